Background: an optimization exercise with open tools, aiming at small area, a short achievable clock period and few clock cycles. Do not read the settings as production practice.
The RTL was checked by simulation tests, not by an equivalence proof against the original design.
The runs stand in the order in which they began. Some may have run side by side, so a run need not build on the results above it, and the first need not be the original design.
Not every run is shown, and edits may drop behaviour that the tests do not exercise.
Power and IR drop assume default switching activity.

File: flow/constraint.sdc
create_clock -name core_clock -period 10.0 [get_ports {clk}]
set_input_delay 2.0000 -clock core_clock [delete_from_list [all_inputs] [get_ports {clk}]]
set_output_delay 2.0000 -clock core_clock [all_outputs]
set_load 0.01 [all_outputs]
File: flow/design.v
package conv_pkg;
  typedef enum logic {
    MODE_CONV  = 1'b0,
    MODE_DENSE = 1'b1
  } mode_e;
  typedef enum logic [1:0] {
    S_IDLE  = 2'd0,
    S_RUN   = 2'd1,
    S_DRAIN = 2'd2,
    S_OUT   = 2'd3
  } state_e;
  function automatic int acc_w(input int data_w, input int wdepth);
    acc_w = 2 * data_w + $clog2(wdepth);
  endfunction
endpackage
module mac_lane
#(
  parameter int DATA_W = 23,
  parameter int WDEPTH = 16,
  parameter int ACC_W  = conv_pkg::acc_w(DATA_W, WDEPTH),
  parameter int AW     = $clog2(WDEPTH)
) (
  input  logic              clk,
  input  logic              rst_n,
  input  logic              wr_en,
  input  logic [AW-1:0]     wr_addr,
  input  logic [DATA_W-1:0] wr_data,
  input  logic              clr,
  input  logic              mul_en,
  input  logic [AW-1:0]     tap,
  input  logic [DATA_W-1:0] in_data,
  output logic [ACC_W-1:0]  acc
);
  localparam int PW = 2 * DATA_W;
  logic [WDEPTH-1:0][DATA_W-1:0] w_q;
  logic [WDEPTH-1:0][DATA_W-1:0] w_d;
  logic signed [PW-1:0] prod_q, prod_d;
  logic                 pv_q, pv_d;
  logic [ACC_W-1:0]     acc_q, acc_d;
  always_comb begin
    w_d = w_q;
    if (wr_en) begin
      w_d[wr_addr] = wr_data;
    end
  end
  always_comb begin
    prod_d = prod_q;
    pv_d   = mul_en;
    acc_d  = acc_q;
    if (mul_en) begin
      prod_d = $signed(in_data) * $signed(w_q[tap]);
    end
    if (clr) begin
      acc_d = '0;
      pv_d  = 1'b0;
    end else if (pv_q) begin
      acc_d = acc_q + {{(ACC_W - PW){prod_q[PW-1]}}, prod_q};
    end
  end
  always_ff @(posedge clk or negedge rst_n) begin
    if (!rst_n) begin
      w_q    <= '0;
      prod_q <= '0;
      pv_q   <= 1'b0;
      acc_q  <= '0;
    end else begin
      w_q    <= w_d;
      prod_q <= prod_d;
      pv_q   <= pv_d;
      acc_q  <= acc_d;
    end
  end
  assign acc = acc_q;
endmodule
module conv_mac_engine
#(
  parameter int DATA_W = 23,
  parameter int KSIZE  = 3,
  parameter int CH     = 2,
  parameter int WDEPTH = 16,
  parameter int ACC_W  = conv_pkg::acc_w(DATA_W, WDEPTH)
) (
  input  logic                       clk,
  input  logic                       rst_n,
  input  logic                       cfg_we,
  input  logic [$clog2(CH)-1:0]      cfg_ch,
  input  logic [$clog2(WDEPTH)-1:0]  cfg_addr,
  input  logic [DATA_W-1:0]          cfg_wdata,
  input  logic                       mode,
  input  logic [$clog2(WDEPTH):0]    len,
  input  logic                       start,
  input  logic                       in_valid,
  output logic                       in_ready,
  input  logic [DATA_W-1:0]          in_data,
  output logic                       out_valid,
  input  logic                       out_ready,
  output logic [CH*ACC_W-1:0]        out_data,
  output logic                       busy,
  output logic                       err
);
  localparam int AW = $clog2(WDEPTH);
  localparam int NK = KSIZE * KSIZE;
  localparam logic [AW:0] NK_L     = (AW + 1)'(NK);
  localparam logic [AW:0] WDEPTH_L = (AW + 1)'(WDEPTH);
  generate
    if (NK > WDEPTH) begin : g_bad_cfg
      $error("conv_mac_engine: KSIZE*KSIZE exceeds WDEPTH");
    end
  endgenerate
  conv_pkg::state_e      state_q, state_d;
  logic [AW:0] n_q, n_d;
  logic [AW:0] tap_q, tap_d;
  logic        err_q, err_d;
  logic        hs;
  logic        idle;
  logic        clr;
  logic        len_bad;
  assign idle     = (state_q == conv_pkg::S_IDLE);
  assign in_ready = (state_q == conv_pkg::S_RUN);
  assign out_valid = (state_q == conv_pkg::S_OUT);
  assign busy     = !idle;
  assign err      = err_q;
  assign hs       = in_valid && in_ready;
  assign len_bad  = (conv_pkg::mode_e'(mode) == conv_pkg::MODE_DENSE) && ((len == '0) || (len > WDEPTH_L));
  always_comb begin
    state_d = state_q;
    n_d     = n_q;
    tap_d   = tap_q;
    err_d   = 1'b0;
    clr     = 1'b0;
    unique case (state_q)
      conv_pkg::S_IDLE: begin
        if (start) begin
          if (len_bad) begin
            err_d = 1'b1;
          end else begin
            n_d     = (conv_pkg::mode_e'(mode) == conv_pkg::MODE_DENSE) ? len : NK_L;
            tap_d   = '0;
            clr     = 1'b1;
            state_d = conv_pkg::S_RUN;
          end
        end
      end
      conv_pkg::S_RUN: begin
        if (hs) begin
          tap_d = tap_q + 1'b1;
          if (tap_q == n_q - 1'b1) begin
            state_d = conv_pkg::S_DRAIN;
          end
        end
      end
      conv_pkg::S_DRAIN: begin
        state_d = conv_pkg::S_OUT;
      end
      conv_pkg::S_OUT: begin
        if (out_ready) begin
          state_d = conv_pkg::S_IDLE;
        end
      end
      default: state_d = conv_pkg::S_IDLE;
    endcase
    if (cfg_we && !idle) begin
      err_d = 1'b1;
    end
  end
  always_ff @(posedge clk or negedge rst_n) begin
    if (!rst_n) begin
      state_q <= conv_pkg::S_IDLE;
      n_q     <= '0;
      tap_q   <= '0;
      err_q   <= 1'b0;
    end else begin
      state_q <= state_d;
      n_q     <= n_d;
      tap_q   <= tap_d;
      err_q   <= err_d;
    end
  end
  generate
    for (genvar c = 0; c < CH; c++) begin : g_lane
      logic [ACC_W-1:0] acc_c;
      mac_lane #(
        .DATA_W (DATA_W),
        .WDEPTH (WDEPTH),
        .ACC_W  (ACC_W),
        .AW     (AW)
      ) u_lane (
        .clk     (clk),
        .rst_n   (rst_n),
        .wr_en   (cfg_we && idle && (cfg_ch == c)),
        .wr_addr (cfg_addr),
        .wr_data (cfg_wdata),
        .clr     (clr),
        .mul_en  (hs),
        .tap     (tap_q[AW-1:0]),
        .in_data (in_data),
        .acc     (acc_c)
      );
      assign out_data[c*ACC_W +: ACC_W] = acc_c;
    end
  endgenerate
endmodule
File: flow/config.mk
export PLATFORM = sky130hd
export DESIGN_NAME = conv_mac_engine
export DESIGN_NICKNAME = conv_mac_engine
export VERILOG_FILES = /design/flow/design.v
export SDC_FILE = /design/flow/constraint.sdc
export NUM_CORES = 4
export LEC_CHECK = 0
export CAP_MARGIN = 20
export CORE_MARGIN = 2
export CORE_UTILIZATION = 40
export SLEW_MARGIN = 20
File: flow/run.sh
#!/bin/bash
# synth_recipe.tcl (not shown) runs the flow's synth.tcl, then flattens the netlist and writes it again
# the make line also repeats each setting of config.mk as NAME=value (left out here)
make -C /OpenROAD-flow-scripts/flow DESIGN_CONFIG=/design/flow/config.mk WORK_HOME=/design/flow/orfs CLKGATE_MAP_FILE= SYNTH_SCRIPT=/design/flow/synth_recipe.tcl finish
==> impl_metrics.yaml, run 1 <==
logic_synthesis:
  synthCells: 8606
  synth.top_cell.area_share_pct: 27.86
  synth.area.mux_share_pct: 8.244
  syn_area_per_cell_um2: 9.833
  synth_compound_area_share_pct: 8.820
  ys_ff_latch: 942
  yosysWarnings: 2
  ys_types: 80
  synth.area.top_cells: "dfrtp_1, fa_1, nand2_1, mux4_2, inv_1"
  synth_area_um2: 84620
  seq_area_frac_synth_pct: 27.86
  synth_comb_area_leader: "adder cells"
  synthAdderAreaFrac_pct: 32.09
  synth-xor-area-share_pct: 2.008
  synth-async-reset-ratio_pct: 100.0
  yosys.area.top_type: "dfrtp_1"
  syn_nets: 10160
  synth-edff-count: 0
  yosys.area_share.simple_pct: 13.06
  ys.flop_type: "dfrtp_1"
clock_network:
  clock_latency_ps: 770
  ctsRootBufferMaster: "clkbuf_16"
  cts_resized: 0
  post_cts_buffers: 0
  cts_buffer_depth: 3
  cts_tree: "built"
  htree_num_levels: 3
  cts.sinks: 942
  ctsHoldBuffers: 0
  clk_pin_slew_ps: 60
  cts_made_buffers: 100
route:
  vias: 62550
  post_drt_wl_per_cell_um: 22.91
  avgViaCountPerCell: 5.476
  drtAntennaViolNets: 0
  drt_iter0_drc: 4972
  route.detailed.drc: 0
  firstDrtPassIters: 8
  drt-total-wl_um: 261800
power_and_ir_drop:
  p_clk_share_pct: 18.6
  totalPowerFinal_mw: 21.95
  switching_share_pct: 44.76
  powerDensity_nw_per_um2: 236.2
  seq_power_share_pct: 25.0
  power_leakage_nw: 44.57
  p_switching_mw: 9.824
  ir_worst_vdd_mv: 0.1556
  p_int_mw: 12.12
  combPwrFrac_pct: 56.4
setup_path:
  cp_top_family: "adder cells"
  critPathKind: "flop to flop"
  arrival_ps: 10020
  critPathSlowestCell: "mux4_2"
  cp-start-kind: "flop"
  crit_top_cell: "fa_1"
  crit_buf_inv: 4
  worstPathMaxFanout: 32
  critical-path-max-stage-delay_ps: 790
  crit_required_ps: 10560
  critPathCaptureType: "flop"
place:
  port_buffers: 166
  hpwlAfterDp_um: 185500
  post_dp_cell_area_um2: 89270
  gp_congestion: 0.8924
  pre_cts_ws_ps: 522.4
sta:
  rsz0062_at_grt: "false"
  relSlewSlack_pct: 17.99
  fin_skew_ps: 99.78
  fmaxAchievable_mhz: 105.7
  timing.final.crit_period_ps: 9465
  final.period_utilization_pct: 94.65
  worstMarginPinSlew_ps: 1226
  setup_violations: 0
  finalHoldViolCount: 0
  setup-tns-final_ps: 0
  setup_ws_ps: 535.1
  maxSlewViolCount: 0
die:
  ioPinCount: 167
  core-area_um2: 210000
  dieHeight_um: 464.0
  num_rows: 168
  die_area_um2: 215300
  die-width_um: 464.0
  start_util_pct: 40.30
global_route:
  grt_max_degree: 183
  grt_pass1_vias: 65860
  overflow: 0
  grt_usage_pct: 24.55
  antenna_found_initial: 21
  grt_pass1_wl_um: 404400
outcome:
  status: "timing/DRC/antenna clean"
final_layout:
  drive_gt1_share_pct: 8.649
  syn_to_final_growth_pct: 9.822
  final_cell_mix: "nand2_1, inv_1, fa_1, dfrtp_1, o21ai_0"
  fin_area_um2: 92930
  layout_commonest_cell: "nand2_1"
  post-route-util_pct: 44.26
  fin_nets: 10080
run:
  max-cap-violations: 0
hold_path:
  worstHoldPathType: "flop to flop"
[per-stage QoR]
stage	hold WS [ps]	std cells
floorplan	442.8	8606
global placement	455.4	11230
detailed placement	465.4	11230
CTS	479.0	11420
global route	492.4	11420
finish	475.1	11420
[cell families after synthesis]
kind of cell             Yosys count
XOR/XNOR                         194
flip-flops                       942
multiplexers                     399
buffers and inverters           1777
AND/OR/NAND/NOR                 2478
AO/OA/AOI/OAI                   1325
adder cells (fa/ha/maj)         1491
[worst paths after layout]
kind                                            from                           to  slack [ps]  cells past startpoint
setup / recovery                            tap_q[0]  g_lane[0].u_lane.prod_q[44]         540                     25
hold / removal             g_lane[0].u_lane.w_q[271]    g_lane[0].u_lane.w_q[271]         480                      2
setup reg to reg                            tap_q[0]  g_lane[0].u_lane.prod_q[44]         540                     25
hold reg to reg            g_lane[0].u_lane.w_q[271]    g_lane[0].u_lane.w_q[271]         480                      2
max in group asynchronous                      rst_n    g_lane[1].u_lane.w_q[228]        6560                      3
min in group asynchronous                      rst_n   g_lane[0].u_lane.acc_q[44]        1250                      1
[layer usage]
metal  wire [um]  track usage, %
met5          93               0
met4       11700           9.584
met3       19680           4.273
met2      124700           39.95
met1      105500           32.66
[area by class of cell]
| class | count | area (um2) |
|---|---|---|
| tap | 2805 | 3510 |
| inverter | 1296 | 4865 |
| multi-input combinational | 5887 | 54510 |
| clock inverter | 48 | 728.2 |
| timing repair buffer | 303 | 2830 |
| sequential | 942 | 23590 |
| clock buffer | 138 | 2895 |
| antenna | 4 | 10.01 |
| fill | 19910 | 117100 |
[flip-flops by register name (all words and copies together), names as in the netlist]
| register | cells |
|---|---|
| g_lane.u_lane.w_q | 736 |
| g_lane.u_lane.acc_q | 100 |
| g_lane.u_lane.prod_q | 92 |
| n_q | 5 |
| tap_q | 5 |
| state_q | 2 |
| err_q | 1 |
| g_lane.u_lane.pv_q | 1 |
[power groups by stage]
stage / Sequential, mW / Combinational [mW] / Clock [mW]
3_3_place_gp: 5.51 / 12.2 / 0
2_1_floorplan: 5.29 / 8.39 / 0
5_1_grt: 5.60 / 13.8 / 4.31
4_1_cts: 5.49 / 12.5 / 4.14
3_5_place_dp: 5.56 / 12.4 / 0
6_report: 5.49 / 12.4 / 4.09
[synth_stat cells (6+ instances only)]
| cell type | number |
|---|---|
| and3_1 | 18 |
| or2_2 | 17 |
| nor2_1 | 230 |
| o21ai_1 | 10 |
| buf_2 | 23 |
| nand2_1 | 1527 |
| o31ai_1 | 14 |
| a211o_1 | 6 |
| clkbuf_1 | 393 |
| a21o_1 | 72 |
| nand3_1 | 38 |
| mux2i_1 | 67 |
| nand4_1 | 33 |
| and2_1 | 482 |
| inv_1 | 1295 |
| o21ai_0 | 840 |
| o211ai_1 | 14 |
| dfrtp_1 | 942 |
| nand2b_1 | 21 |
| xnor2_1 | 133 |
| fa_1 | 1132 |
| nor3b_1 | 9 |
| or3_1 | 18 |
| buf_1 | 64 |
| o21bai_1 | 31 |
| a211oi_1 | 35 |
| nor3_1 | 44 |
| o21a_1 | 20 |
| ha_1 | 359 |
| xor2_1 | 61 |
| mux2_2 | 104 |
| a21boi_0 | 9 |
| o2111ai_1 | 6 |
| a21oi_1 | 181 |
| o22ai_1 | 10 |
| mux4_2 | 228 |
| nor4_1 | 8 |
| nor2b_1 | 18 |
| a31oi_1 | 21 |
[worst register-to-register path: stages (launching register included)]
cell and delay, ps:
dfrtp_4 710, buf_12 320, buf_12 330, mux4_2 600, mux4_2 790, and2_1 370, fa_1 550, fa_1 430
fa_1 460, fa_1 530, fa_1 440, fa_1 570, inv_1 80, fa_1 490, inv_1 40, ha_1 370
and3_1 240, and3_1 160, a32oi_1 50, o21a_1 160, a31oi_2 240, a41oi_2 270, o21ai_1 390, a32oi_1 180
nor4bb_1 160, a2111o_1 360
Testbench counts, summed over its fixed seeds: cycles 18,542.
==> run 2: changes to the inputs <==
==> flow/design.v (replaced) <==
package conv_pkg;
  typedef enum logic {
    MODE_CONV  = 1'b0,
    MODE_DENSE = 1'b1
  } mode_e;
  typedef enum logic [1:0] {
    S_IDLE  = 2'd0,
    S_RUN   = 2'd1,
    S_DRAIN = 2'd2,
    S_OUT   = 2'd3
  } state_e;
  function automatic int acc_w(input int data_w, input int wdepth);
    acc_w = 2 * data_w + $clog2(wdepth);
  endfunction
endpackage
module mac_lane (
  input  logic              clk,
  input  logic              rst_n,
  input  logic              wr_en,
  input  logic [3:0]        wr_addr,
  input  logic [22:0]       wr_data,
  input  logic [3:0]        tap,
  input  logic [11:0]       one,
  input  logic [11:0]       two,
  input  logic [11:0]       neg,
  input  logic              clr,
  output logic [49:0]       acc
);
  logic [15:0][22:0] w_q;
  logic [15:0]       wv_q;
  logic [22:0]       wsel_q;
  always_ff @(posedge clk) begin
    if (wr_en) w_q[wr_addr] <= wr_data;
  end
  always_ff @(posedge clk or negedge rst_n) begin
    if (!rst_n) wv_q <= '0;
    else if (wr_en) wv_q[wr_addr] <= 1'b1;
  end
  always_ff @(posedge clk) begin
    wsel_q <= wv_q[tap] ? w_q[tap] : 23'd0;
  end
  logic [23:0] pp0;
  logic [23:0] pp1;
  logic [23:0] pp2;
  logic [23:0] pp3;
  logic [23:0] pp4;
  logic [23:0] pp5;
  logic [23:0] pp6;
  logic [23:0] pp7;
  logic [23:0] pp8;
  logic [23:0] pp9;
  logic [23:0] pp10;
  logic [23:0] pp11;
  logic [23:0] wx;
  assign wx = {wsel_q[22], wsel_q};
  assign pp0[0] = (one[0] & wx[0]) ^ neg[0];
  assign pp0[22:1] = ({22{one[0]}} & wx[22:1] | {22{two[0]}} & wx[21:0]) ^ {22{neg[0]}};
  assign pp0[23] = ~(((one[0] | two[0]) & wx[23]) ^ neg[0]);
  assign pp1[0] = (one[1] & wx[0]) ^ neg[1];
  assign pp1[22:1] = ({22{one[1]}} & wx[22:1] | {22{two[1]}} & wx[21:0]) ^ {22{neg[1]}};
  assign pp1[23] = ~(((one[1] | two[1]) & wx[23]) ^ neg[1]);
  assign pp2[0] = (one[2] & wx[0]) ^ neg[2];
  assign pp2[22:1] = ({22{one[2]}} & wx[22:1] | {22{two[2]}} & wx[21:0]) ^ {22{neg[2]}};
  assign pp2[23] = ~(((one[2] | two[2]) & wx[23]) ^ neg[2]);
  assign pp3[0] = (one[3] & wx[0]) ^ neg[3];
  assign pp3[22:1] = ({22{one[3]}} & wx[22:1] | {22{two[3]}} & wx[21:0]) ^ {22{neg[3]}};
  assign pp3[23] = ~(((one[3] | two[3]) & wx[23]) ^ neg[3]);
  assign pp4[0] = (one[4] & wx[0]) ^ neg[4];
  assign pp4[22:1] = ({22{one[4]}} & wx[22:1] | {22{two[4]}} & wx[21:0]) ^ {22{neg[4]}};
  assign pp4[23] = ~(((one[4] | two[4]) & wx[23]) ^ neg[4]);
  assign pp5[0] = (one[5] & wx[0]) ^ neg[5];
  assign pp5[22:1] = ({22{one[5]}} & wx[22:1] | {22{two[5]}} & wx[21:0]) ^ {22{neg[5]}};
  assign pp5[23] = ~(((one[5] | two[5]) & wx[23]) ^ neg[5]);
  assign pp6[0] = (one[6] & wx[0]) ^ neg[6];
  assign pp6[22:1] = ({22{one[6]}} & wx[22:1] | {22{two[6]}} & wx[21:0]) ^ {22{neg[6]}};
  assign pp6[23] = ~(((one[6] | two[6]) & wx[23]) ^ neg[6]);
  assign pp7[0] = (one[7] & wx[0]) ^ neg[7];
  assign pp7[22:1] = ({22{one[7]}} & wx[22:1] | {22{two[7]}} & wx[21:0]) ^ {22{neg[7]}};
  assign pp7[23] = ~(((one[7] | two[7]) & wx[23]) ^ neg[7]);
  assign pp8[0] = (one[8] & wx[0]) ^ neg[8];
  assign pp8[22:1] = ({22{one[8]}} & wx[22:1] | {22{two[8]}} & wx[21:0]) ^ {22{neg[8]}};
  assign pp8[23] = ~(((one[8] | two[8]) & wx[23]) ^ neg[8]);
  assign pp9[0] = (one[9] & wx[0]) ^ neg[9];
  assign pp9[22:1] = ({22{one[9]}} & wx[22:1] | {22{two[9]}} & wx[21:0]) ^ {22{neg[9]}};
  assign pp9[23] = ~(((one[9] | two[9]) & wx[23]) ^ neg[9]);
  assign pp10[0] = (one[10] & wx[0]) ^ neg[10];
  assign pp10[22:1] = ({22{one[10]}} & wx[22:1] | {22{two[10]}} & wx[21:0]) ^ {22{neg[10]}};
  assign pp10[23] = ~(((one[10] | two[10]) & wx[23]) ^ neg[10]);
  assign pp11[0] = (one[11] & wx[0]) ^ neg[11];
  assign pp11[22:1] = ({22{one[11]}} & wx[22:1] | {22{two[11]}} & wx[21:0]) ^ {22{neg[11]}};
  assign pp11[23] = ~(((one[11] | two[11]) & wx[23]) ^ neg[11]);
  logic t1, t2, t3, t4, t5, t6, t7, t8, t9, t10, t11, t12, t13, t14, t15, t16, t17, t18, t19, t20, t21, t22, t23, t24, t25, t26, t27, t28, t29, t30, t31, t32, t33, t34, t35, t36, t37, t38, t39, t40, t41, t42, t43, t44, t45, t46, t47, t48, t49, t50, t51, t52, t53, t54, t55, t56, t57, t58, t59, t60, t61, t62, t63, t64, t65, t66, t67, t68, t69, t70, t71, t72, t73, t74, t75, t76, t77, t78, t79, t80, t81, t82, t83, t84, t85, t86, t87, t88, t89, t90, t91, t92, t93, t94, t95, t96, t97, t98, t99, t100, t101, t102, t103, t104, t105, t106, t107, t108, t109, t110, t111, t112, t113, t114, t115, t116, t117, t118, t119, t120, t121, t122, t123, t124, t125, t126, t127, t128, t129, t130, t131, t132, t133, t134, t135, t136, t137, t138, t139, t140, t141, t142, t143, t144, t145, t146, t147, t148, t149, t150, t151, t152, t153, t154, t155, t156, t157, t158, t159, t160, t161, t162, t163, t164, t165, t166, t167, t168, t169, t170, t171, t172, t173, t174, t175, t176, t177, t178, t179, t180, t181, t182, t183, t184, t185, t186, t187, t188, t189, t190, t191, t192, t193, t194, t195, t196, t197, t198, t199, t200, t201, t202, t203, t204, t205, t206, t207, t208, t209, t210, t211, t212, t213, t214, t215, t216, t217, t218, t219, t220, t221, t222, t223, t224, t225, t226, t227, t228, t229, t230, t231, t232, t233, t234, t235, t236, t237, t238, t239, t240, t241, t242, t243, t244, t245, t246, t247, t248, t249, t250, t251, t252, t253, t254, t255, t256, t257, t258, t259, t260, t261, t262, t263, t264, t265, t266, t267, t268, t269, t270, t271, t272, t273, t274, t275, t276, t277, t278, t279, t280, t281, t282, t283, t284, t285, t286, t287, t288, t289, t290, t291, t292, t293, t294, t295, t296, t297, t298, t299, t300, t301, t302, t303, t304, t305, t306, t307, t308, t309, t310, t311, t312, t313, t314, t315, t316, t317, t318, t319, t320, t321, t322, t323, t324, t325, t326, t327, t328, t329, t330, t331, t332, t333, t334, t335, t336, t337, t338, t339, t340, t341, t342, t343, t344, t345, t346, t347, t348, t349, t350, t351, t352, t353, t354, t355, t356, t357, t358, t359, t360, t361, t362, t363, t364, t365, t366, t367, t368, t369, t370, t371, t372, t373, t374, t375, t376, t377, t378, t379, t380, t381, t382, t383, t384, t385, t386, t387, t388, t389, t390, t391, t392, t393, t394, t395, t396, t397, t398, t399, t400, t401, t402, t403, t404, t405, t406, t407, t408, t409, t410, t411, t412, t413, t414, t415, t416, t417, t418, t419, t420, t421, t422, t423, t424, t425, t426, t427, t428, t429, t430, t431, t432, t433, t434, t435, t436, t437, t438, t439, t440, t441, t442, t443, t444, t445, t446, t447, t448, t449, t450, t451, t452, t453, t454, t455, t456, t457, t458, t459, t460, t461, t462, t463, t464, t465, t466, t467, t468, t469, t470, t471, t472, t473, t474, t475, t476, t477, t478, t479, t480, t481, t482, t483, t484;
  assign t1 = pp0[16] ^ pp1[14];
  assign t2 = pp0[16] & pp1[14];
  assign t3 = pp0[17] ^ pp1[15];
  assign t4 = pp0[17] & pp1[15];
  assign t5 = pp0[18] ^ pp1[16] ^ pp2[14];
  assign t6 = (pp0[18] & pp1[16]) | (pp0[18] & pp2[14]) | (pp1[16] & pp2[14]);
  assign t7 = pp3[12] ^ pp4[10];
  assign t8 = pp3[12] & pp4[10];
  assign t9 = pp0[19] ^ pp1[17] ^ pp2[15];
  assign t10 = (pp0[19] & pp1[17]) | (pp0[19] & pp2[15]) | (pp1[17] & pp2[15]);
  assign t11 = pp3[13] ^ pp4[11];
  assign t12 = pp3[13] & pp4[11];
  assign t13 = pp0[20] ^ pp1[18] ^ pp2[16];
  assign t14 = (pp0[20] & pp1[18]) | (pp0[20] & pp2[16]) | (pp1[18] & pp2[16]);
  assign t15 = pp3[14] ^ pp4[12] ^ pp5[10];
  assign t16 = (pp3[14] & pp4[12]) | (pp3[14] & pp5[10]) | (pp4[12] & pp5[10]);
  assign t17 = pp6[8] ^ pp7[6];
  assign t18 = pp6[8] & pp7[6];
  assign t19 = pp0[21] ^ pp1[19] ^ pp2[17];
  assign t20 = (pp0[21] & pp1[19]) | (pp0[21] & pp2[17]) | (pp1[19] & pp2[17]);
  assign t21 = pp3[15] ^ pp4[13] ^ pp5[11];
  assign t22 = (pp3[15] & pp4[13]) | (pp3[15] & pp5[11]) | (pp4[13] & pp5[11]);
  assign t23 = pp6[9] ^ pp7[7];
  assign t24 = pp6[9] & pp7[7];
  assign t25 = pp0[22] ^ pp1[20] ^ pp2[18];
  assign t26 = (pp0[22] & pp1[20]) | (pp0[22] & pp2[18]) | (pp1[20] & pp2[18]);
  assign t27 = pp3[16] ^ pp4[14] ^ pp5[12];
  assign t28 = (pp3[16] & pp4[14]) | (pp3[16] & pp5[12]) | (pp4[14] & pp5[12]);
  assign t29 = pp6[10] ^ pp7[8] ^ pp8[6];
  assign t30 = (pp6[10] & pp7[8]) | (pp6[10] & pp8[6]) | (pp7[8] & pp8[6]);
  assign t31 = pp9[4] ^ pp10[2];
  assign t32 = pp9[4] & pp10[2];
  assign t33 = pp0[23] ^ pp1[21] ^ pp2[19];
  assign t34 = (pp0[23] & pp1[21]) | (pp0[23] & pp2[19]) | (pp1[21] & pp2[19]);
  assign t35 = pp3[17] ^ pp4[15] ^ pp5[13];
  assign t36 = (pp3[17] & pp4[15]) | (pp3[17] & pp5[13]) | (pp4[15] & pp5[13]);
  assign t37 = pp6[11] ^ pp7[9] ^ pp8[7];
  assign t38 = (pp6[11] & pp7[9]) | (pp6[11] & pp8[7]) | (pp7[9] & pp8[7]);
  assign t39 = pp9[5] ^ pp10[3];
  assign t40 = pp9[5] & pp10[3];
  assign t41 = pp1[22] ^ pp2[20] ^ pp3[18];
  assign t42 = (pp1[22] & pp2[20]) | (pp1[22] & pp3[18]) | (pp2[20] & pp3[18]);
  assign t43 = pp4[16] ^ pp5[14] ^ pp6[12];
  assign t44 = (pp4[16] & pp5[14]) | (pp4[16] & pp6[12]) | (pp5[14] & pp6[12]);
  assign t45 = pp7[10] ^ pp8[8] ^ pp9[6];
  assign t46 = (pp7[10] & pp8[8]) | (pp7[10] & pp9[6]) | (pp8[8] & pp9[6]);
  assign t47 = pp1[23] ^ pp2[21] ^ pp3[19];
  assign t48 = (pp1[23] & pp2[21]) | (pp1[23] & pp3[19]) | (pp2[21] & pp3[19]);
  assign t49 = pp4[17] ^ pp5[15] ^ pp6[13];
  assign t50 = (pp4[17] & pp5[15]) | (pp4[17] & pp6[13]) | (pp5[15] & pp6[13]);
  assign t51 = pp7[11] ^ pp8[9];
  assign t52 = pp7[11] & pp8[9];
  assign t53 = pp2[22] ^ pp3[20] ^ pp4[18];
  assign t54 = (pp2[22] & pp3[20]) | (pp2[22] & pp4[18]) | (pp3[20] & pp4[18]);
  assign t55 = pp5[16] ^ pp6[14] ^ pp7[12];
  assign t56 = (pp5[16] & pp6[14]) | (pp5[16] & pp7[12]) | (pp6[14] & pp7[12]);
  assign t57 = pp2[23] ^ pp3[21] ^ pp4[19];
  assign t58 = (pp2[23] & pp3[21]) | (pp2[23] & pp4[19]) | (pp3[21] & pp4[19]);
  assign t59 = pp5[17] ^ pp6[15];
  assign t60 = pp5[17] & pp6[15];
  assign t61 = pp3[22] ^ pp4[20] ^ pp5[18];
  assign t62 = (pp3[22] & pp4[20]) | (pp3[22] & pp5[18]) | (pp4[20] & pp5[18]);
  assign t63 = pp3[23] ^ pp4[21];
  assign t64 = pp3[23] & pp4[21];
  assign t65 = pp0[10] ^ pp1[8];
  assign t66 = pp0[10] & pp1[8];
  assign t67 = pp0[11] ^ pp1[9];
  assign t68 = pp0[11] & pp1[9];
  assign t69 = pp0[12] ^ pp1[10] ^ pp2[8];
  assign t70 = (pp0[12] & pp1[10]) | (pp0[12] & pp2[8]) | (pp1[10] & pp2[8]);
  assign t71 = pp3[6] ^ pp4[4];
  assign t72 = pp3[6] & pp4[4];
  assign t73 = pp0[13] ^ pp1[11] ^ pp2[9];
  assign t74 = (pp0[13] & pp1[11]) | (pp0[13] & pp2[9]) | (pp1[11] & pp2[9]);
  assign t75 = pp3[7] ^ pp4[5];
  assign t76 = pp3[7] & pp4[5];
  assign t77 = pp0[14] ^ pp1[12] ^ pp2[10];
  assign t78 = (pp0[14] & pp1[12]) | (pp0[14] & pp2[10]) | (pp1[12] & pp2[10]);
  assign t79 = pp3[8] ^ pp4[6] ^ pp5[4];
  assign t80 = (pp3[8] & pp4[6]) | (pp3[8] & pp5[4]) | (pp4[6] & pp5[4]);
  assign t81 = pp6[2] ^ pp7[0];
  assign t82 = pp6[2] & pp7[0];
  assign t83 = pp0[15] ^ pp1[13] ^ pp2[11];
  assign t84 = (pp0[15] & pp1[13]) | (pp0[15] & pp2[11]) | (pp1[13] & pp2[11]);
  assign t85 = pp3[9] ^ pp4[7] ^ pp5[5];
  assign t86 = (pp3[9] & pp4[7]) | (pp3[9] & pp5[5]) | (pp4[7] & pp5[5]);
  assign t87 = pp6[3] ^ pp7[1];
  assign t88 = pp6[3] & pp7[1];
  assign t89 = t1 ^ pp2[12] ^ pp3[10];
  assign t90 = (t1 & pp2[12]) | (t1 & pp3[10]) | (pp2[12] & pp3[10]);
  assign t91 = pp4[8] ^ pp5[6] ^ pp6[4];
  assign t92 = (pp4[8] & pp5[6]) | (pp4[8] & pp6[4]) | (pp5[6] & pp6[4]);
  assign t93 = pp7[2] ^ pp8[0] ^ neg[8];
  assign t94 = (pp7[2] & pp8[0]) | (pp7[2] & neg[8]) | (pp8[0] & neg[8]);
  assign t95 = t2 ^ t3 ^ pp2[13];
  assign t96 = (t2 & t3) | (t2 & pp2[13]) | (t3 & pp2[13]);
  assign t97 = pp3[11] ^ pp4[9] ^ pp5[7];
  assign t98 = (pp3[11] & pp4[9]) | (pp3[11] & pp5[7]) | (pp4[9] & pp5[7]);
  assign t99 = pp6[5] ^ pp7[3] ^ pp8[1];
  assign t100 = (pp6[5] & pp7[3]) | (pp6[5] & pp8[1]) | (pp7[3] & pp8[1]);
  assign t101 = t4 ^ t5 ^ t7;
  assign t102 = (t4 & t5) | (t4 & t7) | (t5 & t7);
  assign t103 = pp5[8] ^ pp6[6] ^ pp7[4];
  assign t104 = (pp5[8] & pp6[6]) | (pp5[8] & pp7[4]) | (pp6[6] & pp7[4]);
  assign t105 = pp8[2] ^ pp9[0] ^ neg[9];
  assign t106 = (pp8[2] & pp9[0]) | (pp8[2] & neg[9]) | (pp9[0] & neg[9]);
  assign t107 = t6 ^ t8 ^ t9;
  assign t108 = (t6 & t8) | (t6 & t9) | (t8 & t9);
  assign t109 = t11 ^ pp5[9] ^ pp6[7];
  assign t110 = (t11 & pp5[9]) | (t11 & pp6[7]) | (pp5[9] & pp6[7]);
  assign t111 = pp7[5] ^ pp8[3] ^ pp9[1];
  assign t112 = (pp7[5] & pp8[3]) | (pp7[5] & pp9[1]) | (pp8[3] & pp9[1]);
  assign t113 = t10 ^ t12 ^ t13;
  assign t114 = (t10 & t12) | (t10 & t13) | (t12 & t13);
  assign t115 = t15 ^ t17 ^ pp8[4];
  assign t116 = (t15 & t17) | (t15 & pp8[4]) | (t17 & pp8[4]);
  assign t117 = pp9[2] ^ pp10[0] ^ neg[10];
  assign t118 = (pp9[2] & pp10[0]) | (pp9[2] & neg[10]) | (pp10[0] & neg[10]);
  assign t119 = t14 ^ t16 ^ t18;
  assign t120 = (t14 & t16) | (t14 & t18) | (t16 & t18);
  assign t121 = t19 ^ t21 ^ t23;
  assign t122 = (t19 & t21) | (t19 & t23) | (t21 & t23);
  assign t123 = pp8[5] ^ pp9[3] ^ pp10[1];
  assign t124 = (pp8[5] & pp9[3]) | (pp8[5] & pp10[1]) | (pp9[3] & pp10[1]);
  assign t125 = t20 ^ t22 ^ t24;
  assign t126 = (t20 & t22) | (t20 & t24) | (t22 & t24);
  assign t127 = t25 ^ t27 ^ t29;
  assign t128 = (t25 & t27) | (t25 & t29) | (t27 & t29);
  assign t129 = t31 ^ pp11[0] ^ neg[11];
  assign t130 = (t31 & pp11[0]) | (t31 & neg[11]) | (pp11[0] & neg[11]);
  assign t131 = t26 ^ t28 ^ t30;
  assign t132 = (t26 & t28) | (t26 & t30) | (t28 & t30);
  assign t133 = t32 ^ t33 ^ t35;
  assign t134 = (t32 & t33) | (t32 & t35) | (t33 & t35);
  assign t135 = t37 ^ t39 ^ pp11[1];
  assign t136 = (t37 & t39) | (t37 & pp11[1]) | (t39 & pp11[1]);
  assign t137 = t34 ^ t36 ^ t38;
  assign t138 = (t34 & t36) | (t34 & t38) | (t36 & t38);
  assign t139 = t40 ^ t41 ^ t43;
  assign t140 = (t40 & t41) | (t40 & t43) | (t41 & t43);
  assign t141 = t45 ^ pp10[4] ^ pp11[2];
  assign t142 = (t45 & pp10[4]) | (t45 & pp11[2]) | (pp10[4] & pp11[2]);
  assign t143 = t42 ^ t44 ^ t46;
  assign t144 = (t42 & t44) | (t42 & t46) | (t44 & t46);
  assign t145 = t47 ^ t49 ^ t51;
  assign t146 = (t47 & t49) | (t47 & t51) | (t49 & t51);
  assign t147 = pp9[7] ^ pp10[5] ^ pp11[3];
  assign t148 = (pp9[7] & pp10[5]) | (pp9[7] & pp11[3]) | (pp10[5] & pp11[3]);
  assign t149 = t48 ^ t50 ^ t52;
  assign t150 = (t48 & t50) | (t48 & t52) | (t50 & t52);
  assign t151 = t53 ^ t55 ^ pp8[10];
  assign t152 = (t53 & t55) | (t53 & pp8[10]) | (t55 & pp8[10]);
  assign t153 = pp9[8] ^ pp10[6] ^ pp11[4];
  assign t154 = (pp9[8] & pp10[6]) | (pp9[8] & pp11[4]) | (pp10[6] & pp11[4]);
  assign t155 = t54 ^ t56 ^ t57;
  assign t156 = (t54 & t56) | (t54 & t57) | (t56 & t57);
  assign t157 = t59 ^ pp7[13] ^ pp8[11];
  assign t158 = (t59 & pp7[13]) | (t59 & pp8[11]) | (pp7[13] & pp8[11]);
  assign t159 = pp9[9] ^ pp10[7] ^ pp11[5];
  assign t160 = (pp9[9] & pp10[7]) | (pp9[9] & pp11[5]) | (pp10[7] & pp11[5]);
  assign t161 = t58 ^ t60 ^ t61;
  assign t162 = (t58 & t60) | (t58 & t61) | (t60 & t61);
  assign t163 = pp6[16] ^ pp7[14] ^ pp8[12];
  assign t164 = (pp6[16] & pp7[14]) | (pp6[16] & pp8[12]) | (pp7[14] & pp8[12]);
  assign t165 = pp9[10] ^ pp10[8] ^ pp11[6];
  assign t166 = (pp9[10] & pp10[8]) | (pp9[10] & pp11[6]) | (pp10[8] & pp11[6]);
  assign t167 = t62 ^ t63 ^ pp5[19];
  assign t168 = (t62 & t63) | (t62 & pp5[19]) | (t63 & pp5[19]);
  assign t169 = pp6[17] ^ pp7[15] ^ pp8[13];
  assign t170 = (pp6[17] & pp7[15]) | (pp6[17] & pp8[13]) | (pp7[15] & pp8[13]);
  assign t171 = pp9[11] ^ pp10[9] ^ pp11[7];
  assign t172 = (pp9[11] & pp10[9]) | (pp9[11] & pp11[7]) | (pp10[9] & pp11[7]);
  assign t173 = t64 ^ pp4[22] ^ pp5[20];
  assign t174 = (t64 & pp4[22]) | (t64 & pp5[20]) | (pp4[22] & pp5[20]);
  assign t175 = pp6[18] ^ pp7[16] ^ pp8[14];
  assign t176 = (pp6[18] & pp7[16]) | (pp6[18] & pp8[14]) | (pp7[16] & pp8[14]);
  assign t177 = pp9[12] ^ pp10[10] ^ pp11[8];
  assign t178 = (pp9[12] & pp10[10]) | (pp9[12] & pp11[8]) | (pp10[10] & pp11[8]);
  assign t179 = pp4[23] ^ pp5[21] ^ pp6[19];
  assign t180 = (pp4[23] & pp5[21]) | (pp4[23] & pp6[19]) | (pp5[21] & pp6[19]);
  assign t181 = pp7[17] ^ pp8[15] ^ pp9[13];
  assign t182 = (pp7[17] & pp8[15]) | (pp7[17] & pp9[13]) | (pp8[15] & pp9[13]);
  assign t183 = pp10[11] ^ pp11[9];
  assign t184 = pp10[11] & pp11[9];
  assign t185 = pp5[22] ^ pp6[20] ^ pp7[18];
  assign t186 = (pp5[22] & pp6[20]) | (pp5[22] & pp7[18]) | (pp6[20] & pp7[18]);
  assign t187 = pp8[16] ^ pp9[14] ^ pp10[12];
  assign t188 = (pp8[16] & pp9[14]) | (pp8[16] & pp10[12]) | (pp9[14] & pp10[12]);
  assign t189 = pp5[23] ^ pp6[21] ^ pp7[19];
  assign t190 = (pp5[23] & pp6[21]) | (pp5[23] & pp7[19]) | (pp6[21] & pp7[19]);
  assign t191 = pp8[17] ^ pp9[15];
  assign t192 = pp8[17] & pp9[15];
  assign t193 = pp6[22] ^ pp7[20] ^ pp8[18];
  assign t194 = (pp6[22] & pp7[20]) | (pp6[22] & pp8[18]) | (pp7[20] & pp8[18]);
  assign t195 = pp6[23] ^ pp7[21];
  assign t196 = pp6[23] & pp7[21];
  assign t197 = pp0[6] ^ pp1[4];
  assign t198 = pp0[6] & pp1[4];
  assign t199 = pp0[7] ^ pp1[5];
  assign t200 = pp0[7] & pp1[5];
  assign t201 = pp0[8] ^ pp1[6] ^ pp2[4];
  assign t202 = (pp0[8] & pp1[6]) | (pp0[8] & pp2[4]) | (pp1[6] & pp2[4]);
  assign t203 = pp3[2] ^ pp4[0];
  assign t204 = pp3[2] & pp4[0];
  assign t205 = pp0[9] ^ pp1[7] ^ pp2[5];
  assign t206 = (pp0[9] & pp1[7]) | (pp0[9] & pp2[5]) | (pp1[7] & pp2[5]);
  assign t207 = pp3[3] ^ pp4[1];
  assign t208 = pp3[3] & pp4[1];
  assign t209 = t65 ^ pp2[6] ^ pp3[4];
  assign t210 = (t65 & pp2[6]) | (t65 & pp3[4]) | (pp2[6] & pp3[4]);
  assign t211 = pp4[2] ^ pp5[0] ^ neg[5];
  assign t212 = (pp4[2] & pp5[0]) | (pp4[2] & neg[5]) | (pp5[0] & neg[5]);
  assign t213 = t66 ^ t67 ^ pp2[7];
  assign t214 = (t66 & t67) | (t66 & pp2[7]) | (t67 & pp2[7]);
  assign t215 = pp3[5] ^ pp4[3] ^ pp5[1];
  assign t216 = (pp3[5] & pp4[3]) | (pp3[5] & pp5[1]) | (pp4[3] & pp5[1]);
  assign t217 = t68 ^ t69 ^ t71;
  assign t218 = (t68 & t69) | (t68 & t71) | (t69 & t71);
  assign t219 = pp5[2] ^ pp6[0] ^ neg[6];
  assign t220 = (pp5[2] & pp6[0]) | (pp5[2] & neg[6]) | (pp6[0] & neg[6]);
  assign t221 = t70 ^ t72 ^ t73;
  assign t222 = (t70 & t72) | (t70 & t73) | (t72 & t73);
  assign t223 = t75 ^ pp5[3] ^ pp6[1];
  assign t224 = (t75 & pp5[3]) | (t75 & pp6[1]) | (pp5[3] & pp6[1]);
  assign t225 = t74 ^ t76 ^ t77;
  assign t226 = (t74 & t76) | (t74 & t77) | (t76 & t77);
  assign t227 = t79 ^ t81 ^ neg[7];
  assign t228 = (t79 & t81) | (t79 & neg[7]) | (t81 & neg[7]);
  assign t229 = t78 ^ t80 ^ t82;
  assign t230 = (t78 & t80) | (t78 & t82) | (t80 & t82);
  assign t231 = t83 ^ t85 ^ t87;
  assign t232 = (t83 & t85) | (t83 & t87) | (t85 & t87);
  assign t233 = t84 ^ t86 ^ t88;
  assign t234 = (t84 & t86) | (t84 & t88) | (t86 & t88);
  assign t235 = t89 ^ t91 ^ t93;
  assign t236 = (t89 & t91) | (t89 & t93) | (t91 & t93);
  assign t237 = t90 ^ t92 ^ t94;
  assign t238 = (t90 & t92) | (t90 & t94) | (t92 & t94);
  assign t239 = t95 ^ t97 ^ t99;
  assign t240 = (t95 & t97) | (t95 & t99) | (t97 & t99);
  assign t241 = t96 ^ t98 ^ t100;
  assign t242 = (t96 & t98) | (t96 & t100) | (t98 & t100);
  assign t243 = t101 ^ t103 ^ t105;
  assign t244 = (t101 & t103) | (t101 & t105) | (t103 & t105);
  assign t245 = t102 ^ t104 ^ t106;
  assign t246 = (t102 & t104) | (t102 & t106) | (t104 & t106);
  assign t247 = t107 ^ t109 ^ t111;
  assign t248 = (t107 & t109) | (t107 & t111) | (t109 & t111);
  assign t249 = t108 ^ t110 ^ t112;
  assign t250 = (t108 & t110) | (t108 & t112) | (t110 & t112);
  assign t251 = t113 ^ t115 ^ t117;
  assign t252 = (t113 & t115) | (t113 & t117) | (t115 & t117);
  assign t253 = t114 ^ t116 ^ t118;
  assign t254 = (t114 & t116) | (t114 & t118) | (t116 & t118);
  assign t255 = t119 ^ t121 ^ t123;
  assign t256 = (t119 & t121) | (t119 & t123) | (t121 & t123);
  assign t257 = t120 ^ t122 ^ t124;
  assign t258 = (t120 & t122) | (t120 & t124) | (t122 & t124);
  assign t259 = t125 ^ t127 ^ t129;
  assign t260 = (t125 & t127) | (t125 & t129) | (t127 & t129);
  assign t261 = t126 ^ t128 ^ t130;
  assign t262 = (t126 & t128) | (t126 & t130) | (t128 & t130);
  assign t263 = t131 ^ t133 ^ t135;
  assign t264 = (t131 & t133) | (t131 & t135) | (t133 & t135);
  assign t265 = t132 ^ t134 ^ t136;
  assign t266 = (t132 & t134) | (t132 & t136) | (t134 & t136);
  assign t267 = t137 ^ t139 ^ t141;
  assign t268 = (t137 & t139) | (t137 & t141) | (t139 & t141);
  assign t269 = t138 ^ t140 ^ t142;
  assign t270 = (t138 & t140) | (t138 & t142) | (t140 & t142);
  assign t271 = t143 ^ t145 ^ t147;
  assign t272 = (t143 & t145) | (t143 & t147) | (t145 & t147);
  assign t273 = t144 ^ t146 ^ t148;
  assign t274 = (t144 & t146) | (t144 & t148) | (t146 & t148);
  assign t275 = t149 ^ t151 ^ t153;
  assign t276 = (t149 & t151) | (t149 & t153) | (t151 & t153);
  assign t277 = t150 ^ t152 ^ t154;
  assign t278 = (t150 & t152) | (t150 & t154) | (t152 & t154);
  assign t279 = t155 ^ t157 ^ t159;
  assign t280 = (t155 & t157) | (t155 & t159) | (t157 & t159);
  assign t281 = t156 ^ t158 ^ t160;
  assign t282 = (t156 & t158) | (t156 & t160) | (t158 & t160);
  assign t283 = t161 ^ t163 ^ t165;
  assign t284 = (t161 & t163) | (t161 & t165) | (t163 & t165);
  assign t285 = t162 ^ t164 ^ t166;
  assign t286 = (t162 & t164) | (t162 & t166) | (t164 & t166);
  assign t287 = t167 ^ t169 ^ t171;
  assign t288 = (t167 & t169) | (t167 & t171) | (t169 & t171);
  assign t289 = t168 ^ t170 ^ t172;
  assign t290 = (t168 & t170) | (t168 & t172) | (t170 & t172);
  assign t291 = t173 ^ t175 ^ t177;
  assign t292 = (t173 & t175) | (t173 & t177) | (t175 & t177);
  assign t293 = t174 ^ t176 ^ t178;
  assign t294 = (t174 & t176) | (t174 & t178) | (t176 & t178);
  assign t295 = t179 ^ t181 ^ t183;
  assign t296 = (t179 & t181) | (t179 & t183) | (t181 & t183);
  assign t297 = t180 ^ t182 ^ t184;
  assign t298 = (t180 & t182) | (t180 & t184) | (t182 & t184);
  assign t299 = t185 ^ t187 ^ pp11[10];
  assign t300 = (t185 & t187) | (t185 & pp11[10]) | (t187 & pp11[10]);
  assign t301 = t186 ^ t188 ^ t189;
  assign t302 = (t186 & t188) | (t186 & t189) | (t188 & t189);
  assign t303 = t191 ^ pp10[13] ^ pp11[11];
  assign t304 = (t191 & pp10[13]) | (t191 & pp11[11]) | (pp10[13] & pp11[11]);
  assign t305 = t190 ^ t192 ^ t193;
  assign t306 = (t190 & t192) | (t190 & t193) | (t192 & t193);
  assign t307 = pp9[16] ^ pp10[14] ^ pp11[12];
  assign t308 = (pp9[16] & pp10[14]) | (pp9[16] & pp11[12]) | (pp10[14] & pp11[12]);
  assign t309 = t194 ^ t195 ^ pp8[19];
  assign t310 = (t194 & t195) | (t194 & pp8[19]) | (t195 & pp8[19]);
  assign t311 = pp9[17] ^ pp10[15] ^ pp11[13];
  assign t312 = (pp9[17] & pp10[15]) | (pp9[17] & pp11[13]) | (pp10[15] & pp11[13]);
  assign t313 = t196 ^ pp7[22] ^ pp8[20];
  assign t314 = (t196 & pp7[22]) | (t196 & pp8[20]) | (pp7[22] & pp8[20]);
  assign t315 = pp9[18] ^ pp10[16] ^ pp11[14];
  assign t316 = (pp9[18] & pp10[16]) | (pp9[18] & pp11[14]) | (pp10[16] & pp11[14]);
  assign t317 = pp7[23] ^ pp8[21] ^ pp9[19];
  assign t318 = (pp7[23] & pp8[21]) | (pp7[23] & pp9[19]) | (pp8[21] & pp9[19]);
  assign t319 = pp10[17] ^ pp11[15];
  assign t320 = pp10[17] & pp11[15];
  assign t321 = pp8[22] ^ pp9[20] ^ pp10[18];
  assign t322 = (pp8[22] & pp9[20]) | (pp8[22] & pp10[18]) | (pp9[20] & pp10[18]);
  assign t323 = pp8[23] ^ pp9[21];
  assign t324 = pp8[23] & pp9[21];
  assign t325 = pp0[4] ^ pp1[2];
  assign t326 = pp0[4] & pp1[2];
  assign t327 = pp0[5] ^ pp1[3];
  assign t328 = pp0[5] & pp1[3];
  assign t329 = t197 ^ pp2[2] ^ pp3[0];
  assign t330 = (t197 & pp2[2]) | (t197 & pp3[0]) | (pp2[2] & pp3[0]);
  assign t331 = t198 ^ t199 ^ pp2[3];
  assign t332 = (t198 & t199) | (t198 & pp2[3]) | (t199 & pp2[3]);
  assign t333 = t200 ^ t201 ^ t203;
  assign t334 = (t200 & t201) | (t200 & t203) | (t201 & t203);
  assign t335 = t202 ^ t204 ^ t205;
  assign t336 = (t202 & t204) | (t202 & t205) | (t204 & t205);
  assign t337 = t206 ^ t208 ^ t209;
  assign t338 = (t206 & t208) | (t206 & t209) | (t208 & t209);
  assign t339 = t210 ^ t212 ^ t213;
  assign t340 = (t210 & t212) | (t210 & t213) | (t212 & t213);
  assign t341 = t214 ^ t216 ^ t217;
  assign t342 = (t214 & t216) | (t214 & t217) | (t216 & t217);
  assign t343 = t218 ^ t220 ^ t221;
  assign t344 = (t218 & t220) | (t218 & t221) | (t220 & t221);
  assign t345 = t222 ^ t224 ^ t225;
  assign t346 = (t222 & t224) | (t222 & t225) | (t224 & t225);
  assign t347 = t226 ^ t228 ^ t229;
  assign t348 = (t226 & t228) | (t226 & t229) | (t228 & t229);
  assign t349 = t230 ^ t232 ^ t233;
  assign t350 = (t230 & t232) | (t230 & t233) | (t232 & t233);
  assign t351 = t234 ^ t236 ^ t237;
  assign t352 = (t234 & t236) | (t234 & t237) | (t236 & t237);
  assign t353 = t238 ^ t240 ^ t241;
  assign t354 = (t238 & t240) | (t238 & t241) | (t240 & t241);
  assign t355 = t242 ^ t244 ^ t245;
  assign t356 = (t242 & t244) | (t242 & t245) | (t244 & t245);
  assign t357 = t246 ^ t248 ^ t249;
  assign t358 = (t246 & t248) | (t246 & t249) | (t248 & t249);
  assign t359 = t250 ^ t252 ^ t253;
  assign t360 = (t250 & t252) | (t250 & t253) | (t252 & t253);
  assign t361 = t254 ^ t256 ^ t257;
  assign t362 = (t254 & t256) | (t254 & t257) | (t256 & t257);
  assign t363 = t258 ^ t260 ^ t261;
  assign t364 = (t258 & t260) | (t258 & t261) | (t260 & t261);
  assign t365 = t262 ^ t264 ^ t265;
  assign t366 = (t262 & t264) | (t262 & t265) | (t264 & t265);
  assign t367 = t266 ^ t268 ^ t269;
  assign t368 = (t266 & t268) | (t266 & t269) | (t268 & t269);
  assign t369 = t270 ^ t272 ^ t273;
  assign t370 = (t270 & t272) | (t270 & t273) | (t272 & t273);
  assign t371 = t274 ^ t276 ^ t277;
  assign t372 = (t274 & t276) | (t274 & t277) | (t276 & t277);
  assign t373 = t278 ^ t280 ^ t281;
  assign t374 = (t278 & t280) | (t278 & t281) | (t280 & t281);
  assign t375 = t282 ^ t284 ^ t285;
  assign t376 = (t282 & t284) | (t282 & t285) | (t284 & t285);
  assign t377 = t286 ^ t288 ^ t289;
  assign t378 = (t286 & t288) | (t286 & t289) | (t288 & t289);
  assign t379 = t290 ^ t292 ^ t293;
  assign t380 = (t290 & t292) | (t290 & t293) | (t292 & t293);
  assign t381 = t294 ^ t296 ^ t297;
  assign t382 = (t294 & t296) | (t294 & t297) | (t296 & t297);
  assign t383 = t298 ^ t300 ^ t301;
  assign t384 = (t298 & t300) | (t298 & t301) | (t300 & t301);
  assign t385 = t302 ^ t304 ^ t305;
  assign t386 = (t302 & t304) | (t302 & t305) | (t304 & t305);
  assign t387 = t306 ^ t308 ^ t309;
  assign t388 = (t306 & t308) | (t306 & t309) | (t308 & t309);
  assign t389 = t310 ^ t312 ^ t313;
  assign t390 = (t310 & t312) | (t310 & t313) | (t312 & t313);
  assign t391 = t314 ^ t316 ^ t317;
  assign t392 = (t314 & t316) | (t314 & t317) | (t316 & t317);
  assign t393 = t318 ^ t320 ^ t321;
  assign t394 = (t318 & t320) | (t318 & t321) | (t320 & t321);
  assign t395 = t322 ^ t323 ^ pp10[19];
  assign t396 = (t322 & t323) | (t322 & pp10[19]) | (t323 & pp10[19]);
  assign t397 = t324 ^ pp9[22] ^ pp10[20];
  assign t398 = (t324 & pp9[22]) | (t324 & pp10[20]) | (pp9[22] & pp10[20]);
  assign t399 = pp9[23] ^ pp10[21];
  assign t400 = pp9[23] & pp10[21];
  assign t401 = pp0[2] ^ pp1[0];
  assign t402 = pp0[2] & pp1[0];
  assign t403 = pp0[3] ^ pp1[1];
  assign t404 = pp0[3] & pp1[1];
  assign t405 = t325 ^ pp2[0] ^ neg[2];
  assign t406 = (t325 & pp2[0]) | (t325 & neg[2]) | (pp2[0] & neg[2]);
  assign t407 = t326 ^ t327 ^ pp2[1];
  assign t408 = (t326 & t327) | (t326 & pp2[1]) | (t327 & pp2[1]);
  assign t409 = t328 ^ t329 ^ neg[3];
  assign t410 = (t328 & t329) | (t328 & neg[3]) | (t329 & neg[3]);
  assign t411 = t330 ^ t331 ^ pp3[1];
  assign t412 = (t330 & t331) | (t330 & pp3[1]) | (t331 & pp3[1]);
  assign t413 = t332 ^ t333 ^ neg[4];
  assign t414 = (t332 & t333) | (t332 & neg[4]) | (t333 & neg[4]);
  assign t415 = t334 ^ t335 ^ t207;
  assign t416 = (t334 & t335) | (t334 & t207) | (t335 & t207);
  assign t417 = t336 ^ t337 ^ t211;
  assign t418 = (t336 & t337) | (t336 & t211) | (t337 & t211);
  assign t419 = t338 ^ t339 ^ t215;
  assign t420 = (t338 & t339) | (t338 & t215) | (t339 & t215);
  assign t421 = t340 ^ t341 ^ t219;
  assign t422 = (t340 & t341) | (t340 & t219) | (t341 & t219);
  assign t423 = t342 ^ t343 ^ t223;
  assign t424 = (t342 & t343) | (t342 & t223) | (t343 & t223);
  assign t425 = t344 ^ t345 ^ t227;
  assign t426 = (t344 & t345) | (t344 & t227) | (t345 & t227);
  assign t427 = t346 ^ t347 ^ t231;
  assign t428 = (t346 & t347) | (t346 & t231) | (t347 & t231);
  assign t429 = t348 ^ t349 ^ t235;
  assign t430 = (t348 & t349) | (t348 & t235) | (t349 & t235);
  assign t431 = t350 ^ t351 ^ t239;
  assign t432 = (t350 & t351) | (t350 & t239) | (t351 & t239);
  assign t433 = t352 ^ t353 ^ t243;
  assign t434 = (t352 & t353) | (t352 & t243) | (t353 & t243);
  assign t435 = t354 ^ t355 ^ t247;
  assign t436 = (t354 & t355) | (t354 & t247) | (t355 & t247);
  assign t437 = t356 ^ t357 ^ t251;
  assign t438 = (t356 & t357) | (t356 & t251) | (t357 & t251);
  assign t439 = t358 ^ t359 ^ t255;
  assign t440 = (t358 & t359) | (t358 & t255) | (t359 & t255);
  assign t441 = t360 ^ t361 ^ t259;
  assign t442 = (t360 & t361) | (t360 & t259) | (t361 & t259);
  assign t443 = t362 ^ t363 ^ t263;
  assign t444 = (t362 & t363) | (t362 & t263) | (t363 & t263);
  assign t445 = t364 ^ t365 ^ t267;
  assign t446 = (t364 & t365) | (t364 & t267) | (t365 & t267);
  assign t447 = t366 ^ t367 ^ t271;
  assign t448 = (t366 & t367) | (t366 & t271) | (t367 & t271);
  assign t449 = t368 ^ t369 ^ t275;
  assign t450 = (t368 & t369) | (t368 & t275) | (t369 & t275);
  assign t451 = t370 ^ t371 ^ t279;
  assign t452 = (t370 & t371) | (t370 & t279) | (t371 & t279);
  assign t453 = t372 ^ t373 ^ t283;
  assign t454 = (t372 & t373) | (t372 & t283) | (t373 & t283);
  assign t455 = t374 ^ t375 ^ t287;
  assign t456 = (t374 & t375) | (t374 & t287) | (t375 & t287);
  assign t457 = t376 ^ t377 ^ t291;
  assign t458 = (t376 & t377) | (t376 & t291) | (t377 & t291);
  assign t459 = t378 ^ t379 ^ t295;
  assign t460 = (t378 & t379) | (t378 & t295) | (t379 & t295);
  assign t461 = t380 ^ t381 ^ t299;
  assign t462 = (t380 & t381) | (t380 & t299) | (t381 & t299);
  assign t463 = t382 ^ t383 ^ t303;
  assign t464 = (t382 & t383) | (t382 & t303) | (t383 & t303);
  assign t465 = t384 ^ t385 ^ t307;
  assign t466 = (t384 & t385) | (t384 & t307) | (t385 & t307);
  assign t467 = t386 ^ t387 ^ t311;
  assign t468 = (t386 & t387) | (t386 & t311) | (t387 & t311);
  assign t469 = t388 ^ t389 ^ t315;
  assign t470 = (t388 & t389) | (t388 & t315) | (t389 & t315);
  assign t471 = t390 ^ t391 ^ t319;
  assign t472 = (t390 & t391) | (t390 & t319) | (t391 & t319);
  assign t473 = t392 ^ t393 ^ pp11[16];
  assign t474 = (t392 & t393) | (t392 & pp11[16]) | (t393 & pp11[16]);
  assign t475 = t394 ^ t395 ^ pp11[17];
  assign t476 = (t394 & t395) | (t394 & pp11[17]) | (t395 & pp11[17]);
  assign t477 = t396 ^ t397 ^ pp11[18];
  assign t478 = (t396 & t397) | (t396 & pp11[18]) | (t397 & pp11[18]);
  assign t479 = t398 ^ t399 ^ pp11[19];
  assign t480 = (t398 & t399) | (t398 & pp11[19]) | (t399 & pp11[19]);
  assign t481 = t400 ^ pp10[22] ^ pp11[20];
  assign t482 = (t400 & pp10[22]) | (t400 & pp11[20]) | (pp10[22] & pp11[20]);
  assign t483 = pp10[23] ^ pp11[21];
  assign t484 = pp10[23] & pp11[21];
  logic [49:0] ps, pc;
  assign ps = {1'b0, 1'b0, 1'b0, 1'b0, pp11[23], t484, t482, t480, t478, t476, t474, t472, t470, t468, t466, t464, t462, t460, t458, t456, t454, t452, t450, t448, t446, t444, t442, t440, t438, t436, t434, t432, t430, t428, t426, t424, t422, t420, t418, t416, t414, t412, t410, t408, t406, t404, t402, t401, pp0[1], pp0[0]};
  assign pc = {1'b0, 1'b0, 1'b0, 1'b0, 1'b0, pp11[22], t483, t481, t479, t477, t475, t473, t471, t469, t467, t465, t463, t461, t459, t457, t455, t453, t451, t449, t447, t445, t443, t441, t439, t437, t435, t433, t431, t429, t427, t425, t423, t421, t419, t417, t415, t413, t411, t409, t407, t405, t403, neg[1], 1'b0, neg[0]};
  logic [49:0] ps_q, pc_q, acc_q;
  always_ff @(posedge clk) begin
    ps_q <= ps;
    pc_q <= pc;
    acc_q <= clr ? 50'd0 : acc_q + ps_q + pc_q + 50'd1078987413520384;
  end
  assign acc = acc_q;
endmodule
module conv_mac_engine
#(
  parameter int DATA_W = 23,
  parameter int KSIZE  = 3,
  parameter int CH     = 2,
  parameter int WDEPTH = 16,
  parameter int ACC_W  = conv_pkg::acc_w(DATA_W, WDEPTH)
) (
  input  logic                       clk,
  input  logic                       rst_n,
  input  logic                       cfg_we,
  input  logic [$clog2(CH)-1:0]      cfg_ch,
  input  logic [$clog2(WDEPTH)-1:0]  cfg_addr,
  input  logic [DATA_W-1:0]          cfg_wdata,
  input  logic                       mode,
  input  logic [$clog2(WDEPTH):0]    len,
  input  logic                       start,
  input  logic                       in_valid,
  output logic                       in_ready,
  input  logic [DATA_W-1:0]          in_data,
  output logic                       out_valid,
  input  logic                       out_ready,
  output logic [CH*ACC_W-1:0]        out_data,
  output logic                       busy,
  output logic                       err
);
  localparam int AW = $clog2(WDEPTH);
  localparam int NK = KSIZE * KSIZE;
  localparam int ND = (DATA_W + 1) / 2;
  logic          busy_q, rdy_q, ov_q, err_q;
  logic          p1_q, p2_q;
  logic [AW-1:0] tap_q, nm1_q;
  logic          hs, last, start_ok, len_bad;
  assign busy      = busy_q;
  assign in_ready  = rdy_q;
  assign out_valid = ov_q;
  assign err       = err_q;
  assign hs       = in_valid && rdy_q;
  assign last     = hs && (tap_q == nm1_q);
  assign len_bad  = mode && ((len == '0) || (len > WDEPTH));
  assign start_ok = start && !busy_q && !len_bad;
  always_ff @(posedge clk or negedge rst_n) begin
    if (!rst_n) begin
      busy_q <= 1'b0;
      rdy_q  <= 1'b0;
      ov_q   <= 1'b0;
      err_q  <= 1'b0;
      p1_q   <= 1'b0;
      p2_q   <= 1'b0;
      tap_q  <= '0;
      nm1_q  <= '0;
    end else begin
      busy_q <= start_ok || (busy_q && !(ov_q && out_ready));
      rdy_q  <= start_ok || (rdy_q && !last);
      p1_q   <= last;
      p2_q   <= p1_q;
      ov_q   <= p2_q || (ov_q && !out_ready);
      err_q  <= (start && !busy_q && len_bad) || (cfg_we && busy_q);
      tap_q  <= rdy_q ? tap_q + AW'(hs) : '0;
      if (!busy_q) nm1_q <= mode ? AW'(len - 1'b1) : AW'(NK - 1);
    end
  end
  logic [DATA_W:0]  xs;
  logic [ND-1:0]    one_d, two_d, neg_d, one_q, two_q, neg_q;
  assign xs = {in_data, 1'b0};
  generate
    for (genvar j = 0; j < ND; j++) begin : g_booth
      logic b0, b1, b2;
      assign b0 = xs[2*j];
      assign b1 = xs[2*j+1];
      assign b2 = xs[(2*j+2 <= DATA_W) ? 2*j+2 : DATA_W];
      assign one_d[j] = hs && (b1 ^ b0);
      assign two_d[j] = hs && ((b2 && !b1 && !b0) || (!b2 && b1 && b0));
      assign neg_d[j] = hs && b2;
    end
  endgenerate
  always_ff @(posedge clk or negedge rst_n) begin
    if (!rst_n) begin
      one_q <= '0;
      two_q <= '0;
      neg_q <= '0;
    end else begin
      one_q <= one_d;
      two_q <= two_d;
      neg_q <= neg_d;
    end
  end
  generate
    for (genvar gc = 0; gc < CH; gc++) begin : g_lane
      logic [ACC_W-1:0] acc_c;
      mac_lane u_lane (
        .clk     (clk),
        .rst_n   (rst_n),
        .wr_en   (cfg_we && !busy_q && (cfg_ch == gc)),
        .wr_addr (cfg_addr),
        .wr_data (cfg_wdata),
        .tap     (tap_q),
        .one     (one_q),
        .two     (two_q),
        .neg     (neg_q),
        .clr     (start_ok),
        .acc     (acc_c)
      );
      assign out_data[gc*ACC_W +: ACC_W] = acc_c;
    end
  endgenerate
endmodule
--- a/flow/config.mk
+++ b/flow/config.mk
@@ -10,2 +10,3 @@
 export CORE_UTILIZATION = 40
+export SETUP_SLACK_MARGIN = 5
 export SLEW_MARGIN = 20
==> impl_metrics.yaml, run 2 <==
logic_synthesis:
  synthCells: 7488
  synth.top_cell.area_share_pct: 28.50
  seq_area_frac_synth_pct: 39.48
  synth-async-reset-ratio_pct: 7.099
  synth-edff-count: 736
  syn_area_per_cell_um2: 10.36
  yosysWarnings: 2
  syn_nets: 8313
  synth_commonest_cells: "nand2_1, inv_1, edfxtp_1"
  yosys.area.top_type: "edfxtp_1"
  synth.area.top_cells: "edfxtp_1, fa_1, dfxtp_1, nand2_1, a22oi_1"
  ys_types: 91
  ys.flop_type: "edfxtp_1"
  ys_ff_latch: 1141
  synthMostInstantiatedCell: "nand2_1"
  synth_area_um2: 77550
die:
  dieHeight_um: 444.3
  core-area_um2: 192600
  num_rows: 161
  start_util_pct: 40.27
  die-width_um: 444.3
  die_area_um2: 197400
  ioPinCount: 167
setup_path:
  worstPathMaxFanout: 49
  critPathCaptureType: "flop"
  path_cells: "clkdlybuf4s50_1 -> inv_1 -> ha_2 -> nor2_1 -> a22o_2 -> buf_6 -> nand2_8 -> nand2_1 -> o21ai_0"
  arrival_ps: 5290
  ff2ff_setup_slack_ps: 5250
  critical-path-max-stage-delay_ps: 840
  crit_buf_inv: 3
  worstSetupPathDepth: 9
  reg2reg_to: "g_lane[1].u_lane.pc_q[22]"
  critPathSlowestCell: "clkdlybuf4s50_1"
  startpoint: "cfg_addr[0]"
  crit_required_ps: 10470
  cp_top_family: "buffers and inverters"
  r2r_start: "neg_q[3]"
  cp-start-kind: "input pin"
  reg2reg_depth: 11
  critPathKind: "input pin to flop"
  crit_path_end: "g_lane[0].u_lane.w_q[76]"
place:
  gp_congestion: 0.8718
  dp.cells: 9724
  pre_cts_ws_ps: 3753
  hpwlAfterDp_um: 149200
  post_dp_cell_area_um2: 81400
  port_buffers: 166
sta:
  fmaxAchievable_mhz: 207.3
  finalHoldViolCount: 0
  setup-tns-final_ps: 0
  fin_skew_ps: 32.73
  maxSlewViolCount: 0
  setup_ws_ps: 5175
  worstMarginPinSlew_ps: 1215
  relSlewSlack_pct: 19.03
  hold_ws_ps: 350.9
  rsz0062_at_grt: "false"
  final.period_utilization_pct: 48.25
  timing.final.crit_period_ps: 4825
  setup_violations: 0
final_layout:
  final_cell_mix: "nand2_1, inv_1, edfxtp_1, a22oi_1, fa_1"
  regMostFlops: "g_lane.u_lane.w_q"
  fin_nets: 8161
  largest_reg_flops: 736
  top_regs: "g_lane.u_lane.w_q x736, g_lane.u_lane.acc_q x100, g_lane.u_lane.ps_q x92"
  syn_to_final_growth_pct: 11.06
  multi_input_comb_area_um2: 41600
  post-route-util_pct: 44.72
  layout_commonest_cell: "nand2_1"
  layout.cells.non_filler: 9978
  drive_gt1_share_pct: 8.259
  regArea_um2: 30650
  fillers: 18080
  fin_area_um2: 86120
power_and_ir_drop:
  p_clk_share_pct: 15.3
  ir_worst_vdd_mv: 0.3989
  power_leakage_nw: 34.64
  combPwrFrac_pct: 64.3
  seq_power_share_pct: 20.4
  totalPowerFinal_mw: 33.76
  p_switching_mw: 15.85
  powerDensity_nw_per_um2: 392.0
  p_int_mw: 17.91
  switching_share_pct: 46.94
route:
  drtAntennaViolNets: 0
  firstDrtPassIters: 7
  drt-total-wl_um: 246000
  route.detailed.drc: 0
  post_drt_wl_per_cell_um: 24.65
  avgViaCountPerCell: 5.882
  drt_iter0_drc: 6516
  vias: 58690
hold_path:
  worstHoldPathType: "flop to flop"
clock_network:
  cts_tree: "built"
  clk_pin_slew_ps: 60
  cts.sinks: 1141
  htree_num_levels: 4
  cts_buffer_depth: 3
  cts_made_buffers: 135
  ctsHoldBuffers: 0
  clock_latency_ps: 790
  ctsRootBufferMaster: "clkbuf_16"
global_route:
  grt_pass1_vias: 60700
  grt_usage_pct: 24.66
  antenna_found_initial: 14
  grt_max_degree: 179
  overflow: 0
  grt_pass1_wl_um: 374100
run:
  max-cap-violations: 0
outcome:
  status: "timing/DRC/antenna clean"
run 2: cell types whose count changed after synthesis, sizes merged, moves of 102 or more:
| cell | change |
|---|---|
| xnor2 | +267 |
| nand2 | -391 |
| edfxtp | +736 |
| a32o | +182 |
| o21ai | -356 |
| a22oi | +515 |
| dfxtp | +324 |
| dfrtp | -861 |
| and2 | -468 |
| xor2 | +204 |
| buf | +102 |
| inv | -428 |
| fa | -636 |
run 2: cell families after synthesis:
kind of cell    after synthesis  share of synthesized area [%]
xor+xnor                    665                          7.521
flops                      1141                          39.48
fa+ha+maj                   762                          17.10
buf+inv                    1464                          7.233
simple gates               1535                          8.190
mux                         294                          6.136
compound gates             1627                          14.34
run 2: worst min path at each step:
stage | startpoint | cells past startpoint | slack [ps] | to
floorplan | p1_q | 0 | 330 | p2_q
global placement | p1_q | 0 | 340 | p2_q
detailed placement | p1_q | 0 | 340 | p2_q
CTS | p1_q | 0 | 350 | p2_q
global route | p1_q | 0 | 370 | p2_q
finish | p1_q | 0 | 350 | p2_q
run 2: cell type report:
class,count,share of cell area (%)
clock inverter,77,1.030
clock buffer,170,4.297
inverter,867,3.779
sequential,1141,35.59
antenna,6,0.01743
multi-input combinational,4883,48.30
timing repair buffer,308,3.317
tap,2526,3.670
run 2: repair_timing:
action                                  in CTS  in global routing
setup buffers                                0                  0
endpoints found under the setup margin     365                369
gates resized for setup                     10                 10
run 2: layer usage:
| layer | GRT usage [%] | up-vias | part of all wire (%) |
|---|---|---|---|
| met5 | 0 | - | 0.011 |
| met4 | 9.675 | 4 | 3.7 |
| met3 | 4.902 | 642 | 9.6 |
| met2 | 40.70 | 3103 | 48 |
| met1 | 31.83 | 29510 | 39 |
| li1 | - | 25440 | - |
run 2: power groups by stage:
stage               Sequential [mW]  Clock, mW  Combinational [mW]
global route                   6.98       5.43                24.3
finish                         6.89       5.15                21.7
CTS                            6.91       5.24                21.7
detailed placement             7.00          0                21.5
global placement               6.99          0                21.3
floorplan                      6.87          0                15.5
Testbench counts for the RTL of run 2, summed over its fixed seeds: cycles 20,142.
==> run 3: changes to the inputs <==
==> flow/design.v (replaced) <==
package conv_pkg;
  typedef enum logic {
    MODE_CONV  = 1'b0,
    MODE_DENSE = 1'b1
  } mode_e;
  typedef enum logic [1:0] {
    S_IDLE  = 2'd0,
    S_RUN   = 2'd1,
    S_DRAIN = 2'd2,
    S_OUT   = 2'd3
  } state_e;
  function automatic int acc_w(input int data_w, input int wdepth);
    acc_w = 2 * data_w + $clog2(wdepth);
  endfunction
endpackage
module mac_lane (
  input  logic              clk,
  input  logic              rst_n,
  input  logic              wr_en,
  input  logic [3:0]        wr_addr,
  input  logic [22:0]       wr_data,
  input  logic [15:0]       tap_oh,
  input  logic [22:0]       x,
  input  logic [24:0]       x3,
  input  logic              clr,
  output logic [49:0]       acc
);
  logic [15:0][22:0] w_q;
  logic [15:0]       wv_q;
  logic [15:0]       rsel;
  logic [22:0]       wrd;
  always_ff @(posedge clk) begin
    if (wr_en) w_q[wr_addr] <= wr_data;
  end
  always_ff @(posedge clk or negedge rst_n) begin
    if (!rst_n) wv_q <= '0;
    else if (wr_en) wv_q[wr_addr] <= 1'b1;
  end
  assign rsel = tap_oh & wv_q;
  always_comb begin
    wrd = '0;
    for (int k = 0; k < 16; k++) wrd = wrd | ({23{rsel[k]}} & w_q[k]);
  end
  logic [24:0] ws;
  logic [7:0] s1_d, s2_d, s3_d, s4_d;
  logic [7:0] s1, s2, s3, s4, neg;
  assign ws = {wrd[22], wrd, 1'b0};
  generate
    for (genvar j = 0; j < 8; j++) begin : g_enc
      logic [3:0] b;
      assign b = ws[3*j +: 4];
      always_comb begin
        case (b)
          4'd1, 4'd2, 4'd13, 4'd14: {s4_d[j], s3_d[j], s2_d[j], s1_d[j]} = 4'b0001;
          4'd3, 4'd4, 4'd11, 4'd12: {s4_d[j], s3_d[j], s2_d[j], s1_d[j]} = 4'b0010;
          4'd5, 4'd6, 4'd9,  4'd10: {s4_d[j], s3_d[j], s2_d[j], s1_d[j]} = 4'b0100;
          4'd7, 4'd8:              {s4_d[j], s3_d[j], s2_d[j], s1_d[j]} = 4'b1000;
          default:                 {s4_d[j], s3_d[j], s2_d[j], s1_d[j]} = 4'b0000;
        endcase
      end
    end
  endgenerate
  always_ff @(posedge clk) begin
    s1  <= s1_d;
    s2  <= s2_d;
    s3  <= s3_d;
    s4  <= s4_d;
    for (int j = 0; j < 8; j++) neg[j] <= ws[3*j+3];
  end
  logic [24:0] pp0;
  logic [24:0] pp1;
  logic [24:0] pp2;
  logic [24:0] pp3;
  logic [24:0] pp4;
  logic [24:0] pp5;
  logic [24:0] pp6;
  logic [24:0] pp7;
  logic [24:0] x1, x2, x4;
  assign x1 = {{2{x[22]}}, x};
  assign x2 = {x[22], x, 1'b0};
  assign x4 = {x, 2'b00};
  assign pp0 = {1'b1, 24'd0} ^ ({25{s1[0]}} & x1 | {25{s2[0]}} & x2 | {25{s3[0]}} & x3 | {25{s4[0]}} & x4) ^ {25{neg[0]}};
  assign pp1 = {1'b1, 24'd0} ^ ({25{s1[1]}} & x1 | {25{s2[1]}} & x2 | {25{s3[1]}} & x3 | {25{s4[1]}} & x4) ^ {25{neg[1]}};
  assign pp2 = {1'b1, 24'd0} ^ ({25{s1[2]}} & x1 | {25{s2[2]}} & x2 | {25{s3[2]}} & x3 | {25{s4[2]}} & x4) ^ {25{neg[2]}};
  assign pp3 = {1'b1, 24'd0} ^ ({25{s1[3]}} & x1 | {25{s2[3]}} & x2 | {25{s3[3]}} & x3 | {25{s4[3]}} & x4) ^ {25{neg[3]}};
  assign pp4 = {1'b1, 24'd0} ^ ({25{s1[4]}} & x1 | {25{s2[4]}} & x2 | {25{s3[4]}} & x3 | {25{s4[4]}} & x4) ^ {25{neg[4]}};
  assign pp5 = {1'b1, 24'd0} ^ ({25{s1[5]}} & x1 | {25{s2[5]}} & x2 | {25{s3[5]}} & x3 | {25{s4[5]}} & x4) ^ {25{neg[5]}};
  assign pp6 = {1'b1, 24'd0} ^ ({25{s1[6]}} & x1 | {25{s2[6]}} & x2 | {25{s3[6]}} & x3 | {25{s4[6]}} & x4) ^ {25{neg[6]}};
  assign pp7 = {1'b1, 24'd0} ^ ({25{s1[7]}} & x1 | {25{s2[7]}} & x2 | {25{s3[7]}} & x3 | {25{s4[7]}} & x4) ^ {25{neg[7]}};
  logic t1, t2, t3, t4, t5, t6, t7, t8, t9, t10, t11, t12, t13, t14, t15, t16, t17, t18, t19, t20, t21, t22, t23, t24, t25, t26, t27, t28, t29, t30, t31, t32, t33, t34, t35, t36, t37, t38, t39, t40, t41, t42, t43, t44, t45, t46, t47, t48, t49, t50, t51, t52, t53, t54, t55, t56, t57, t58, t59, t60, t61, t62, t63, t64, t65, t66, t67, t68, t69, t70, t71, t72, t73, t74, t75, t76, t77, t78, t79, t80, t81, t82, t83, t84, t85, t86, t87, t88, t89, t90, t91, t92, t93, t94, t95, t96, t97, t98, t99, t100, t101, t102, t103, t104, t105, t106, t107, t108, t109, t110, t111, t112, t113, t114, t115, t116, t117, t118, t119, t120, t121, t122, t123, t124, t125, t126, t127, t128, t129, t130, t131, t132, t133, t134, t135, t136, t137, t138, t139, t140, t141, t142, t143, t144, t145, t146, t147, t148, t149, t150, t151, t152, t153, t154, t155, t156, t157, t158, t159, t160, t161, t162, t163, t164, t165, t166, t167, t168, t169, t170, t171, t172, t173, t174, t175, t176, t177, t178, t179, t180, t181, t182, t183, t184, t185, t186, t187, t188, t189, t190, t191, t192, t193, t194, t195, t196, t197, t198, t199, t200, t201, t202, t203, t204, t205, t206, t207, t208, t209, t210, t211, t212, t213, t214, t215, t216, t217, t218, t219, t220, t221, t222, t223, t224, t225, t226, t227, t228, t229, t230, t231, t232, t233, t234, t235, t236, t237, t238, t239, t240, t241, t242, t243, t244, t245, t246, t247, t248, t249, t250, t251, t252, t253, t254, t255, t256, t257, t258, t259, t260, t261, t262, t263, t264, t265, t266, t267, t268, t269, t270, t271, t272, t273, t274, t275, t276, t277, t278, t279, t280, t281, t282, t283, t284, t285, t286, t287, t288, t289, t290, t291, t292, t293, t294, t295, t296, t297, t298, t299, t300, t301, t302, t303, t304, t305, t306, t307, t308, t309, t310, t311, t312, t313, t314, t315, t316, t317, t318, t319, t320, t321, t322, t323, t324, t325, t326, t327, t328;
  assign t1 = pp0[15] ^ pp1[12];
  assign t2 = pp0[15] & pp1[12];
  assign t3 = pp0[16] ^ pp1[13];
  assign t4 = pp0[16] & pp1[13];
  assign t5 = pp0[17] ^ pp1[14];
  assign t6 = pp0[17] & pp1[14];
  assign t7 = pp0[18] ^ pp1[15] ^ pp2[12];
  assign t8 = (pp0[18] & pp1[15]) | (pp0[18] & pp2[12]) | (pp1[15] & pp2[12]);
  assign t9 = pp3[9] ^ pp4[6];
  assign t10 = pp3[9] & pp4[6];
  assign t11 = pp0[19] ^ pp1[16] ^ pp2[13];
  assign t12 = (pp0[19] & pp1[16]) | (pp0[19] & pp2[13]) | (pp1[16] & pp2[13]);
  assign t13 = pp3[10] ^ pp4[7];
  assign t14 = pp3[10] & pp4[7];
  assign t15 = pp0[20] ^ pp1[17] ^ pp2[14];
  assign t16 = (pp0[20] & pp1[17]) | (pp0[20] & pp2[14]) | (pp1[17] & pp2[14]);
  assign t17 = pp3[11] ^ pp4[8];
  assign t18 = pp3[11] & pp4[8];
  assign t19 = pp0[21] ^ pp1[18] ^ pp2[15];
  assign t20 = (pp0[21] & pp1[18]) | (pp0[21] & pp2[15]) | (pp1[18] & pp2[15]);
  assign t21 = pp3[12] ^ pp4[9] ^ pp5[6];
  assign t22 = (pp3[12] & pp4[9]) | (pp3[12] & pp5[6]) | (pp4[9] & pp5[6]);
  assign t23 = pp6[3] ^ pp7[0];
  assign t24 = pp6[3] & pp7[0];
  assign t25 = pp0[22] ^ pp1[19] ^ pp2[16];
  assign t26 = (pp0[22] & pp1[19]) | (pp0[22] & pp2[16]) | (pp1[19] & pp2[16]);
  assign t27 = pp3[13] ^ pp4[10] ^ pp5[7];
  assign t28 = (pp3[13] & pp4[10]) | (pp3[13] & pp5[7]) | (pp4[10] & pp5[7]);
  assign t29 = pp6[4] ^ pp7[1];
  assign t30 = pp6[4] & pp7[1];
  assign t31 = pp0[23] ^ pp1[20] ^ pp2[17];
  assign t32 = (pp0[23] & pp1[20]) | (pp0[23] & pp2[17]) | (pp1[20] & pp2[17]);
  assign t33 = pp3[14] ^ pp4[11] ^ pp5[8];
  assign t34 = (pp3[14] & pp4[11]) | (pp3[14] & pp5[8]) | (pp4[11] & pp5[8]);
  assign t35 = pp6[5] ^ pp7[2];
  assign t36 = pp6[5] & pp7[2];
  assign t37 = ~(pp0[24] ^ pp1[21]);
  assign t38 = pp0[24] | pp1[21];
  assign t39 = pp2[18] ^ pp3[15] ^ pp4[12];
  assign t40 = (pp2[18] & pp3[15]) | (pp2[18] & pp4[12]) | (pp3[15] & pp4[12]);
  assign t41 = pp5[9] ^ pp6[6] ^ pp7[3];
  assign t42 = (pp5[9] & pp6[6]) | (pp5[9] & pp7[3]) | (pp6[6] & pp7[3]);
  assign t43 = ~(pp1[22] ^ pp2[19]);
  assign t44 = pp1[22] | pp2[19];
  assign t45 = pp3[16] ^ pp4[13] ^ pp5[10];
  assign t46 = (pp3[16] & pp4[13]) | (pp3[16] & pp5[10]) | (pp4[13] & pp5[10]);
  assign t47 = pp6[7] ^ pp7[4];
  assign t48 = pp6[7] & pp7[4];
  assign t49 = ~(pp1[23] ^ pp2[20]);
  assign t50 = pp1[23] | pp2[20];
  assign t51 = pp3[17] ^ pp4[14] ^ pp5[11];
  assign t52 = (pp3[17] & pp4[14]) | (pp3[17] & pp5[11]) | (pp4[14] & pp5[11]);
  assign t53 = pp6[8] ^ pp7[5];
  assign t54 = pp6[8] & pp7[5];
  assign t55 = pp1[24] ^ pp2[21] ^ pp3[18];
  assign t56 = (pp1[24] & pp2[21]) | (pp1[24] & pp3[18]) | (pp2[21] & pp3[18]);
  assign t57 = pp4[15] ^ pp5[12] ^ pp6[9];
  assign t58 = (pp4[15] & pp5[12]) | (pp4[15] & pp6[9]) | (pp5[12] & pp6[9]);
  assign t59 = ~(pp2[22] ^ pp3[19]);
  assign t60 = pp2[22] | pp3[19];
  assign t61 = pp4[16] ^ pp5[13];
  assign t62 = pp4[16] & pp5[13];
  assign t63 = ~(pp2[23] ^ pp3[20]);
  assign t64 = pp2[23] | pp3[20];
  assign t65 = pp4[17] ^ pp5[14];
  assign t66 = pp4[17] & pp5[14];
  assign t67 = pp2[24] ^ pp3[21] ^ pp4[18];
  assign t68 = (pp2[24] & pp3[21]) | (pp2[24] & pp4[18]) | (pp3[21] & pp4[18]);
  assign t69 = ~pp3[22];
  assign t70 = ~pp3[23];
  assign t71 = pp0[9] ^ pp1[6];
  assign t72 = pp0[9] & pp1[6];
  assign t73 = pp0[10] ^ pp1[7];
  assign t74 = pp0[10] & pp1[7];
  assign t75 = pp0[11] ^ pp1[8];
  assign t76 = pp0[11] & pp1[8];
  assign t77 = pp0[12] ^ pp1[9] ^ pp2[6];
  assign t78 = (pp0[12] & pp1[9]) | (pp0[12] & pp2[6]) | (pp1[9] & pp2[6]);
  assign t79 = pp3[3] ^ pp4[0];
  assign t80 = pp3[3] & pp4[0];
  assign t81 = pp0[13] ^ pp1[10] ^ pp2[7];
  assign t82 = (pp0[13] & pp1[10]) | (pp0[13] & pp2[7]) | (pp1[10] & pp2[7]);
  assign t83 = pp3[4] ^ pp4[1];
  assign t84 = pp3[4] & pp4[1];
  assign t85 = pp0[14] ^ pp1[11] ^ pp2[8];
  assign t86 = (pp0[14] & pp1[11]) | (pp0[14] & pp2[8]) | (pp1[11] & pp2[8]);
  assign t87 = pp3[5] ^ pp4[2];
  assign t88 = pp3[5] & pp4[2];
  assign t89 = t1 ^ pp2[9] ^ pp3[6];
  assign t90 = (t1 & pp2[9]) | (t1 & pp3[6]) | (pp2[9] & pp3[6]);
  assign t91 = pp4[3] ^ pp5[0] ^ neg[5];
  assign t92 = (pp4[3] & pp5[0]) | (pp4[3] & neg[5]) | (pp5[0] & neg[5]);
  assign t93 = t2 ^ t3 ^ pp2[10];
  assign t94 = (t2 & t3) | (t2 & pp2[10]) | (t3 & pp2[10]);
  assign t95 = pp3[7] ^ pp4[4] ^ pp5[1];
  assign t96 = (pp3[7] & pp4[4]) | (pp3[7] & pp5[1]) | (pp4[4] & pp5[1]);
  assign t97 = t4 ^ t5 ^ pp2[11];
  assign t98 = (t4 & t5) | (t4 & pp2[11]) | (t5 & pp2[11]);
  assign t99 = pp3[8] ^ pp4[5] ^ pp5[2];
  assign t100 = (pp3[8] & pp4[5]) | (pp3[8] & pp5[2]) | (pp4[5] & pp5[2]);
  assign t101 = t6 ^ t7 ^ t9;
  assign t102 = (t6 & t7) | (t6 & t9) | (t7 & t9);
  assign t103 = pp5[3] ^ pp6[0] ^ neg[6];
  assign t104 = (pp5[3] & pp6[0]) | (pp5[3] & neg[6]) | (pp6[0] & neg[6]);
  assign t105 = t8 ^ t10 ^ t11;
  assign t106 = (t8 & t10) | (t8 & t11) | (t10 & t11);
  assign t107 = t13 ^ pp5[4] ^ pp6[1];
  assign t108 = (t13 & pp5[4]) | (t13 & pp6[1]) | (pp5[4] & pp6[1]);
  assign t109 = t12 ^ t14 ^ t15;
  assign t110 = (t12 & t14) | (t12 & t15) | (t14 & t15);
  assign t111 = t17 ^ pp5[5] ^ pp6[2];
  assign t112 = (t17 & pp5[5]) | (t17 & pp6[2]) | (pp5[5] & pp6[2]);
  assign t113 = t16 ^ t18 ^ t19;
  assign t114 = (t16 & t18) | (t16 & t19) | (t18 & t19);
  assign t115 = t21 ^ t23 ^ neg[7];
  assign t116 = (t21 & t23) | (t21 & neg[7]) | (t23 & neg[7]);
  assign t117 = t20 ^ t22 ^ t24;
  assign t118 = (t20 & t22) | (t20 & t24) | (t22 & t24);
  assign t119 = t25 ^ t27 ^ t29;
  assign t120 = (t25 & t27) | (t25 & t29) | (t27 & t29);
  assign t121 = t26 ^ t28 ^ t30;
  assign t122 = (t26 & t28) | (t26 & t30) | (t28 & t30);
  assign t123 = t31 ^ t33 ^ t35;
  assign t124 = (t31 & t33) | (t31 & t35) | (t33 & t35);
  assign t125 = t32 ^ t34 ^ t36;
  assign t126 = (t32 & t34) | (t32 & t36) | (t34 & t36);
  assign t127 = t37 ^ t39 ^ t41;
  assign t128 = (t37 & t39) | (t37 & t41) | (t39 & t41);
  assign t129 = t38 ^ t40 ^ t42;
  assign t130 = (t38 & t40) | (t38 & t42) | (t40 & t42);
  assign t131 = t43 ^ t45 ^ t47;
  assign t132 = (t43 & t45) | (t43 & t47) | (t45 & t47);
  assign t133 = t44 ^ t46 ^ t48;
  assign t134 = (t44 & t46) | (t44 & t48) | (t46 & t48);
  assign t135 = t49 ^ t51 ^ t53;
  assign t136 = (t49 & t51) | (t49 & t53) | (t51 & t53);
  assign t137 = t50 ^ t52 ^ t54;
  assign t138 = (t50 & t52) | (t50 & t54) | (t52 & t54);
  assign t139 = t55 ^ t57 ^ pp7[6];
  assign t140 = (t55 & t57) | (t55 & pp7[6]) | (t57 & pp7[6]);
  assign t141 = t56 ^ t58 ^ t59;
  assign t142 = (t56 & t58) | (t56 & t59) | (t58 & t59);
  assign t143 = t61 ^ pp6[10] ^ pp7[7];
  assign t144 = (t61 & pp6[10]) | (t61 & pp7[7]) | (pp6[10] & pp7[7]);
  assign t145 = t60 ^ t62 ^ t63;
  assign t146 = (t60 & t62) | (t60 & t63) | (t62 & t63);
  assign t147 = t65 ^ pp6[11] ^ pp7[8];
  assign t148 = (t65 & pp6[11]) | (t65 & pp7[8]) | (pp6[11] & pp7[8]);
  assign t149 = t64 ^ t66 ^ t67;
  assign t150 = (t64 & t66) | (t64 & t67) | (t66 & t67);
  assign t151 = pp5[15] ^ pp6[12] ^ pp7[9];
  assign t152 = (pp5[15] & pp6[12]) | (pp5[15] & pp7[9]) | (pp6[12] & pp7[9]);
  assign t153 = t68 ^ t69 ^ pp4[19];
  assign t154 = (t68 & t69) | (t68 & pp4[19]) | (t69 & pp4[19]);
  assign t155 = pp5[16] ^ pp6[13] ^ pp7[10];
  assign t156 = (pp5[16] & pp6[13]) | (pp5[16] & pp7[10]) | (pp6[13] & pp7[10]);
  assign t157 = pp3[22] ^ t70 ^ pp4[20];
  assign t158 = (pp3[22] & t70) | (pp3[22] & pp4[20]) | (t70 & pp4[20]);
  assign t159 = pp5[17] ^ pp6[14] ^ pp7[11];
  assign t160 = (pp5[17] & pp6[14]) | (pp5[17] & pp7[11]) | (pp6[14] & pp7[11]);
  assign t161 = pp3[23] ^ pp3[24] ^ pp4[21];
  assign t162 = (pp3[23] & pp3[24]) | (pp3[23] & pp4[21]) | (pp3[24] & pp4[21]);
  assign t163 = pp5[18] ^ pp6[15] ^ pp7[12];
  assign t164 = (pp5[18] & pp6[15]) | (pp5[18] & pp7[12]) | (pp6[15] & pp7[12]);
  assign t165 = ~(pp4[22] ^ pp5[19]);
  assign t166 = pp4[22] | pp5[19];
  assign t167 = pp6[16] ^ pp7[13];
  assign t168 = pp6[16] & pp7[13];
  assign t169 = ~(pp4[23] ^ pp5[20]);
  assign t170 = pp4[23] | pp5[20];
  assign t171 = pp6[17] ^ pp7[14];
  assign t172 = pp6[17] & pp7[14];
  assign t173 = pp4[24] ^ pp5[21] ^ pp6[18];
  assign t174 = (pp4[24] & pp5[21]) | (pp4[24] & pp6[18]) | (pp5[21] & pp6[18]);
  assign t175 = ~pp5[22];
  assign t176 = ~pp5[23];
  assign t177 = pp0[6] ^ pp1[3];
  assign t178 = pp0[6] & pp1[3];
  assign t179 = pp0[7] ^ pp1[4];
  assign t180 = pp0[7] & pp1[4];
  assign t181 = pp0[8] ^ pp1[5];
  assign t182 = pp0[8] & pp1[5];
  assign t183 = t71 ^ pp2[3] ^ pp3[0];
  assign t184 = (t71 & pp2[3]) | (t71 & pp3[0]) | (pp2[3] & pp3[0]);
  assign t185 = t72 ^ t73 ^ pp2[4];
  assign t186 = (t72 & t73) | (t72 & pp2[4]) | (t73 & pp2[4]);
  assign t187 = t74 ^ t75 ^ pp2[5];
  assign t188 = (t74 & t75) | (t74 & pp2[5]) | (t75 & pp2[5]);
  assign t189 = t76 ^ t77 ^ t79;
  assign t190 = (t76 & t77) | (t76 & t79) | (t77 & t79);
  assign t191 = t78 ^ t80 ^ t81;
  assign t192 = (t78 & t80) | (t78 & t81) | (t80 & t81);
  assign t193 = t82 ^ t84 ^ t85;
  assign t194 = (t82 & t84) | (t82 & t85) | (t84 & t85);
  assign t195 = t86 ^ t88 ^ t89;
  assign t196 = (t86 & t88) | (t86 & t89) | (t88 & t89);
  assign t197 = t90 ^ t92 ^ t93;
  assign t198 = (t90 & t92) | (t90 & t93) | (t92 & t93);
  assign t199 = t94 ^ t96 ^ t97;
  assign t200 = (t94 & t96) | (t94 & t97) | (t96 & t97);
  assign t201 = t98 ^ t100 ^ t101;
  assign t202 = (t98 & t100) | (t98 & t101) | (t100 & t101);
  assign t203 = t102 ^ t104 ^ t105;
  assign t204 = (t102 & t104) | (t102 & t105) | (t104 & t105);
  assign t205 = t106 ^ t108 ^ t109;
  assign t206 = (t106 & t108) | (t106 & t109) | (t108 & t109);
  assign t207 = t110 ^ t112 ^ t113;
  assign t208 = (t110 & t112) | (t110 & t113) | (t112 & t113);
  assign t209 = t114 ^ t116 ^ t117;
  assign t210 = (t114 & t116) | (t114 & t117) | (t116 & t117);
  assign t211 = t118 ^ t120 ^ t121;
  assign t212 = (t118 & t120) | (t118 & t121) | (t120 & t121);
  assign t213 = t122 ^ t124 ^ t125;
  assign t214 = (t122 & t124) | (t122 & t125) | (t124 & t125);
  assign t215 = t126 ^ t128 ^ t129;
  assign t216 = (t126 & t128) | (t126 & t129) | (t128 & t129);
  assign t217 = t130 ^ t132 ^ t133;
  assign t218 = (t130 & t132) | (t130 & t133) | (t132 & t133);
  assign t219 = t134 ^ t136 ^ t137;
  assign t220 = (t134 & t136) | (t134 & t137) | (t136 & t137);
  assign t221 = t138 ^ t140 ^ t141;
  assign t222 = (t138 & t140) | (t138 & t141) | (t140 & t141);
  assign t223 = t142 ^ t144 ^ t145;
  assign t224 = (t142 & t144) | (t142 & t145) | (t144 & t145);
  assign t225 = t146 ^ t148 ^ t149;
  assign t226 = (t146 & t148) | (t146 & t149) | (t148 & t149);
  assign t227 = t150 ^ t152 ^ t153;
  assign t228 = (t150 & t152) | (t150 & t153) | (t152 & t153);
  assign t229 = t154 ^ t156 ^ t157;
  assign t230 = (t154 & t156) | (t154 & t157) | (t156 & t157);
  assign t231 = t158 ^ t160 ^ t161;
  assign t232 = (t158 & t160) | (t158 & t161) | (t160 & t161);
  assign t233 = t162 ^ t164 ^ t165;
  assign t234 = (t162 & t164) | (t162 & t165) | (t164 & t165);
  assign t235 = t166 ^ t168 ^ t169;
  assign t236 = (t166 & t168) | (t166 & t169) | (t168 & t169);
  assign t237 = t170 ^ t172 ^ t173;
  assign t238 = (t170 & t172) | (t170 & t173) | (t172 & t173);
  assign t239 = t174 ^ t175 ^ pp6[19];
  assign t240 = (t174 & t175) | (t174 & pp6[19]) | (t175 & pp6[19]);
  assign t241 = pp5[22] ^ t176 ^ pp6[20];
  assign t242 = (pp5[22] & t176) | (pp5[22] & pp6[20]) | (t176 & pp6[20]);
  assign t243 = pp5[23] ^ pp5[24] ^ pp6[21];
  assign t244 = (pp5[23] & pp5[24]) | (pp5[23] & pp6[21]) | (pp5[24] & pp6[21]);
  assign t245 = ~pp6[22];
  assign t246 = ~pp6[23];
  assign t247 = pp0[3] ^ pp1[0];
  assign t248 = pp0[3] & pp1[0];
  assign t249 = pp0[4] ^ pp1[1];
  assign t250 = pp0[4] & pp1[1];
  assign t251 = pp0[5] ^ pp1[2];
  assign t252 = pp0[5] & pp1[2];
  assign t253 = t177 ^ pp2[0] ^ neg[2];
  assign t254 = (t177 & pp2[0]) | (t177 & neg[2]) | (pp2[0] & neg[2]);
  assign t255 = t178 ^ t179 ^ pp2[1];
  assign t256 = (t178 & t179) | (t178 & pp2[1]) | (t179 & pp2[1]);
  assign t257 = t180 ^ t181 ^ pp2[2];
  assign t258 = (t180 & t181) | (t180 & pp2[2]) | (t181 & pp2[2]);
  assign t259 = t182 ^ t183 ^ neg[3];
  assign t260 = (t182 & t183) | (t182 & neg[3]) | (t183 & neg[3]);
  assign t261 = t184 ^ t185 ^ pp3[1];
  assign t262 = (t184 & t185) | (t184 & pp3[1]) | (t185 & pp3[1]);
  assign t263 = t186 ^ t187 ^ pp3[2];
  assign t264 = (t186 & t187) | (t186 & pp3[2]) | (t187 & pp3[2]);
  assign t265 = t188 ^ t189 ^ neg[4];
  assign t266 = (t188 & t189) | (t188 & neg[4]) | (t189 & neg[4]);
  assign t267 = t190 ^ t191 ^ t83;
  assign t268 = (t190 & t191) | (t190 & t83) | (t191 & t83);
  assign t269 = t192 ^ t193 ^ t87;
  assign t270 = (t192 & t193) | (t192 & t87) | (t193 & t87);
  assign t271 = t194 ^ t195 ^ t91;
  assign t272 = (t194 & t195) | (t194 & t91) | (t195 & t91);
  assign t273 = t196 ^ t197 ^ t95;
  assign t274 = (t196 & t197) | (t196 & t95) | (t197 & t95);
  assign t275 = t198 ^ t199 ^ t99;
  assign t276 = (t198 & t199) | (t198 & t99) | (t199 & t99);
  assign t277 = t200 ^ t201 ^ t103;
  assign t278 = (t200 & t201) | (t200 & t103) | (t201 & t103);
  assign t279 = t202 ^ t203 ^ t107;
  assign t280 = (t202 & t203) | (t202 & t107) | (t203 & t107);
  assign t281 = t204 ^ t205 ^ t111;
  assign t282 = (t204 & t205) | (t204 & t111) | (t205 & t111);
  assign t283 = t206 ^ t207 ^ t115;
  assign t284 = (t206 & t207) | (t206 & t115) | (t207 & t115);
  assign t285 = t208 ^ t209 ^ t119;
  assign t286 = (t208 & t209) | (t208 & t119) | (t209 & t119);
  assign t287 = t210 ^ t211 ^ t123;
  assign t288 = (t210 & t211) | (t210 & t123) | (t211 & t123);
  assign t289 = t212 ^ t213 ^ t127;
  assign t290 = (t212 & t213) | (t212 & t127) | (t213 & t127);
  assign t291 = t214 ^ t215 ^ t131;
  assign t292 = (t214 & t215) | (t214 & t131) | (t215 & t131);
  assign t293 = t216 ^ t217 ^ t135;
  assign t294 = (t216 & t217) | (t216 & t135) | (t217 & t135);
  assign t295 = t218 ^ t219 ^ t139;
  assign t296 = (t218 & t219) | (t218 & t139) | (t219 & t139);
  assign t297 = t220 ^ t221 ^ t143;
  assign t298 = (t220 & t221) | (t220 & t143) | (t221 & t143);
  assign t299 = t222 ^ t223 ^ t147;
  assign t300 = (t222 & t223) | (t222 & t147) | (t223 & t147);
  assign t301 = t224 ^ t225 ^ t151;
  assign t302 = (t224 & t225) | (t224 & t151) | (t225 & t151);
  assign t303 = t226 ^ t227 ^ t155;
  assign t304 = (t226 & t227) | (t226 & t155) | (t227 & t155);
  assign t305 = t228 ^ t229 ^ t159;
  assign t306 = (t228 & t229) | (t228 & t159) | (t229 & t159);
  assign t307 = t230 ^ t231 ^ t163;
  assign t308 = (t230 & t231) | (t230 & t163) | (t231 & t163);
  assign t309 = t232 ^ t233 ^ t167;
  assign t310 = (t232 & t233) | (t232 & t167) | (t233 & t167);
  assign t311 = t234 ^ t235 ^ t171;
  assign t312 = (t234 & t235) | (t234 & t171) | (t235 & t171);
  assign t313 = t236 ^ t237 ^ pp7[15];
  assign t314 = (t236 & t237) | (t236 & pp7[15]) | (t237 & pp7[15]);
  assign t315 = t238 ^ t239 ^ pp7[16];
  assign t316 = (t238 & t239) | (t238 & pp7[16]) | (t239 & pp7[16]);
  assign t317 = t240 ^ t241 ^ pp7[17];
  assign t318 = (t240 & t241) | (t240 & pp7[17]) | (t241 & pp7[17]);
  assign t319 = t242 ^ t243 ^ pp7[18];
  assign t320 = (t242 & t243) | (t242 & pp7[18]) | (t243 & pp7[18]);
  assign t321 = t244 ^ t245 ^ pp7[19];
  assign t322 = (t244 & t245) | (t244 & pp7[19]) | (t245 & pp7[19]);
  assign t323 = pp6[22] ^ t246 ^ pp7[20];
  assign t324 = (pp6[22] & t246) | (pp6[22] & pp7[20]) | (t246 & pp7[20]);
  assign t325 = pp6[23] ^ pp6[24] ^ pp7[21];
  assign t326 = (pp6[23] & pp6[24]) | (pp6[23] & pp7[21]) | (pp6[24] & pp7[21]);
  assign t327 = ~pp7[22];
  assign t328 = ~pp7[23];
  logic [49:0] ps, pc;
  assign ps = {1'b1, 1'b1, 1'b1, 1'b1, pp7[23], pp7[22], t326, t324, t322, t320, t318, t316, t314, t312, t310, t308, t306, t304, t302, t300, t298, t296, t294, t292, t290, t288, t286, t284, t282, t280, t278, t276, t274, t272, t270, t268, t266, t264, t262, t260, t258, t256, t254, t252, t250, t248, t247, pp0[2], pp0[1], pp0[0]};
  assign pc = {1'b0, 1'b0, 1'b0, 1'b0, pp7[24], t328, t327, t325, t323, t321, t319, t317, t315, t313, t311, t309, t307, t305, t303, t301, t299, t297, t295, t293, t291, t289, t287, t285, t283, t281, t279, t277, t275, t273, t271, t269, t267, t265, t263, t261, t259, t257, t255, t253, t251, t249, neg[1], 1'b0, 1'b0, neg[0]};
  logic [49:0] ps_q, pc_q, acc_q;
  always_ff @(posedge clk) begin
    ps_q <= ps;
    pc_q <= pc;
    acc_q <= clr ? 50'd0 : acc_q + ps_q + pc_q;
  end
  assign acc = acc_q;
endmodule
module conv_mac_engine
#(
  parameter int DATA_W = 23,
  parameter int KSIZE  = 3,
  parameter int CH     = 2,
  parameter int WDEPTH = 16,
  parameter int ACC_W  = conv_pkg::acc_w(DATA_W, WDEPTH)
) (
  input  logic                       clk,
  input  logic                       rst_n,
  input  logic                       cfg_we,
  input  logic [$clog2(CH)-1:0]      cfg_ch,
  input  logic [$clog2(WDEPTH)-1:0]  cfg_addr,
  input  logic [DATA_W-1:0]          cfg_wdata,
  input  logic                       mode,
  input  logic [$clog2(WDEPTH):0]    len,
  input  logic                       start,
  input  logic                       in_valid,
  output logic                       in_ready,
  input  logic [DATA_W-1:0]          in_data,
  output logic                       out_valid,
  input  logic                       out_ready,
  output logic [CH*ACC_W-1:0]        out_data,
  output logic                       busy,
  output logic                       err
);
  localparam int AW = $clog2(WDEPTH);
  localparam int NK = KSIZE * KSIZE;
  logic          busy_q, rdy_q, ov_q, err_q;
  logic          p1_q, p2_q;
  logic [AW-1:0] tap_q, nm1_q;
  logic [WDEPTH-1:0] toh_q;
  logic          hs, last, start_ok, len_bad;
  assign busy      = busy_q;
  assign in_ready  = rdy_q;
  assign out_valid = ov_q;
  assign err       = err_q;
  assign hs       = in_valid && rdy_q;
  assign last     = hs && (tap_q == nm1_q);
  assign len_bad  = mode && ((len == '0) || (len > WDEPTH));
  assign start_ok = start && !busy_q && !len_bad;
  always_ff @(posedge clk or negedge rst_n) begin
    if (!rst_n) begin
      busy_q <= 1'b0;
      rdy_q  <= 1'b0;
      ov_q   <= 1'b0;
      err_q  <= 1'b0;
      p1_q   <= 1'b0;
      p2_q   <= 1'b0;
      tap_q  <= '0;
      toh_q  <= WDEPTH'(1);
      nm1_q  <= '0;
    end else begin
      busy_q <= start_ok || (busy_q && !(ov_q && out_ready));
      rdy_q  <= start_ok || (rdy_q && !last);
      p1_q   <= last;
      p2_q   <= p1_q;
      ov_q   <= p2_q || (ov_q && !out_ready);
      err_q  <= (start && !busy_q && len_bad) || (cfg_we && busy_q);
      tap_q  <= rdy_q ? tap_q + AW'(hs) : '0;
      toh_q  <= !rdy_q ? WDEPTH'(1) : hs ? {toh_q[WDEPTH-2:0], toh_q[WDEPTH-1]} : toh_q;
      if (!busy_q) nm1_q <= mode ? AW'(len - 1'b1) : AW'(NK - 1);
    end
  end
  logic [DATA_W-1:0] x_q;
  logic [DATA_W+1:0] x3, x3_q;
  assign x3 = {{2{in_data[DATA_W-1]}}, in_data} + {in_data[DATA_W-1], in_data, 1'b0};
  always_ff @(posedge clk or negedge rst_n) begin
    if (!rst_n) begin
      x_q  <= '0;
      x3_q <= '0;
    end else begin
      x_q  <= hs ? in_data : '0;
      x3_q <= hs ? x3 : '0;
    end
  end
  generate
    for (genvar gc = 0; gc < CH; gc++) begin : g_lane
      logic [ACC_W-1:0] acc_c;
      mac_lane u_lane (
        .clk     (clk),
        .rst_n   (rst_n),
        .wr_en   (cfg_we && !busy_q && (cfg_ch == gc)),
        .wr_addr (cfg_addr),
        .wr_data (cfg_wdata),
        .tap_oh  (toh_q),
        .x       (x_q),
        .x3      (x3_q),
        .clr     (start_ok),
        .acc     (acc_c)
      );
      assign out_data[gc*ACC_W +: ACC_W] = acc_c;
    end
  endgenerate
endmodule
--- a/flow/config.mk
+++ b/flow/config.mk
@@ -9,3 +9,3 @@
 export CORE_MARGIN = 2
-export CORE_UTILIZATION = 40
+export CORE_UTILIZATION = 55
 export SETUP_SLACK_MARGIN = 5
==> impl_metrics.yaml, run 3 <==
sta:
  relSlewSlack_pct: 17.73
  final.period_utilization_pct: 49.16
  finalHoldViolCount: 0
  hold_ws_ps: 359.9
  timing.final.crit_period_ps: 4916
  worstMarginPinSlew_ps: 1232
  maxSlewViolCount: 0
  fmaxAchievable_mhz: 203.4
  rsz0062_at_grt: "false"
  setup_violations: 0
  fin_skew_ps: 28.17
  setup-tns-final_ps: 0
  setup_ws_ps: 5084
clock_network:
  ctsRootBufferMaster: "clkbuf_16"
  cts_tree: "built"
  cts.sinks: 1198
  ctsHoldBuffers: 0
  clock_latency_ps: 800
  htree_num_levels: 4
  cts_buffer_depth: 3
  clk_pin_slew_ps: 60
  cts_made_buffers: 136
setup_path:
  critPathKind: "input pin to flop"
  critPathCaptureType: "flop"
  critical-path-max-stage-delay_ps: 700
  crit_required_ps: 10530
  r2r_start: "x3_q[18]"
  ff2ff_setup_slack_ps: 5850
  reg2reg_to: "g_lane[0].u_lane.pc_q[21]"
  reg2reg_depth: 10
  startpoint: "cfg_addr[0]"
  critPathSlowestCell: "nand2_4"
  path_cells: "clkdlybuf4s50_1 -> inv_1 -> ha_2 -> nand3_1 -> o31ai_4 -> buf_6 -> nand2_4 -> a32o_1"
  cp-start-kind: "input pin"
  worstPathMaxFanout: 50
  arrival_ps: 5450
die:
  num_rows: 133
  ioPinCount: 167
  start_util_pct: 55.35
  dieHeight_um: 367.7
  die-width_um: 367.7
  die_area_um2: 135200
  core-area_um2: 131500
logic_synthesis:
  yosys.area.top_type: "edfxtp_1"
  syn_nets: 7656
  ys_types: 96
  synth.top_cell.area_share_pct: 30.37
  seq_area_frac_synth_pct: 43.83
  ys.flop_type: "edfxtp_1"
  synth_commonest_cells: "nand2_1, edfxtp_1, clkbuf_1"
  synth.area.top_cells: "edfxtp_1, dfxtp_1, fa_1, nand2_1, a221oi_1"
  syn_area_per_cell_um2: 10.35
  synth-async-reset-ratio_pct: 9.015
  synth-edff-count: 736
  ys_ff_latch: 1198
  synthCells: 7030
  synthMostInstantiatedCell: "nand2_1"
  synth_area_um2: 72760
  yosysWarnings: 2
route:
  drtAntennaViolNets: 0
  avgViaCountPerCell: 6.840
  post_drt_wl_per_cell_um: 30.47
  drt-total-wl_um: 265100
  firstDrtPassIters: 7
  vias: 59510
  route.detailed.drc: 0
  drt_iter0_drc: 8133
final_layout:
  fin_nets: 7459
  fillers: 11140
  drive_gt1_share_pct: 6.786
  layout_commonest_cell: "nand2_1"
  largest_reg_flops: 736
  top_regs: "g_lane.u_lane.w_q x736, g_lane.u_lane.acc_q x100, g_lane.u_lane.ps_q x92"
  regMostFlops: "g_lane.u_lane.w_q"
  syn_to_final_growth_pct: 10.07
  final_cell_mix: "nand2_1, edfxtp_1, o21ai_0, inv_1, dfxtp_1"
outcome:
  status: "timing/DRC/antenna clean"
place:
  port_buffers: 166
  hpwlAfterDp_um: 158800
  gp_congestion: 0.9154
  pre_cts_ws_ps: 3738
hold_path:
  worstHoldStart: "p1_q"
  hold_depth: 0
  min_to: "p2_q"
  worstHoldPathType: "flop to flop"
global_route:
  antenna_found_initial: 10
  grt_pass1_vias: 57580
  grt_usage_pct: 38.69
  overflow: 0
  grt_pass1_wl_um: 390000
  grt_max_degree: 185
power_and_ir_drop:
  ir_worst_vdd_mv: 0.2141
  powerDensity_nw_per_um2: 348.0
  power_leakage_nw: 32.19
run:
  max-cap-violations: 0
## run 3: timing repair
action | CTS | global route
endpoints found under the hold margin | 0 | 0
setup buffers | 3 | 1
pin swaps | 2 | 0
resized for setup | 7 | 7
cloned | 1 | 0
setup endpoints to repair | 580 | 335
## run 3: cells by family (layout without fill, tap and decap cells)
group	count (synthesis)	after routing	synth area share (%)
and+or+nand+nor	1583	1583	9.239
AOI/OAI and AO/OA	2082	2083	21.58
adders and majority gates	563	563	13.16
buffers and inverters	1053	963	5.460
muxes	41	41	0.5915
xor gates and xnor gates	510	510	6.139
DFF	1198	1198	43.83
other	0	5	0
## run 3: cell type report
type / instances / area [um2] / area share [%]
clock inverters: 70 / 590.6 / 0.7374
well taps: 1755 / 2196 / 2.742
diodes: 5 / 12.51 / 0.01562
clock buffers: 176 / 3774 / 4.712
inverters: 384 / 1441 / 1.800
flip-flops and latches: 1198 / 31900 / 39.83
repair buffers: 333 / 2964 / 3.701
multi-input cells: 4780 / 37210 / 46.46
## run 3: worst max path at each step
stage,endpoint,cells after the start,slack (ps)
4_1_cts,g_lane[1].u_lane.w_q[141],8,5070
3_3_place_gp,g_lane[0].u_lane.w_q[140],8,3800
5_1_grt,g_lane[0].u_lane.w_q[99],10,5020
6_report,g_lane[0].u_lane.w_q[233],8,5080
2_1_floorplan,g_lane[0].u_lane.wv_q[10],3,-2530
3_5_place_dp,g_lane[1].u_lane.w_q[311],9,3740
## run 3: layer usage
layer  part of all wire (%)  global-route usage (%)
met5                 0.0068                       0
met4                    7.5                   24.41
met3                     11                   8.317
met2                     45                   60.76
met1                     36                   48.78
## run 3: report_power, final
group | internal, mW | leakage [nW] | switching, mW | total (mW)
Sequential | 6.52 | 11.0 | 0.875 | 7.40
Clock | 2.79 | 2.15 | 2.17 | 4.96
Combinational | 6.18 | 19.0 | 9.33 | 15.5
## run 3: worst max-delay path: cells and delay by family
kind / cells / cell delay [ps]
simple gates: 2 / 890
compound gates: 2 / 570
buf+inv: 3 / 1550
fa+ha+maj: 1 / 380
## run 3: per-stage QoR
stage | power, mW | instances | instance area, um2 | utilization, %
finish | 27.87 | 8701 | 80090 | 60.92
global route | 29.92 | 8699 | 80090 | 60.92
CTS | 27.89 | 8694 | 80010 | 60.86
floorplan | 17.69 | 7030 | 72780 | -
global placement | 22.69 | 8444 | 75560 | 57.47
detailed placement | 22.88 | 8444 | 75560 | 57.48
Testbench counts for the RTL of run 3, summed over its fixed seeds: cycles 20,142.
==> run 4: changes to the inputs <==
==> flow/flow/run.sh (new file) <==
#!/bin/bash
set -euo pipefail
bash standard.sh SETUP_SLACK_MARGIN=6.4 cts > standard_cts.log 2>&1
bash standard.sh SETUP_SLACK_MARGIN=5.5 finish > standard_finish.log 2>&1
==> flow/standard.sh (new file) <==
#!/bin/bash
# synth_recipe.tcl (not shown) runs the flow's synth.tcl, then flattens the netlist and writes it again
# the make line also repeats each setting of config.mk as NAME=value (left out here)
make -C /OpenROAD-flow-scripts/flow DESIGN_CONFIG=/design/flow/config.mk WORK_HOME=/design/flow/orfs CLKGATE_MAP_FILE= SYNTH_SCRIPT=/design/flow/synth_recipe.tcl "${@:-finish}"
--- a/flow/config.mk
+++ b/flow/config.mk
@@ -9,4 +9,4 @@
 export CORE_MARGIN = 2
-export CORE_UTILIZATION = 55
-export SETUP_SLACK_MARGIN = 5
+export CORE_UTILIZATION = 50
+export CTS_BUF_LIST = sky130_fd_sc_hd__clkbuf_8
 export SLEW_MARGIN = 20
removed: flow/run.sh
==> impl_metrics.yaml, run 4 <==
die:
  num_rows: 139
  ioPinCount: 167
  core-area_um2: 144000
  start_util_pct: 50.53
  die-width_um: 385.5
  die_area_um2: 148600
  dieHeight_um: 385.5
setup_path:
  cp-start-kind: "input pin"
  critPathKind: "input pin to flop"
  critPathSlowestCell: "and3b_4"
  reg2reg_to: "g_lane[1].u_lane.pc_q[21]"
  path_cells: "clkdlybuf4s50_1 -> and3b_4 -> buf_16 -> buf_4"
  ff2ff_setup_slack_ps: 6280
  arrival_ps: 4380
  critPathCaptureType: "flop"
  worstPathMaxFanout: 74
  reg2reg_depth: 13
  critical-path-max-stage-delay_ps: 790
  crit_required_ps: 10610
  r2r_start: "x_q[16]"
power_and_ir_drop:
  powerDensity_nw_per_um2: 335.3
  switching_share_pct: 45.16
  seq_power_share_pct: 27.3
  p_switching_mw: 12.42
  power_leakage_nw: 33.18
  ir_worst_vdd_mv: 0.2303
  p_clk_share_pct: 16.1
  p_int_mw: 15.09
  combPwrFrac_pct: 56.7
clock_network:
  cts_tree: "built"
  clk_pin_slew_ps: 60
  cts_buffer_depth: 3
  htree_num_levels: 4
  clock_latency_ps: 970
  cts_made_buffers: 201
  ctsRootBufferMaster: "clkbuf_8"
  cts.sinks: 1198
final_layout:
  syn_to_final_growth_pct: 12.78
  regMostFlops: "g_lane.u_lane.w_q"
  largest_reg_flops: 736
  top_regs: "g_lane.u_lane.w_q x736, g_lane.u_lane.acc_q x100, g_lane.u_lane.ps_q x92"
  fin_nets: 7594
  final_cell_mix: "nand2_1, edfxtp_1, o21ai_0, inv_1, a22o_1"
  drive_gt1_share_pct: 12.81
  layout_commonest_cell: "nand2_1"
  layout.cells.non_filler: 9050
  post-route-util_pct: 56.99
logic_synthesis:
  synthCells: 7030
  synth.area.top_cells: "edfxtp_1, dfxtp_1, fa_1, nand2_1, a221oi_1"
  ys.flop_type: "edfxtp_1"
  seq_area_frac_synth_pct: 43.83
  synth-edff-count: 736
  synth_commonest_cells: "nand2_1, edfxtp_1, clkbuf_1"
  synthMostInstantiatedCell: "nand2_1"
  yosysWarnings: 2
  syn_area_per_cell_um2: 10.35
  ys_types: 96
  synth_area_um2: 72760
  syn_nets: 7656
  ys_ff_latch: 1198
  synth.top_cell.area_share_pct: 30.37
  synth-async-reset-ratio_pct: 9.015
  yosys.area.top_type: "edfxtp_1"
hold_path:
  hold_depth: 0
  min_to: "p2_q"
  worstHoldStart: "p1_q"
  worstHoldPathType: "flop to flop"
sta:
  timing.final.crit_period_ps: 3775
  maxSlewViolCount: 0
  final.period_utilization_pct: 37.75
  setup-tns-final_ps: 0
  worstMarginPinSlew_ps: 1014
  relSlewSlack_pct: 32.32
  fmaxAchievable_mhz: 264.9
  setup_violations: 0
  fin_skew_ps: 79.62
  rsz0062_at_grt: "false"
  finalHoldViolCount: 0
route:
  post_drt_wl_per_cell_um: 30.21
  avgViaCountPerCell: 6.728
  drtAntennaViolNets: 0
  drt_iter0_drc: 8424
  vias: 60880
  route.detailed.drc: 0
  firstDrtPassIters: 9
  drt-total-wl_um: 273400
place:
  hpwlAfterDp_um: 156600
  dp.cells: 8589
  gp_congestion: 0.9120
  port_buffers: 166
global_route:
  overflow: 0
  antenna_found_initial: 16
  grt_pass1_vias: 59110
  grt_usage_pct: 36.45
  grt_max_degree: 151
  grt_pass1_wl_um: 401600
outcome:
  status: "timing/DRC/antenna clean"
run:
  max-cap-violations: 0
## run 4: changes by cell type in the layout (fill, tap and decap cells not counted), moves of 55 or more
cell and change:
clkbuf_8 +211, inv_1 +69, dfxtp_1 -113, clkdlybuf4s50_1 -115
clkdlybuf4s15_2 +55, clkbuf_16 -141, dfxtp_2 +90
## run 4: repair_timing
action,in CTS,in global routing
setup endpoints to repair,1163,0
setup buffers,56,0
gates resized for setup,708,0
hold buffers,0,0
## run 4: how the worst max path moves through the flow
stage                                     startpoint                          to  slack, ps
final                                      cfg_ch[0]   g_lane[1].u_lane.w_q[270]       6220
after CTS                                  cfg_ch[0]   g_lane[1].u_lane.w_q[153]       6330
after floorplan                               cfg_we   g_lane[0].u_lane.wv_q[10]      -2530
after global placement                   cfg_addr[0]   g_lane[0].u_lane.w_q[102]       3710
after global routing      g_lane[1].u_lane.acc_q[25]  g_lane[1].u_lane.acc_q[42]       6080
after detailed placement                 cfg_addr[0]   g_lane[0].u_lane.w_q[102]       3590
## run 4: per-layer routing
layer	track usage (%)	share of wire, %	wire (um)	vias to the layer above
met4	23.47	7.7	20950	4
met5	0	0.011	31	-
met3	8.802	12	32790	1134
met1	46.01	36	98050	29820
met2	56.11	44	121600	4333
li1	-	-	-	25600
## run 4: worst max-delay path, delay by kind of cell
family | cells | cell delay (ps)
buffers and inverters | 3 | 1510
and+or+nand+nor | 1 | 790
## run 4: cell type report
class | instances | area, um2
multi-input cells | 4787 | 37950
flip-flops and latches | 1198 | 32130
clock inverters | 149 | 958.4
clock buffers | 222 | 3055
inverters | 384 | 1449
repair buffers | 396 | 4115
fillers | 12460 | 61940
diodes | 11 | 27.53
well taps | 1903 | 2381
## run 4: metrics by stage
step | hold WS (ps) | worst slack [ps] | cell area, um2 | power [mW]
after detailed placement | 344.2 | 3587 | 75790 | 22.72
after CTS | 390.4 | 6326 | 82040 | 27.51
after global routing | 395.7 | 6082 | 82060 | 29.68
after global placement | 349.5 | 3709 | 75790 | 22.55
after floorplan | 329.0 | -2531 | 73110 | 17.71
final | 400.7 | 6225 | 82070 | 27.51
## run 4: power by group through the flow
stage	Clock (mW)	Combinational, mW	Sequential, mW
3_5_place_dp	0	15.2	7.54
2_1_floorplan	0	10.5	7.21
5_1_grt	4.67	17.4	7.61
4_1_cts	4.46	15.6	7.49
3_3_place_gp	0	15.0	7.53
6_report	4.42	15.6	7.50
## run 4: kinds of logic (layout without fill, tap and decap cells)
family / count (synthesis) / after routing / share of synthesized area (%)
multiplexers: 41 / 41 / 0.5915
XOR/XNOR: 510 / 510 / 6.139
AND/OR/NAND/NOR: 1583 / 1590 / 9.239
flip-flops: 1198 / 1198 / 43.83
other: 0 / 11 / 0
adder cells (fa/ha/maj): 563 / 563 / 13.16
AO/OA/AOI/OAI: 2082 / 2083 / 21.58
buffers and inverters: 1053 / 1151 / 5.460
==> run 5: changes to the inputs <==
--- a/flow/design.v
+++ b/flow/design.v
@@ -24,2 +24,3 @@
   input  logic [24:0]       x3,
+  input  logic              take,
   input  logic              clr,
@@ -63,7 +64,7 @@
   always_ff @(posedge clk) begin
-    s1  <= s1_d;
-    s2  <= s2_d;
-    s3  <= s3_d;
-    s4  <= s4_d;
-    for (int j = 0; j < 8; j++) neg[j] <= ws[3*j+3];
+    s1  <= take ? s1_d : '0;
+    s2  <= take ? s2_d : '0;
+    s3  <= take ? s3_d : '0;
+    s4  <= take ? s4_d : '0;
+    for (int j = 0; j < 8; j++) neg[j] <= take && ws[3*j+3];
   end
@@ -494,12 +495,6 @@
   logic [DATA_W-1:0] x_q;
-  logic [DATA_W+1:0] x3, x3_q;
-  assign x3 = {{2{in_data[DATA_W-1]}}, in_data} + {in_data[DATA_W-1], in_data, 1'b0};
-  always_ff @(posedge clk or negedge rst_n) begin
-    if (!rst_n) begin
-      x_q  <= '0;
-      x3_q <= '0;
-    end else begin
-      x_q  <= hs ? in_data : '0;
-      x3_q <= hs ? x3 : '0;
-    end
+  logic [DATA_W+1:0] x3_q;
+  always_ff @(posedge clk) begin
+    x_q  <= in_data;
+    x3_q <= {{2{in_data[DATA_W-1]}}, in_data} + {in_data[DATA_W-1], in_data, 1'b0};
   end
@@ -517,2 +512,3 @@
         .x3      (x3_q),
+        .take    (hs),
         .clr     (start_ok),
==> flow/flow/run.sh (replaced) <==
#!/bin/bash
set -euo pipefail
bash standard.sh SETUP_SLACK_MARGIN=6.6 cts > standard_cts.log 2>&1
bash standard.sh SETUP_SLACK_MARGIN=6.2 finish > standard_finish.log 2>&1
==> impl_metrics.yaml, run 5 <==
outcome:
  status: "timing/DRC/antenna clean"
final_layout:
  layout.cells.non_filler: 8962
  drive_gt1_share_pct: 16.70
  top_regs: "g_lane.u_lane.w_q x736, g_lane.u_lane.acc_q x100, g_lane.u_lane.ps_q x92"
  fin_nets: 7519
  fin_area_um2: 84190
  regMostFlops: "g_lane.u_lane.w_q"
  fillers: 12330
  layout_commonest_cell: "edfxtp_1"
  syn_to_final_growth_pct: 16.06
  final_cell_mix: "edfxtp_1, nand2_1, a21o_1, inv_1, nor2_1"
  largest_reg_flops: 736
logic_synthesis:
  yosysWarnings: 2
  seq_area_frac_synth_pct: 43.65
  synth.area.top_cells: "edfxtp_1, dfxtp_1, fa_1, a21o_1, a221oi_1"
  synthCells: 6824
  ys_types: 80
  yosys.area.top_type: "edfxtp_1"
  synth_commonest_cells: "edfxtp_1, nand2_1, clkbuf_1"
  synth_area_um2: 72540
  synth-edff-count: 736
  synth-async-reset-ratio_pct: 5.175
  synth.top_cell.area_share_pct: 30.47
  synthMostInstantiatedCell: "edfxtp_1"
  ys_ff_latch: 1198
  syn_nets: 7450
  syn_area_per_cell_um2: 10.63
  ys.flop_type: "edfxtp_1"
setup_path:
  crit_required_ps: 10840
  crit_path_end: "x3_q[20]"
  arrival_ps: 4390
  critPathKind: "input pin to flop"
  cp-start-kind: "input pin"
  worstSetupPathDepth: 11
  ff2ff_setup_slack_ps: 6490
  reg2reg_depth: 12
  worstPathMaxFanout: 4
  reg2reg_to: "g_lane[1].u_lane.acc_q[38]"
  startpoint: "in_data[10]"
  critPathSlowestCell: "ha_4"
  cp_top_family: "compound AO/OA/AOI/OAI gates"
  r2r_start: "g_lane[1].u_lane.acc_q[10]"
  critical-path-max-stage-delay_ps: 330
  path_cells: "clkdlybuf4s15_1 -> ha_4 -> and3_4 -> and3_1 -> a211oi_1 -> a21boi_2 -> o2111ai_1 -> a31oi_2 -> o21bai_1 -> a21oi_1 -> xnor2_1"
  crit_buf_inv: 1
  critPathCaptureType: "flop"
die:
  dieHeight_um: 384.9
  start_util_pct: 50.43
  ioPinCount: 167
  die_area_um2: 148100
  num_rows: 139
  die-width_um: 384.9
  core-area_um2: 143800
power_and_ir_drop:
  p_int_mw: 14.62
  p_switching_mw: 10.90
  power_leakage_nw: 35.19
  totalPowerFinal_mw: 25.52
  ir_worst_vdd_mv: 0.2442
  combPwrFrac_pct: 53.6
  p_clk_share_pct: 17.8
  powerDensity_nw_per_um2: 303.2
  switching_share_pct: 42.72
  seq_power_share_pct: 28.6
global_route:
  antenna_found_initial: 9
  grt_usage_pct: 35.85
  grt_pass1_wl_um: 395200
  grt_pass1_vias: 59380
  overflow: 0
  grt_max_degree: 110
sta:
  fin_skew_ps: 66.99
  setup-tns-final_ps: 0
  relSlewSlack_pct: 29.11
  fmaxAchievable_mhz: 281.7
  timing.final.crit_period_ps: 3550
  maxSlewViolCount: 0
  final.period_utilization_pct: 35.50
  finalHoldViolCount: 0
  worstMarginPinSlew_ps: 1059
  setup_violations: 0
  rsz0062_at_grt: "false"
  hold_ws_ps: 350.1
route:
  post_drt_wl_per_cell_um: 29.88
  route.detailed.drc: 0
  drtAntennaViolNets: 0
  drt_iter0_drc: 7834
  drt-total-wl_um: 267800
  avgViaCountPerCell: 6.723
  vias: 60250
  firstDrtPassIters: 9
clock_network:
  cts.sinks: 1198
  cts_buffer_depth: 3
  ctsRootBufferMaster: "clkbuf_8"
  clock_latency_ps: 990
  htree_num_levels: 4
  cts_tree: "built"
  cts_made_buffers: 208
  clk_pin_slew_ps: 60
place:
  dp.cells: 8390
  hpwlAfterDp_um: 152300
  gp_congestion: 0.8798
  post_dp_cell_area_um2: 76060
  port_buffers: 166
hold_path:
  worstHoldPathType: "flop to flop"
run:
  max-cap-violations: 0
## run 5: worst min path at each step
stage | startpoint | end | slack [ps] | depth (start not counted)
finish | p1_q | p2_q | 350 | 0
global placement | p1_q | p2_q | 340 | 0
global route | p1_q | p2_q | 360 | 0
CTS | p1_q | p2_q | 350 | 0
floorplan | g_lane[0].u_lane.neg[0] | g_lane[0].u_lane.pc_q[0] | 330 | 0
detailed placement | p1_q | p2_q | 340 | 0
## run 5: final cells by class
cell class,count,area [um2],share of cell area (%)
well taps,1903,2381,2.828
repair buffers,506,5560,6.605
flip-flops and latches,1198,32050,38.07
clock inverters,141,955.9,1.135
multi-input cells,4587,38550,45.79
inverters,391,1505,1.788
clock buffers,230,3166,3.760
repair inverters,1,5.005,0.005945
diodes,5,12.51,0.01486
## run 5: power groups by stage
stage	logic, mW	registers (mW)	clock network, mW
finish	13.7	7.30	4.55
global route	15.2	7.40	4.82
CTS	13.6	7.28	4.60
detailed placement	12.8	7.36	0
global placement	12.6	7.35	0
floorplan	8.95	7.02	0
## run 5: layer usage
metal,part of all wire [%],wire length [um],track usage [%]
met2,45,120300,56.08
met4,6.7,18070,20.37
met3,11,29570,8.341
met1,37,99790,45.73
met5,0.013,35,0
## run 5: stage by stage
| stage | utilization [%] | worst slack, ps |
|---|---|---|
| after floorplan | - | -2531 |
| after global placement | 52.88 | 4120 |
| after detailed placement | 52.88 | 4028 |
| after CTS | 58.52 | 6436 |
| after global routing | 58.53 | 6298 |
| final | 58.53 | 6450 |
## run 5: what timing repair did
item,4_1_cts,5_1_grt
endpoints found under the setup margin,1480,0
setup buffers,167,0
endpoints found under the hold margin,0,0
hold buffers,0,0
resized for setup,1081,0
## run 5: logic make-up after synthesis
logic type | synth area share, %
compound gates | 22.79
xor+xnor | 6.194
fa+ha+maj | 13.20
buf+inv | 5.409
flops | 43.65
mux | 0.5692
simple gates | 8.190
Testbench counts for the RTL of run 5, summed over its fixed seeds: cycles 20,142.
==> run 6: changes to the inputs <==
--- a/flow/design.v
+++ b/flow/design.v
@@ -32,9 +32,15 @@
   logic [22:0]       wrd;
-  always_ff @(posedge clk) begin
-    if (wr_en) w_q[wr_addr] <= wr_data;
-  end
-  always_ff @(posedge clk or negedge rst_n) begin
-    if (!rst_n) wv_q <= '0;
-    else if (wr_en) wv_q[wr_addr] <= 1'b1;
-  end
+  logic [15:0]       wen;
+  generate
+    for (genvar k = 0; k < 16; k++) begin : g_w
+      assign wen[k] = wr_en && (wr_addr == 4'(k));
+      always_ff @(posedge clk) begin
+        if (wen[k]) w_q[k] <= wr_data;
+      end
+      always_ff @(posedge clk or negedge rst_n) begin
+        if (!rst_n)      wv_q[k] <= 1'b0;
+        else if (wen[k]) wv_q[k] <= 1'b1;
+      end
+    end
+  endgenerate
   assign rsel = tap_oh & wv_q;
==> flow/flow/run.sh (replaced) <==
#!/bin/bash
set -euo pipefail
ports="BUFFER_PORTS_ARGS=-buffer_cell sky130_fd_sc_hd__buf_4"
bash standard.sh SETUP_SLACK_MARGIN=6.6 "$ports" cts > standard_cts.log 2>&1
bash standard.sh SETUP_SLACK_MARGIN=6.2 "$ports" finish > standard_finish.log 2>&1
==> impl_metrics.yaml, run 6 <==
clock_network:
  clk_pin_slew_ps: 60
  ctsRootBufferMaster: "clkbuf_8"
  ctsHoldBuffers: 0
  clock_latency_ps: 920
  cts_buffer_depth: 3
  htree_num_levels: 4
  cts_tree: "built"
  cts_made_buffers: 197
  cts.sinks: 1198
final_layout:
  post-route-util_pct: 58.71
  regMostFlops: "g_lane.u_lane.w_q"
  drive_gt1_share_pct: 20.24
  top_regs: "g_lane.u_lane.w_q x736, g_lane.u_lane.acc_q x100, g_lane.u_lane.ps_q x92"
  fillers: 10340
  multi_input_comb_area_um2: 30960
  syn_to_final_growth_pct: 16.42
  final_cell_mix: "edfxtp_1, inv_1, a22o_1, a22oi_1, xnor2_1"
  regArea_um2: 32020
  largest_reg_flops: 736
  fin_nets: 6171
  layout_commonest_cell: "edfxtp_1"
route:
  drt_iter0_drc: 5344
  wl_met3_um: 18910
  wl_met1_um: 81480
  wl_met2_um: 94440
  vias: 46300
  post_drt_wl_per_cell_um: 27.39
  drtAntennaViolNets: 0
  highest_layer: "met5"
  firstDrtPassIters: 6
  avgViaCountPerCell: 6.277
  drt-total-wl_um: 202000
  route.detailed.drc: 0
setup_path:
  cp-start-kind: "input pin"
  worstPathMaxFanout: 4
  crit_required_ps: 10760
  critPathKind: "input pin to flop"
  critPathCaptureType: "flop"
  arrival_ps: 4450
die:
  start_util_pct: 50.43
  num_rows: 131
  ioPinCount: 167
  die_area_um2: 131700
  die-width_um: 362.9
  dieHeight_um: 362.9
  core-area_um2: 127700
logic_synthesis:
  synth.area.top_cells: "edfxtp_1, dfxtp_1, fa_1, a221oi_1, a22o_1"
  seq_area_frac_synth_pct: 49.17
  synthAdderAreaFrac_pct: 14.79
  ys_types: 77
  syn_area_per_cell_um2: 11.93
  synth-xor-area-share_pct: 6.964
  synth-edff-count: 736
  synth.area.mux_share_pct: 0.6257
  yosysWarnings: 2
  yosys.area_share.simple_pct: 5.816
  yosys.area.top_type: "edfxtp_1"
  ys_ff_latch: 1198
  synth.top_cell.area_share_pct: 34.32
  syn_nets: 6018
  synth_area_um2: 64390
  ys.flop_type: "edfxtp_1"
  synth_compound_area_share_pct: 17.65
  synth_commonest_cells: "edfxtp_1, clkbuf_1, dfxtp_1"
  synth-async-reset-ratio_pct: 5.175
  synthMostInstantiatedCell: "edfxtp_1"
  synth_comb_area_leader: "compound AO/OA/AOI/OAI gates"
  synthCells: 5396
hold_path:
  worstHoldPathType: "flop to flop"
place:
  port_buffers: 166
  gp_congestion: 0.8662
  hpwlAfterDp_um: 120200
power_and_ir_drop:
  power_leakage_nw: 29.39
  ir_worst_vdd_mv: 0.2146
  powerDensity_nw_per_um2: 364.7
sta:
  relSlewSlack_pct: 19.23
  fin_skew_ps: 54.90
  final.period_utilization_pct: 36.84
  worstMarginPinSlew_ps: 1209
  timing.final.crit_period_ps: 3684
  maxSlewViolCount: 0
  finalHoldViolCount: 0
  rsz0062_at_grt: "false"
  fmaxAchievable_mhz: 271.4
  setup-tns-final_ps: 0
  setup_violations: 0
global_route:
  grt_usage_pct: 30.67
  antenna_found_initial: 12
  grt_pass1_vias: 46410
  overflow: 0
  grt_max_degree: 102
  grt_pass1_wl_um: 302500
outcome:
  status: "timing/DRC/antenna clean"
run:
  max-cap-violations: 0
-- run 6: cell types whose count changed in the layout (fill, tap and decap cells not counted), sizes merged, moves of 31 or more --
cell,previous run,this run
or2,7,40
o21bai,45,14
nor2,410,260
a21o,472,78
a32o,184,0
nand2,667,167
clkdlybuf4s50,45,0
-- run 6: cell type report --
type,instances,area share [%]
Inverter,375,1.881
Multi-Input combinational cell,3345,41.31
Sequential cell,1198,42.71
Clock inverter,144,1.278
Clock buffer,217,3.984
Timing Repair Buffer,432,6.050
Antenna cell,4,0.01335
Tap cell,1662,2.774
-- run 6: final timing paths --
check	start	to	slack, ps	cells past startpoint
worst max-delay path	in_data[1]	x3_q[21]	6320	15
worst min-delay path	p1_q	p2_q	370	0
worst max register to register	g_lane[1].u_lane.acc_q[1]	g_lane[1].u_lane.acc_q[49]	6360	14
worst min register to register	p1_q	p2_q	370	0
max in group asynchronous	rst_n	busy_q	8150	1
min in group asynchronous	rst_n	g_lane[1].u_lane.wv_q[6]	1180	1
-- run 6: cell families (layout without fill, tap and decap cells) --
group,Yosys count,in the layout
AO/OA/AOI/OAI,1453,1453
flip-flops,1198,1198
buffers and inverters,853,1168
AND/OR/NAND/NOR,781,781
adder cells (fa/ha/maj),559,559
XOR/XNOR,512,512
multiplexers,40,40
other,0,4
-- run 6: metrics by stage --
step / cells / setup WS (ps) / total power [mW] / cell area [um2] / hold slack (ps)
after floorplan: 5396 / 5679 / 17.10 / 64990 / 329.0
after detailed placement: 6857 / 5076 / 21.74 / 67380 / 347.1
final: 7377 / 6316 / 27.34 / 74970 / 367.2
after CTS: 7369 / 6325 / 27.41 / 74860 / 369.2
after global placement: 6851 / 5055 / 21.58 / 67240 / 339.2
after global routing: 7377 / 6201 / 29.59 / 74970 / 371.4
-- run 6: critical path: stages --
cell and delay [ps]:
buf_8 90, ha_4 130, inv_2 30, fa_2 330, nor2b_2 130, o21bai_1 90
a21boi_2 170, o211ai_1 90, buf_4 170, a21oi_4 170, o31ai_4 100, o311a_1 330
a211o_1 330, or4b_4 210, o211ai_1 70
-- run 6: power breakdown --
| group | switching (mW) | internal [mW] | total (mW) |
|---|---|---|---|
| logic | 9.06 | 6.98 | 16.0 |
| registers | 0.749 | 6.27 | 7.02 |
| clock network | 2.05 | 2.23 | 4.28 |
-- run 6: routing by layer --
layer / GRT usage, % / vias up
li1: - / 20190
met5: 0 / -
met2: 49.20 / 2425
met3: 7.180 / 503
met1: 40.81 / 23160
met4: 10.71 / 18
-- run 6: repair_timing --
item / 4_1_cts / 5_1_grt
pin swaps: 107 / 4
cloned: 16 / 0
setup buffers: 135 / 0
resized for setup: 560 / 0
setup endpoints to repair: 226 / 1
Testbench counts for the RTL of run 6, summed over its fixed seeds: cycles 20,142.
==> run 7: changes to the inputs <==
--- a/flow/design.v
+++ b/flow/design.v
@@ -432,3 +432,8 @@
     pc_q <= pc;
-    acc_q <= clr ? 50'd0 : acc_q + ps_q + pc_q;
+  end
+  logic [49:0] as, ac;
+  assign as = acc_q ^ ps_q ^ pc_q;
+  assign ac = {(acc_q[48:0] & ps_q[48:0]) | (acc_q[48:0] & pc_q[48:0]) | (ps_q[48:0] & pc_q[48:0]), 1'b0};
+  always_ff @(posedge clk) begin
+    acc_q <= clr ? 50'd0 : as + ac;
   end
--- a/flow/config.mk
+++ b/flow/config.mk
@@ -11,2 +11,4 @@
 export CTS_BUF_LIST = sky130_fd_sc_hd__clkbuf_8
+export CTS_CLUSTER_DIAMETER = 60
+export CTS_CLUSTER_SIZE = 12
 export SLEW_MARGIN = 20
==> impl_metrics.yaml, run 7 <==
sta:
  setup-tns-final_ps: 0
  final.period_utilization_pct: 35.35
  setup_violations: 0
  setup_ws_ps: 6465
  fin_skew_ps: 58.48
  finalHoldViolCount: 0
  worstMarginPinSlew_ps: 1161
  fmaxAchievable_mhz: 282.9
  maxSlewViolCount: 0
  rsz0062_at_grt: "false"
  timing.final.crit_period_ps: 3535
  relSlewSlack_pct: 22.42
  hold_ws_ps: 444.9
global_route:
  grt_usage_pct: 30.33
  grt_pass1_wl_um: 298300
  grt_pass1_vias: 45130
  grt_max_degree: 63
  overflow: 0
  antenna_found_initial: 14
setup_path:
  crit_required_ps: 10710
  startpoint: "x_q[19]"
  critPathKind: "flop to flop"
  r2r_start: "x_q[19]"
  worstPathMaxFanout: 11
  ff2ff_setup_slack_ps: 6470
  reg2reg_depth: 12
  reg2reg_to: "g_lane[0].u_lane.pc_q[25]"
  cp-start-kind: "flop"
  arrival_ps: 4250
  critPathCaptureType: "flop"
  crit_path_end: "g_lane[0].u_lane.pc_q[25]"
route:
  avgViaCountPerCell: 6.369
  route.detailed.drc: 0
  drt-total-wl_um: 201900
  vias: 45850
  post_drt_wl_per_cell_um: 28.04
  drtAntennaViolNets: 0
  firstDrtPassIters: 7
  drt_iter0_drc: 5033
clock_network:
  cts.sinks: 1198
  cts_made_buffers: 116
  clock_latency_ps: 900
  htree_num_levels: 3
  ctsRootBufferMaster: "clkbuf_8"
  clk_pin_slew_ps: 80
  cts_tree: "built"
  cts_buffer_depth: 3
power_and_ir_drop:
  ir_worst_vdd_mv: 0.1869
  powerDensity_nw_per_um2: 339.5
  power_leakage_nw: 27.96
die:
  core-area_um2: 127800
  start_util_pct: 50.43
  ioPinCount: 167
  num_rows: 131
  dieHeight_um: 363.1
  die_area_um2: 131800
  die-width_um: 363.1
logic_synthesis:
  ys_types: 81
  yosysWarnings: 2
  syn_area_per_cell_um2: 11.92
  synth-async-reset-ratio_pct: 5.175
  synth_area_um2: 64480
  synth_commonest_cells: "edfxtp_1, dfxtp_1, clkbuf_1"
  synth-edff-count: 736
  synthCells: 5408
  synthMostInstantiatedCell: "edfxtp_1"
  synth.area.top_cells: "edfxtp_1, dfxtp_1, fa_1, a221oi_1, a22o_1"
  ys.flop_type: "edfxtp_1"
  ys_ff_latch: 1198
  seq_area_frac_synth_pct: 49.10
  synth.top_cell.area_share_pct: 34.28
  yosys.area.top_type: "edfxtp_1"
  syn_nets: 6030
place:
  pre_cts_ws_ps: 5305
  port_buffers: 166
  hpwlAfterDp_um: 122700
  post_dp_cell_area_um2: 67130
  gp_congestion: 0.8648
final_layout:
  layout_commonest_cell: "edfxtp_1"
  drive_gt1_share_pct: 17.05
  fin_area_um2: 72300
  fillers: 10800
  post-route-util_pct: 56.55
  top_regs: "g_lane.u_lane.w_q x736, g_lane.u_lane.acc_q x100, g_lane.u_lane.ps_q x92"
  fin_nets: 6062
  final_cell_mix: "edfxtp_1, inv_1, a22oi_1, a22o_1, xnor2_1"
  syn_to_final_growth_pct: 12.13
  largest_reg_flops: 736
  regMostFlops: "g_lane.u_lane.w_q"
run:
  max-cap-violations: 0
outcome:
  status: "timing/DRC/antenna clean"
hold_path:
  worstHoldPathType: "flop to flop"
==> run 7: logic make-up (layout without fill, tap and decap cells) <==
logic type | count (synthesis) | count (layout) | share of synthesized area, %
fa+ha+maj | 559 | 559 | 14.77
compound gates | 1480 | 1480 | 17.83
mux | 37 | 37 | 0.5860
buf+inv | 858 | 981 | 5.070
flops | 1198 | 1198 | 49.10
xor+xnor | 523 | 523 | 7.104
other cells | 0 | 6 | 0
simple gates | 753 | 753 | 5.532
==> run 7: final cells by class <==
cell class	count	area, um2	area share, %
antenna	6	15.01	0.02077
clock buffer	117	1610	2.227
clock inverter	92	494.2	0.6836
inverter	383	1441	1.994
multi-input combinational	3352	30550	42.25
sequential	1198	32050	44.33
tap	1662	2079	2.876
timing repair buffer	388	4059	5.614
timing repair inverter	1	5.005	0.006922
==> run 7: report_power, final <==
part	switching [mW]	total, mW	internal, mW	leakage [nW]
combinational	8.42	14.7	6.23	15.8
clock	1.74	2.88	1.14	1.33
sequential	0.782	7.02	6.23	10.8
total	10.9	24.5	13.6	28.0
==> run 7: what timing repair did <==
action | 4_1_cts | 5_1_grt
endpoints found under the setup margin | 252 | 0
hold buffers | 0 | 0
endpoints found under the hold margin | 0 | 0
resized for setup | 461 | 0
setup buffers | 99 | 0
==> run 7: worst min-delay path by stage <==
stage	start	endpoint	cells past startpoint	slack, ps
5_1_grt	p2_q	ov_q	1	460
4_1_cts	p2_q	ov_q	1	450
2_1_floorplan	g_lane[0].u_lane.neg[0]	g_lane[0].u_lane.pc_q[0]	0	330
3_5_place_dp	p2_q	ov_q	1	430
6_report	p2_q	ov_q	1	440
3_3_place_gp	p2_q	ov_q	1	420
==> run 7: through the flow <==
stage / power [mW] / cells
CTS: 24.71 / 7192
global route: 26.68 / 7198
detailed placement: 20.98 / 6861
floorplan: 16.69 / 5408
finish: 24.55 / 7199
global placement: 20.86 / 6860
==> run 7: per-layer routing <==
layer / global-route usage, % / wire length (um)
met4: 10.76 / 8055
met2: 49.84 / 95830
met1: 40.27 / 80930
met5: 0 / 94
met3: 5.657 / 16970
==> run 7: critical path: stages, from the launching register on <==
cell	delay (ps)
dfxtp_4	390
buf_12	130
bufbuf_16	280
a22o_1	250
a221oi_2	210
xor2_1	240
ha_1	200
inv_1	80
fa_1	480
inv_1	80
fa_1	540
inv_1	50
fa_1	440
Testbench counts for the RTL of run 7, summed over its fixed seeds: cycles 20,142.
==> run 8: changes to the inputs <==
==> flow/flow/run.sh (replaced) <==
#!/bin/bash
set -euo pipefail
ports="BUFFER_PORTS_ARGS=-buffer_cell sky130_fd_sc_hd__buf_4"
bash standard.sh SETUP_SLACK_MARGIN=6.5 "$ports" cts > standard_cts.log 2>&1
bash standard.sh SETUP_SLACK_MARGIN=6.55 "$ports" finish > standard_finish.log 2>&1
==> impl_metrics.yaml, run 8 <==
logic_synthesis:
  ys.flop_type: "edfxtp_1"
  syn_nets: 6030
  yosysWarnings: 2
  synth.area.top_cells: "edfxtp_1, dfxtp_1, fa_1, a221oi_1, a22o_1"
  synth_commonest_cells: "edfxtp_1, dfxtp_1, clkbuf_1"
  synth_area_um2: 64480
  syn_area_per_cell_um2: 11.92
  synthCells: 5408
  ys_types: 81
  synth-edff-count: 736
  ys_ff_latch: 1198
  synth.top_cell.area_share_pct: 34.28
  yosys.area.top_type: "edfxtp_1"
  synthMostInstantiatedCell: "edfxtp_1"
  synth-async-reset-ratio_pct: 5.175
  seq_area_frac_synth_pct: 49.10
final_layout:
  fin_nets: 6036
  regMostFlops: "g_lane.u_lane.w_q"
  syn_to_final_growth_pct: 12.00
  drive_gt1_share_pct: 18.26
  layout.cells.non_filler: 7177
  final_cell_mix: "edfxtp_1, inv_1, a22oi_1, a22o_1, xnor2_1"
  layout_commonest_cell: "edfxtp_1"
  post-route-util_pct: 56.48
  top_regs: "g_lane.u_lane.w_q x736, g_lane.u_lane.acc_q x100, g_lane.u_lane.ps_q x92"
  largest_reg_flops: 736
sta:
  setup-tns-final_ps: 0
  setup_violations: 0
  fin_skew_ps: 74.07
  worstMarginPinSlew_ps: 1183
  rsz0062_at_grt: "true"
  setup_ws_ps: 6474
  final.period_utilization_pct: 35.26
  maxSlewViolCount: 0
  finalHoldViolCount: 0
  fmaxAchievable_mhz: 283.6
  relSlewSlack_pct: 20.97
  hold_ws_ps: 356.1
  timing.final.crit_period_ps: 3526
power_and_ir_drop:
  power_leakage_nw: 27.66
  powerDensity_nw_per_um2: 341.7
  ir_worst_vdd_mv: 0.1921
die:
  die_area_um2: 131800
  start_util_pct: 50.43
  ioPinCount: 167
  num_rows: 131
  die-width_um: 363.1
  core-area_um2: 127800
  dieHeight_um: 363.1
setup_path:
  critical-path-max-stage-delay_ps: 510
  critPathKind: "flop to primary output"
  path_cells: "buf_6"
  cp-start-kind: "flop"
  critPathSlowestCell: "dfrtp_4"
  arrival_ps: 1530
  critPathCaptureType: "primary output"
  crit_required_ps: 8000
  crit_buf_inv: 1
  worstPathMaxFanout: 2
  cp_top_family: "flip-flops"
clock_network:
  cts_made_buffers: 120
  clock_latency_ps: 910
  clk_pin_slew_ps: 80
  ctsRootBufferMaster: "clkbuf_8"
  htree_num_levels: 3
  cts.sinks: 1198
  cts_tree: "built"
  cts_buffer_depth: 3
global_route:
  grt_max_degree: 63
  grt_pass1_vias: 43950
  grt_usage_pct: 28.97
  antenna_found_initial: 11
  overflow: 0
  grt_pass1_wl_um: 287100
hold_path:
  worstHoldPathType: "flop to flop"
run:
  max-cap-violations: 0
route:
  drt_iter0_drc: 4737
  route.detailed.drc: 0
  vias: 45980
  drtAntennaViolNets: 0
  avgViaCountPerCell: 6.407
  drt-total-wl_um: 200200
  post_drt_wl_per_cell_um: 27.89
  firstDrtPassIters: 6
place:
  gp_congestion: 0.8940
  port_buffers: 166
  pre_cts_ws_ps: 5249
  dp.cells: 6860
  hpwlAfterDp_um: 122000
outcome:
  status: "timing/DRC/antenna clean"
-- run 8: cell count changes in the layout (fill, tap and decap cells not counted), moves of 11 or more --
cell | before | now
a221oi_1 | 275 | 264
buf_4 | 277 | 296
buf_6 | 58 | 16
bufbuf_16 | 22 | 2
clkbuf_16 | 0 | 16
fa_1 | 322 | 309
fa_2 | 15 | 28
ha_1 | 213 | 194
ha_2 | 2 | 14
inv_1 | 443 | 421
inv_2 | 9 | 26
-- run 8: repair_timing --
action                                  in CTS  in global routing
hold buffers                                 0                  0
endpoints found under the setup margin     181                137
setup buffers                               15                 58
pin swaps                                   24                108
gates resized for setup                    215                313
cloned                                       2                 18
-- run 8: metal layers --
layer  up-vias  GRT usage (%)  wire length, um
met5         -              0               50
met4         8          10.44             8695
met3       499          5.564            18630
met2      2423          46.80            93640
met1     23170          38.99            79150
li1      19880              -                -
-- run 8: path summary, 6_finish.rpt --
kind / start / end / slack [ps] / cells past startpoint
worst max-delay path: rdy_q / in_ready / 6470 / 1
worst min-delay path: p1_q / p2_q / 360 / 0
worst max register to register: x_q[19] / g_lane[1].u_lane.pc_q[21] / 6510 / 11
worst min register to register: p1_q / p2_q / 360 / 0
max in group asynchronous: rst_n / rdy_q / 8100 / 1
min in group asynchronous: rst_n / toh_q[8] / 1200 / 1
-- run 8: report_power, final --
| part | internal (mW) | total [mW] | switching (mW) | leakage, nW |
|---|---|---|---|---|
| Combinational | 6.20 | 14.6 | 8.38 | 15.5 |
| Sequential | 6.22 | 7.07 | 0.857 | 10.8 |
| Clock | 1.26 | 3.02 | 1.77 | 1.40 |
-- run 8: logic make-up after synthesis --
family,share of synthesized area (%)
compound gates,17.83
xor+xnor,7.104
fa+ha+maj,14.77
buf+inv,5.070
flops,49.10
mux,0.5860
simple gates,5.532
-- run 8: area by class of cell --
type	count	area, um2
fillers	10720	55630
flip-flops and latches	1198	32020
repair inverters	1	5.005
clock buffers	123	1693
multi-input cells	3352	30970
repair buffers	358	3398
diodes	5	12.51
well taps	1662	2079
clock inverters	95	593.1
inverters	383	1441
-- run 8: per-stage QoR --
| stage | instance area [um2] | power (mW) |
|---|---|---|
| 2_1_floorplan | 64670 | 16.66 |
| 3_3_place_gp | 66960 | 20.71 |
| 3_5_place_dp | 66990 | 20.89 |
| 4_1_cts | 70110 | 24.27 |
| 5_1_grt | 72210 | 26.83 |
| 6_report | 72210 | 24.68 |
==> run 9: changes to the inputs <==
--- a/flow/design.v
+++ b/flow/design.v
@@ -436,4 +436,27 @@
   assign ac = {(acc_q[48:0] & ps_q[48:0]) | (acc_q[48:0] & pc_q[48:0]) | (ps_q[48:0] & pc_q[48:0]), 1'b0};
+  logic [49:0] sum_g0, sum_p0;
+  assign sum_g0 = as & ac;
+  assign sum_p0 = as ^ ac;
+  logic [49:0] sum_g1, sum_p1;
+  assign sum_g1 = sum_g0 | (sum_p0 & {sum_g0[48:0], 1'd0});
+  assign sum_p1 = sum_p0 & {sum_p0[48:0], 1'd0};
+  logic [49:0] sum_g2, sum_p2;
+  assign sum_g2 = sum_g1 | (sum_p1 & {sum_g1[47:0], 2'd0});
+  assign sum_p2 = sum_p1 & {sum_p1[47:0], 2'd0};
+  logic [49:0] sum_g3, sum_p3;
+  assign sum_g3 = sum_g2 | (sum_p2 & {sum_g2[45:0], 4'd0});
+  assign sum_p3 = sum_p2 & {sum_p2[45:0], 4'd0};
+  logic [49:0] sum_g4, sum_p4;
+  assign sum_g4 = sum_g3 | (sum_p3 & {sum_g3[41:0], 8'd0});
+  assign sum_p4 = sum_p3 & {sum_p3[41:0], 8'd0};
+  logic [49:0] sum_g5, sum_p5;
+  assign sum_g5 = sum_g4 | (sum_p4 & {sum_g4[33:0], 16'd0});
+  assign sum_p5 = sum_p4 & {sum_p4[33:0], 16'd0};
+  logic [49:0] sum_g6, sum_p6;
+  assign sum_g6 = sum_g5 | (sum_p5 & {sum_g5[17:0], 32'd0});
+  assign sum_p6 = sum_p5 & {sum_p5[17:0], 32'd0};
+  logic [49:0] sum;
+  assign sum = sum_p0 ^ {sum_g6[48:0], 1'b0};
   always_ff @(posedge clk) begin
-    acc_q <= clr ? 50'd0 : as + ac;
+    acc_q <= clr ? 50'd0 : sum;
   end
@@ -507,5 +530,21 @@
   logic [DATA_W+1:0] x3_q;
+  localparam int XW = DATA_W + 2;
+  localparam int XL = $clog2(XW);
+  logic [XW-1:0] xa, xb, x3;
+  logic [XW-1:0] xg [XL+1];
+  logic [XW-1:0] xp [XL+1];
+  assign xa = {{2{in_data[DATA_W-1]}}, in_data};
+  assign xb = {in_data[DATA_W-1], in_data, 1'b0};
+  assign xg[0] = xa & xb;
+  assign xp[0] = xa ^ xb;
+  generate
+    for (genvar l = 0; l < XL; l++) begin : g_ks
+      assign xg[l+1] = xg[l] | (xp[l] & (xg[l] << (1 << l)));
+      assign xp[l+1] = xp[l] & (xp[l] << (1 << l));
+    end
+  endgenerate
+  assign x3 = xp[0] ^ {xg[XL][XW-2:0], 1'b0};
   always_ff @(posedge clk) begin
     x_q  <= in_data;
-    x3_q <= {{2{in_data[DATA_W-1]}}, in_data} + {in_data[DATA_W-1], in_data, 1'b0};
+    x3_q <= x3;
   end
==> impl_metrics.yaml, run 9 <==
outcome:
  status: "timing/DRC/antenna clean"
clock_network:
  ctsRootBufferMaster: "clkbuf_8"
  clk_pin_slew_ps: 80
  clock_latency_ps: 940
  ctsHoldBuffers: 0
  cts_made_buffers: 133
  cts.sinks: 1198
  htree_num_levels: 4
  cts_buffer_depth: 3
  cts_tree: "built"
die:
  ioPinCount: 167
  num_rows: 132
  dieHeight_um: 365.2
  start_util_pct: 50.38
  die_area_um2: 133400
  die-width_um: 365.2
  core-area_um2: 129500
final_layout:
  final_cell_mix: "edfxtp_1, inv_1, a22oi_1, a22o_1, xnor2_1"
  fin_nets: 6209
  layout.cells.non_filler: 7428
  regArea_um2: 32110
  syn_to_final_growth_pct: 13.38
  largest_reg_flops: 736
  multi_input_comb_area_um2: 31400
  top_regs: "g_lane.u_lane.w_q x736, g_lane.u_lane.acc_q x100, g_lane.u_lane.ps_q x92"
  regMostFlops: "g_lane.u_lane.w_q"
  layout_commonest_cell: "edfxtp_1"
  fillers: 10780
  fin_area_um2: 73970
  drive_gt1_share_pct: 18.34
global_route:
  grt_max_degree: 68
  grt_pass1_vias: 45850
  grt_pass1_wl_um: 303800
  overflow: 0
  antenna_found_initial: 4
  grt_usage_pct: 30.72
sta:
  finalHoldViolCount: 0
  setup-tns-final_ps: 0
  worstMarginPinSlew_ps: 1148
  setup_violations: 0
  fin_skew_ps: 56.67
  fmaxAchievable_mhz: 279.0
  timing.final.crit_period_ps: 3584
  relSlewSlack_pct: 23.29
  rsz0062_at_grt: "true"
  hold_ws_ps: 365.8
  maxSlewViolCount: 0
  final.period_utilization_pct: 35.84
logic_synthesis:
  syn_area_per_cell_um2: 11.79
  ys_types: 95
  synth-edff-count: 736
  synthCells: 5533
  synth_area_um2: 65240
  yosysWarnings: 4
  seq_area_frac_synth_pct: 48.53
  ys_ff_latch: 1198
  synth_commonest_cells: "edfxtp_1, dfxtp_1, clkbuf_1"
  synth-async-reset-ratio_pct: 5.175
  ys.flop_type: "edfxtp_1"
  synth.area.top_cells: "edfxtp_1, dfxtp_1, fa_1, a221oi_1, a22o_1"
  synth.top_cell.area_share_pct: 33.88
  synthMostInstantiatedCell: "edfxtp_1"
  yosys.area.top_type: "edfxtp_1"
  syn_nets: 6155
setup_path:
  arrival_ps: 1580
  path_cells: "buf_12 -> buf_6"
  reg2reg_depth: 10
  critPathCaptureType: "primary output"
  startpoint: "busy_q"
  cp_top_family: "flip-flops"
  critPathSlowestCell: "dfrtp_1"
  ff2ff_setup_slack_ps: 6540
  worstPathMaxFanout: 2
  reg2reg_to: "g_lane[0].u_lane.pc_q[28]"
  cp-start-kind: "flop"
  crit_buf_inv: 2
  critPathKind: "flop to primary output"
  crit_required_ps: 8000
  critical-path-max-stage-delay_ps: 400
  r2r_start: "x_q[7]"
route:
  drtAntennaViolNets: 0
  avgViaCountPerCell: 6.407
  vias: 47590
  route.detailed.drc: 0
  post_drt_wl_per_cell_um: 28.86
  drt_iter0_drc: 5687
  firstDrtPassIters: 7
  drt-total-wl_um: 214400
place:
  hpwlAfterDp_um: 122400
  port_buffers: 166
  post_dp_cell_area_um2: 68180
  dp.cells: 7089
  gp_congestion: 0.8921
hold_path:
  hold_depth: 0
  min_to: "p2_q"
  worstHoldPathType: "flop to flop"
  worstHoldStart: "p1_q"
power_and_ir_drop:
  power_leakage_nw: 28.40
  ir_worst_vdd_mv: 0.2027
  powerDensity_nw_per_um2: 352.3
run:
  max-cap-violations: 0
[run 9: logic make-up after synthesis]
| family | Yosys count | synth area share, % |
|---|---|---|
| flip-flops | 1198 | 48.53 |
| AO/OA/AOI/OAI | 1501 | 18.11 |
| buffers and inverters | 872 | 5.052 |
| adder cells (fa/ha/maj) | 559 | 14.60 |
| AND/OR/NAND/NOR | 862 | 6.360 |
| XOR/XNOR | 500 | 6.712 |
| multiplexers | 41 | 0.6348 |
[run 9: cell type report]
class | instances | area share, %
flip-flops and latches | 1198 | 43.41
clock buffers | 135 | 2.512
diodes | 3 | 0.01015
clock inverters | 96 | 1.105
multi-input cells | 3464 | 42.44
repair buffers | 405 | 5.569
inverters | 385 | 1.999
well taps | 1742 | 2.947
[run 9: report_power, final]
part | leakage (nW) | internal [mW] | switching (mW)
sequential | 10.8 | 6.26 | 0.771
combinational | 16.1 | 6.45 | 9.16
clock | 1.52 | 1.55 | 1.87
total | 28.4 | 14.3 | 11.8
[run 9: worst max-delay path by stage]
stage	slack, ps	cells past startpoint	to
3_5_place_dp	5280	12	g_lane[0].u_lane.acc_q[49]
5_1_grt	6380	2	busy
6_report	6420	2	busy
2_1_floorplan	6160	3	g_lane[0].u_lane.w_q[138]
4_1_cts	6350	2	busy
3_3_place_gp	5310	12	g_lane[0].u_lane.acc_q[49]
[run 9: layer usage]
layer | vias to the layer above | part of all wire (%) | track usage (%)
met2 | 2722 | 45 | 48.14
met3 | 709 | 10 | 7.415
met4 | 6 | 5.3 | 13.29
li1 | 20510 | - | -
met5 | - | 0.058 | 0.4357
met1 | 23650 | 39 | 40.70
[run 9: stage by stage]
stage	setup slack (ps)	total power, mW	utilization [%]
3_5_place_dp	5283	21.86	52.66
5_1_grt	6376	28.11	57.12
4_1_cts	6353	25.51	55.43
6_report	6416	26.06	57.12
3_3_place_gp	5306	21.63	52.64
2_1_floorplan	6162	17.14	-
[run 9: what timing repair did]
action / in CTS / in global routing
pin swaps: 8 / 75
cloned: 4 / 20
setup buffers: 16 / 65
endpoints found under the setup margin: 167 / 163
gates resized for setup: 258 / 285
Testbench counts for the RTL of run 9, summed over its fixed seeds: cycles 20,142.

static timing again, ports no longer ideal:
How much do the figures lean on ideal ports? The routed layouts below were timed once more, with nothing changed but the port constraints.
Step 1, drivers: a clkbuf_16 drives clk and a buf_2 each remaining input, both assumed.
Step 2, shift: input delay + t, output delay - t, t = (earliest + latest rising clock arrival at the registers) / 2. This alone moves slack from input paths to output paths.
Three values: no drivers, after step 1, after step 2; two values: the first two.
run | t (ns) | slack for setup (ns) | slew at the worst register clock pin (ns)
run 1 | 0.807 | 0.535 / 0.535 / 0.287 | 0.09 / 0.09
run 2 | 0.851 | 5.175 / 5.199 / 4.348 | 0.07 / 0.07
run 3 | 0.869 | 5.084 / 5.145 / 4.276 | 0.07 / 0.07
run 4 | 1.010 | 6.225 / 6.275 / 5.264 | 0.07 / 0.07
run 5 | 1.033 | 6.450 / 6.417 / 5.465 | 0.07 / 0.07
run 6 | 0.964 | 6.316 / 6.333 / 5.370 | 0.07 / 0.07
run 7 | 0.936 | 6.465 / 6.439 / 5.615 | 0.09 / 0.09
run 8 | 0.957 | 6.474 / 6.395 / 5.593 | 0.10 / 0.10
run 9 | 0.990 | 6.416 / 6.342 / 5.649 | 0.09 / 0.09
After both steps setup and hold are still met in every run listed. The setup slack of run 5, which loses most, moves by -0.033 ns with the drivers and by -0.985 ns with both steps.
